This is an optimization exercise on Yosys and OpenROAD, whose aim is small area, a short achievable clock period and few clock cycles, not a production implementation. RTL that was checked went through simulation tests only; none was proved equivalent to the original. The runs stand in the order in which they began. Some may have run side by side, so a run need not build on the results above it, and the first need not be the original design. The series may have gaps, and a smaller design here may also do less where the tests do not look. Function not checked in runs 3 to 9, 11 to 15, 19, 20, 22, 23 and 25 to 29: the RTL went through the layout flow alone. No activity file was given, so power comes from the tool's default toggle rates.

[flow/run.sh]
#!/bin/bash
# synth_recipe.tcl (not shown) runs the flow's synth.tcl, then flattens the netlist and writes it again
# the make line also repeats each setting of config.mk as NAME=value (left out here)
make -C /OpenROAD-flow-scripts/flow DESIGN_CONFIG=/design/flow/config.mk WORK_HOME=/design/flow/orfs CLKGATE_MAP_FILE= SYNTH_SCRIPT=/design/flow/synth_recipe.tcl finish
[flow/config.mk]
export PLATFORM = sky130hd
export DESIGN_NAME = raycast_column_texture_walker_core
export DESIGN_NICKNAME = raycast_column_texture_walker_core
export VERILOG_FILES = /design/flow/design.v
export SDC_FILE = /design/flow/constraint.sdc
export NUM_CORES = 4
export LEC_CHECK = 0
export CAP_MARGIN = 20
export CORE_MARGIN = 2
export CORE_UTILIZATION = 40
export SLEW_MARGIN = 20
[flow/constraint.sdc]
create_clock -name core_clock -period 10.0 [get_ports {clk}]
set_input_delay 2.0000 -clock core_clock [delete_from_list [all_inputs] [get_ports {clk}]]
set_output_delay 2.0000 -clock core_clock [all_outputs]
set_load 0.01 [all_outputs]
[flow/design.v]
`timescale 1ns / 1ps
`default_nettype none
package rctw_pkg;
  localparam int FRAC_BITS_DEF = 16;
  localparam int MAX_SCREEN    = 2048;
  localparam int MAX_TEX       = 256;
  localparam int IN_TDATA_W  = 160;
  localparam int OUT_TDATA_W = 64;
  localparam int OUT_TUSER_W = 4;
  localparam int CFG_IDX_W   = 3;
  localparam int CFG_DATA_W  = 24;
  localparam int TEXW_W   = 9;    
  localparam int SCR_W    = 12;   
  localparam int ROW_CMP_W = 13;  
  localparam int LH_W     = 16;
  localparam int STEP_W   = 32;
  localparam int POS_W    = 40;
  localparam int OFF_W    = 17;
  localparam int PROD_W   = 43;   
  localparam logic [7:0] TEX_COL_MASK = 8'(MAX_TEX - 1);
  typedef enum logic [2:0] {
    CFG_TEX_WIDTH     = 3'd0,
    CFG_TEX_HEIGHT    = 3'd1,
    CFG_SCREEN_WIDTH  = 3'd2,
    CFG_SCREEN_HEIGHT = 3'd3,
    CFG_SKY_COLOR     = 3'd4,
    CFG_FLOOR_COLOR   = 3'd5
  } cfg_reg_t;
  localparam logic [1:0] REGION_SKY   = 2'd0;
  localparam logic [1:0] REGION_WALL  = 2'd1;
  localparam logic [1:0] REGION_FLOOR = 2'd2;
  localparam logic [1:0] TEX_NORTH = 2'd0;
  localparam logic [1:0] TEX_SOUTH = 2'd1;
  localparam logic [1:0] TEX_WEST  = 2'd2;
  localparam logic [1:0] TEX_EAST  = 2'd3;
  localparam logic OP_COLUMN = 1'b0;
  localparam logic OP_ROW    = 1'b1;
  typedef enum logic [2:0] {
    ST_IDLE,
    ST_PROD,
    ST_SUM,
    ST_COL,
    ST_MIRR,
    ST_DIV,
    ST_POS
  } ctrl_state_t;
  typedef struct packed {
    logic        op;
    logic [10:0] column;
    logic [21:0] pos_x;
    logic [21:0] pos_y;
    logic [17:0] ray_dir_x;
    logic [17:0] ray_dir_y;
    logic [23:0] perp_dist;
    logic        hit_side;
    logic [15:0] line_height;
    logic [10:0] draw_start;
    logic [10:0] draw_end;
  } in_item_t;
  typedef struct packed {
    logic        last_row;
    logic [23:0] flat_color;
    logic [15:0] texel_index;
    logic [1:0]  texture_id;
    logic [1:0]  region;
    logic [21:0] pixel_addr;
  } out_item_t;
  typedef struct packed {
    logic col_load;
    logic row_load;
    logic prod_en;
    logic sum_en;
    logic col_en;
    logic mirr_en;
    logic pos_en;
  } ctrl_cmd_t;
  typedef struct packed {
    logic queue_full;
    logic div_last;
  } dp_status_t;
endpackage
`default_nettype wire
`timescale 1ns / 1ps
`default_nettype none
module rctw_div #(
  parameter int DIVIDEND_W = 25,
  parameter int DIVISOR_W  = 16
) (
  input  logic                  clk,
  input  logic                  rst_n,
  input  logic                  start,
  input  logic [DIVIDEND_W-1:0] dividend,
  input  logic [DIVISOR_W-1:0]  divisor,
  output logic [DIVIDEND_W-1:0] quotient,
  output logic                  last
);
  localparam int CNT_W = $clog2(DIVIDEND_W + 1);
  logic [CNT_W-1:0]      cnt_r;
  logic [DIVISOR_W-1:0]  div_r;
  logic [DIVISOR_W-1:0]  rem_r;
  logic [DIVIDEND_W-1:0] quo_r;
  logic [DIVISOR_W:0]    trial;
  logic [DIVISOR_W:0]    diff;
  logic                  fits;
  assign trial = {rem_r, quo_r[DIVIDEND_W-1]};
  assign diff  = trial - {1'b0, div_r};
  assign fits  = ~diff[DIVISOR_W];
  always_ff @(posedge clk) begin
    if (!rst_n) begin
      cnt_r <= '0;
    end else if (start) begin
      cnt_r <= CNT_W'(DIVIDEND_W);
    end else if (cnt_r != '0) begin
      cnt_r <= cnt_r - CNT_W'(1);
    end
  end
  always_ff @(posedge clk) begin
    if (start) begin
      div_r <= divisor;
      rem_r <= '0;
      quo_r <= dividend;
    end else if (cnt_r != '0) begin
      rem_r <= fits ? diff[DIVISOR_W-1:0] : trial[DIVISOR_W-1:0];
      quo_r <= {quo_r[DIVIDEND_W-2:0], fits};
    end
  end
  assign quotient = quo_r;
  assign last     = (cnt_r == CNT_W'(1));
endmodule
`default_nettype wire
`timescale 1ns / 1ps
`default_nettype none
module rctw_ctrl (
  input  logic                  clk,
  input  logic                  rst_n,
  input  logic                  in_tvalid,
  input  logic                  in_op,
  output logic                  in_tready,
  input  rctw_pkg::dp_status_t  status,
  output rctw_pkg::ctrl_cmd_t   cmd
);
  rctw_pkg::ctrl_state_t state_r;
  rctw_pkg::ctrl_state_t state_nxt;
  logic                  accept;
  assign accept = in_tvalid && in_tready;
  always_ff @(posedge clk) begin
    if (!rst_n) begin
      state_r <= rctw_pkg::ST_IDLE;
    end else begin
      state_r <= state_nxt;
    end
  end
  always_comb begin
    state_nxt = state_r;
    case (state_r)
      rctw_pkg::ST_IDLE: begin
        if (accept && (in_op == rctw_pkg::OP_COLUMN)) begin
          state_nxt = rctw_pkg::ST_PROD;
        end
      end
      rctw_pkg::ST_PROD: state_nxt = rctw_pkg::ST_SUM;
      rctw_pkg::ST_SUM:  state_nxt = rctw_pkg::ST_COL;
      rctw_pkg::ST_COL:  state_nxt = rctw_pkg::ST_MIRR;
      rctw_pkg::ST_MIRR: state_nxt = rctw_pkg::ST_DIV;
      rctw_pkg::ST_DIV: begin
        if (status.div_last) begin
          state_nxt = rctw_pkg::ST_POS;
        end
      end
      rctw_pkg::ST_POS:  state_nxt = rctw_pkg::ST_IDLE;
      default:           state_nxt = rctw_pkg::ST_IDLE;
    endcase
  end
  always_comb begin
    in_tready = 1'b0;
    cmd       = '0;
    case (state_r)
      rctw_pkg::ST_IDLE: begin
        in_tready    = !status.queue_full;
        cmd.col_load = in_tvalid && !status.queue_full && (in_op == rctw_pkg::OP_COLUMN);
        cmd.row_load = in_tvalid && !status.queue_full && (in_op == rctw_pkg::OP_ROW);
      end
      rctw_pkg::ST_PROD: cmd.prod_en = 1'b1;
      rctw_pkg::ST_SUM:  cmd.sum_en  = 1'b1;
      rctw_pkg::ST_COL:  cmd.col_en  = 1'b1;
      rctw_pkg::ST_MIRR: cmd.mirr_en = 1'b1;
      rctw_pkg::ST_DIV:  cmd         = '0;
      rctw_pkg::ST_POS:  cmd.pos_en  = 1'b1;
      default:           cmd         = '0;
    endcase
  end
endmodule
`default_nettype wire
`timescale 1ns / 1ps
`default_nettype none
module rctw_datapath #(
  parameter int FRAC_BITS = rctw_pkg::FRAC_BITS_DEF
) (
  input  logic                            clk,
  input  logic                            rst_n,
  input  logic                            cfg_we,
  input  logic [rctw_pkg::CFG_IDX_W-1:0]  cfg_index,
  input  logic [rctw_pkg::CFG_DATA_W-1:0] cfg_data,
  input  rctw_pkg::in_item_t              in_item,
  input  rctw_pkg::ctrl_cmd_t             cmd,
  output rctw_pkg::dp_status_t            status,
  output rctw_pkg::out_item_t             out_item,
  output logic                            out_valid,
  input  logic                            out_ready
);
  localparam int HW    = 2 * FRAC_BITS;
  localparam int DW    = rctw_pkg::TEXW_W + FRAC_BITS;
  localparam int QX    = (DW > rctw_pkg::STEP_W) ? DW : rctw_pkg::STEP_W + 1;
  localparam int CPW   = FRAC_BITS + rctw_pkg::TEXW_W;
  logic [8:0]  tex_width_r;
  logic [8:0]  tex_height_r;
  logic [11:0] screen_width_r;
  logic [11:0] screen_height_r;
  logic [23:0] sky_color_r;
  logic [23:0] floor_color_r;
  always_ff @(posedge clk) begin
    if (!rst_n) begin
      tex_width_r     <= 9'd64;
      tex_height_r    <= 9'd64;
      screen_width_r  <= 12'd640;
      screen_height_r <= 12'd480;
      sky_color_r     <= '0;
      floor_color_r   <= '0;
    end else if (cfg_we) begin
      case (cfg_index)
        rctw_pkg::CFG_TEX_WIDTH:     tex_width_r     <= cfg_data[8:0];
        rctw_pkg::CFG_TEX_HEIGHT:    tex_height_r    <= cfg_data[8:0];
        rctw_pkg::CFG_SCREEN_WIDTH:  screen_width_r  <= cfg_data[11:0];
        rctw_pkg::CFG_SCREEN_HEIGHT: screen_height_r <= cfg_data[11:0];
        rctw_pkg::CFG_SKY_COLOR:     sky_color_r     <= cfg_data;
        rctw_pkg::CFG_FLOOR_COLOR:   floor_color_r   <= cfg_data;
        default: ;
      endcase
    end
  end
  logic [21:0] pos_sel_r;
  logic [17:0] ray_sel_r;
  logic [23:0] perp_r;
  logic        side_r;
  logic        rdx_neg_r;
  logic        rdy_neg_r;
  logic [15:0] lh_r;
  logic [10:0] ds_r;
  always_ff @(posedge clk) begin
    if (cmd.col_load) begin
      pos_sel_r <= in_item.hit_side ? in_item.pos_x : in_item.pos_y;
      ray_sel_r <= in_item.hit_side ? in_item.ray_dir_x : in_item.ray_dir_y;
      perp_r    <= in_item.perp_dist;
      side_r    <= in_item.hit_side;
      rdx_neg_r <= in_item.ray_dir_x[17];
      rdy_neg_r <= in_item.ray_dir_y[17];
      lh_r      <= in_item.line_height;
      ds_r      <= in_item.draw_start;
    end
  end
  logic signed [rctw_pkg::PROD_W-1:0] prod_r;
  logic [HW-1:0]                      hit_sum;
  logic [FRAC_BITS-1:0]               frac_r;
  logic signed [rctw_pkg::OFF_W-1:0]  off_r;
  logic [CPW-1:0]                     colprod_r;
  logic [8:0]                         col9;
  logic [8:0]                         col_mirr;
  logic [8:0]                         col_sel;
  logic                               mirror;
  assign hit_sum  = HW'({pos_sel_r, {FRAC_BITS{1'b0}}}) + HW'(prod_r);
  assign col9     = colprod_r[CPW-1:FRAC_BITS];
  assign col_mirr = tex_width_r - col9 - 9'd1;
  assign mirror   = side_r ? rdy_neg_r : !rdx_neg_r;
  assign col_sel  = mirror ? col_mirr : col9;
  always_ff @(posedge clk) begin
    if (cmd.prod_en) begin
      prod_r <= $signed({1'b0, perp_r}) * $signed(ray_sel_r);
    end
    if (cmd.sum_en) begin
      frac_r <= hit_sum[HW-1:FRAC_BITS];
      off_r  <= $signed({6'd0, ds_r}) - $signed({6'd0, screen_height_r[11:1]})
              + $signed({2'd0, lh_r[15:1]});
    end
    if (cmd.col_en) begin
      colprod_r <= frac_r * tex_width_r;
    end
  end
  logic [DW-1:0] div_quo;
  logic          div_last;
  logic [15:0]   divisor;
  logic [QX-1:0] quo_ext;
  logic [31:0]   step_val;
  logic signed [rctw_pkg::OFF_W+rctw_pkg::STEP_W:0] pos_prod;
  assign divisor  = (lh_r == 16'd0) ? 16'd1 : lh_r;
  assign quo_ext  = QX'(div_quo);
  assign step_val = (|quo_ext[QX-1:rctw_pkg::STEP_W]) ? '1 : quo_ext[rctw_pkg::STEP_W-1:0];
  assign pos_prod = off_r * $signed({1'b0, step_val});
  rctw_div #(
    .DIVIDEND_W (DW),
    .DIVISOR_W  (rctw_pkg::LH_W)
  ) u_div (
    .clk      (clk),
    .rst_n    (rst_n),
    .start    (cmd.mirr_en),
    .dividend ({tex_width_r, {FRAC_BITS{1'b0}}}),
    .divisor  (divisor),
    .quotient (div_quo),
    .last     (div_last)
  );
  logic [10:0] cur_column_r;
  logic [11:0] row_count_r;
  logic [11:0] row_count_nxt;
  logic [10:0] slice_top_r;
  logic [10:0] slice_bottom_r;
  logic [7:0]  tex_column_r;
  logic [1:0]  tex_select_r;
  logic [39:0] tex_position_r;
  logic [39:0] tex_position_nxt;
  logic [31:0] tex_step_r;
  logic [12:0] eff_h;
  logic        row_active;
  logic        row_fire;
  logic        is_sky;
  logic        is_wall;
  logic [8:0]  hmask;
  logic [8:0]  trow;
  logic [17:0] texel_prod;
  logic [15:0] texel_sum;
  logic [23:0] addr_prod;
  rctw_pkg::out_item_t row_item;
  assign eff_h      = ({1'b0, screen_height_r} < 13'(rctw_pkg::MAX_SCREEN))
                    ? {1'b0, screen_height_r} : 13'(rctw_pkg::MAX_SCREEN);
  assign row_active = {1'b0, row_count_r} < eff_h;
  assign row_fire   = cmd.row_load && row_active;
  assign is_sky     = row_count_r < {1'b0, slice_top_r};
  assign is_wall    = !is_sky && (row_count_r <= {1'b0, slice_bottom_r});
  assign hmask      = tex_height_r - 9'd1;
  assign trow       = tex_position_r[FRAC_BITS+8:FRAC_BITS] & hmask;
  assign texel_prod = trow * tex_width_r;
  assign texel_sum  = texel_prod[15:0] + {8'd0, tex_column_r};
  assign addr_prod  = row_count_r * screen_width_r;
  always_comb begin
    row_item.pixel_addr  = addr_prod[21:0] + {11'd0, cur_column_r};
    row_item.texture_id  = tex_select_r;
    row_item.last_row    = (({1'b0, row_count_r} + 13'd1) == {1'b0, screen_height_r});
    if (is_sky) begin
      row_item.region      = rctw_pkg::REGION_SKY;
      row_item.texel_index = '0;
      row_item.flat_color  = sky_color_r;
    end else if (is_wall) begin
      row_item.region      = rctw_pkg::REGION_WALL;
      row_item.texel_index = texel_sum;
      row_item.flat_color  = '0;
    end else begin
      row_item.region      = rctw_pkg::REGION_FLOOR;
      row_item.texel_index = '0;
      row_item.flat_color  = floor_color_r;
    end
  end
  always_comb begin
    row_count_nxt = row_count_r;
    if (cmd.col_load) begin
      row_count_nxt = '0;
    end else if (row_fire) begin
      row_count_nxt = row_count_r + 12'd1;
    end
  end
  always_comb begin
    tex_position_nxt = tex_position_r;
    if (cmd.pos_en) begin
      tex_position_nxt = pos_prod[rctw_pkg::POS_W-1:0];
    end else if (row_fire && is_wall) begin
      tex_position_nxt = tex_position_r + {8'd0, tex_step_r};
    end
  end
  always_ff @(posedge clk) begin
    if (!rst_n) begin
      cur_column_r   <= '0;
      row_count_r    <= '0;
      slice_top_r    <= '0;
      slice_bottom_r <= '0;
      tex_column_r   <= '0;
      tex_select_r   <= '0;
      tex_position_r <= '0;
      tex_step_r     <= '0;
    end else begin
      row_count_r    <= row_count_nxt;
      tex_position_r <= tex_position_nxt;
      if (cmd.col_load) begin
        cur_column_r   <= in_item.column;
        slice_top_r    <= in_item.draw_start;
        slice_bottom_r <= in_item.draw_end;
        if (in_item.hit_side) begin
          tex_select_r <= in_item.ray_dir_y[17] ? rctw_pkg::TEX_NORTH : rctw_pkg::TEX_SOUTH;
        end else begin
          tex_select_r <= in_item.ray_dir_x[17] ? rctw_pkg::TEX_WEST : rctw_pkg::TEX_EAST;
        end
      end
      if (cmd.mirr_en) begin
        tex_column_r <= col_sel[7:0] & rctw_pkg::TEX_COL_MASK;
      end
      if (cmd.pos_en) begin
        tex_step_r <= step_val;
      end
    end
  end
  rctw_pkg::out_item_t q0_r;
  rctw_pkg::out_item_t q1_r;
  logic [1:0]          cnt_r;
  logic                pop;
  assign pop = out_valid && out_ready;
  always_ff @(posedge clk) begin
    if (!rst_n) begin
      cnt_r <= '0;
    end else if (row_fire && !pop) begin
      cnt_r <= cnt_r + 2'd1;
    end else if (pop && !row_fire) begin
      cnt_r <= cnt_r - 2'd1;
    end
  end
  always_ff @(posedge clk) begin
    if (pop) begin
      q0_r <= (row_fire && (cnt_r == 2'd1)) ? row_item : q1_r;
      if (row_fire) begin
        q1_r <= row_item;
      end
    end else if (row_fire) begin
      if (cnt_r == 2'd0) begin
        q0_r <= row_item;
      end else begin
        q1_r <= row_item;
      end
    end
  end
  assign out_item          = q0_r;
  assign out_valid         = (cnt_r != 2'd0);
  assign status.queue_full = (cnt_r == 2'd2);
  assign status.div_last   = div_last;
endmodule
`default_nettype wire
`timescale 1ns / 1ps
`default_nettype none
module raycast_column_texture_walker_core #(
  parameter int FRAC_BITS = rctw_pkg::FRAC_BITS_DEF
) (
  input  logic                             clk,
  input  logic                             rst_n,
  input  logic                             cfg_valid,
  output logic                             cfg_ready,
  input  logic [rctw_pkg::CFG_IDX_W-1:0]   cfg_index,
  input  logic [rctw_pkg::CFG_DATA_W-1:0]  cfg_data,
  input  logic                             in_tvalid,
  output logic                             in_tready,
  input  logic [rctw_pkg::IN_TDATA_W-1:0]  in_tdata,
  input  logic                             in_tuser,
  output logic                             out_tvalid,
  input  logic                             out_tready,
  output logic [rctw_pkg::OUT_TDATA_W-1:0] out_tdata,
  output logic [rctw_pkg::OUT_TUSER_W-1:0] out_tuser,
  output logic                             out_tlast
);
  rctw_pkg::in_item_t   in_item;
  rctw_pkg::out_item_t  out_item;
  rctw_pkg::ctrl_cmd_t  cmd;
  rctw_pkg::dp_status_t status;
  always_comb begin
    in_item.op          = in_tuser;
    in_item.column      = in_tdata[10:0];
    in_item.pos_x       = in_tdata[32:11];
    in_item.pos_y       = in_tdata[54:33];
    in_item.ray_dir_x   = in_tdata[72:55];
    in_item.ray_dir_y   = in_tdata[90:73];
    in_item.perp_dist   = in_tdata[114:91];
    in_item.hit_side    = in_tdata[115];
    in_item.line_height = in_tdata[131:116];
    in_item.draw_start  = in_tdata[142:132];
    in_item.draw_end    = in_tdata[153:143];
  end
  assign cfg_ready = 1'b1;
  rctw_ctrl u_ctrl (
    .clk       (clk),
    .rst_n     (rst_n),
    .in_tvalid (in_tvalid),
    .in_op     (in_item.op),
    .in_tready (in_tready),
    .status    (status),
    .cmd       (cmd)
  );
  rctw_datapath #(
    .FRAC_BITS (FRAC_BITS)
  ) u_dp (
    .clk       (clk),
    .rst_n     (rst_n),
    .cfg_we    (cfg_valid && cfg_ready),
    .cfg_index (cfg_index),
    .cfg_data  (cfg_data),
    .in_item   (in_item),
    .cmd       (cmd),
    .status    (status),
    .out_item  (out_item),
    .out_valid (out_tvalid),
    .out_ready (out_tready)
  );
  assign out_tdata = {2'd0, out_item.flat_color, out_item.texel_index, out_item.pixel_addr};
  assign out_tuser = {out_item.texture_id, out_item.region};
  assign out_tlast = out_item.last_row;
endmodule
`default_nettype wire
==> results of run 1 <==
[worst max-delay path by stage]
| stage | slack, ns | to | start |
|---|---|---|---|
| finish | 2.66 | u_dp.prod_r[30] | u_dp.ray_sel_r[3] |
| global route | 2.12 | u_dp.prod_r[30] | u_dp.ray_sel_r[3] |
| CTS | 2.63 | u_dp.prod_r[30] | u_dp.ray_sel_r[7] |
| detailed placement | 2.64 | u_dp.prod_r[30] | u_dp.ray_sel_r[7] |
| global placement | 2.68 | u_dp.prod_r[30] | u_dp.ray_sel_r[7] |
| floorplan | 3.67 | u_dp.q1_r[0] | in_tuser |
[cells in the final DEF, fill, tap and decap left out, types with 68 or more instances in the layout]
master / n
and2_1: 359
nor2_1: 136
o21ai_0: 88
nand2_1: 1192
mux2_2: 68
a21oi_1: 263
xnor2_1: 158
edfxtp_1: 304
dfxtp_1: 236
fa_1: 788
clkdlybuf4s50_1: 241
ha_1: 448
inv_1: 996
[registers in the layout (all words and copies together) (netlist names), 16 cells and up]
signal and flops:
u_dp.floor_color_r 24, u_dp.frac_r 16, u_dp.lh_r 16, u_dp.off_r 17, u_dp.perp_r 24, u_dp.pos_sel_r 16, u_dp.prod_r 16, u_dp.q0_r 67
u_dp.q1_r 67, u_dp.ray_sel_r 18, u_dp.sky_color_r 24, u_dp.tex_position_r 25, u_dp.tex_step_r 25, u_dp.u_div.div_r 16, u_dp.u_div.quo_r 25, u_dp.u_div.rem_r 16
[critical path, cell delays in order (launching register included)]
cell and delay (ns):
edfxtp_1 1.01, nand2_1 0.18, fa_1 0.58, inv_1 0.06, fa_1 0.52, inv_1 0.05
fa_1 0.51, inv_1 0.06, fa_1 0.52, inv_1 0.05, fa_1 0.47, inv_1 0.05
fa_1 0.44, ha_1 0.31, nand2_1 0.06, o21ai_0 0.23, a21oi_1 0.09, o21ai_0 0.53
o21ai_0 0.45, a211oi_1 0.51, nor3_1 0.14, o21bai_1 0.18, xor2_1 0.08
[synth_stat cells (14+ instances only)]
library cell	n	area (µm²)
o21a_1	26	195
dfxtp_1	237	4740
buf_1	23	86.3
o21ai_0	88	440
o211ai_1	19	143
xnor2_1	158	1380
a21o_1	43	323
a22o_1	24	210
nor2b_1	34	213
nand2b_1	31	194
and3_1	55	344
clkbuf_1	274	1030
mux2i_1	22	220
ha_1	448	5610
and2_1	359	2250
xor2_1	66	578
nand3_1	46	230
a21boi_0	36	270
fa_1	788	15800
or3_1	19	119
o21bai_1	20	150
nand4_1	17	106
nor2_1	137	514
buf_2	14	70.1
edfxtp_1	304	9130
nand2_1	1193	4480
a21oi_1	265	1330
nor3_1	59	295
mux2_2	68	766
inv_1	999	3750
a211oi_1	31	233
[per-stage QoR]
step           setup slack [ns]  std cells  utilization (%)
3_5_place_dp               2.64       7911             43.2
6_report                   2.66       8035             44.8
5_1_grt                    2.12       8035             44.8
4_1_cts                    2.63       8032             44.8
2_1_floorplan              3.67       6061                -
3_3_place_gp               2.68       7910             43.2
[cell families after synthesis]
logic type	Yosys count	synth area share (%)
buffers and inverters	1317	8.83
XOR/XNOR	224	3.47
AO/OA/AOI/OAI	647	7.32
multiplexers	90	1.74
adder cells (fa/ha/maj)	1236	37.8
AND/OR/NAND/NOR	2003	16.2
other	2	0.0133
flip-flops	541	24.6
[per-layer routing]
layer / track usage [%] / wire [µm] / vias to the layer above
met4: 6.31 / 4040 / 16
li1: - / - / 19081
met5: 0 / 105 / -
met2: 33.1 / 65700 / 858
met1: 25.5 / 59600 / 20086
met3: 2.90 / 6790 / 204
[final cells by class]
cell class                 count  area (µm²)
fill                       13573       77200
multi-input combinational   4203       37700
sequential                   541       13900
inverter                     999        3760
timing repair buffer         292        2810
tap                         1876        2350
clock buffer                  86        1800
clock inverter                35         405
antenna                        3        7.51
==> results.toml, run 1 <==
[yosys]
syn_area_per_cell_um2 = 9.32
synth-seq-area-share_pct = 24.6
synth_warnings = 4
netlist_area_um2 = 56500
ys_ff_latch = 541
syn_inst = 6060
async_reset_ff_share_pct = 0
synth_top_flop_cell = "edfxtp_1"
yosysUniqueCellTypes = 75
synth-edff-count = 304

[global_routing]
grt_pass1_vias = 42372
grt.overflow.total = 0
antenna_found_initial = 12
grt_max_degree = 74
grt_util_all_layers_pct = 19.5
grt_pass1_wl_um = 226000

[route]
viasPerCell = 5.01
drc = 0
via_count = 40245
postRouteAntennaNets = 0
drt_wl_total_um = 136000
dr.pass1.iters = 5
post_drt_wl_per_cell_um = 17.0
drt_iter0_markers = 2082

[worst_setup_path]
critPathKind = "flop to flop"
r2r_cells = 22
cp.arrival_ns = 7.74
worst-r2r-setup-slack_ns = 2.66
crit_fanout = 24
critPathCaptureType = "flop"
r2r_end = "u_dp.prod_r[30]"
required_ns = 10.41
worstSetupStartpointType = "flop"
r2r_start = "u_dp.ray_sel_r[3]"

[floorplan]
io_pins = 265
core_um2 = 140000
rows = 137
start_util_pct = 40.4
die_x_um = 380
die-area_um2 = 144000
chipHeight_um = 380

[sta]
worst_pin_slew_ns = 1.11
finClkSkew_ns = 0.0372
relSlewSlack_pct = 25.7
finalSetupViolCount = 0
finalHoldViolations = 0
max_freq_ghz = 0.136
final.setup.tns_ns = 0
min_period_ns = 7.34
rsz0062_at_grt = "no"
fin_hold_ws_ns = 0.453
slew_viol_final = 0
fin_crit_sh_pct = 73.4

[clock_tree]
clock_sinks = 541
numCtsBuffers = 67
cts-root-buf = "clkbuf_16"
htreeDepth = 3
insertion_delay_ns = 0.68
cts_resized = 0
cts_tree = "done"
cts_hold_buf = 0
clockBufferDepth = 3
clk_pin_slew_worst_paths_ns = 0.06
postCtsSetupRepairBufs = 0

[finish]
syn2layout_area_growth_pct = 11.0
nets = 7533
final_layout_size_suffix_gt1_share_pct = 4.13
post-route-cell-area_um2 = 62700

[place]
port_buffers = 243
hpwlAfterDp_um = 104000
gp_congestion = 0.854
placed_area_um2 = 60500

[job]
drv_cap = 0

[min_path]
hold_class = "flop to flop"
min_to = "u_dp.sky_color_r[13]"
hold_start = "u_dp.sky_color_r[13]"
hold_path_depth = 2

[status]
status = "timing/DRC/antenna clean"
Testbench counts, summed over its fixed seeds: cycles 29,688.
Power of run 1 is not shown: the default activity estimate is doubtful for this run.
==> run 2: changes to the inputs <==
==> flow/design.v (replaced) <==
`timescale 1ns / 1ps
`default_nettype none
package rctw_pkg;
  localparam int IN_TDATA_W  = 160;
  localparam int OUT_TDATA_W = 64;
  localparam int OUT_TUSER_W = 4;
  localparam int CFG_IDX_W   = 3;
  localparam int CFG_DATA_W  = 24;
  localparam int POS_W = 25;
  localparam logic [1:0] REGION_SKY   = 2'd0;
  localparam logic [1:0] REGION_WALL  = 2'd1;
  localparam logic [1:0] REGION_FLOOR = 2'd2;
endpackage
`default_nettype wire
`timescale 1ns / 1ps
`default_nettype none
module rctw_div (
  input  logic                      clk,
  input  logic                      rst_n,
  input  logic                      start,
  input  logic [8:0]                tex_width,
  input  logic [15:0]               line_height,
  input  logic [10:0]               draw_start,    
  input  logic [10:0]               half_height,   
  input  logic                      advance,       
  output logic                      busy,
  output logic                      busy_nxt,
  output logic [rctw_pkg::POS_W-1:0] position
);
  localparam int PW = rctw_pkg::POS_W;
  logic [4:0]    cnt_r;     
  logic [15:0]   div_r;
  logic [15:0]   rem_r;
  logic [PW-1:0] quo_r;     
  logic [16:0]   off_r;
  logic [PW-1:0] pos_r;
  logic [16:0]   trial;
  logic [16:0]   diff;
  logic          fits;
  logic [PW-1:0] add_a;
  logic [PW-1:0] add_b;
  logic [PW-1:0] pos_sum;
  assign busy  = (cnt_r != 5'd0);
  assign busy_nxt = start || (busy && (cnt_r != 5'd26));
  assign trial = {rem_r, quo_r[PW-1]};
  assign diff  = trial - {1'b0, div_r};
  assign fits  = ~diff[16];
  assign add_a   = busy ? {pos_r[PW-2:0], 1'b0} : pos_r;
  assign add_b   = busy ? (quo_r[0] ? {{(PW-17){off_r[16]}}, off_r} : '0) : quo_r;
  assign pos_sum = add_a + add_b;
  always_ff @(posedge clk) begin
    if (!rst_n) begin
      cnt_r <= '0;
      quo_r <= '0;
      pos_r <= '0;
    end else if (start) begin
      cnt_r <= 5'd1;
      quo_r <= {tex_width, 16'd0};
      pos_r <= '0;
    end else if (busy) begin
      cnt_r <= (cnt_r == 5'd26) ? 5'd0 : cnt_r + 5'd1;
      if (cnt_r <= 5'd25) begin
        quo_r <= {quo_r[PW-2:0], fits};
      end
      pos_r <= pos_sum;
    end else if (advance) begin
      pos_r <= pos_sum;
    end
  end
  always_ff @(posedge clk) begin
    if (start) begin
      div_r <= (line_height == 16'd0) ? 16'd1 : line_height;
      rem_r <= '0;
    end else if (busy && (cnt_r <= 5'd25)) begin
      rem_r <= fits ? diff[15:0] : trial[15:0];
    end
    if (busy && (cnt_r == 5'd1)) begin
      off_r <= {6'd0, draw_start} - {6'd0, half_height} + {2'd0, div_r[15:1]};
    end
  end
  assign position = pos_r;
endmodule
`default_nettype wire
`timescale 1ns / 1ps
`default_nettype none
module rctw_ctrl (
  input  logic        clk,
  input  logic        rst_n,
  input  logic        start,
  input  logic [23:0] perp,
  input  logic [17:0] dir,
  input  logic [15:0] pos_lo,
  input  logic [8:0]  tex_width,
  input  logic        mirror,
  input  logic        cnt_load,
  input  logic [11:0] cnt_value,
  input  logic        cnt_dec,
  output logic        cnt_one,
  output logic        busy,
  output logic        busy_nxt,
  output logic [7:0]  tex_col
);
  logic [5:0]  st_r;       
  logic [23:0] a_r;
  logic [23:0] m_r;
  logic [17:0] q_r;
  logic [15:0] f_r;
  logic [8:0]  tw_r;
  logic        mir_r;
  logic        ph_mul;
  logic        ph_frac;
  logic        ph_col;
  logic        ph_mirr;
  logic        bit_en;
  logic        sub;
  logic [23:0] opnd;
  logic [24:0] sum;
  logic [15:0] f_sum;
  assign busy    = (st_r != 6'd0);
  assign busy_nxt = start || (busy && (st_r != 6'd36));
  assign ph_mul  = (st_r >= 6'd1) && (st_r <= 6'd18);
  assign ph_frac = (st_r == 6'd19);
  assign ph_col  = (st_r >= 6'd20) && (st_r <= 6'd35);
  assign ph_mirr = (st_r == 6'd36);
  assign sub    = (st_r == 6'd18) || ph_mirr;
  assign bit_en = ph_mul ? q_r[0] : ph_col ? f_r[0] : ph_mirr;
  assign opnd   = bit_en ? (m_r ^ {24{sub}}) : 24'd0;
  assign sum    = {1'b0, a_r} + {1'b0, opnd} + {24'd0, bit_en & sub};
  assign f_sum   = f_r + (busy ? {a_r[13:0], q_r[17:16]} : 16'hFFFF);
  assign cnt_one = (f_r == 16'd1);
  always_ff @(posedge clk) begin
    if (!rst_n) begin
      st_r     <= '0;
      a_r[7:0] <= '0;
    end else if (start) begin
      st_r     <= 6'd1;
      a_r[7:0] <= '0;
    end else if (busy) begin
      st_r <= (st_r == 6'd36) ? 6'd0 : st_r + 6'd1;
      if (ph_mul || ph_col) begin
        a_r[7:0] <= sum[8:1];
      end else if (ph_frac) begin
        a_r[7:0] <= '0;
      end else if (mir_r) begin
        a_r[7:0] <= ~sum[7:0];
      end
    end
  end
  always_ff @(posedge clk) begin
    if (start) begin
      a_r[23:8] <= '0;
      m_r       <= perp;
      q_r       <= dir;
      f_r       <= pos_lo;
      tw_r      <= tex_width;
      mir_r     <= mirror;
    end else if (busy) begin
      if (ph_mul || ph_col) begin
        a_r[23:8] <= sum[24:9];
      end else if (ph_frac) begin
        a_r[23:8] <= '0;
      end
      if (ph_mul) begin
        q_r <= {sum[0], q_r[17:1]};
      end
      if (ph_frac) begin
        f_r <= f_sum;
        m_r <= {15'd0, tw_r};
      end else if (ph_col) begin
        f_r <= {1'b0, f_r[15:1]};
      end
    end else if (cnt_load) begin
      f_r <= {4'd0, cnt_value};
    end else if (cnt_dec) begin
      f_r <= f_sum;
    end
  end
  assign tex_col = a_r[7:0];
endmodule
`default_nettype wire
`timescale 1ns / 1ps
`default_nettype none
module rctw_datapath (
  input  logic                            clk,
  input  logic                            rst_n,
  input  logic                            cfg_we,
  input  logic [rctw_pkg::CFG_IDX_W-1:0]  cfg_index,
  input  logic [rctw_pkg::CFG_DATA_W-1:0] cfg_data,
  input  logic                            in_tvalid,
  input  logic                            in_tuser,
  input  logic [rctw_pkg::IN_TDATA_W-1:0] in_tdata,
  output logic                            in_tready,
  output logic                            out_valid,
  input  logic                            out_ready,
  output logic [21:0]                     pixel_addr,
  output logic [15:0]                     texel_index,
  output logic [23:0]                     flat_color,
  output logic [1:0]                      region,
  output logic [1:0]                      texture_id,
  output logic                            last_row
);
  logic [8:0]  tex_width_r;
  logic [8:0]  hmask_r;         
  logic [11:0] screen_width_r;
  logic [11:0] screen_height_r;
  logic [23:0] sky_color_r;
  logic [23:0] floor_color_r;
  logic        sw_write;
  assign sw_write = cfg_we && (cfg_index == 3'd2);
  always_ff @(posedge clk) begin
    if (!rst_n) begin
      tex_width_r     <= 9'd64;
      hmask_r         <= 9'd63;
      screen_width_r  <= 12'd640;
      screen_height_r <= 12'd480;
      sky_color_r     <= '0;
      floor_color_r   <= '0;
    end else if (cfg_we) begin
      case (cfg_index)
        3'd0: tex_width_r     <= cfg_data[8:0];
        3'd1: hmask_r         <= cfg_data[8:0] - 9'd1;
        3'd2: screen_width_r  <= cfg_data[11:0];
        3'd3: screen_height_r <= cfg_data[11:0];
        3'd4: sky_color_r     <= cfg_data;
        3'd5: floor_color_r   <= cfg_data;
        default: ;
      endcase
    end
  end
  logic in_tready_r;
  logic col_acc;
  logic row_acc;
  assign in_tready = in_tready_r;
  assign col_acc   = in_tvalid && in_tready_r && !in_tuser;
  assign row_acc   = in_tvalid && in_tready_r && in_tuser;
  logic [10:0] column_r;
  logic [10:0] ds_r;
  logic [10:0] de_r;
  logic [1:0]  tsel_r;
  logic [11:0] rc_r;
  logic        side;
  logic        rdx_neg;
  logic        rdy_neg;
  assign side    = in_tdata[115];
  assign rdx_neg = in_tdata[72];
  assign rdy_neg = in_tdata[90];
  logic       busy_a;
  logic       busy_b;
  logic       busy_a_nxt;
  logic       busy_b_nxt;
  logic [7:0] tex_col;
  logic [24:0] tex_pos;
  logic       cnt_load;
  logic       cnt_dec;
  logic       cnt_one;
  logic       advance;
  rctw_ctrl u_col (
    .clk       (clk),
    .rst_n     (rst_n),
    .start     (col_acc),
    .perp      (in_tdata[114:91]),
    .dir       (side ? in_tdata[72:55] : in_tdata[90:73]),
    .pos_lo    (side ? in_tdata[26:11] : in_tdata[48:33]),
    .tex_width (tex_width_r),
    .mirror    (side ? rdy_neg : !rdx_neg),
    .cnt_load  (cnt_load),
    .cnt_value (rc_r),
    .cnt_dec   (cnt_dec),
    .cnt_one   (cnt_one),
    .busy      (busy_a),
    .busy_nxt  (busy_a_nxt),
    .tex_col   (tex_col)
  );
  rctw_div u_step (
    .clk         (clk),
    .rst_n       (rst_n),
    .start       (col_acc),
    .tex_width   (tex_width_r),
    .line_height (in_tdata[131:116]),
    .draw_start  (ds_r),
    .half_height (screen_height_r[11:1]),
    .advance     (advance),
    .busy        (busy_b),
    .busy_nxt    (busy_b_nxt),
    .position    (tex_pos)
  );
  logic        active;
  logic        is_sky;
  logic        is_wall;
  logic [11:0] rc_inc;
  logic        active_inc;
  logic        wall_inc;
  logic [8:0]  trow;
  logic [17:0] texel_prod;
  logic [15:0] texel;
  assign rc_inc     = rc_r + 12'd1;
  assign active     = !rc_r[11] && (rc_r < screen_height_r);
  assign is_sky     = rc_r < {1'b0, ds_r};
  assign is_wall    = !is_sky && (rc_r <= {1'b0, de_r});
  assign active_inc = !rc_inc[11] && (rc_inc < screen_height_r);
  assign wall_inc   = (rc_inc >= {1'b0, ds_r}) && (rc_inc <= {1'b0, de_r});
  assign trow       = tex_pos[24:16] & hmask_r;
  assign texel_prod = trow * tex_width_r;
  assign texel      = texel_prod[15:0] + {8'd0, tex_col};
  logic        held_r;       
  logic        dirty_r;      
  logic        ff_r;         
  logic        o_valid_r;
  logic [21:0] o_addr_r;
  logic [15:0] o_texel_r;
  logic        o_sky_r;
  logic        o_wall_r;
  logic        o_floor_r;
  logic [1:0]  o_tsel_r;
  logic        o_last_r;
  logic        want;
  logic        can_gen;
  logic        fire;
  logic        held_nxt;
  logic        busy_nxt;
  logic        stall_nxt;
  logic        ff_step;
  logic        ff_begin;
  logic        ff_done;
  logic        rc_zero;
  assign rc_zero  = (rc_r == 12'd0);
  assign want     = (held_r || row_acc) && active;
  assign can_gen  = (!o_valid_r || out_ready) && !dirty_r;
  assign fire     = want && can_gen;
  assign held_nxt = want && !can_gen;
  assign advance  = fire && is_wall;
  assign ff_begin = dirty_r && !ff_r && !busy_a && !col_acc;
  assign ff_step  = ff_r && !cnt_one && !col_acc;
  assign ff_done  = ff_r && cnt_one;
  assign cnt_load = ff_begin;
  assign cnt_dec  = ff_step;
  assign busy_nxt = busy_a_nxt || busy_b_nxt;
  always_comb begin
    if (col_acc) begin
      stall_nxt = (in_tdata[142:132] == 11'd0) && (screen_height_r != 12'd0);
    end else if (fire) begin
      stall_nxt = busy_nxt && wall_inc && active_inc;
    end else begin
      stall_nxt = busy_nxt && is_wall && active;
    end
  end
  always_ff @(posedge clk) begin
    if (!rst_n) begin
      in_tready_r <= 1'b1;
      held_r      <= 1'b0;
      dirty_r     <= 1'b0;
      ff_r        <= 1'b0;
      o_valid_r   <= 1'b0;
      column_r    <= '0;
      ds_r        <= '0;
      de_r        <= '0;
      tsel_r      <= '0;
      rc_r        <= '0;
    end else begin
      in_tready_r <= !held_nxt && !stall_nxt;
      held_r      <= held_nxt;
      if (fire) begin
        o_valid_r <= 1'b1;
      end else if (out_ready) begin
        o_valid_r <= 1'b0;
      end
      if (col_acc) begin
        column_r <= in_tdata[10:0];
        ds_r     <= in_tdata[142:132];
        de_r     <= in_tdata[153:143];
        tsel_r   <= side ? {1'b0, !rdy_neg} : {1'b1, !rdx_neg};
        rc_r     <= '0;
      end else if (fire) begin
        rc_r     <= rc_inc;
      end
      if (sw_write) begin
        dirty_r <= 1'b1;
      end else if (col_acc || (ff_begin && rc_zero) || ff_done) begin
        dirty_r <= 1'b0;
      end
      if (col_acc || ff_done || sw_write) begin
        ff_r <= 1'b0;
      end else if (ff_begin && !rc_zero) begin
        ff_r <= 1'b1;
      end
    end
  end
  always_ff @(posedge clk) begin
    if (fire) begin
      o_addr_r  <= rc_zero ? {11'd0, column_r} : o_addr_r + {10'd0, screen_width_r};
      o_texel_r <= is_wall ? texel : 16'd0;
      o_sky_r   <= is_sky;
      o_wall_r  <= is_wall;
      o_floor_r <= !is_sky && !is_wall;
      o_tsel_r  <= tsel_r;
      o_last_r  <= ({1'b0, rc_inc} == {1'b0, screen_height_r});
    end else if (ff_begin && !rc_zero) begin
      o_addr_r  <= {11'd0, column_r};
    end else if (ff_step) begin
      o_addr_r  <= o_addr_r + {10'd0, screen_width_r};
    end
  end
  assign out_valid   = o_valid_r;
  assign pixel_addr  = o_addr_r;
  assign texel_index = o_texel_r;
  assign flat_color  = ({24{o_sky_r}} & sky_color_r) | ({24{o_floor_r}} & floor_color_r);
  assign region      = {o_floor_r, o_wall_r};
  assign texture_id  = o_tsel_r;
  assign last_row    = o_last_r;
endmodule
`default_nettype wire
`timescale 1ns / 1ps
`default_nettype none
module raycast_column_texture_walker_core #(
  parameter int FRAC_BITS = 16
) (
  input  logic                             clk,
  input  logic                             rst_n,
  input  logic                             cfg_valid,
  output logic                             cfg_ready,
  input  logic [rctw_pkg::CFG_IDX_W-1:0]   cfg_index,
  input  logic [rctw_pkg::CFG_DATA_W-1:0]  cfg_data,
  input  logic                             in_tvalid,
  output logic                             in_tready,
  input  logic [rctw_pkg::IN_TDATA_W-1:0]  in_tdata,
  input  logic                             in_tuser,
  output logic                             out_tvalid,
  input  logic                             out_tready,
  output logic [rctw_pkg::OUT_TDATA_W-1:0] out_tdata,
  output logic [rctw_pkg::OUT_TUSER_W-1:0] out_tuser,
  output logic                             out_tlast
);
  logic [21:0] pixel_addr;
  logic [15:0] texel_index;
  logic [23:0] flat_color;
  logic [1:0]  region;
  logic [1:0]  texture_id;
  assign cfg_ready = 1'b1;
  rctw_datapath u_dp (
    .clk         (clk),
    .rst_n       (rst_n),
    .cfg_we      (cfg_valid),
    .cfg_index   (cfg_index),
    .cfg_data    (cfg_data),
    .in_tvalid   (in_tvalid),
    .in_tuser    (in_tuser),
    .in_tdata    (in_tdata),
    .in_tready   (in_tready),
    .out_valid   (out_tvalid),
    .out_ready   (out_tready),
    .pixel_addr  (pixel_addr),
    .texel_index (texel_index),
    .flat_color  (flat_color),
    .region      (region),
    .texture_id  (texture_id),
    .last_row    (out_tlast)
  );
  assign out_tdata = {2'd0, flat_color, texel_index, pixel_addr};
  assign out_tuser = {texture_id, region};
endmodule
`default_nettype wire
==> results.toml, run 2 <==
[sta]
layout_setup_ws_ns = 4.60
finalHoldViolations = 0
finClkSkew_ns = 0.0323
rsz0062_at_grt = "no"
fin_crit_sh_pct = 54.0
slew_viol_final = 0
relSlewSlack_pct = 27.5
worst_pin_slew_ns = 1.09
finalSetupViolCount = 0
final.setup.tns_ns = 0
min_period_ns = 5.40
max_freq_ghz = 0.185

[global_routing]
grt_pass1_vias = 22001
grt_util_met2_pct = 35.1
grt_pass1_wl_um = 120000
grt.overflow.total = 0
grt_util_met1_pct = 29.1
busiest_layer = "met2"
grt_use_met3_pct = 2.80
grt_util_all_layers_pct = 21.2
grt_max_degree = 114
antenna_found_initial = 3

[yosys]
yosys.area.top_type = "dfxtp_1"
syn_inst = 3109
yosysUniqueCellTypes = 87
synth_area_leaders = "dfxtp_1 (18%), edfxtp_1 (16%), ha_1 (11%)"
synth-edff-count = 145
async_reset_ff_share_pct = 0
ys_ff_latch = 388
synth_common_cells = "nand2_1 (587), dfxtp_1 (243), ha_1 (241)"
synth_warnings = 3
synth-seq-area-share_pct = 34.4
synth_top_flop_cell = "dfxtp_1"
synthMostInstantiatedCell = "nand2_1"
syn_area_per_cell_um2 = 8.63
synth_top_area_share_pct = 18.1
netlist_area_um2 = 26800

[finish]
largestRegisters = "u_dp.u_step.pos_r: 25 flops, u_dp.u_step.quo_r: 25 flops"
area.sequential_um2 = 9220
nets = 3735
num-fill-cells = 6301
final_layout_size_suffix_gt1_share_pct = 4.33
final_common_cell = "nand2_1"
final_cell_mix = "nand2_1 (585), dfxtp_1 (243), ha_1 (241), clkdlybuf4s50_1 (241), nor2_1 (166)"
multi_input_area_um2 = 16300
syn2layout_area_growth_pct = 16.8

[clock_tree]
clock_sinks = 388
htreeDepth = 2
cts_tree = "done"
cts_resized = 0
postCtsSetupRepairBufs = 0
numCtsBuffers = 47
insertion_delay_ns = 0.61
cts-root-buf = "clkbuf_16"
cts_hold_buf = 0
clk_pin_slew_worst_paths_ns = 0.06
clockBufferDepth = 3

[floorplan]
core_um2 = 66100
start_util_pct = 40.6
chipHeight_um = 263
die-area_um2 = 69200
rows = 94
die_x_um = 263
io_pins = 265

[pwr]
p_int_uw = 3660
switching_share_pct = 34.4
p_leak_uw = 0.0134
peakVddDrop_mv = 0.106
power_frac_seq_pct = 36.3
total_power_uw = 5580
p_switching_uw = 1920
power_density_nw_per_um2 = 178
clkPwrFrac_pct = 31.1
combPwrFrac_pct = 32.6

[place]
port_buffers = 243
hpwlAfterDp_um = 55300
gp_congestion = 0.894
pre_cts_slack_ns = 4.07

[route]
drc = 0
via_count = 22217
postRouteAntennaNets = 0
dr.pass1.iters = 5
drt_iter0_markers = 1614
post_drt_wl_per_cell_um = 18.0
viasPerCell = 5.36
drt_wl_total_um = 74800

[worst_setup_path]
crit_fanout = 12
r2r_start = "u_dp.tex_width_r[2]"
critPathKind = "flop to flop"
startpoint = "u_dp.tex_width_r[2]"
cp.arrival_ns = 5.72
required_ns = 10.32
critPathCaptureType = "flop"
worstSetupStartpointType = "flop"

[status]
status = "timing/DRC/antenna clean"

[job]
drv_cap = 0

[min_path]
hold_start = "u_dp.de_r[1]"
hold_class = "flop to flop"
==> run 2: worst paths after layout <==
path | end | slack [ns] | depth (start not counted)
worst min register to register | u_dp.de_r[1] | 0.47 | 2
worst max register to register | u_dp.o_texel_r[15] | 4.60 | 17
worst max-delay path | u_dp.o_texel_r[15] | 4.60 | 17
worst min-delay path | u_dp.de_r[1] | 0.47 | 2
==> run 2: worst max-delay path, cell delays in order, from the launching register on <==
cell and delay [ns]:
dfxtp_1 0.65, nand3_1 0.20, fa_1 0.58, inv_1 0.06, fa_1 0.51, inv_1 0.05
fa_1 0.46, fa_1 0.55, inv_1 0.05, fa_1 0.47, ha_1 0.38, a21oi_1 0.15
o21ai_0 0.14, a41oi_1 0.31, a21oi_1 0.16, a31oi_1 0.22, xnor2_1 0.13, nor2_1 0.06
==> run 2: cell type report <==
class / count / share of cell area, %
inverters: 161 / 1.93
flip-flops and latches: 388 / 29.4
clock inverters: 23 / 0.822
clock buffers: 64 / 4.22
diodes: 1 / 0.00798
multi-input cells: 2377 / 51.9
repair buffers: 265 / 8.29
well taps: 864 / 3.45
==> run 2: layer usage <==
metal  up-vias  wire [µm]  share of wire (%)
met5         -         23              0.031
met4         4       1580                2.1
met3       106       3610                4.8
met2       543      34700                 46
met1     10494      34900                 47
li1      11070          -                  -
==> run 2: cell families (layout without fill, tap and decap cells) <==
| group | count (synthesis) | count (layout) | synth area share [%] |
|---|---|---|---|
| compound gates | 675 | 675 | 17.0 |
| xor+xnor | 178 | 178 | 5.81 |
| fa+ha+maj | 302 | 302 | 15.8 |
| buf+inv | 345 | 513 | 5.18 |
| flops | 388 | 388 | 34.4 |
| mux | 61 | 61 | 2.32 |
| other cells | 2 | 4 | 0.0280 |
| simple gates | 1158 | 1158 | 19.5 |
==> run 2: per-stage QoR <==
step,hold slack (ns),instance area (µm²),std cells,util [%]
floorplan,0.406,26800,3110,-
global placement,0.445,29700,4054,45.0
detailed placement,0.460,29700,4054,45.0
CTS,0.468,31300,4141,47.4
global route,0.479,31300,4142,47.4
finish,0.465,31300,4143,47.4
==> run 2: power by group through the flow <==
stage	Sequential, µW	Combinational (µW)	Clock [µW]
finish	2030	1820	1730
global route	2050	2040	1830
CTS	2020	1820	1780
detailed placement	2050	1810	0
global placement	2050	1770	0
floorplan	1990	1390	0
Testbench counts for the RTL of run 2, summed over its fixed seeds: cycles 28,167.
==> run 3: changes to the inputs <==
--- a/flow/design.v
+++ b/flow/design.v
@@ -290,3 +290,2 @@
   logic [11:0] rc_inc;
-  logic        active_inc;
   logic        wall_inc;
@@ -299,3 +298,2 @@
   assign is_wall    = !is_sky && (rc_r <= {1'b0, de_r});
-  assign active_inc = !rc_inc[11] && (rc_inc < screen_height_r);
   assign wall_inc   = (rc_inc >= {1'b0, ds_r}) && (rc_inc <= {1'b0, de_r});
@@ -320,2 +318,3 @@
   logic        busy_nxt;
+  logic        busy;
   logic        stall_nxt;
@@ -327,3 +326,3 @@
   assign want     = (held_r || row_acc) && active;
-  assign can_gen  = (!o_valid_r || out_ready) && !dirty_r;
+  assign can_gen  = (!o_valid_r || out_ready) && !dirty_r && !(is_wall && busy);
   assign fire     = want && can_gen;
@@ -337,9 +336,10 @@
   assign busy_nxt = busy_a_nxt || busy_b_nxt;
+  assign busy     = busy_a || busy_b;
   always_comb begin
     if (col_acc) begin
-      stall_nxt = (in_tdata[142:132] == 11'd0) && (screen_height_r != 12'd0);
+      stall_nxt = (in_tdata[142:132] == 11'd0);
     end else if (fire) begin
-      stall_nxt = busy_nxt && wall_inc && active_inc;
+      stall_nxt = busy_nxt && wall_inc;
     end else begin
-      stall_nxt = busy_nxt && is_wall && active;
+      stall_nxt = busy_nxt && is_wall;
     end
--- a/flow/config.mk
+++ b/flow/config.mk
@@ -9,3 +9,4 @@
 export CORE_MARGIN = 2
-export CORE_UTILIZATION = 40
+export CORE_UTILIZATION = 60
+export SETUP_SLACK_MARGIN = 5
 export SLEW_MARGIN = 20
==> results.toml, run 3 <==
[yosys]
synthMostInstantiatedCell = "nand2_1"
syn_inst = 3117
synth_common_cells = "nand2_1 (574), dfxtp_1 (243), ha_1 (229)"
async_reset_ff_share_pct = 0
synth-edff-count = 145
yosysUniqueCellTypes = 75
synth-seq-area-share_pct = 34.4
synth_warnings = 3
syn_area_per_cell_um2 = 8.59
synth_area_leaders = "dfxtp_1 (18%), edfxtp_1 (16%), ha_1 (11%)"
yosys.area.top_type = "dfxtp_1"
synth_top_area_share_pct = 18.2
netlist_area_um2 = 26800
synth_top_flop_cell = "dfxtp_1"
ys_ff_latch = 388

[worst_setup_path]
crit_slowest_cell = "fa_1"
required_ns = 10.31
crit_buf_inv = 4
critPathTopFamily = "adder cells"
worstSetupStartpointType = "flop"
crit_fanout = 6
cp.arrival_ns = 5.22
path_cells = "and2_4, nand2_1, fa_1, inv_1, fa_1, ha_1, fa_1, inv_1, fa_1, inv_1, ha_1, inv_2, o21bai_2, a21oi_2, o21bai_2, a221oi_2, o21ai_0, xnor2_1, nor2_1"
slowest_delay_ns = 0.53
critPathKind = "flop to flop"
crit_path_frequent_cell = "fa_1"
critPathCaptureType = "flop"

[floorplan]
core_um2 = 44100
chipHeight_um = 215
rows = 77
io_pins = 265
die_x_um = 215
die-area_um2 = 46400
start_util_pct = 60.7

[finish]
post-route-cell-area_um2 = 31100
n_antenna_cell = 0
finalCoreUtilization_pct = 70.4
nets = 3737
num-fill-cells = 3584
syn2layout_area_growth_pct = 16.0
largestRegisters = "u_dp.u_step.pos_r: 25 flops, u_dp.u_step.quo_r: 25 flops"
final_cell_mix = "nand2_1 (572), clkdlybuf4s50_1 (241), ha_1 (226)"
final_common_cell = "nand2_1"
fin_cells = 3882
final_layout_size_suffix_gt1_share_pct = 5.84

[clock_tree]
cts_hold_buf = 0
cts_tree = "done"
clk_pin_slew_worst_paths_ns = 0.06
clockBufferDepth = 3
cts-root-buf = "clkbuf_16"
clock_sinks = 388
numCtsBuffers = 45
insertion_delay_ns = 0.59
htreeDepth = 2

[global_routing]
grt_pass1_wl_um = 114000
antenna_found_initial = 0
grt_util_all_layers_pct = 30.2
grt.overflow.total = 0
grt_max_degree = 104
grt_pass1_vias = 22781

[route]
drt_wl_total_um = 70200
drc = 0
postRouteAntennaNets = 0
dr.pass1.iters = 5
post_drt_wl_per_cell_um = 18.1
drt_iter0_markers = 1506
viasPerCell = 5.87
via_count = 22804

[sta]
max_freq_ghz = 0.204
finClkSkew_ns = 0.0212
rsz0062_at_grt = "yes"
relSlewSlack_pct = 28.5
fin_crit_sh_pct = 49.1
min_period_ns = 4.91
finalHoldViolations = 0
finalSetupViolCount = 0
slew_viol_final = 0
final.setup.tns_ns = 0
worst_pin_slew_ns = 1.07

[status]
status = "timing/DRC/antenna clean"

[place]
gp_congestion = 0.934
placed_area_um2 = 29400
dp.cells = 3794
hpwlAfterDp_um = 51700
port_buffers = 243

[pwr]
peakVddDrop_mv = 0.263
power_density_nw_per_um2 = 193
p_leak_uw = 0.0130

[job]
drv_cap = 0

[min_path]
hold_class = "flop to flop"
[run 3: per-layer routing]
metal  vias up  global-route usage (%)  share of wire, %
met1     10853                    36.4                41
met3       152                    5.63               6.3
met2       695                    53.6                49
li1      11104                       -                 -
met5         -                       0                 0
met4         0                    10.8               3.1
[run 3: worst reg2reg max path, stage by stage (launching register included)]
cell and delay, ns:
dfxtp_2 0.38, and2_4 0.19, nand2_1 0.08, fa_1 0.53, inv_1 0.06, fa_1 0.46, ha_1 0.33, fa_1 0.53
inv_1 0.05, fa_1 0.53, inv_1 0.04, ha_1 0.33, inv_2 0.09, o21bai_2 0.08, a21oi_2 0.18, o21bai_2 0.12
a221oi_2 0.30, o21ai_0 0.16, xnor2_1 0.17, nor2_1 0.06
[run 3: timing repair]
action | CTS | global route
pin swaps | 0 | 6
setup endpoints to repair | 69 | 57
setup buffers | 0 | 5
gates resized for setup | 23 | 46
[run 3: through the flow]
step / hold slack (ns) / worst slack, ns / power, µW
global route: 0.461 / 4.85 / 6350
finish: 0.446 / 5.09 / 5990
CTS: 0.445 / 4.93 / 5990
floorplan: 0.406 / 5.08 / 3730
global placement: 0.420 / 4.15 / 4250
detailed placement: 0.433 / 4.08 / 4330
[run 3: kinds of logic (layout without fill, tap and decap cells)]
| family | Yosys count | after routing | share of synthesized area [%] |
|---|---|---|---|
| xor+xnor | 181 | 181 | 5.92 |
| compound gates | 724 | 724 | 18.0 |
| buf+inv | 351 | 523 | 5.06 |
| mux | 74 | 74 | 2.87 |
| other cells | 2 | 3 | 0.0280 |
| fa+ha+maj | 290 | 290 | 15.3 |
| simple gates | 1107 | 1107 | 18.5 |
| flops | 388 | 388 | 34.4 |
[run 3: cell type report]
| cell class | instances | area, µm² | share of cell area, % |
|---|---|---|---|
| multi-input cells | 2379 | 16400 | 52.6 |
| flip-flops and latches | 388 | 9270 | 29.8 |
| repair buffers | 264 | 2600 | 8.36 |
| clock buffers | 54 | 1190 | 3.83 |
| well taps | 592 | 741 | 2.38 |
| inverters | 176 | 666 | 2.14 |
| clock inverters | 29 | 260 | 0.837 |
[run 3: worst paths after layout]
check,startpoint,endpoint,slack [ns],cells past startpoint
setup reg to reg,u_dp.hmask_r[4],u_dp.o_texel_r[15],5.09,19
hold / removal,u_dp.tsel_r[1],u_dp.o_tsel_r[1],0.45,0
setup / recovery,u_dp.hmask_r[4],u_dp.o_texel_r[15],5.09,19
hold reg to reg,u_dp.tsel_r[1],u_dp.o_tsel_r[1],0.45,0
[run 3: report_power, final]
part / switching [µW] / internal (µW)
clock network: 681 / 953
registers: 194 / 1930
logic: 1290 / 941
total: 2160 / 3830
==> run 4: changes to the inputs <==
--- a/flow/design.v
+++ b/flow/design.v
@@ -27,2 +27,3 @@
   output logic                      busy_nxt,
+  output logic                      prime,
   output logic [rctw_pkg::POS_W-1:0] position
@@ -43,3 +44,4 @@
   assign busy  = (cnt_r != 5'd0);
-  assign busy_nxt = start || (busy && (cnt_r != 5'd26));
+  assign busy_nxt = start || (busy && (cnt_r != 5'd27));
+  assign prime    = (cnt_r == 5'd27);
   assign trial = {rem_r, quo_r[PW-1]};
@@ -47,4 +49,6 @@
   assign fits  = ~diff[16];
-  assign add_a   = busy ? {pos_r[PW-2:0], 1'b0} : pos_r;
-  assign add_b   = busy ? (quo_r[0] ? {{(PW-17){off_r[16]}}, off_r} : '0) : quo_r;
+  logic horner;
+  assign horner  = busy && !prime;
+  assign add_a   = horner ? {pos_r[PW-2:0], 1'b0} : pos_r;
+  assign add_b   = horner ? (quo_r[0] ? {{(PW-17){off_r[16]}}, off_r} : '0) : quo_r;
   assign pos_sum = add_a + add_b;
@@ -60,3 +64,3 @@
     end else if (busy) begin
-      cnt_r <= (cnt_r == 5'd26) ? 5'd0 : cnt_r + 5'd1;
+      cnt_r <= prime ? 5'd0 : cnt_r + 5'd1;
       if (cnt_r <= 5'd25) begin
@@ -256,2 +260,3 @@
   logic       advance;
+  logic       prime;
   rctw_ctrl u_col (
@@ -284,2 +289,3 @@
     .busy_nxt    (busy_b_nxt),
+    .prime       (prime),
     .position    (tex_pos)
@@ -291,4 +297,2 @@
   logic        wall_inc;
-  logic [8:0]  trow;
-  logic [17:0] texel_prod;
   logic [15:0] texel;
@@ -299,5 +303,52 @@
   assign wall_inc   = (rc_inc >= {1'b0, ds_r}) && (rc_inc <= {1'b0, de_r});
-  assign trow       = tex_pos[24:16] & hmask_r;
-  assign texel_prod = trow * tex_width_r;
-  assign texel      = texel_prod[15:0] + {8'd0, tex_col};
+  logic [15:0] cs_s_r;
+  logic [15:0] cs_c_r;
+  logic [8:0]  u_r;
+  logic        tex_dirty_r;
+  logic        reprime;
+  logic        cs_load;
+  logic [8:0]  u_raw;
+  logic [8:0]  u;
+  logic [15:0] pp [9];
+  logic [15:0] l1s [3];
+  logic [15:0] l1c [3];
+  logic [15:0] l2s [2];
+  logic [15:0] l2c [2];
+  logic [15:0] l3s, l3c, l4s, l4c;
+  logic [31:0] t1 [3];
+  logic [31:0] t2 [2];
+  logic [31:0] t3, t4;
+  function automatic logic [31:0] csa(input logic [15:0] a, input logic [15:0] b,
+                                      input logic [15:0] c);
+    logic [15:0] sm;
+    logic [15:0] cy;
+    sm = a ^ b ^ c;
+    cy = (a & b) | (a & c) | (b & c);
+    csa = {sm, cy[14:0], 1'b0};
+  endfunction
+  assign u_raw = reprime ? u_r : tex_pos[24:16];
+  assign u     = u_raw & hmask_r;
+  always_comb begin
+    for (int i = 0; i < 9; i++) begin
+      pp[i] = u[i] ? (16'(tex_width_r) << i) : 16'd0;
+    end
+    for (int i = 0; i < 3; i++) begin
+      t1[i]  = csa(pp[3*i], pp[3*i+1], pp[3*i+2]);
+      l1s[i] = t1[i][31:16];
+      l1c[i] = t1[i][15:0];
+    end
+    t2[0]  = csa(l1s[0], l1c[0], l1s[1]);
+    t2[1]  = csa(l1c[1], l1s[2], l1c[2]);
+    l2s[0] = t2[0][31:16];
+    l2c[0] = t2[0][15:0];
+    l2s[1] = t2[1][31:16];
+    l2c[1] = t2[1][15:0];
+    t3     = csa(l2s[0], l2c[0], l2s[1]);
+    l3s    = t3[31:16];
+    l3c    = t3[15:0];
+    t4     = csa(l3s, l3c, l2c[1]);
+    l4s    = t4[31:16];
+    l4c    = t4[15:0];
+  end
+  assign texel = cs_s_r + cs_c_r + {8'd0, tex_col};
   logic        held_r;       
@@ -308,3 +359,3 @@
   logic [15:0] o_texel_r;
-  logic        o_sky_r;
+  logic [23:0] o_flat_r;
   logic        o_wall_r;
@@ -326,3 +377,4 @@
   assign want     = (held_r || row_acc) && active;
-  assign can_gen  = (!o_valid_r || out_ready) && !dirty_r && !(is_wall && busy);
+  assign can_gen  = (!o_valid_r || out_ready) && !dirty_r && !tex_dirty_r
+                 && !(is_wall && busy);
   assign fire     = want && can_gen;
@@ -387,2 +439,23 @@
   end
+  assign reprime = tex_dirty_r && !busy_b;
+  assign cs_load = advance || prime || reprime;
+  always_ff @(posedge clk) begin
+    if (!rst_n) begin
+      tex_dirty_r <= 1'b0;
+      cs_s_r      <= '0;
+      cs_c_r      <= '0;
+      u_r         <= '0;
+    end else begin
+      if (cfg_we && (cfg_index[2:1] == 2'd0)) begin
+        tex_dirty_r <= 1'b1;
+      end else if (reprime || prime) begin
+        tex_dirty_r <= 1'b0;
+      end
+      if (cs_load) begin
+        cs_s_r <= l4s;
+        cs_c_r <= l4c;
+        u_r    <= u_raw;
+      end
+    end
+  end
   always_ff @(posedge clk) begin
@@ -391,3 +464,3 @@
       o_texel_r <= is_wall ? texel : 16'd0;
-      o_sky_r   <= is_sky;
+      o_flat_r  <= is_sky ? sky_color_r : is_wall ? 24'd0 : floor_color_r;
       o_wall_r  <= is_wall;
@@ -405,3 +478,3 @@
   assign texel_index = o_texel_r;
-  assign flat_color  = ({24{o_sky_r}} & sky_color_r) | ({24{o_floor_r}} & floor_color_r);
+  assign flat_color  = o_flat_r;
   assign region      = {o_floor_r, o_wall_r};
==> results.toml, run 4 <==
[finish]
largestRegisters = "u_dp.u_step.pos_r: 25 flops, u_dp.u_step.quo_r: 25 flops"
nets = 3876
final_layout_size_suffix_gt1_share_pct = 4.36
post-route-cell-area_um2 = 33300
final_common_cell = "nand2_1"
n_antenna_cell = 0
num-fill-cells = 3824
syn2layout_area_growth_pct = 15.7
final_cell_mix = "nand2_1 (633), dfxtp_1 (280), clkdlybuf4s50_1 (241)"

[global_routing]
grt_pass1_vias = 23340
antenna_found_initial = 0
grt.overflow.total = 0
grt_pass1_wl_um = 119000
grt_max_degree = 127
grt_util_all_layers_pct = 29.6

[pwr]
power_frac_seq_pct = 36.6
power_density_nw_per_um2 = 195
p_leak_uw = 0.0138
clkPwrFrac_pct = 28.6
switching_share_pct = 34.9
p_switching_uw = 2270
peakVddDrop_mv = 0.168
p_int_uw = 4230
combPwrFrac_pct = 34.7

[min_path]
hold_class = "flop to flop"
hold_start = "u_dp.tsel_r[1]"

[place]
gp_congestion = 0.914
placed_area_um2 = 31400
port_buffers = 243
hpwlAfterDp_um = 53600

[sta]
max_freq_ghz = 0.207
finalSetupViolCount = 0
worst_pin_slew_ns = 1.04
fin_crit_sh_pct = 48.2
min_period_ns = 4.82
rsz0062_at_grt = "yes"
finClkSkew_ns = 0.0152
relSlewSlack_pct = 29.9
slew_viol_final = 0
finalHoldViolations = 0
final.setup.tns_ns = 0

[route]
viasPerCell = 5.87
drt_wl_total_um = 75300
post_drt_wl_per_cell_um = 18.6
dr.pass1.iters = 6
via_count = 23806
drt_iter0_markers = 1667
postRouteAntennaNets = 0
drc = 0

[yosys]
ys_ff_latch = 448
synth_common_cells = "nand2_1 (634), dfxtp_1 (280), ha_1 (225)"
netlist_area_um2 = 28700
synth_top_flop_cell = "dfxtp_1"
synth_area_leaders = "dfxtp_1 (20%), edfxtp_1 (18%), ha_1 (9.8%)"
syn_area_per_cell_um2 = 8.86
yosys.area.top_type = "dfxtp_1"
synthMostInstantiatedCell = "nand2_1"
synth_top_area_share_pct = 19.5
synth-seq-area-share_pct = 37.1
synth-edff-count = 168
synth_warnings = 10
syn_inst = 3244
async_reset_ff_share_pct = 0
yosysUniqueCellTypes = 85

[worst_setup_path]
cp.arrival_ns = 5.28
startpoint = "u_dp.u_col.st_r[0]"
crit_fanout = 28
critPathKind = "flop to flop"
critPathCaptureType = "flop"
worstSetupStartpointType = "flop"
required_ns = 10.46
r2r_start = "u_dp.u_col.st_r[0]"

[floorplan]
core_um2 = 47500
io_pins = 265
die-area_um2 = 49700
chipHeight_um = 223
rows = 80
start_util_pct = 60.4
die_x_um = 223

[clock_tree]
cts_hold_buf = 0
numCtsBuffers = 50
insertion_delay_ns = 0.60
htreeDepth = 2
cts-root-buf = "clkbuf_16"
clock_sinks = 448
clk_pin_slew_worst_paths_ns = 0.06
cts_tree = "done"
clockBufferDepth = 3

[job]
drv_cap = 0

[status]
status = "timing/DRC/antenna clean"
## run 4: cell types whose count changed after synthesis, moves of 23 or more
| cell | change |
|---|---|
| nand2_1 | +60 |
| edfxtp_1 | +23 |
| mux2i_1 | +33 |
| and3_1 | -43 |
| o21ai_0 | -37 |
| mux2_2 | -23 |
| inv_1 | -33 |
| dfxtp_1 | +37 |
| and2_1 | +42 |
| nor2b_1 | +39 |
## run 4: power by group through the flow
stage	combinational, µW	clock [µW]	sequential (µW)
floorplan	1600	0	2360
global placement	2120	0	2410
detailed placement	2190	0	2410
CTS	2220	1890	2380
global route	2490	1960	2400
finish	2260	1860	2380
## run 4: routing by layer
layer	part of all wire (%)	vias to the layer above	track usage [%]
met5	0	-	0
met4	4.0	0	11.9
met3	4.7	164	3.05
met2	48	646	50.5
met1	44	11406	38.5
li1	-	11590	-
## run 4: final cells by class
type / count / area (µm²) / area share, %
tap: 615 / 769 / 2.31
clock buffer: 70 / 1420 / 4.26
timing repair buffer: 273 / 2670 / 8.01
clock inverter: 24 / 248 / 0.745
sequential: 448 / 10700 / 32.0
inverter: 144 / 542 / 1.63
multi-input combinational: 2479 / 17000 / 51.0
## run 4: critical path, stage by stage (launching register included)
cell and delay [ns]:
dfxtp_1 0.36, inv_1 0.10, ha_1 0.20, nand2b_1 0.14, or3_1 0.34, buf_6 0.20, o211a_1 0.25, a311oi_4 0.29
buf_6 0.15, nor2_1 0.06, fa_1 0.43, fa_2 0.40, a211oi_2 0.26, o21bai_1 0.12, a21oi_2 0.21, a221o_1 0.29
a31oi_4 0.16, a31oi_4 0.24, o21ai_0 0.11, a221oi_1 0.26, nor3_1 0.07
## run 4: stage by stage
step	instances	total power, µW	utilization (%)	hold slack (ns)	setup slack [ns]
detailed placement	3951	4600	66.1	0.429	4.53
global placement	3951	4530	66.1	0.418	4.57
floorplan	3245	3970	-	0.406	5.30
global route	4053	6860	69.9	0.463	4.90
CTS	4048	6490	69.7	0.443	4.96
finish	4053	6500	69.9	0.449	5.18
## run 4: cell families (layout without fill, tap and decap cells)
group | after synthesis | count (layout) | synth area share [%]
compound gates | 702 | 703 | 16.6
xor+xnor | 186 | 186 | 5.67
other cells | 2 | 3 | 0.0261
flops | 448 | 448 | 37.1
mux | 85 | 85 | 2.97
fa+ha+maj | 287 | 287 | 14.1
buf+inv | 320 | 511 | 4.44
simple gates | 1214 | 1215 | 19.1
## run 4: repair_timing
action / CTS / global route
endpoints found under the setup margin: 50 / 30
cloned: 1 / 2
setup buffers: 2 / 3
pin swaps: 1 / 6
resized for setup: 10 / 18
## run 4: path summary, 6_finish.rpt
path	cells past startpoint	slack (ns)	endpoint
setup / recovery	20	5.18	u_dp.u_col.a_r[23]
hold / removal	0	0.45	u_dp.o_tsel_r[1]
setup reg to reg	20	5.18	u_dp.u_col.a_r[23]
hold reg to reg	0	0.45	u_dp.o_tsel_r[1]
==> run 5: changes to the inputs <==
==> flow/flow/run.sh (new file) <==
#!/bin/bash
set -euo pipefail
MARGIN=$(cat flow/margin.txt)
sed -E "s/ SETUP_SLACK_MARGIN=[^ ]*//; s/CLKGATE_MAP_FILE= /CLKGATE_MAP_FILE= SETUP_SLACK_MARGIN=$MARGIN /" standard.sh > standard_margin.sh
grep -q "SETUP_SLACK_MARGIN=$MARGIN " standard_margin.sh
bash standard_margin.sh synth > make_synth.log 2>&1
bash standard_margin.sh finish > make_finish.log 2>&1
test -s out/final.def
==> flow/flow/margin.txt (new file) <==
6.5
==> flow/standard.sh (new file) <==
#!/bin/bash
# synth_recipe.tcl (not shown) runs the flow's synth.tcl, then flattens the netlist and writes it again
# the make line also repeats each setting of config.mk as NAME=value (left out here)
make -C /OpenROAD-flow-scripts/flow DESIGN_CONFIG=/design/flow/config.mk WORK_HOME=/design/flow/orfs CLKGATE_MAP_FILE= SYNTH_SCRIPT=/design/flow/synth_recipe.tcl "${@:-finish}"
--- a/flow/config.mk
+++ b/flow/config.mk
@@ -10,3 +10,2 @@
 export CORE_UTILIZATION = 60
-export SETUP_SLACK_MARGIN = 5
 export SLEW_MARGIN = 20
removed: flow/run.sh
==> results.toml, run 5 <==
[status]
status = "timing/DRC/antenna clean"

[sta]
min_period_ns = 4.22
final.setup.tns_ns = 0
rsz0062_at_grt = "yes"
finalHoldViolations = 0
fin_crit_sh_pct = 42.2
layout_setup_ws_ns = 5.78
finalSetupViolCount = 0
slew_viol_final = 0
relSlewSlack_pct = 27.5
worst_pin_slew_ns = 1.09
finClkSkew_ns = 0.0310
max_freq_ghz = 0.237

[clock_tree]
clock_sinks = 448
clockBufferDepth = 3
cts-root-buf = "clkbuf_16"
insertion_delay_ns = 0.62
clk_pin_slew_worst_paths_ns = 0.06
numCtsBuffers = 51
cts_tree = "done"
htreeDepth = 2

[yosys]
yosys.area.top_type = "dfxtp_1"
syn_area_per_cell_um2 = 8.86
synth_warnings = 10
synth_top_area_share_pct = 19.5
synth-seq-area-share_pct = 37.1
synth_area_leaders = "dfxtp_1 (20%), edfxtp_1 (18%), ha_1 (9.8%)"
ys_ff_latch = 448
netlist_area_um2 = 28700
synth_common_cells = "nand2_1 (634), dfxtp_1 (280), ha_1 (225)"
synth-edff-count = 168
synthMostInstantiatedCell = "nand2_1"
yosysUniqueCellTypes = 85
synth_top_flop_cell = "dfxtp_1"
syn_inst = 3244
async_reset_ff_share_pct = 0

[worst_setup_path]
crit_buf_inv = 1
worstSetupStartpointType = "flop"
path_depth = 18
r2r_end = "u_dp.u_col.a_r[17]"
critPathTopFamily = "compound AO/OA/AOI/OAI gates"
cp.arrival_ns = 4.70
crit_fanout = 4
r2r_cells = 18
slowest_delay_ns = 0.40
path_cells = "inv_4, ha_4, nand2b_4, or3_4, o211a_4, a311oi_4, nor2b_2, fa_2, fa_2, a211oi_2, o21bai_1, a21oi_2, a221o_1, a31oi_4, a211o_1, a21oi_2, or4b_4, nand3_2"
r2r_start = "u_dp.u_col.st_r[1]"
crit_slowest_cell = "fa_2"
worst-r2r-setup-slack_ns = 5.78
required_ns = 10.48
critPathCaptureType = "flop"
critPathKind = "flop to flop"

[finish]
final_cell_mix = "nand2_1 (572), dfxtp_1 (261), ha_1 (184)"
finalCoreUtilization_pct = 78.8
final_layout_size_suffix_gt1_share_pct = 19.1
nets = 4069
final_common_cell = "nand2_1"
area.sequential_um2 = 10700
largestRegisters = "u_dp.u_step.pos_r: 25 flops, u_dp.u_step.quo_r: 25 flops"
fin_cells = 4248
num-fill-cells = 3038
syn2layout_area_growth_pct = 30.4
multi_input_area_um2 = 19000

[min_path]
hold_path_depth = 0
min_to = "u_dp.o_tsel_r[0]"
hold_class = "flop to flop"
hold_start = "u_dp.tsel_r[0]"

[global_routing]
grt_max_degree = 73
antenna_found_initial = 1
grt_pass1_wl_um = 131000
grt.overflow.total = 0
grt_pass1_vias = 24856
grt_util_all_layers_pct = 33.0

[place]
pre_cts_slack_ns = 4.61
dp.cells = 3948
hpwlAfterDp_um = 53200
gp_congestion = 0.903
port_buffers = 243

[route]
drt_iter0_markers = 2338
dr.pass1.iters = 6
postRouteAntennaNets = 0
drt_wl_total_um = 87800
topRoutingLayerUsed = "met4"
wl_met1_um = 35500
viasPerCell = 6.06
post_drt_wl_per_cell_um = 20.7
drc = 0
met3_length_um = 6520
via_count = 25735
routed-wl-met2_um = 42000

[floorplan]
die-area_um2 = 49700
chipHeight_um = 223
rows = 80
io_pins = 265
die_x_um = 223
start_util_pct = 60.4
core_um2 = 47500

[pwr]
power_density_nw_per_um2 = 194
total_power_uw = 7260
p_leak_uw = 0.0155
peakVddDrop_mv = 0.141

[job]
drv_cap = 0
-- run 5: logic make-up after synthesis --
kind of cell,synth area share (%)
AND/OR/NAND/NOR,19.1
multiplexers,2.97
XOR/XNOR,5.67
adder cells (fa/ha/maj),14.1
flip-flops,37.1
buffers and inverters,4.44
AO/OA/AOI/OAI,16.6
other,0.0261
-- run 5: routing by layer --
layer	vias up	global-route usage, %
met5	-	0
met4	0	13.4
met3	227	5.17
met2	1012	55.4
met1	12500	42.6
li1	11996	-
-- run 5: how the worst max path moves through the flow --
stage	from	endpoint	slack, ns
final	u_dp.u_col.st_r[1]	u_dp.u_col.a_r[17]	5.78
after floorplan	u_dp.u_col.st_r[2]	u_dp.u_col.a_r[23]	5.67
after global routing	u_dp.u_col.st_r[1]	u_dp.u_col.a_r[17]	5.66
after detailed placement	out_tready	u_dp.o_addr_r[0]	4.61
after CTS	u_dp.u_col.st_r[3]	u_dp.u_col.a_r[17]	5.90
after global placement	out_tready	u_dp.o_addr_r[0]	4.68
-- run 5: metrics by stage --
| step | area, µm² | hold WS, ns |
|---|---|---|
| 2_1_floorplan | 29500 | 0.406 |
| 3_3_place_gp | 32000 | 0.415 |
| 3_5_place_dp | 32000 | 0.413 |
| 4_1_cts | 36100 | 0.427 |
| 5_1_grt | 37500 | 0.443 |
| 6_report | 37500 | 0.429 |
-- run 5: cell type report --
| type | count | area share, % |
|---|---|---|
| inverters | 144 | 1.50 |
| clock buffers | 68 | 3.88 |
| multi-input cells | 2483 | 50.8 |
| well taps | 615 | 2.05 |
| flip-flops and latches | 448 | 28.6 |
| diodes | 1 | 0.00668 |
| clock inverters | 28 | 0.835 |
| repair buffers | 461 | 12.4 |
-- run 5: worst register-to-register path, cell delays in order (launching register included) --
cell and delay (ns):
dfxtp_4 0.35, inv_4 0.06, ha_4 0.14, nand2b_4 0.05, or3_4 0.38, o211a_4 0.28
a311oi_4 0.38, nor2b_2 0.09, fa_2 0.40, fa_2 0.38, a211oi_2 0.27, o21bai_1 0.12
a21oi_2 0.16, a221o_1 0.23, a31oi_4 0.14, a211o_1 0.30, a21oi_2 0.17, or4b_4 0.15
nand3_2 0.05
-- run 5: timing repair --
action	in CTS	in global routing
resized for setup	329	195
hold endpoints to repair	0	0
hold buffers	0	0
cloned	13	6
setup buffers	131	53
setup endpoints to repair	401	264
pin swaps	146	132
-- run 5: power by group --
part / internal (µW) / switching, µW / leakage, µW
Combinational: 1270 / 1590 / 0.0108
Sequential: 2200 / 211 / 0.00386
Clock: 1180 / 807 / 0.000853
Total: 4650 / 2610 / 0.0155
==> run 6: changes to the inputs <==
==> flow/flow/margin.txt (replaced) <==
7
==> results.toml, run 6 <==
[sta]
relSlewSlack_pct = 18.5
final.setup.tns_ns = 0
slew_viol_final = 0
max_freq_ghz = 0.231
worst_pin_slew_ns = 1.22
min_period_ns = 4.33
finalHoldViolations = 0
finClkSkew_ns = 0.0312
fin_crit_sh_pct = 43.3
finalSetupViolCount = 0
rsz0062_at_grt = "yes"

[worst_setup_path]
worst-r2r-setup-slack_ns = 5.67
r2r_cells = 19
cp.arrival_ns = 4.82
critPathCaptureType = "flop"
required_ns = 10.49
r2r_end = "u_dp.u_col.a_r[17]"
critPathKind = "flop to flop"
crit_fanout = 4
r2r_start = "u_dp.u_col.st_r[1]"
worstSetupStartpointType = "flop"

[finish]
multi_input_area_um2 = 20100
area.sequential_um2 = 10700
num-fill-cells = 2480
fin_cells = 4412
syn2layout_area_growth_pct = 41.2
largestRegisters = "u_dp.u_step.pos_r: 25 flops, u_dp.u_step.quo_r: 25 flops"
final_common_cell = "nand2_1"
nets = 4234
final_cell_mix = "nand2_1 (550), dfxtp_1 (249), buf_4 (203)"
n_antenna_cell = 0
final_layout_size_suffix_gt1_share_pct = 29.5
finalCoreUtilization_pct = 85.3

[global_routing]
grt_max_degree = 70
grt_util_all_layers_pct = 36.7
grt.overflow.total = 0
grt_pass1_vias = 26767
grt_pass1_wl_um = 144000
antenna_found_initial = 2

[job]
drv_cap = 0

[yosys]
syn_area_per_cell_um2 = 8.86
yosysUniqueCellTypes = 85
ys_ff_latch = 448
synthMostInstantiatedCell = "nand2_1"
syn_inst = 3244
synth_area_leaders = "dfxtp_1 (20%), edfxtp_1 (18%), ha_1 (9.8%)"
synth-seq-area-share_pct = 37.1
synth_top_area_share_pct = 19.5
synth_warnings = 10
async_reset_ff_share_pct = 0
netlist_area_um2 = 28700
synth_top_flop_cell = "dfxtp_1"
synth-edff-count = 168
yosys.area.top_type = "dfxtp_1"
synth_common_cells = "nand2_1 (634), dfxtp_1 (280), ha_1 (225)"

[route]
via_count = 28483
dr.pass1.iters = 8
drt_iter0_markers = 3105
drc = 0
viasPerCell = 6.46
postRouteAntennaNets = 0
post_drt_wl_per_cell_um = 24.8
drt_wl_total_um = 109000

[min_path]
min_to = "u_dp.o_tsel_r[1]"
hold_path_depth = 0
hold_class = "flop to flop"
hold_start = "u_dp.tsel_r[1]"

[floorplan]
die-area_um2 = 49700
core_um2 = 47500
start_util_pct = 60.4
chipHeight_um = 223
rows = 80
die_x_um = 223
io_pins = 265

[pwr]
peakVddDrop_mv = 0.144
p_leak_uw = 0.0169
power_density_nw_per_um2 = 203

[clock_tree]
cts_tree = "done"
cts-root-buf = "clkbuf_16"
clock_sinks = 448
clk_pin_slew_worst_paths_ns = 0.07
cts_hold_buf = 0
numCtsBuffers = 51
htreeDepth = 2
clockBufferDepth = 3
insertion_delay_ns = 0.63

[place]
port_buffers = 243
dp.cells = 3947
gp_congestion = 0.920
hpwlAfterDp_um = 54700

[status]
status = "timing/DRC/antenna clean"
## run 6: cells by family after synthesis
family                     synth area share [%]
other                                    0.0261
buffers and inverters                      4.44
adders and majority gates                  14.1
AOI/OAI and AO/OA                          16.6
xor gates and xnor gates                   5.67
and+or+nand+nor                            19.1
muxes                                      2.97
DFF                                        37.1
## run 6: worst max path at each step
| stage | to | from | slack [ns] |
|---|---|---|---|
| after CTS | u_dp.u_col.a_r[23] | u_dp.u_col.st_r[3] | 5.84 |
| after global routing | u_dp.u_col.a_r[22] | u_dp.u_col.st_r[3] | 5.56 |
| final | u_dp.u_col.a_r[17] | u_dp.u_col.st_r[1] | 5.67 |
| after floorplan | u_dp.u_col.a_r[23] | u_dp.u_col.st_r[2] | 5.68 |
| after global placement | u_dp.u_step.pos_r[17] | in_tvalid | 4.64 |
| after detailed placement | u_dp.u_step.pos_r[17] | in_tvalid | 4.55 |
## run 6: report_power, final
group,total (µW),switching [µW],internal [µW]
Combinational,3740,1990,1750
Clock,2040,829,1210
Sequential,2430,234,2200
Total,8220,3060,5160
## run 6: metal layers
layer,routed length (µm),GRT usage (%),vias to the layer above
met1,38600,45.2,13661
li1,-,-,12334
met3,11800,6.22,626
met5,13,0,-
met2,50700,61.3,1860
met4,8340,20.7,2
## run 6: worst max-delay path, stage by stage (launching register included)
cell,delay [ns]
dfxtp_4,0.36
inv_4,0.07
ha_4,0.15
nand2b_4,0.06
or3_4,0.33
o211a_1,0.25
a311oi_4,0.30
buf_12,0.18
nor2b_1,0.07
fa_2,0.38
fa_2,0.41
a211oi_2,0.26
o21bai_1,0.13
a21oi_2,0.19
a221o_1,0.23
a31oi_4,0.14
a211o_1,0.34
a21oi_2,0.14
or4b_1,0.13
nand3_1,0.07
## run 6: layout make-up
class	count	area share, %
repair inverters	5	0.231
repair buffers	613	15.9
well taps	615	1.90
inverters	144	1.42
multi-input cells	2491	49.6
clock buffers	74	3.74
flip-flops and latches	448	26.4
clock inverters	22	0.725
## run 6: repair_timing
item / 4_1_cts / 5_1_grt
setup buffers: 193 / 126
gates cloned: 32 / 18
pin swaps: 152 / 232
endpoints found under the setup margin: 605 / 418
resized for setup: 692 / 370
## run 6: per-stage QoR
stage | cell area [µm²] | worst slack (ns) | total power [µW] | hold slack [ns]
2_1_floorplan | 30100 | 5.68 | 4150 | 0.406
3_5_place_dp | 32300 | 4.55 | 4740 | 0.415
6_report | 40600 | 5.67 | 8220 | 0.441
4_1_cts | 37700 | 5.84 | 7400 | 0.429
5_1_grt | 40600 | 5.56 | 8470 | 0.460
3_3_place_gp | 32300 | 4.64 | 4660 | 0.415
==> run 7: changes to the inputs <==
--- a/flow/design.v
+++ b/flow/design.v
@@ -37,2 +37,6 @@
   logic [PW-1:0] pos_r;
+  logic          ph_sum;
+  logic          ph_sub;
+  logic          ph_div;
+  logic          horner;
   logic [16:0]   trial;
@@ -43,5 +47,7 @@
   logic [PW-1:0] pos_sum;
-  assign busy  = (cnt_r != 5'd0);
-  assign busy_nxt = start || (busy && (cnt_r != 5'd27));
-  assign prime    = (cnt_r == 5'd27);
+  logic [4:0] cnt_nxt;
+  logic       ph_off;
+  assign busy     = (cnt_r != 5'd0);
+  assign cnt_nxt  = start ? 5'd1 : (!busy || prime) ? 5'd0 : cnt_r + 5'd1;
+  assign busy_nxt = (cnt_nxt != 5'd0);
   assign trial = {rem_r, quo_r[PW-1]};
@@ -49,23 +55,44 @@
   assign fits  = ~diff[16];
-  logic horner;
-  assign horner  = busy && !prime;
-  assign add_a   = horner ? {pos_r[PW-2:0], 1'b0} : pos_r;
-  assign add_b   = horner ? (quo_r[0] ? {{(PW-17){off_r[16]}}, off_r} : '0) : quo_r;
-  assign pos_sum = add_a + add_b;
+  always_comb begin
+    if (ph_sum) begin
+      add_a = {14'd0, draw_start};
+      add_b = {10'd0, div_r[15:1]};    
+    end else if (ph_sub) begin
+      add_a = pos_r;
+      add_b = ~{14'd0, half_height};
+    end else if (horner) begin
+      add_a = {pos_r[PW-2:0], 1'b0};
+      add_b = quo_r[0] ? {{(PW-17){off_r[16]}}, off_r} : '0;
+    end else begin
+      add_a = pos_r;
+      add_b = quo_r;
+    end
+  end
+  assign pos_sum = add_a + add_b + {{(PW-1){1'b0}}, ph_sub};
   always_ff @(posedge clk) begin
     if (!rst_n) begin
-      cnt_r <= '0;
-      quo_r <= '0;
-      pos_r <= '0;
-    end else if (start) begin
-      cnt_r <= 5'd1;
+      cnt_r  <= '0;
+      ph_sum <= 1'b0;
+      ph_sub <= 1'b0;
+      ph_off <= 1'b0;
+      ph_div <= 1'b0;
+      horner <= 1'b0;
+      prime  <= 1'b0;
+    end else begin
+      cnt_r  <= cnt_nxt;
+      ph_sum <= (cnt_nxt == 5'd1);
+      ph_sub <= (cnt_nxt == 5'd2);
+      ph_off <= (cnt_nxt == 5'd3);
+      ph_div <= (cnt_nxt >= 5'd3) && (cnt_nxt <= 5'd27);
+      horner <= (cnt_nxt >= 5'd3) && (cnt_nxt <= 5'd28);
+      prime  <= (cnt_nxt == 5'd29);
+    end
+  end
+  always_ff @(posedge clk) begin
+    if (start) begin
       quo_r <= {tex_width, 16'd0};
-      pos_r <= '0;
-    end else if (busy) begin
-      cnt_r <= prime ? 5'd0 : cnt_r + 5'd1;
-      if (cnt_r <= 5'd25) begin
-        quo_r <= {quo_r[PW-2:0], fits};
-      end
-      pos_r <= pos_sum;
-    end else if (advance) begin
+    end else if (ph_div) begin
+      quo_r <= {quo_r[PW-2:0], fits};
+    end
+    if (busy || advance) begin
       pos_r <= pos_sum;
@@ -77,7 +104,7 @@
       rem_r <= '0;
-    end else if (busy && (cnt_r <= 5'd25)) begin
+    end else if (ph_div) begin
       rem_r <= fits ? diff[15:0] : trial[15:0];
     end
-    if (busy && (cnt_r == 5'd1)) begin
-      off_r <= {6'd0, draw_start} - {6'd0, half_height} + {2'd0, div_r[15:1]};
+    if (ph_off) begin
+      off_r <= pos_r[16:0];
     end
@@ -113,6 +140,8 @@
   logic        mir_r;
-  logic        ph_mul;
-  logic        ph_frac;
-  logic        ph_col;
-  logic        ph_mirr;
+  logic [5:0]  st_nxt;
+  logic        ph_mul_r;
+  logic        ph_last_r;    
+  logic        ph_frac_r;
+  logic        ph_col_r;
+  logic        ph_mirr_r;
   logic        bit_en;
@@ -122,10 +151,24 @@
   logic [15:0] f_sum;
-  assign busy    = (st_r != 6'd0);
-  assign busy_nxt = start || (busy && (st_r != 6'd36));
-  assign ph_mul  = (st_r >= 6'd1) && (st_r <= 6'd18);
-  assign ph_frac = (st_r == 6'd19);
-  assign ph_col  = (st_r >= 6'd20) && (st_r <= 6'd35);
-  assign ph_mirr = (st_r == 6'd36);
-  assign sub    = (st_r == 6'd18) || ph_mirr;
-  assign bit_en = ph_mul ? q_r[0] : ph_col ? f_r[0] : ph_mirr;
+  assign busy     = (st_r != 6'd0);
+  assign st_nxt   = start ? 6'd1 : (!busy || (st_r == 6'd36)) ? 6'd0 : st_r + 6'd1;
+  assign busy_nxt = (st_nxt != 6'd0);
+  always_ff @(posedge clk) begin
+    if (!rst_n) begin
+      st_r      <= '0;
+      ph_mul_r  <= 1'b0;
+      ph_last_r <= 1'b0;
+      ph_frac_r <= 1'b0;
+      ph_col_r  <= 1'b0;
+      ph_mirr_r <= 1'b0;
+    end else begin
+      st_r      <= st_nxt;
+      ph_mul_r  <= (st_nxt >= 6'd1) && (st_nxt <= 6'd18);
+      ph_last_r <= (st_nxt == 6'd18);
+      ph_frac_r <= (st_nxt == 6'd19);
+      ph_col_r  <= (st_nxt >= 6'd20) && (st_nxt <= 6'd35);
+      ph_mirr_r <= (st_nxt == 6'd36);
+    end
+  end
+  assign sub    = ph_last_r || ph_mirr_r;
+  assign bit_en = (ph_mul_r && q_r[0]) || (ph_col_r && f_r[0]) || ph_mirr_r;
   assign opnd   = bit_en ? (m_r ^ {24{sub}}) : 24'd0;
@@ -135,15 +178,10 @@
   always_ff @(posedge clk) begin
-    if (!rst_n) begin
-      st_r     <= '0;
-      a_r[7:0] <= '0;
-    end else if (start) begin
-      st_r     <= 6'd1;
+    if (start) begin
       a_r[7:0] <= '0;
     end else if (busy) begin
-      st_r <= (st_r == 6'd36) ? 6'd0 : st_r + 6'd1;
-      if (ph_mul || ph_col) begin
+      if (ph_mul_r || ph_col_r) begin
         a_r[7:0] <= sum[8:1];
-      end else if (ph_frac) begin
+      end else if (ph_frac_r) begin
         a_r[7:0] <= '0;
-      end else if (mir_r) begin
+      end else if (ph_mirr_r && mir_r) begin
         a_r[7:0] <= ~sum[7:0];
@@ -161,14 +199,14 @@
     end else if (busy) begin
-      if (ph_mul || ph_col) begin
+      if (ph_mul_r || ph_col_r) begin
         a_r[23:8] <= sum[24:9];
-      end else if (ph_frac) begin
+      end else if (ph_frac_r) begin
         a_r[23:8] <= '0;
       end
-      if (ph_mul) begin
+      if (ph_mul_r) begin
         q_r <= {sum[0], q_r[17:1]};
       end
-      if (ph_frac) begin
+      if (ph_frac_r) begin
         f_r <= f_sum;
         m_r <= {15'd0, tw_r};
-      end else if (ph_col) begin
+      end else if (ph_col_r) begin
         f_r <= {1'b0, f_r[15:1]};
@@ -307,2 +345,3 @@
   logic        tex_dirty_r;
+  logic        fresh_r;      
   logic        reprime;
@@ -311,11 +350,7 @@
   logic [8:0]  u;
-  logic [15:0] pp [9];
-  logic [15:0] l1s [3];
-  logic [15:0] l1c [3];
-  logic [15:0] l2s [2];
-  logic [15:0] l2c [2];
-  logic [15:0] l3s, l3c, l4s, l4c;
-  logic [31:0] t1 [3];
-  logic [31:0] t2 [2];
-  logic [31:0] t3, t4;
+  logic [10:0] tw3_r;        
+  logic        tex_wr_r;     
+  logic [15:0] pp [5];
+  logic [15:0] l1s, l1c, l2s, l2c, l3s, l3c;
+  logic [31:0] t1, t2, t3;
   function automatic logic [31:0] csa(input logic [15:0] a, input logic [15:0] b,
@@ -328,2 +363,14 @@
   endfunction
+  function automatic logic [15:0] pick(input logic [1:0] d, input logic [8:0] tw,
+                                       input logic [10:0] tw3);
+    case (d)
+      2'd0:    pick = 16'd0;
+      2'd1:    pick = {7'd0, tw};
+      2'd2:    pick = {6'd0, tw, 1'b0};
+      default: pick = {5'd0, tw3};
+    endcase
+  endfunction
+  always_ff @(posedge clk) begin
+    tw3_r <= {2'd0, tex_width_r} + {1'd0, tex_width_r, 1'b0};
+  end
   assign u_raw = reprime ? u_r : tex_pos[24:16];
@@ -331,22 +378,15 @@
   always_comb begin
-    for (int i = 0; i < 9; i++) begin
-      pp[i] = u[i] ? (16'(tex_width_r) << i) : 16'd0;
+    for (int i = 0; i < 4; i++) begin
+      pp[i] = pick(u[2*i+1 -: 2], tex_width_r, tw3_r) << (2 * i);
     end
-    for (int i = 0; i < 3; i++) begin
-      t1[i]  = csa(pp[3*i], pp[3*i+1], pp[3*i+2]);
-      l1s[i] = t1[i][31:16];
-      l1c[i] = t1[i][15:0];
-    end
-    t2[0]  = csa(l1s[0], l1c[0], l1s[1]);
-    t2[1]  = csa(l1c[1], l1s[2], l1c[2]);
-    l2s[0] = t2[0][31:16];
-    l2c[0] = t2[0][15:0];
-    l2s[1] = t2[1][31:16];
-    l2c[1] = t2[1][15:0];
-    t3     = csa(l2s[0], l2c[0], l2s[1]);
-    l3s    = t3[31:16];
-    l3c    = t3[15:0];
-    t4     = csa(l3s, l3c, l2c[1]);
-    l4s    = t4[31:16];
-    l4c    = t4[15:0];
+    pp[4] = u[8] ? {tex_width_r[7:0], 8'd0} : 16'd0;
+    t1  = csa(pp[0], pp[1], pp[2]);
+    l1s = t1[31:16];
+    l1c = t1[15:0];
+    t2  = csa(pp[3], pp[4], l1s);
+    l2s = t2[31:16];
+    l2c = t2[15:0];
+    t3  = csa(l1c, l2s, l2c);
+    l3s = t3[31:16];
+    l3c = t3[15:0];
   end
@@ -439,3 +479,3 @@
   end
-  assign reprime = tex_dirty_r && !busy_b;
+  assign reprime = tex_dirty_r && !tex_wr_r && !busy_b;
   assign cs_load = advance || prime || reprime;
@@ -444,15 +484,13 @@
       tex_dirty_r <= 1'b0;
-      cs_s_r      <= '0;
-      cs_c_r      <= '0;
-      u_r         <= '0;
+      tex_wr_r    <= 1'b0;
+      fresh_r     <= 1'b1;
     end else begin
+      tex_wr_r <= cfg_we && (cfg_index[2:1] == 2'd0);
       if (cfg_we && (cfg_index[2:1] == 2'd0)) begin
         tex_dirty_r <= 1'b1;
-      end else if (reprime || prime) begin
+      end else if (reprime) begin
         tex_dirty_r <= 1'b0;
       end
-      if (cs_load) begin
-        cs_s_r <= l4s;
-        cs_c_r <= l4c;
-        u_r    <= u_raw;
+      if (col_acc) begin
+        fresh_r <= 1'b0;
       end
@@ -461,5 +499,12 @@
   always_ff @(posedge clk) begin
+    if (cs_load) begin
+      cs_s_r <= l3s;
+      cs_c_r <= l3c;
+      u_r    <= u_raw;
+    end
+  end
+  always_ff @(posedge clk) begin
     if (fire) begin
       o_addr_r  <= rc_zero ? {11'd0, column_r} : o_addr_r + {10'd0, screen_width_r};
-      o_texel_r <= is_wall ? texel : 16'd0;
+      o_texel_r <= (is_wall && !fresh_r) ? texel : 16'd0;
       o_flat_r  <= is_sky ? sky_color_r : is_wall ? 24'd0 : floor_color_r;
==> flow/flow/margin.txt (replaced) <==
6.5
==> results.toml, run 7 <==
[sta]
fin_crit_sh_pct = 36.8
fin_hold_ws_ns = 0.437
finalSetupViolCount = 0
rsz0062_at_grt = "yes"
final.setup.tns_ns = 0
finClkSkew_ns = 0.0175
slew_viol_final = 0
worst_pin_slew_ns = 0.949
relSlewSlack_pct = 36.6
min_period_ns = 3.68
max_freq_ghz = 0.272
finalHoldViolations = 0

[worst_setup_path]
path_cells = "inv_4, ha_4, nor4b_4, nand3b_1, buf_6, mux2i_2, nor2b_2, buf_6, mux2i_1, nor2_1, a21oi_2, fa_1, inv_2, fa_1, fa_2"
cp.arrival_ns = 4.02
required_ns = 10.34
worstSetupStartpointType = "flop"
crit_slowest_cell = "fa_1"
crit_fanout = 8
critPathKind = "flop to flop"
critPathCaptureType = "flop"
worst-r2r-setup-slack_ns = 6.32
slowest_delay_ns = 0.55

[route]
viasPerCell = 6.05
postRouteAntennaNets = 0
drc = 0
drt_iter0_markers = 1997
dr.pass1.iters = 7
via_count = 23762
post_drt_wl_per_cell_um = 20.2
drt_wl_total_um = 79500

[yosys]
async_reset_ff_share_pct = 0
yosys.area.top_type = "edfxtp_1"
netlist_area_um2 = 28300
synth_common_cells = "nand2_1 (471), edfxtp_1 (239), dfxtp_1 (234)"
ys_ff_latch = 473
synth_top_area_share_pct = 25.4
synth-edff-count = 239
synth_top_flop_cell = "edfxtp_1"
synth-seq-area-share_pct = 42.0
syn_area_per_cell_um2 = 9.38
yosysUniqueCellTypes = 87
synth_area_leaders = "edfxtp_1 (25%), dfxtp_1 (17%), ha_1 (8.8%)"
synthMostInstantiatedCell = "nand2_1"
syn_inst = 3013
synth_warnings = 4

[pwr]
p_switching_uw = 1930
power_density_nw_per_um2 = 179
combPwrFrac_pct = 29.4
total_power_uw = 6230
p_int_uw = 4300
clkPwrFrac_pct = 32.0
peakVddDrop_mv = 0.175
power_frac_seq_pct = 38.6
switching_share_pct = 31.0
p_leak_uw = 0.0141

[place]
gp_congestion = 0.963
dp.cells = 3717
hpwlAfterDp_um = 52200
port_buffers = 243

[floorplan]
core_um2 = 46600
chipHeight_um = 221
io_pins = 265
start_util_pct = 60.7
rows = 79
die_x_um = 221
die-area_um2 = 48900

[clock_tree]
htreeDepth = 2
insertion_delay_ns = 0.61
cts_tree = "done"
numCtsBuffers = 51
cts_hold_buf = 0
cts-root-buf = "clkbuf_16"
clock_sinks = 473
clk_pin_slew_worst_paths_ns = 0.06
clockBufferDepth = 3

[finish]
syn2layout_area_growth_pct = 22.9
fin_cells = 3930
multi_input_area_um2 = 16000
final_common_cell = "nand2_1"
num-fill-cells = 3332
nets = 3702
final_layout_size_suffix_gt1_share_pct = 11.9
area.sequential_um2 = 11900
largestRegisters = "u_dp.u_step.pos_r: 25 flops, u_dp.u_step.quo_r: 25 flops"
final_cell_mix = "nand2_1 (462), edfxtp_1 (239), dfxtp_1 (221)"

[job]
drv_cap = 0

[global_routing]
antenna_found_initial = 3
grt_max_degree = 76
grt.overflow.total = 0
grt_util_all_layers_pct = 31.1
grt_pass1_vias = 22649
grt_pass1_wl_um = 122000

[status]
status = "timing/DRC/antenna clean"

[min_path]
hold_class = "flop to flop"
==> run 7: logic make-up after synthesis <==
logic type | Yosys count | share of synthesized area, %
XOR/XNOR | 175 | 5.42
adder cells (fa/ha/maj) | 232 | 11.2
buffers and inverters | 309 | 4.36
flip-flops | 473 | 42.0
other | 2 | 0.0266
AND/OR/NAND/NOR | 984 | 15.6
AO/OA/AOI/OAI | 694 | 16.2
multiplexers | 144 | 5.25
==> run 7: area by class of cell <==
| type | count | share of cell area [%] |
|---|---|---|
| Antenna cell | 3 | 0.0216 |
| Clock buffer | 75 | 4.44 |
| Clock inverter | 21 | 0.716 |
| Inverter | 135 | 1.56 |
| Multi-Input combinational cell | 2237 | 45.9 |
| Sequential cell | 473 | 34.2 |
| Tap cell | 607 | 2.19 |
| Timing Repair Buffer | 376 | 10.9 |
| Timing Repair inverter | 3 | 0.0828 |
==> run 7: per-stage QoR <==
step | instance area (µm²) | worst slack (ns) | util, %
CTS | 33900 | 6.33 | 72.9
finish | 34800 | 6.32 | 74.6
global route | 34800 | 6.20 | 74.6
global placement | 31100 | 4.50 | 66.9
detailed placement | 31100 | 4.51 | 66.9
floorplan | 28500 | 5.94 | -
==> run 7: power groups by stage <==
stage	registers, µW	clock network, µW	logic [µW]
after floorplan	2400	0	1100
after global placement	2430	0	1470
after detailed placement	2440	0	1520
after CTS	2400	2020	1670
after global routing	2420	2100	1990
final	2400	2000	1830
==> run 7: worst paths after layout <==
| path | endpoint | startpoint | cells after the start |
|---|---|---|---|
| max | u_dp.cs_s_r[8] | u_dp.u_step.cnt_r[0] | 15 |
| min reg2reg | u_dp.o_tsel_r[1] | u_dp.tsel_r[1] | 0 |
| max reg2reg | u_dp.cs_s_r[8] | u_dp.u_step.cnt_r[0] | 15 |
| min | u_dp.o_tsel_r[1] | u_dp.tsel_r[1] | 0 |
==> run 7: per-layer routing <==
metal | share of wire (%) | global-route usage (%) | vias up
met5 | 0 | 0 | -
met2 | 47 | 50.4 | 930
li1 | - | - | 11203
met3 | 6.8 | 4.30 | 188
met4 | 3.2 | 10.9 | 0
met1 | 43 | 42.8 | 11441
==> run 7: critical path, delay by kind of cell (launching register included) <==
kind / cells / cell delay [ns]
multiplexers: 2 / 0.24
AO/OA/AOI/OAI: 1 / 0.06
buffers and inverters: 4 / 0.44
AND/OR/NAND/NOR: 4 / 0.72
adder cells (fa/ha/maj): 4 / 1.58
flip-flops: 1 / 0.35
==> run 7: what timing repair did <==
item                                    4_1_cts  5_1_grt
setup buffers                                54       43
pin swaps                                    41       56
gates resized for setup                     155       97
gates cloned                                 13        4
endpoints found under the setup margin      469      203
==> run 8: changes to the inputs <==
--- a/flow/design.v
+++ b/flow/design.v
@@ -49,3 +49,4 @@
   logic       ph_off;
-  assign busy     = (cnt_r != 5'd0);
+  logic       busy_r;
+  assign busy     = busy_r;
   assign cnt_nxt  = start ? 5'd1 : (!busy || prime) ? 5'd0 : cnt_r + 5'd1;
@@ -70,3 +71,5 @@
   end
-  assign pos_sum = add_a + add_b + {{(PW-1){1'b0}}, ph_sub};
+  logic [PW:0] pos_x;
+  assign pos_x   = {add_a, 1'b1} + {add_b, ph_sub};
+  assign pos_sum = pos_x[PW:1];
   always_ff @(posedge clk) begin
@@ -74,2 +77,3 @@
       cnt_r  <= '0;
+      busy_r <= 1'b0;
       ph_sum <= 1'b0;
@@ -82,2 +86,3 @@
       cnt_r  <= cnt_nxt;
+      busy_r <= busy_nxt;
       ph_sum <= (cnt_nxt == 5'd1);
@@ -151,4 +156,5 @@
   logic [15:0] f_sum;
-  assign busy     = (st_r != 6'd0);
-  assign st_nxt   = start ? 6'd1 : (!busy || (st_r == 6'd36)) ? 6'd0 : st_r + 6'd1;
+  logic        busy_r;
+  assign busy     = busy_r;
+  assign st_nxt   = start ? 6'd1 : (!busy || ph_mirr_r) ? 6'd0 : st_r + 6'd1;
   assign busy_nxt = (st_nxt != 6'd0);
@@ -157,2 +163,3 @@
       st_r      <= '0;
+      busy_r    <= 1'b0;
       ph_mul_r  <= 1'b0;
@@ -164,2 +171,3 @@
       st_r      <= st_nxt;
+      busy_r    <= busy_nxt;
       ph_mul_r  <= (st_nxt >= 6'd1) && (st_nxt <= 6'd18);
@@ -174,3 +182,5 @@
   assign opnd   = bit_en ? (m_r ^ {24{sub}}) : 24'd0;
-  assign sum    = {1'b0, a_r} + {1'b0, opnd} + {24'd0, bit_en & sub};
+  logic [25:0] sum_x;
+  assign sum_x  = {1'b0, a_r, 1'b1} + {1'b0, opnd, bit_en & sub};
+  assign sum    = sum_x[25:1];
   assign f_sum   = f_r + (busy ? {a_r[13:0], q_r[17:16]} : 16'hFFFF);
==> results.toml, run 8 <==
[yosys]
synth-seq-area-share_pct = 42.1
synth_common_cells = "nand2_1 (471), a21oi_1 (259), edfxtp_1 (239)"
synth_top_flop_cell = "edfxtp_1"
syn_inst = 3048
synth_warnings = 4
ys_ff_latch = 475
async_reset_ff_share_pct = 0
yosysUniqueCellTypes = 78
synthMostInstantiatedCell = "nand2_1"
synth_area_leaders = "edfxtp_1 (25%), dfxtp_1 (17%), ha_1 (8.8%)"
synth-edff-count = 239
syn_area_per_cell_um2 = 9.27
yosys.area.top_type = "edfxtp_1"
netlist_area_um2 = 28200
synth_top_area_share_pct = 25.4

[worst_setup_path]
path_cells = "nor3b_4, buf_12, buf_6, mux2i_2, nor2b_1, buf_6, mux2i_1, nor2_1, a21oi_2, fa_1, inv_2, fa_2, fa_2"
slowest_delay_ns = 0.60
crit_buf_inv = 4
required_ns = 10.34
critPathCaptureType = "flop"
crit_fanout = 8
worstSetupStartpointType = "flop"
crit_slowest_cell = "fa_1"
critPathKind = "flop to flop"
worst-r2r-setup-slack_ns = 6.41
critPathTopFamily = "adder cells"
cp.arrival_ns = 3.93

[finish]
n_antenna_cell = 0
syn2layout_area_growth_pct = 23.2
final_common_cell = "nand2_1"
post-route-cell-area_um2 = 34800
nets = 3739
area.sequential_um2 = 11900
multi_input_area_um2 = 16200
finalCoreUtilization_pct = 74.9
final_layout_size_suffix_gt1_share_pct = 11.8
largestRegisters = "u_dp.u_step.pos_r: 25 flops, u_dp.u_step.quo_r: 25 flops"
num-fill-cells = 3298
final_cell_mix = "nand2_1 (459), a21oi_1 (250), edfxtp_1 (239)"
fin_cells = 3965

[floorplan]
rows = 79
die_x_um = 221
die-area_um2 = 48800
start_util_pct = 60.8
chipHeight_um = 221
io_pins = 265
core_um2 = 46500

[clock_tree]
clk_pin_slew_worst_paths_ns = 0.07
cts_hold_buf = 0
clock_sinks = 475
insertion_delay_ns = 0.62
htreeDepth = 2
cts-root-buf = "clkbuf_16"
clockBufferDepth = 3
numCtsBuffers = 51
cts_tree = "done"

[sta]
min_period_ns = 3.59
worst_pin_slew_ns = 0.884
rsz0062_at_grt = "yes"
slew_viol_final = 0
finalSetupViolCount = 0
finClkSkew_ns = 0.0248
finalHoldViolations = 0
max_freq_ghz = 0.279
fin_crit_sh_pct = 35.9
relSlewSlack_pct = 41.0
final.setup.tns_ns = 0

[pwr]
total_power_uw = 5870
peakVddDrop_mv = 0.161
p_leak_uw = 0.0141
power_density_nw_per_um2 = 169

[place]
port_buffers = 243
dp.cells = 3745
placed_area_um2 = 31100
gp_congestion = 0.906
hpwlAfterDp_um = 55200

[global_routing]
grt_pass1_wl_um = 132000
antenna_found_initial = 0
grt_pass1_vias = 24143
grt.overflow.total = 0
grt_util_all_layers_pct = 33.8
grt_max_degree = 100

[route]
drt_wl_total_um = 86000
drt_iter0_markers = 2507
viasPerCell = 6.20
drc = 0
via_count = 24602
post_drt_wl_per_cell_um = 21.7
postRouteAntennaNets = 0
dr.pass1.iters = 8

[min_path]
hold_class = "flop to flop"

[status]
status = "timing/DRC/antenna clean"

[job]
drv_cap = 0
-- run 8: changes by cell type in the layout (fill, tap and decap cells not counted), sizes merged, moves of 8 or more --
cell / delta
a21o: +22
a21oi: +89
nand2b: +11
and3: +22
nor2: +18
a21boi: -107
a221oi: +13
a211o: +9
a211oi: +11
inv: -18
a22o: -8
xor2: -15
o21ai: -17
a31o: +9
-- run 8: kinds of logic (layout without fill, tap and decap cells) --
logic type               Yosys count  count (layout)  synth area share [%]
AND/OR/NAND/NOR                 1033            1035                  16.5
flip-flops                       475             475                  42.1
multiplexers                     143             143                  5.14
buffers and inverters            291             589                  3.98
XOR/XNOR                         158             158                  4.90
adder cells (fa/ha/maj)          230             230                  11.0
other                              2               3                0.0266
AO/OA/AOI/OAI                    716             725                  16.3
-- run 8: layout make-up --
cell class,count,area share (%)
inverter,114,1.36
clock buffer,75,4.16
clock inverter,20,0.342
timing repair buffer,376,11.1
timing repair inverter,4,0.155
sequential,475,34.3
multi-input combinational,2294,46.4
tap,607,2.18
-- run 8: path summary, 6_finish.rpt --
| path | depth (start not counted) | from | to |
|---|---|---|---|
| worst max-delay path | 13 | u_dp.tex_dirty_r | u_dp.cs_s_r[9] |
| worst min-delay path | 0 | u_dp.tsel_r[0] | u_dp.o_tsel_r[0] |
| worst max register to register | 13 | u_dp.tex_dirty_r | u_dp.cs_s_r[9] |
| worst min register to register | 0 | u_dp.tsel_r[0] | u_dp.o_tsel_r[0] |
-- run 8: what timing repair did --
| action | in CTS | in global routing |
|---|---|---|
| setup buffers | 49 | 51 |
| gates resized for setup | 165 | 106 |
| pin swaps | 25 | 47 |
| hold endpoints to repair | 0 | 0 |
| gates cloned | 22 | 3 |
| endpoints found under the setup margin | 488 | 176 |
-- run 8: report_power, final --
part,switching [µW],internal [µW]
logic,942,736
registers,124,2260
clock network,802,1000
-- run 8: through the flow --
stage          hold WS (ns)  worst slack (ns)
2_1_floorplan         0.375              6.45
5_1_grt               0.455              6.31
3_5_place_dp          0.426              4.46
4_1_cts               0.440              6.43
3_3_place_gp          0.414              4.53
6_report              0.438              6.41
-- run 8: layer usage --
metal | up-vias | GRT usage, % | part of all wire, %
li1 | 11463 | - | -
met1 | 11863 | 42.9 | 40
met2 | 1034 | 57.3 | 49
met3 | 242 | 5.32 | 7.1
met4 | 0 | 14.5 | 4.4
met5 | - | 0 | 0
==> run 9: changes to the inputs <==
==> flow/flow/margin.txt (replaced) <==
6.8
==> results.toml, run 9 <==
[yosys]
async_reset_ff_share_pct = 0
synth_area_leaders = "edfxtp_1 (25%), dfxtp_1 (17%), ha_1 (8.8%)"
yosys.area.top_type = "edfxtp_1"
synth_top_area_share_pct = 25.4
netlist_area_um2 = 28200
synth-seq-area-share_pct = 42.1
ys_ff_latch = 475
synth-edff-count = 239
syn_area_per_cell_um2 = 9.27
syn_inst = 3048
synth_common_cells = "nand2_1 (471), a21oi_1 (259), edfxtp_1 (239)"
synth_warnings = 4
synth_top_flop_cell = "edfxtp_1"
yosysUniqueCellTypes = 78
synthMostInstantiatedCell = "nand2_1"

[floorplan]
die-area_um2 = 48800
chipHeight_um = 221
start_util_pct = 60.8
io_pins = 265
die_x_um = 221
core_um2 = 46500
rows = 79

[sta]
rsz0062_at_grt = "yes"
min_period_ns = 3.55
finClkSkew_ns = 0.0231
max_freq_ghz = 0.281
finalSetupViolCount = 0
final.setup.tns_ns = 0
fin_crit_sh_pct = 35.5
worst_pin_slew_ns = 0.873
relSlewSlack_pct = 41.7
finalHoldViolations = 0
slew_viol_final = 0

[route]
viasPerCell = 6.20
drt_iter0_markers = 2394
postRouteAntennaNets = 0
post_drt_wl_per_cell_um = 21.6
dr.pass1.iters = 6
drc = 0
drt_wl_total_um = 87400
via_count = 25121

[clock_tree]
htreeDepth = 2
cts-root-buf = "clkbuf_16"
clockBufferDepth = 3
cts_tree = "done"
clk_pin_slew_worst_paths_ns = 0.06
clock_sinks = 475
cts_hold_buf = 0
numCtsBuffers = 51
insertion_delay_ns = 0.63

[global_routing]
grt_pass1_vias = 24135
grt_pass1_wl_um = 132000
antenna_found_initial = 3
grt_util_all_layers_pct = 33.7
grt_max_degree = 84
grt.overflow.total = 0

[worst_setup_path]
required_ns = 10.37
critPathKind = "flop to flop"
worst-r2r-setup-slack_ns = 6.45
r2r_cells = 13
crit_fanout = 5
critPathCaptureType = "flop"
cp.arrival_ns = 3.92
r2r_end = "u_dp.cs_s_r[10]"
worstSetupStartpointType = "flop"
r2r_start = "u_dp.u_step.busy_r"

[job]
drv_cap = 0

[place]
dp.cells = 3742
port_buffers = 243
gp_congestion = 0.930
hpwlAfterDp_um = 54200

[pwr]
power_density_nw_per_um2 = 170
clkPwrFrac_pct = 31.4
switching_share_pct = 31.7
peakVddDrop_mv = 0.142
p_switching_uw = 1950
p_int_uw = 4190
p_leak_uw = 0.0147
combPwrFrac_pct = 29.6
total_power_uw = 6130
power_frac_seq_pct = 39.0

[finish]
final_common_cell = "nand2_1"
num-fill-cells = 3143
nets = 3824
syn2layout_area_growth_pct = 28.1
finalCoreUtilization_pct = 77.9
fin_cells = 4052
largestRegisters = "u_dp.u_step.pos_r: 25 flops, u_dp.u_step.quo_r: 25 flops"
final_cell_mix = "nand2_1 (452), a21oi_1 (242), edfxtp_1 (239)"
final_layout_size_suffix_gt1_share_pct = 19.0

[min_path]
hold_class = "flop to flop"
hold_path_depth = 0
hold_start = "u_dp.tsel_r[1]"
min_to = "u_dp.o_tsel_r[1]"

[status]
status = "timing/DRC/antenna clean"
[run 9: power groups by stage]
stage / Clock [µW] / Sequential, µW / Combinational [µW]
6_report: 1920 / 2390 / 1820
5_1_grt: 2020 / 2400 / 1960
4_1_cts: 1930 / 2390 / 1640
3_5_place_dp: 0 / 2430 / 1420
3_3_place_gp: 0 / 2420 / 1380
2_1_floorplan: 0 / 2390 / 1030
[run 9: cell families (layout without fill, tap and decap cells)]
group	count (synthesis)	after routing	share of synthesized area (%)
buffers and inverters	291	673	3.98
XOR/XNOR	158	158	4.90
AO/OA/AOI/OAI	716	723	16.3
AND/OR/NAND/NOR	1033	1038	16.5
adder cells (fa/ha/maj)	230	230	11.0
other	2	5	0.0266
flip-flops	475	475	42.1
multiplexers	143	143	5.14
[run 9: metrics by stage]
stage	worst slack (ns)	cell area, µm²	hold WS [ns]
2_1_floorplan	6.47	28700	0.375
5_1_grt	6.32	36200	0.443
3_3_place_gp	4.53	31200	0.413
3_5_place_dp	4.43	31200	0.416
4_1_cts	6.59	34900	0.433
6_report	6.45	36200	0.433
[run 9: worst max-delay path: stages, from the launching register on]
cell	delay, ns
dfxtp_4	0.36
nor3b_4	0.27
buf_4	0.17
buf_6	0.10
buf_16	0.11
mux2i_1	0.26
inv_1	0.13
nand2_4	0.10
and2_4	0.18
a21oi_1	0.09
fa_1	0.52
inv_1	0.05
fa_2	0.53
fa_2	0.42
[run 9: what timing repair did]
item	4_1_cts	5_1_grt
setup buffers	117	67
setup endpoints to repair	606	330
gates cloned	27	2
pin swaps	79	79
resized for setup	501	177
[run 9: layer usage]
metal  wire, µm  track usage, %
met5          0               0
met3       6600            5.07
met1      35000            43.7
met2      42000            57.6
met4       3830            11.9
[run 9: area by class of cell]
| cell class | instances | area [µm²] | area share (%) |
|---|---|---|---|
| clock buffer | 76 | 1500 | 4.15 |
| timing repair inverter | 4 | 50.0 | 0.138 |
| multi-input combinational | 2295 | 16800 | 46.4 |
| clock inverter | 19 | 210 | 0.581 |
| sequential | 475 | 12000 | 33.0 |
| timing repair buffer | 460 | 4440 | 12.3 |
| tap | 607 | 759 | 2.10 |
| inverter | 114 | 478 | 1.32 |
| antenna | 2 | 5.00 | 0.0138 |
[run 9: how the worst max path moves through the flow]
| stage | from | to | slack (ns) | depth (start not counted) |
|---|---|---|---|---|
| 2_1_floorplan | in_tvalid | u_dp.o_addr_r[4] | 6.47 | 8 |
| 3_3_place_gp | in_tvalid | u_dp.in_tready_r | 4.53 | 11 |
| 3_5_place_dp | in_tvalid | u_dp.in_tready_r | 4.43 | 11 |
| 4_1_cts | out_tready | u_dp.o_addr_r[3] | 6.59 | 7 |
| 5_1_grt | u_dp.u_step.busy_r | u_dp.cs_s_r[10] | 6.32 | 13 |
| 6_report | u_dp.u_step.busy_r | u_dp.cs_s_r[10] | 6.45 | 13 |
==> run 10: changes to the inputs <==
--- a/flow/design.v
+++ b/flow/design.v
@@ -347,6 +347,17 @@
   assign rc_inc     = rc_r + 12'd1;
-  assign active     = !rc_r[11] && (rc_r < screen_height_r);
-  assign is_sky     = rc_r < {1'b0, ds_r};
-  assign is_wall    = !is_sky && (rc_r <= {1'b0, de_r});
-  assign wall_inc   = (rc_inc >= {1'b0, ds_r}) && (rc_inc <= {1'b0, de_r});
+  logic        sky_r;
+  logic        wall_r;
+  logic        act_r;
+  logic        sky_inc;
+  logic        act_inc;
+  logic        sh_write;
+  logic [11:0] sh_new;
+  assign active     = act_r;
+  assign is_sky     = sky_r;
+  assign is_wall    = wall_r;
+  assign sky_inc    = rc_inc < {1'b0, ds_r};
+  assign wall_inc   = !sky_inc && (rc_inc <= {1'b0, de_r});
+  assign act_inc    = !rc_inc[11] && (rc_inc < screen_height_r);
+  assign sh_write   = cfg_we && (cfg_index == 3'd3);
+  assign sh_new     = cfg_data[11:0];
   logic [15:0] cs_s_r;
@@ -426,2 +437,5 @@
   assign rc_zero  = (rc_r == 12'd0);
+  logic [21:0] addr_nxt;
+  assign addr_nxt = (rc_zero || (dirty_r && !ff_r)) ? {11'd0, column_r}
+                  : o_addr_r + {10'd0, screen_width_r};
   assign want     = (held_r || row_acc) && active;
@@ -456,2 +470,5 @@
       column_r    <= '0;
+      sky_r       <= 1'b0;
+      wall_r      <= 1'b1;
+      act_r       <= 1'b1;
       ds_r        <= '0;
@@ -469,2 +486,16 @@
       if (col_acc) begin
+        sky_r  <= (in_tdata[142:132] != 11'd0);
+        wall_r <= (in_tdata[142:132] == 11'd0);
+      end else if (fire) begin
+        sky_r  <= sky_inc;
+        wall_r <= wall_inc;
+      end
+      if (sh_write) begin
+        act_r <= !rc_r[11] && (rc_r < sh_new);
+      end else if (col_acc) begin
+        act_r <= (screen_height_r != 12'd0);
+      end else if (fire) begin
+        act_r <= act_inc;
+      end
+      if (col_acc) begin
         column_r <= in_tdata[10:0];
@@ -517,3 +548,3 @@
     if (fire) begin
-      o_addr_r  <= rc_zero ? {11'd0, column_r} : o_addr_r + {10'd0, screen_width_r};
+      o_addr_r  <= addr_nxt;
       o_texel_r <= (is_wall && !fresh_r) ? texel : 16'd0;
@@ -524,6 +555,4 @@
       o_last_r  <= ({1'b0, rc_inc} == {1'b0, screen_height_r});
-    end else if (ff_begin && !rc_zero) begin
-      o_addr_r  <= {11'd0, column_r};
-    end else if (ff_step) begin
-      o_addr_r  <= o_addr_r + {10'd0, screen_width_r};
+    end else if ((ff_begin && !rc_zero) || ff_step) begin
+      o_addr_r  <= addr_nxt;
     end
==> flow/flow/margin.txt (replaced) <==
6.5
==> results.toml, run 10 <==
[status]
status = "timing/DRC/antenna clean"

[worst_setup_path]
crit_slowest_cell = "o41a_1"
slowest_delay_ns = 0.45
crit_buf_inv = 2
worstSetupStartpointType = "flop"
path_cells = "clkinv_8, buf_8, o211ai_1, o21ai_1, nor2_1, a21oi_2, ha_1, a211oi_2, o21bai_1, nand3_1, nand2_2, a41o_1, o41a_1, a31oi_4, nor2b_4, xnor2_1"
required_ns = 10.35
critPathCaptureType = "flop"
worst-r2r-setup-slack_ns = 6.34
critPathKind = "flop to flop"
cp.arrival_ns = 4.01
crit_fanout = 5
critPathTopFamily = "compound AO/OA/AOI/OAI gates"

[floorplan]
io_pins = 265
chipHeight_um = 220
die_x_um = 220
die-area_um2 = 48300
core_um2 = 46300
rows = 79
start_util_pct = 60.4

[min_path]
hold_class = "flop to flop"

[sta]
relSlewSlack_pct = 31.4
final.setup.tns_ns = 0
layout_setup_ws_ns = 6.34
finalSetupViolCount = 0
min_period_ns = 3.66
fin_hold_ws_ns = 0.438
fin_crit_sh_pct = 36.6
rsz0062_at_grt = "yes"
slew_viol_final = 0
worst_pin_slew_ns = 1.03
max_freq_ghz = 0.273
finClkSkew_ns = 0.0390
finalHoldViolations = 0

[route]
dr.pass1.iters = 5
drt_iter0_markers = 1817
drt_wl_total_um = 79800
postRouteAntennaNets = 0
viasPerCell = 6.03
post_drt_wl_per_cell_um = 20.3
via_count = 23689
drc = 0

[finish]
area.sequential_um2 = 12000
final_cell_mix = "nand2_1 (483), edfxtp_1 (239), dfxtp_1 (225)"
final_common_cell = "nand2_1"
post-route-cell-area_um2 = 34600
multi_input_area_um2 = 15600
final_layout_size_suffix_gt1_share_pct = 12.0
largestRegisters = "u_dp.u_step.pos_r: 25 flops, u_dp.u_step.quo_r: 25 flops"
syn2layout_area_growth_pct = 23.9
nets = 3684
num-fill-cells = 3414

[yosys]
synth_top_area_share_pct = 25.7
synth_compound_area_share_pct = 17.1
synth-seq-area-share_pct = 42.8
netlist_area_um2 = 27900
synth_top_flop_cell = "edfxtp_1"
synth_common_cells = "nand2_1 (490), dfxtp_1 (239), edfxtp_1 (239)"
yosys.area_share.simple_pct = 15.5
ys_ff_latch = 478
yosys-mux-area-fraction_pct = 4.80
synth_xor_area_share_pct = 4.95
yosysUniqueCellTypes = 79
synthMostInstantiatedCell = "nand2_1"
synth_warnings = 4
synth-edff-count = 239
syn_inst = 2990
yosys.area.top_type = "edfxtp_1"
synth-adder-area-share_pct = 10.6
syn_area_per_cell_um2 = 9.34
synth_comb_area_leader = "compound AO/OA/AOI/OAI gates"
async_reset_ff_share_pct = 0
synth_area_leaders = "edfxtp_1 (26%), dfxtp_1 (17%), ha_1 (8.3%)"

[clock_tree]
numCtsBuffers = 52
insertion_delay_ns = 0.61
clock_sinks = 478
cts_tree = "done"
clockBufferDepth = 3
cts-root-buf = "clkbuf_16"
clk_pin_slew_worst_paths_ns = 0.06
htreeDepth = 2
cts_hold_buf = 0

[pwr]
p_switching_uw = 1830
combPwrFrac_pct = 27.4
peakVddDrop_mv = 0.169
power_frac_seq_pct = 40.7
switching_share_pct = 30.8
clkPwrFrac_pct = 32.0
p_leak_uw = 0.0141
p_int_uw = 4110
power_density_nw_per_um2 = 171

[place]
pre_cts_slack_ns = 4.21
placed_area_um2 = 30800
port_buffers = 243
gp_congestion = 0.901
hpwlAfterDp_um = 51000

[global_routing]
grt_pass1_wl_um = 121000
grt_pass1_vias = 22513
grt_util_all_layers_pct = 31.9
grt.overflow.total = 0
grt_max_degree = 84
antenna_found_initial = 2

[job]
drv_cap = 0
run 10: cell types whose count changed after synthesis, sizes merged, moves of 12 or more:
cell,delta
nor3,-20
a21oi,-105
buf,-12
o21ai,+30
inv,+17
nor2,-33
a21boi,+114
nand2,+19
ha,-12
run 10: cell type report:
class | instances | area share (%)
clock buffers | 68 | 4.32
clock inverters | 29 | 0.571
repair inverters | 3 | 0.0759
flip-flops and latches | 478 | 34.6
multi-input cells | 2216 | 45.2
repair buffers | 391 | 11.4
well taps | 607 | 2.19
inverters | 131 | 1.62
diodes | 3 | 0.0217
run 10: cell families (layout without fill, tap and decap cells):
kind of cell             count (synthesis)  after routing
AO/OA/AOI/OAI                          722            726
XOR/XNOR                               158            158
adder cells (fa/ha/maj)                218            218
buffers and inverters                  304            622
flip-flops                             478            478
multiplexers                           133            133
other                                    2              6
AND/OR/NAND/NOR                        975            978
run 10: worst paths after layout:
kind                      startpoint                    end  cells past startpoint
hold / removal        u_dp.tsel_r[0]       u_dp.o_tsel_r[0]                      0
setup / recovery  u_dp.u_step.horner  u_dp.u_step.pos_r[22]                     16
setup reg to reg  u_dp.u_step.horner  u_dp.u_step.pos_r[22]                     16
hold reg to reg       u_dp.tsel_r[0]       u_dp.o_tsel_r[0]                      0
run 10: power by group through the flow:
stage	Sequential, µW	Clock [µW]	Combinational, µW
floorplan	2410	0	1020
global placement	2440	0	1350
detailed placement	2450	0	1390
CTS	2410	1910	1520
global route	2430	1990	1770
finish	2410	1900	1620
run 10: repair_timing:
item | 4_1_cts | 5_1_grt
setup buffers | 60 | 51
setup endpoints to repair | 387 | 164
cloned | 20 | 3
resized for setup | 169 | 97
pin swaps | 43 | 50
run 10: stage by stage:
stage | instances | total power, µW | utilization [%]
3_3_place_gp | 3691 | 3790 | 66.6
4_1_cts | 3869 | 5840 | 73.1
5_1_grt | 3925 | 6190 | 74.8
2_1_floorplan | 2991 | 3430 | -
3_5_place_dp | 3692 | 3840 | 66.6
6_report | 3926 | 5930 | 74.8
run 10: layer usage:
layer / wire length [µm] / part of all wire [%] / GRT usage, % / vias to the layer above
li1: - / - / - / 11159
met1: 32600 / 41 / 40.8 / 11412
met3: 5750 / 7.2 / 5.81 / 222
met5: 0 / 0 / 0 / -
met2: 37800 / 47 / 52.9 / 896
met4: 3660 / 4.6 / 14.2 / 0
Testbench counts for the RTL of run 10, summed over its fixed seeds: cycles 28,167.
==> run 11: changes to the inputs <==
--- a/flow/design.v
+++ b/flow/design.v
@@ -420,3 +420,3 @@
   logic [15:0] o_texel_r;
-  logic [23:0] o_flat_r;
+  logic        o_sky_r;
   logic        o_wall_r;
@@ -550,3 +550,3 @@
       o_texel_r <= (is_wall && !fresh_r) ? texel : 16'd0;
-      o_flat_r  <= is_sky ? sky_color_r : is_wall ? 24'd0 : floor_color_r;
+      o_sky_r   <= is_sky;
       o_wall_r  <= is_wall;
@@ -562,3 +562,3 @@
   assign texel_index = o_texel_r;
-  assign flat_color  = o_flat_r;
+  assign flat_color  = ({24{o_sky_r}} & sky_color_r) | ({24{o_floor_r}} & floor_color_r);
   assign region      = {o_floor_r, o_wall_r};
==> results.toml, run 11 <==
[status]
status = "timing/DRC/antenna clean"

[global_routing]
antenna_found_initial = 0
grt.overflow.total = 0
grt_max_degree = 87
grt_pass1_wl_um = 118000
grt_pass1_vias = 22117
grt_util_all_layers_pct = 31.2

[min_path]
hold_class = "flop to flop"
hold_path_depth = 2

[pwr]
p_leak_uw = 0.0134
power_density_nw_per_um2 = 169
peakVddDrop_mv = 0.152

[finish]
post-route-cell-area_um2 = 33200
final_common_cell = "nand2_1"
syn2layout_area_growth_pct = 20.5
finalCoreUtilization_pct = 73.2
largestRegisters = "u_dp.u_step.pos_r: 25 flops, u_dp.u_step.quo_r: 25 flops"
num-fill-cells = 3338
nets = 3630
final_cell_mix = "nand2_1 (467), dfxtp_1 (230), edfxtp_1 (216)"
final_layout_size_suffix_gt1_share_pct = 9.69

[route]
drt_iter0_markers = 2110
drc = 0
viasPerCell = 6.06
via_count = 23380
drt_wl_total_um = 77200
postRouteAntennaNets = 0
dr.pass1.iters = 5
post_drt_wl_per_cell_um = 20.0

[yosys]
synth_top_flop_cell = "dfxtp_1"
synth_top_area_share_pct = 23.6
yosysUniqueCellTypes = 77
synth-edff-count = 216
synth_area_leaders = "edfxtp_1 (24%), dfxtp_1 (17%), ha_1 (8.5%)"
syn_area_per_cell_um2 = 9.18
yosys.area.top_type = "edfxtp_1"
async_reset_ff_share_pct = 0
syn_inst = 2998
synth-seq-area-share_pct = 41.0
synth_common_cells = "nand2_1 (477), dfxtp_1 (239), edfxtp_1 (216)"
synthMostInstantiatedCell = "nand2_1"
ys_ff_latch = 455
netlist_area_um2 = 27500
synth_warnings = 4

[sta]
final.setup.tns_ns = 0
slew_viol_final = 0
max_freq_ghz = 0.271
finalSetupViolCount = 0
worst_pin_slew_ns = 1.10
finClkSkew_ns = 0.0210
finalHoldViolations = 0
rsz0062_at_grt = "yes"
fin_crit_sh_pct = 37.0
min_period_ns = 3.70
relSlewSlack_pct = 27.0

[worst_setup_path]
cp.arrival_ns = 1.70
required_ns = 8.00
critPathCaptureType = "output port"
r2r_cells = 13
r2r_start = "u_dp.u_col.f_r[0]"
r2r_end = "u_dp.u_col.a_r[22]"
startpoint = "u_dp.o_floor_r"
cp-endpoint = "out_tdata[39]"
critPathKind = "flop to output port"
worst-r2r-setup-slack_ns = 6.39
crit_fanout = 4
worstSetupStartpointType = "flop"

[clock_tree]
clock_sinks = 455
insertion_delay_ns = 0.61
clockBufferDepth = 3
cts-root-buf = "clkbuf_16"
htreeDepth = 2
cts_hold_buf = 0
cts_tree = "done"
clk_pin_slew_worst_paths_ns = 0.06
numCtsBuffers = 50

[floorplan]
rows = 78
io_pins = 265
start_util_pct = 60.8
die_x_um = 218
chipHeight_um = 218
core_um2 = 45300
die-area_um2 = 47600

[place]
gp_congestion = 0.917
placed_area_um2 = 30200
port_buffers = 243
hpwlAfterDp_um = 51100

[job]
drv_cap = 0
==> run 11: cell types whose count changed after synthesis, sizes merged, moves of 6 or more <==
cell | before | now
a21o | 57 | 50
a21oi | 154 | 162
a22o | 25 | 41
edfxtp | 239 | 216
nand2 | 490 | 477
nand2b | 45 | 51
nand4 | 11 | 17
nor2 | 183 | 174
nor2b | 34 | 42
o21ai | 168 | 179
o31ai | 4 | 11
==> run 11: worst min path at each step <==
| stage | start | endpoint |
|---|---|---|
| after floorplan | u_dp.tex_width_r[0] | u_dp.tw3_r[0] |
| after global placement | u_dp.tsel_r[1] | u_dp.o_tsel_r[1] |
| after detailed placement | u_dp.tsel_r[1] | u_dp.o_tsel_r[1] |
| after CTS | u_dp.fresh_r | u_dp.fresh_r |
| after global routing | u_dp.tsel_r[1] | u_dp.o_tsel_r[1] |
| final | u_dp.fresh_r | u_dp.fresh_r |
==> run 11: critical path: stages, from the launching register on <==
cell and delay [ns]:
edfxtp_1 0.44, buf_4 0.18, buf_2 0.15, a22o_1 0.18, buf_2 0.14
==> run 11: repair_timing <==
item                       in CTS  in global routing
cloned                         10                  6
gates resized for setup       202                 91
setup endpoints to repair     335                149
setup buffers                  30                 40
pin swaps                      21                 28
==> run 11: where the power goes <==
group          internal (µW)  switching (µW)
clock                   1100             775
sequential              2150             127
combinational            651             805
==> run 11: stage by stage <==
| step | power, µW | hold WS (ns) | instances | setup WS [ns] |
|---|---|---|---|---|
| 6_report | 5610 | 0.440 | 3861 | 6.30 |
| 5_1_grt | 5860 | 0.447 | 3860 | 6.25 |
| 4_1_cts | 5520 | 0.440 | 3813 | 6.30 |
| 3_5_place_dp | 3600 | 0.430 | 3680 | 4.32 |
| 3_3_place_gp | 3560 | 0.418 | 3680 | 4.45 |
| 2_1_floorplan | 3210 | 0.376 | 2999 | 5.93 |
==> run 11: cell type report <==
cell class              instances  area [µm²]  area share [%]
diodes                          1        2.50         0.00755
clock buffers                  70        1420            4.28
clock inverters                23         239           0.721
inverters                     129         534            1.61
multi-input cells            2243       15600            46.9
flip-flops and latches        455       11300            34.1
well taps                     600         751            2.26
repair buffers                337        3320            10.0
repair inverters                3        37.5           0.113
==> run 11: cells by family after synthesis <==
family	count (synthesis)	share of synthesized area (%)
other	2	0.0273
flip-flops	455	41.0
XOR/XNOR	157	5.00
adder cells (fa/ha/maj)	218	10.8
multiplexers	135	4.93
AO/OA/AOI/OAI	756	18.2
buffers and inverters	308	4.32
AND/OR/NAND/NOR	967	15.8
==> run 11: metal layers <==
metal	wire, µm	vias up	global-route usage (%)
li1	-	11093	-
met1	32700	11181	41.6
met2	36600	929	52.3
met3	5310	177	4.08
met4	2600	0	10.7
met5	0	-	0
==> run 12: changes to the inputs <==
--- a/flow/config.mk
+++ b/flow/config.mk
@@ -9,3 +9,3 @@
 export CORE_MARGIN = 2
-export CORE_UTILIZATION = 60
+export CORE_UTILIZATION = 70
 export SLEW_MARGIN = 20
==> results.toml, run 12 <==
[place]
port_buffers = 243
gp_congestion = 0.942
hpwlAfterDp_um = 50700

[global_routing]
grt_pass1_wl_um = 123000
grt_util_all_layers_pct = 37.6
antenna_found_initial = 0
grt_pass1_vias = 23470
grt_max_degree = 79
grt.overflow.total = 0

[floorplan]
die_x_um = 202
io_pins = 265
rows = 72
start_util_pct = 71.0
die-area_um2 = 40900
chipHeight_um = 202
core_um2 = 38700

[worst_setup_path]
crit_fanout = 13
r2r_start = "u_dp.u_step.horner"
cp-endpoint = "out_tdata[47]"
r2r_end = "u_dp.u_step.pos_r[24]"
r2r_cells = 13
crit_slowest_cell = "edfxtp_1"
startpoint = "u_dp.o_floor_r"
critPathCaptureType = "output port"
path_cells = "buf_4, a22o_1, dlygate4sd2_1"
worst-r2r-setup-slack_ns = 6.39
cp.arrival_ns = 1.78
path_depth = 3
required_ns = 8.00
critPathTopFamily = "buffers and inverters"
crit_buf_inv = 2
worstSetupStartpointType = "flop"
slowest_delay_ns = 0.42
critPathKind = "flop to output port"

[pwr]
peakVddDrop_mv = 0.160
p_leak_uw = 0.0136
power_density_nw_per_um2 = 172

[yosys]
synth_area_leaders = "edfxtp_1 (24%), dfxtp_1 (17%), ha_1 (8.5%)"
synth-edff-count = 216
synth_common_cells = "nand2_1 (477), dfxtp_1 (239), edfxtp_1 (216)"
netlist_area_um2 = 27500
synth_warnings = 4
syn_area_per_cell_um2 = 9.18
yosysUniqueCellTypes = 77
synthMostInstantiatedCell = "nand2_1"
async_reset_ff_share_pct = 0
syn_inst = 2998
synth-seq-area-share_pct = 41.0
synth_top_area_share_pct = 23.6
ys_ff_latch = 455
synth_top_flop_cell = "dfxtp_1"
yosys.area.top_type = "edfxtp_1"

[clock_tree]
cts_tree = "done"
cts-root-buf = "clkbuf_16"
htreeDepth = 2
clock_sinks = 455
cts_hold_buf = 0
clockBufferDepth = 3
insertion_delay_ns = 0.61
numCtsBuffers = 49
clk_pin_slew_worst_paths_ns = 0.06

[sta]
finalHoldViolations = 0
final.setup.tns_ns = 0
worst_pin_slew_ns = 1.03
rsz0062_at_grt = "yes"
relSlewSlack_pct = 31.2
finalSetupViolCount = 0
slew_viol_final = 0
min_period_ns = 3.78
fin_crit_sh_pct = 37.8
max_freq_ghz = 0.265
finClkSkew_ns = 0.0168

[route]
drt_iter0_markers = 2556
dr.pass1.iters = 8
via_count = 24344
drt_wl_total_um = 80400
postRouteAntennaNets = 0
post_drt_wl_per_cell_um = 21.3
viasPerCell = 6.44
drc = 0

[finish]
final_common_cell = "nand2_1"
final_layout_size_suffix_gt1_share_pct = 9.23
num-fill-cells = 2165
final_cell_mix = "nand2_1 (467), dfxtp_1 (227), edfxtp_1 (216)"
largestRegisters = "u_dp.u_step.pos_r: 25 flops, u_dp.u_step.quo_r: 25 flops"
finalCoreUtilization_pct = 85.7
syn2layout_area_growth_pct = 20.6
nets = 3631

[status]
status = "timing/DRC/antenna clean"

[min_path]
hold_class = "flop to flop"
hold_start = "u_dp.fresh_r"

[job]
drv_cap = 0
run 12: layout make-up:
| type | instances | area (µm²) | area share [%] |
|---|---|---|---|
| diodes | 1 | 2.50 | 0.00754 |
| clock buffers | 71 | 1450 | 4.37 |
| clock inverters | 21 | 254 | 0.765 |
| inverters | 129 | 538 | 1.62 |
| multi-input cells | 2241 | 15500 | 46.8 |
| flip-flops and latches | 455 | 11300 | 34.0 |
| well taps | 518 | 648 | 1.95 |
| repair buffers | 341 | 3420 | 10.3 |
| repair inverters | 3 | 37.5 | 0.113 |
run 12: worst min-delay path by stage:
stage / to / cells after the start / slack (ns)
after global placement: u_dp.o_tsel_r[1] / 0 / 0.42
after global routing: u_dp.o_tsel_r[1] / 0 / 0.47
after floorplan: u_dp.tw3_r[0] / 0 / 0.38
final: u_dp.fresh_r / 2 / 0.44
after CTS: u_dp.fresh_r / 2 / 0.44
after detailed placement: u_dp.o_tsel_r[1] / 0 / 0.44
run 12: metal layers:
metal	GRT usage (%)	up-vias	routed length, µm
li1	-	11093	-
met1	48.2	11623	30700
met2	63.4	1334	38200
met3	6.30	294	7570
met4	15.3	0	3920
met5	0	-	0
run 12: cells by family after synthesis:
family / synth area share (%)
adders and majority gates: 10.8
other: 0.0273
xor gates and xnor gates: 5.00
AOI/OAI and AO/OA: 18.2
and+or+nand+nor: 15.8
buffers and inverters: 4.32
muxes: 4.93
DFF: 41.0
run 12: timing repair:
action	in CTS	in global routing
endpoints found under the setup margin	377	163
pin swaps	16	32
hold endpoints to repair	0	0
setup buffers	31	40
resized for setup	140	78
gates cloned	13	4
run 12: worst min-delay path: stages, from the launching register on:
cell     delay, ns
dfxtp_1       0.30
nand2_1       0.05
nand2_1       0.04
run 12: through the flow:
| stage | setup WS [ns] | hold WS [ns] | instances | total power, µW | cell area (µm²) |
|---|---|---|---|---|---|
| after global routing | 6.16 | 0.466 | 3779 | 5910 | 33200 |
| after global placement | 4.45 | 0.415 | 3599 | 3540 | 30100 |
| after floorplan | 5.93 | 0.376 | 2999 | 3210 | 27600 |
| final | 6.22 | 0.439 | 3780 | 5690 | 33200 |
| after CTS | 6.23 | 0.442 | 3735 | 5580 | 32500 |
| after detailed placement | 4.54 | 0.437 | 3599 | 3600 | 30100 |
run 12: power by group:
| group | switching (µW) | total (µW) | internal [µW] | leakage, µW |
|---|---|---|---|---|
| logic | 842 | 1490 | 651 | 0.00878 |
| registers | 123 | 2280 | 2150 | 0.00398 |
| clock network | 782 | 1920 | 1140 | 0.000843 |
==> run 13: changes to the inputs <==
--- a/flow/design.v
+++ b/flow/design.v
@@ -136,2 +136,3 @@
   output logic        busy_nxt,
+  output logic        tex_load,
   output logic [7:0]  tex_col
@@ -158,3 +159,5 @@
   assign busy     = busy_r;
-  assign st_nxt   = start ? 6'd1 : (!busy || ph_mirr_r) ? 6'd0 : st_r + 6'd1;
+  logic        ph_tex_r;
+  assign st_nxt   = start ? 6'd1 : (!busy || ph_tex_r) ? 6'd0 : st_r + 6'd1;
+  assign tex_load = ph_tex_r;
   assign busy_nxt = (st_nxt != 6'd0);
@@ -169,2 +172,3 @@
       ph_mirr_r <= 1'b0;
+      ph_tex_r  <= 1'b0;
     end else begin
@@ -177,2 +181,3 @@
       ph_mirr_r <= (st_nxt == 6'd36);
+      ph_tex_r  <= (st_nxt == 6'd37);
     end
@@ -309,2 +314,3 @@
   logic       prime;
+  logic       tex_load;
   rctw_ctrl u_col (
@@ -324,2 +330,3 @@
     .busy_nxt  (busy_a_nxt),
+    .tex_load  (tex_load),
     .tex_col   (tex_col)
@@ -353,3 +360,5 @@
   logic        sh_write;
-  logic [11:0] sh_new;
+  logic        sh_dirty_r;
+  logic        act_lt;
+  logic        last_eq;
   assign active     = act_r;
@@ -359,5 +368,6 @@
   assign wall_inc   = !sky_inc && (rc_inc <= {1'b0, de_r});
-  assign act_inc    = !rc_inc[11] && (rc_inc < screen_height_r);
+  assign act_lt     = rc_inc < screen_height_r;
+  assign last_eq    = (rc_inc == screen_height_r);
+  assign act_inc    = !rc_inc[11] && act_lt;
   assign sh_write   = cfg_we && (cfg_index == 3'd3);
-  assign sh_new     = cfg_data[11:0];
   logic [15:0] cs_s_r;
@@ -373,5 +383,5 @@
   logic        tex_wr_r;     
-  logic [15:0] pp [5];
-  logic [15:0] l1s, l1c, l2s, l2c, l3s, l3c;
-  logic [31:0] t1, t2, t3;
+  logic [15:0] pp [6];
+  logic [15:0] l1s, l1c, l2s, l2c, l3s, l3c, l4s, l4c;
+  logic [31:0] t1, t2, t3, t4;
   function automatic logic [31:0] csa(input logic [15:0] a, input logic [15:0] b,
@@ -396,3 +406,3 @@
   end
-  assign u_raw = reprime ? u_r : tex_pos[24:16];
+  assign u_raw = (reprime || tex_load) ? u_r : tex_pos[24:16];
   assign u     = u_raw & hmask_r;
@@ -403,2 +413,3 @@
     pp[4] = u[8] ? {tex_width_r[7:0], 8'd0} : 16'd0;
+    pp[5] = {8'd0, tex_col};
     t1  = csa(pp[0], pp[1], pp[2]);
@@ -406,10 +417,13 @@
     l1c = t1[15:0];
-    t2  = csa(pp[3], pp[4], l1s);
+    t2  = csa(pp[3], pp[4], pp[5]);
     l2s = t2[31:16];
     l2c = t2[15:0];
-    t3  = csa(l1c, l2s, l2c);
+    t3  = csa(l1s, l1c, l2s);
     l3s = t3[31:16];
     l3c = t3[15:0];
+    t4  = csa(l3s, l3c, l2c);
+    l4s = t4[31:16];
+    l4c = t4[15:0];
   end
-  assign texel = cs_s_r + cs_c_r + {8'd0, tex_col};
+  assign texel = cs_s_r + cs_c_r;
   logic        held_r;       
@@ -441,6 +455,6 @@
   assign want     = (held_r || row_acc) && active;
-  assign can_gen  = (!o_valid_r || out_ready) && !dirty_r && !tex_dirty_r
+  assign can_gen  = (!o_valid_r || out_ready) && !dirty_r && !tex_dirty_r && !sh_dirty_r
                  && !(is_wall && busy);
   assign fire     = want && can_gen;
-  assign held_nxt = want && !can_gen;
+  assign held_nxt = (held_r || row_acc) && (active || sh_dirty_r) && !can_gen;
   assign advance  = fire && is_wall;
@@ -471,2 +485,3 @@
       sky_r       <= 1'b0;
+      sh_dirty_r  <= 1'b0;
       wall_r      <= 1'b1;
@@ -492,6 +507,7 @@
       end
-      if (sh_write) begin
-        act_r <= !rc_r[11] && (rc_r < sh_new);
-      end else if (col_acc) begin
+      sh_dirty_r <= sh_write;
+      if (col_acc) begin
         act_r <= (screen_height_r != 12'd0);
+      end else if (sh_dirty_r) begin
+        act_r <= !rc_r[11] && (act_lt || last_eq);
       end else if (fire) begin
@@ -520,4 +536,4 @@
   end
-  assign reprime = tex_dirty_r && !tex_wr_r && !busy_b;
-  assign cs_load = advance || prime || reprime;
+  assign reprime = tex_dirty_r && !tex_wr_r && !busy_a && !busy_b;
+  assign cs_load = advance || tex_load || reprime;
   always_ff @(posedge clk) begin
@@ -541,5 +557,7 @@
     if (cs_load) begin
-      cs_s_r <= l3s;
-      cs_c_r <= l3c;
-      u_r    <= u_raw;
+      cs_s_r <= l4s;
+      cs_c_r <= l4c;
+    end
+    if (advance || prime) begin
+      u_r <= tex_pos[24:16];
     end
@@ -554,3 +572,3 @@
       o_tsel_r  <= tsel_r;
-      o_last_r  <= ({1'b0, rc_inc} == {1'b0, screen_height_r});
+      o_last_r  <= last_eq;
     end else if ((ff_begin && !rc_zero) || ff_step) begin
==> results.toml, run 13 <==
[status]
status = "timing/DRC/antenna clean"

[clock_tree]
numCtsBuffers = 48
cts-root-buf = "clkbuf_16"
clock_sinks = 459
htreeDepth = 2
clockBufferDepth = 3
clk_pin_slew_worst_paths_ns = 0.06
cts_tree = "done"
insertion_delay_ns = 0.60

[floorplan]
core_um2 = 38600
rows = 72
io_pins = 265
chipHeight_um = 202
die_x_um = 202
start_util_pct = 71.0
die-area_um2 = 40800

[route]
drc = 0
drt_iter0_markers = 2924
postRouteAntennaNets = 0
post_drt_wl_per_cell_um = 21.7
via_count = 25184
viasPerCell = 6.54
drt_wl_total_um = 83700
dr.pass1.iters = 7

[worst_setup_path]
crit_fanout = 12
required_ns = 8.00
r2r_start = "u_dp.u_col.busy_r"
worst-r2r-setup-slack_ns = 6.27
slowest_delay_ns = 0.42
path_cells = "buf_6, a22o_1, dlygate4sd2_1"
critPathCaptureType = "output port"
critPathTopFamily = "buffers and inverters"
cp.arrival_ns = 1.74
crit_slowest_cell = "edfxtp_1"
worstSetupStartpointType = "flop"
critPathKind = "flop to output port"
crit_buf_inv = 2
startpoint = "u_dp.o_sky_r"

[global_routing]
grt_pass1_vias = 24388
grt_util_all_layers_pct = 38.1
grt_max_degree = 89
antenna_found_initial = 2
grt_pass1_wl_um = 125000
grt.overflow.total = 0

[finish]
multi_input_area_um2 = 15500
nets = 3694
final_common_cell = "nand2_1"
num-fill-cells = 2038
area.sequential_um2 = 11400
syn2layout_area_growth_pct = 21.4
final_layout_size_suffix_gt1_share_pct = 10.4
final_cell_mix = "nand2_1 (498), a21oi_1 (286), dfxtp_1 (231)"
largestRegisters = "u_dp.u_step.pos_r: 25 flops, u_dp.u_step.quo_r: 25 flops"

[sta]
min_period_ns = 3.74
max_freq_ghz = 0.267
relSlewSlack_pct = 29.7
fin_crit_sh_pct = 37.4
final.setup.tns_ns = 0
finClkSkew_ns = 0.0279
finalHoldViolations = 0
worst_pin_slew_ns = 1.06
rsz0062_at_grt = "yes"
finalSetupViolCount = 0
fin_hold_ws_ns = 0.440
slew_viol_final = 0

[yosys]
yosys.area.top_type = "edfxtp_1"
yosysUniqueCellTypes = 91
synthMostInstantiatedCell = "nand2_1"
netlist_area_um2 = 27400
syn_area_per_cell_um2 = 8.93
synth_compound_area_share_pct = 15.9
yosys.area_share.simple_pct = 17.9
syn_inst = 3073
synth-edff-count = 218
ys_ff_latch = 459
synth_top_area_share_pct = 23.9
synth_area_leaders = "edfxtp_1 (24%), dfxtp_1 (18%), ha_1 (8.0%)"
synth_xor_area_share_pct = 4.53
yosys-mux-area-fraction_pct = 5.25
synth_comb_area_leader = "simple AND/OR/NAND/NOR gates"
synth-adder-area-share_pct = 10.4
synth-seq-area-share_pct = 41.4
synth_top_flop_cell = "dfxtp_1"
synth_warnings = 4
synth_common_cells = "nand2_1 (508), a21oi_1 (299), dfxtp_1 (241)"
async_reset_ff_share_pct = 0

[min_path]
hold_class = "flop to flop"
hold_start = "u_dp.tsel_r[0]"

[pwr]
power_density_nw_per_um2 = 178
total_power_uw = 5930
p_leak_uw = 0.0135
peakVddDrop_mv = 0.174

[place]
port_buffers = 243
hpwlAfterDp_um = 51600
gp_congestion = 0.946

[job]
drv_cap = 0
## run 13: per-stage QoR
step / utilization [%] / setup slack, ns / std cells / cell area (µm²)
6_report: 86.2 / 6.26 / 3852 / 33300
5_1_grt: 86.2 / 6.22 / 3851 / 33300
4_1_cts: 84.6 / 6.26 / 3821 / 32700
3_5_place_dp: 77.8 / 4.59 / 3669 / 30100
3_3_place_gp: 77.8 / 4.60 / 3669 / 30100
2_1_floorplan: - / 5.99 / 3074 / 27600
## run 13: final cells by class
| cell class | instances | share of cell area, % |
|---|---|---|
| Multi-Input combinational cell | 2298 | 46.6 |
| Sequential cell | 459 | 34.2 |
| Timing Repair Buffer | 344 | 10.4 |
| Clock buffer | 70 | 4.32 |
| Tap cell | 518 | 1.95 |
| Inverter | 139 | 1.72 |
| Clock inverter | 19 | 0.714 |
| Timing Repair inverter | 3 | 0.120 |
| Antenna cell | 2 | 0.0150 |
## run 13: per-layer routing
layer | routed length (µm) | track usage, % | up-vias | part of all wire [%]
li1 | - | - | 11272 | -
met1 | 31100 | 47.3 | 11959 | 37
met2 | 40000 | 63.9 | 1581 | 48
met3 | 8270 | 6.95 | 372 | 9.9
met4 | 4390 | 19.5 | 0 | 5.2
met5 | 0 | 0 | - | 0
## run 13: cell families after synthesis
logic type               Yosys count
AO/OA/AOI/OAI                    721
adder cells (fa/ha/maj)          208
AND/OR/NAND/NOR                 1074
buffers and inverters            324
flip-flops                       459
other                              2
multiplexers                     143
XOR/XNOR                         142
## run 13: worst paths after layout
| kind | to | cells after the start |
|---|---|---|
| max | out_tdata[46] | 3 |
| min | u_dp.o_tsel_r[0] | 0 |
| max reg2reg | u_dp.cs_s_r[10] | 14 |
| min reg2reg | u_dp.o_tsel_r[0] | 0 |
## run 13: what timing repair did
action / 4_1_cts / 5_1_grt
endpoints found under the setup margin: 512 / 125
pin swaps: 14 / 42
setup buffers: 48 / 23
gates cloned: 15 / 6
gates resized for setup: 171 / 103
hold buffers: 0 / 0
## run 13: worst register-to-register path, delay by kind of cell, from the launching register on
family	cells	cell delay [ns]
AOI/OAI and AO/OA	2	0.26
DFF	1	0.38
buffers and inverters	4	0.48
and+or+nand+nor	3	0.32
adders and majority gates	3	1.59
muxes	2	0.41
## run 13: power by group
| group | internal (µW) | switching, µW | leakage [µW] |
|---|---|---|---|
| clock | 1130 | 776 | 0.000835 |
| sequential | 2200 | 143 | 0.00401 |
| combinational | 725 | 951 | 0.00862 |
==> run 14: changes to the inputs <==
--- a/flow/config.mk
+++ b/flow/config.mk
@@ -9,3 +9,5 @@
 export CORE_MARGIN = 2
-export CORE_UTILIZATION = 70
+export CORE_UTILIZATION = 60
+export CTS_BUF_LIST = sky130_fd_sc_hd__clkbuf_8
+export CTS_CLUSTER_SIZE = 20
 export SLEW_MARGIN = 20
==> results.toml, run 14 <==
[sta]
min_period_ns = 3.83
fin_hold_ws_ns = 0.434
finalHoldViolations = 0
max_freq_ghz = 0.261
finClkSkew_ns = 0.0271
rsz0062_at_grt = "yes"
slew_viol_final = 0
relSlewSlack_pct = 36.6
fin_crit_sh_pct = 38.3
final.setup.tns_ns = 0
finalSetupViolCount = 0
worst_pin_slew_ns = 0.950

[clock_tree]
cts_tree = "done"
clockBufferDepth = 3
clk_pin_slew_worst_paths_ns = 0.06
numCtsBuffers = 80
cts-root-buf = "clkbuf_8"
insertion_delay_ns = 0.67
cts_hold_buf = 0
clock_sinks = 459
htreeDepth = 3

[route]
wl_met1_um = 33100
via_count = 23733
viasPerCell = 5.97
routed-wl-met2_um = 36600
post_drt_wl_per_cell_um = 19.6
met3_length_um = 5780
postRouteAntennaNets = 0
drt_iter0_markers = 2006
drt_wl_total_um = 78000
drc = 0
dr.pass1.iters = 5
topRoutingLayerUsed = "met4"

[job]
drv_cap = 0

[finish]
largestRegisters = "u_dp.u_step.pos_r: 25 flops, u_dp.u_step.quo_r: 25 flops"
final_cell_mix = "nand2_1 (498), a21oi_1 (280), dfxtp_1 (230)"
syn2layout_area_growth_pct = 20.6
multi_input_area_um2 = 15400
final_layout_size_suffix_gt1_share_pct = 10.3
final_common_cell = "nand2_1"
area.sequential_um2 = 11400
num-fill-cells = 3467
nets = 3705

[yosys]
netlist_area_um2 = 27400
synth-seq-area-share_pct = 41.4
synth_warnings = 4
synth_common_cells = "nand2_1 (508), a21oi_1 (299), dfxtp_1 (241)"
synth-edff-count = 218
async_reset_ff_share_pct = 0
syn_area_per_cell_um2 = 8.93
yosysUniqueCellTypes = 91
synth_area_leaders = "edfxtp_1 (24%), dfxtp_1 (18%), ha_1 (8.0%)"
synth_top_area_share_pct = 23.9
yosys.area.top_type = "edfxtp_1"
synthMostInstantiatedCell = "nand2_1"
synth_top_flop_cell = "dfxtp_1"
ys_ff_latch = 459
syn_inst = 3073

[global_routing]
grt_pass1_vias = 22771
grt_max_degree = 105
grt.overflow.total = 0
grt_util_all_layers_pct = 32.1
grt_pass1_wl_um = 121000
antenna_found_initial = 3

[floorplan]
io_pins = 265
die-area_um2 = 47500
rows = 78
core_um2 = 45300
die_x_um = 218
chipHeight_um = 218
start_util_pct = 60.6

[worst_setup_path]
worstSetupStartpointType = "flop"
cp.arrival_ns = 1.83
required_ns = 8.00
critPathKind = "flop to output port"
critPathCaptureType = "output port"
crit_fanout = 12

[pwr]
power_density_nw_per_um2 = 175
switching_share_pct = 31.6
combPwrFrac_pct = 27.3
p_leak_uw = 0.0135
clkPwrFrac_pct = 32.6
p_switching_uw = 1830
p_int_uw = 3960
power_frac_seq_pct = 40.2
peakVddDrop_mv = 0.137

[place]
hpwlAfterDp_um = 51700
gp_congestion = 0.929
port_buffers = 243

[status]
status = "timing/DRC/antenna clean"

[min_path]
hold_class = "flop to flop"
## run 14: logic make-up after synthesis
| logic type | Yosys count | synth area share (%) |
|---|---|---|
| AND/OR/NAND/NOR | 1074 | 17.9 |
| multiplexers | 143 | 5.25 |
| adder cells (fa/ha/maj) | 208 | 10.4 |
| other | 2 | 0.0274 |
| flip-flops | 459 | 41.4 |
| AO/OA/AOI/OAI | 721 | 15.9 |
| buffers and inverters | 324 | 4.58 |
| XOR/XNOR | 142 | 4.53 |
## run 14: what timing repair did
item | CTS | global route
setup buffers | 38 | 19
cloned | 10 | 2
gates resized for setup | 167 | 75
pin swaps | 17 | 34
setup endpoints to repair | 377 | 202
## run 14: worst max-delay path, cell delays in order, from the launching register on
cell and delay, ns:
edfxtp_1 0.42, buf_6 0.18, a22o_1 0.24, dlygate4sd2_1 0.30
## run 14: worst paths after layout
| path | cells past startpoint | slack (ns) | to | start |
|---|---|---|---|---|
| min | 0 | 0.43 | u_dp.o_tsel_r[0] | u_dp.tsel_r[0] |
| max reg2reg | 14 | 6.44 | u_dp.cs_s_r[7] | u_dp.u_step.busy_r |
| min reg2reg | 0 | 0.43 | u_dp.o_tsel_r[0] | u_dp.tsel_r[0] |
| max | 3 | 6.17 | out_tdata[47] | u_dp.o_sky_r |
## run 14: cell type report
type | instances | share of cell area [%]
clock inverter | 56 | 1.47
timing repair inverter | 2 | 0.0643
antenna | 3 | 0.0227
multi-input combinational | 2294 | 46.6
clock buffer | 92 | 3.83
timing repair buffer | 328 | 9.61
inverter | 139 | 1.71
sequential | 459 | 34.4
tap | 600 | 2.27
## run 14: per-layer routing
layer | track usage, % | up-vias
met1 | 43.2 | 11280
met2 | 52.7 | 973
met3 | 4.66 | 170
met4 | 11.7 | 0
met5 | 0 | -
li1 | - | 11310
## run 14: metrics by stage
step	total power [µW]	worst slack [ns]	util [%]	cells	area (µm²)
after floorplan	3370	5.99	-	3074	27600
final	5800	6.17	73.1	3973	33100
after global placement	3730	4.60	66.6	3753	30200
after global routing	6070	6.13	73.1	3971	33100
after detailed placement	3780	4.55	66.6	3753	30200
after CTS	5740	6.17	72.0	3949	32600
## run 14: power groups by stage
stage                     clock network (µW)  registers, µW  logic (µW)
after floorplan                            0           2320        1050
after global placement                     0           2370        1370
after detailed placement                   0           2370        1410
after CTS                               1910           2330        1510
after global routing                    1990           2340        1730
final                                   1890           2330        1580
==> run 15: changes to the inputs <==
==> flow/flow/margin.txt (replaced) <==
6.3
--- a/flow/config.mk
+++ b/flow/config.mk
@@ -10,4 +10,2 @@
 export CORE_UTILIZATION = 60
-export CTS_BUF_LIST = sky130_fd_sc_hd__clkbuf_8
-export CTS_CLUSTER_SIZE = 20
 export SLEW_MARGIN = 20
==> results.toml, run 15 <==
[yosys]
synth_warnings = 4
yosysUniqueCellTypes = 91
synth_compound_area_share_pct = 15.9
synth_area_leaders = "edfxtp_1 (24%), dfxtp_1 (18%), ha_1 (8.0%)"
netlist_area_um2 = 27400
syn_area_per_cell_um2 = 8.93
yosys.area_share.simple_pct = 17.9
synth_comb_area_leader = "simple AND/OR/NAND/NOR gates"
yosys.area.top_type = "edfxtp_1"
synth-seq-area-share_pct = 41.4
ys_ff_latch = 459
synthMostInstantiatedCell = "nand2_1"
syn_inst = 3073
async_reset_ff_share_pct = 0
synth-adder-area-share_pct = 10.4
synth_common_cells = "nand2_1 (508), a21oi_1 (299), dfxtp_1 (241)"
yosys-mux-area-fraction_pct = 5.25
synth_xor_area_share_pct = 4.53
synth_top_flop_cell = "dfxtp_1"
synth_top_area_share_pct = 23.9
synth-edff-count = 218

[finish]
syn2layout_area_growth_pct = 19.4
finalCoreUtilization_pct = 72.4
area.sequential_um2 = 11400
nets = 3667
multi_input_area_um2 = 15200
final_common_cell = "nand2_1"
final_cell_mix = "nand2_1 (500), a21oi_1 (294), dfxtp_1 (234)"
largestRegisters = "u_dp.u_step.pos_r: 25 flops, u_dp.u_step.quo_r: 25 flops"
final_layout_size_suffix_gt1_share_pct = 7.95
num-fill-cells = 3435

[global_routing]
grt_util_all_layers_pct = 30.8
grt.overflow.total = 0
antenna_found_initial = 4
grt_max_degree = 104
grt_pass1_wl_um = 117000
grt_pass1_vias = 22463

[route]
viasPerCell = 6.06
drt_wl_total_um = 76200
drt_iter0_markers = 1946
drc = 0
post_drt_wl_per_cell_um = 19.5
via_count = 23692
postRouteAntennaNets = 0
dr.pass1.iters = 6

[worst_setup_path]
critPathCaptureType = "output port"
critPathKind = "flop to output port"
worstSetupStartpointType = "flop"
cp.arrival_ns = 1.75
required_ns = 8.00
crit_fanout = 12

[clock_tree]
cts_hold_buf = 0
clockBufferDepth = 3
clk_pin_slew_worst_paths_ns = 0.06
cts_tree = "done"
htreeDepth = 2
insertion_delay_ns = 0.61
numCtsBuffers = 51
cts-root-buf = "clkbuf_16"
clock_sinks = 459

[pwr]
peakVddDrop_mv = 0.141
power_density_nw_per_um2 = 177
total_power_uw = 5810
p_leak_uw = 0.0132

[sta]
max_freq_ghz = 0.266
fin_crit_sh_pct = 37.5
finClkSkew_ns = 0.0272
final.setup.tns_ns = 0
slew_viol_final = 0
finalSetupViolCount = 0
worst_pin_slew_ns = 1.01
relSlewSlack_pct = 32.9
finalHoldViolations = 0
rsz0062_at_grt = "yes"
min_period_ns = 3.75
layout_setup_ws_ns = 6.25

[place]
hpwlAfterDp_um = 51300
port_buffers = 243
pre_cts_slack_ns = 4.81
gp_congestion = 0.922

[floorplan]
core_um2 = 45300
start_util_pct = 60.6
rows = 78
chipHeight_um = 218
io_pins = 265
die_x_um = 218
die-area_um2 = 47500

[min_path]
hold_class = "flop to flop"

[job]
drv_cap = 0

[status]
status = "timing/DRC/antenna clean"
run 15: timing repair:
item | 4_1_cts | 5_1_grt
resized for setup | 123 | 53
cloned | 5 | 10
pin swaps | 8 | 24
endpoints found under the setup margin | 333 | 148
setup buffers | 14 | 28
run 15: final cells by class:
| cell class | instances | share of cell area [%] |
|---|---|---|
| timing repair buffer | 315 | 9.61 |
| multi-input combinational | 2298 | 46.3 |
| sequential | 459 | 34.7 |
| timing repair inverter | 2 | 0.0496 |
| inverter | 139 | 1.73 |
| tap | 600 | 2.29 |
| clock inverter | 23 | 0.779 |
| clock buffer | 73 | 4.43 |
| antenna | 3 | 0.0229 |
run 15: per-stage QoR:
stage	instances	cell area (µm²)	hold slack (ns)
finish	3912	32800	0.432
detailed placement	3756	30100	0.419
global placement	3756	30100	0.416
floorplan	3074	27500	0.376
CTS	3871	32200	0.434
global route	3910	32800	0.440
run 15: power breakdown:
| part | switching (µW) | leakage [µW] | internal, µW |
|---|---|---|---|
| registers | 131 | 0.00401 | 2200 |
| logic | 866 | 0.00832 | 682 |
| clock network | 793 | 0.000835 | 1140 |
| total | 1790 | 0.0132 | 4020 |
run 15: per-layer routing:
metal,vias up,GRT usage (%),share of wire (%)
met5,-,0,0
met4,0,11.0,3.6
li1,11234,-,-
met2,1002,50.8,46
met3,198,6.07,8.7
met1,11258,40.4,42
run 15: kinds of logic after synthesis:
family	after synthesis
buffers and inverters	324
adders and majority gates	208
DFF	459
and+or+nand+nor	1074
muxes	143
other	2
xor gates and xnor gates	142
AOI/OAI and AO/OA	721
run 15: path summary, 6_finish.rpt:
path,depth (start not counted),slack [ns],from,endpoint
max,3,6.25,u_dp.o_sky_r,out_tdata[42]
min,0,0.43,u_dp.tsel_r[1],u_dp.o_tsel_r[1]
max reg2reg,13,6.42,u_dp.u_step.horner,u_dp.u_step.pos_r[24]
min reg2reg,0,0.43,u_dp.tsel_r[1],u_dp.o_tsel_r[1]
run 15: worst max-delay path, cell delays in order (launching register included):
cell and delay [ns]:
edfxtp_1 0.43, buf_6 0.18, a22o_1 0.25, dlygate4sd2_1 0.29
==> run 16: changes to the inputs <==
--- a/flow/design.v
+++ b/flow/design.v
@@ -139,3 +139,3 @@
 );
-  logic [5:0]  st_r;       
+  logic [4:0]  st_r;       
   logic [23:0] a_r;
@@ -146,8 +146,10 @@
   logic        mir_r;
-  logic [5:0]  st_nxt;
-  logic        ph_mul_r;
+  logic [4:0]  st_nxt;
+  logic        busy_r;
+  logic        ph_shift_r;   
   logic        ph_last_r;    
-  logic        ph_frac_r;
-  logic        ph_col_r;
-  logic        ph_mirr_r;
+  logic        ph_frac_r;    
+  logic        ph_twm_r;     
+  logic        ph_mirr_r;    
+  logic        ph_tex_r;     
   logic        bit_en;
@@ -156,28 +158,28 @@
   logic [24:0] sum;
+  logic [25:0] sum_x;
   logic [15:0] f_sum;
-  logic        busy_r;
   assign busy     = busy_r;
-  logic        ph_tex_r;
-  assign st_nxt   = start ? 6'd1 : (!busy || ph_tex_r) ? 6'd0 : st_r + 6'd1;
+  assign st_nxt   = start ? 5'd1 : (!busy || ph_tex_r) ? 5'd0 : st_r + 5'd1;
+  assign busy_nxt = (st_nxt != 5'd0);
   assign tex_load = ph_tex_r;
-  assign busy_nxt = (st_nxt != 6'd0);
   always_ff @(posedge clk) begin
     if (!rst_n) begin
-      st_r      <= '0;
-      busy_r    <= 1'b0;
-      ph_mul_r  <= 1'b0;
-      ph_last_r <= 1'b0;
-      ph_frac_r <= 1'b0;
-      ph_col_r  <= 1'b0;
-      ph_mirr_r <= 1'b0;
-      ph_tex_r  <= 1'b0;
+      st_r       <= '0;
+      busy_r     <= 1'b0;
+      ph_shift_r <= 1'b0;
+      ph_last_r  <= 1'b0;
+      ph_frac_r  <= 1'b0;
+      ph_twm_r   <= 1'b0;
+      ph_mirr_r  <= 1'b0;
+      ph_tex_r   <= 1'b0;
     end else begin
-      st_r      <= st_nxt;
-      busy_r    <= busy_nxt;
-      ph_mul_r  <= (st_nxt >= 6'd1) && (st_nxt <= 6'd18);
-      ph_last_r <= (st_nxt == 6'd18);
-      ph_frac_r <= (st_nxt == 6'd19);
-      ph_col_r  <= (st_nxt >= 6'd20) && (st_nxt <= 6'd35);
-      ph_mirr_r <= (st_nxt == 6'd36);
-      ph_tex_r  <= (st_nxt == 6'd37);
+      st_r       <= st_nxt;
+      busy_r     <= busy_nxt;
+      ph_shift_r <= ((st_nxt >= 5'd1) && (st_nxt <= 5'd18))
+                 || ((st_nxt >= 5'd20) && (st_nxt <= 5'd28));
+      ph_last_r  <= (st_nxt == 5'd18);
+      ph_frac_r  <= (st_nxt == 5'd19);
+      ph_twm_r   <= (st_nxt == 5'd28);
+      ph_mirr_r  <= (st_nxt == 5'd29);
+      ph_tex_r   <= (st_nxt == 5'd30);
     end
@@ -185,5 +187,4 @@
   assign sub    = ph_last_r || ph_mirr_r;
-  assign bit_en = (ph_mul_r && q_r[0]) || (ph_col_r && f_r[0]) || ph_mirr_r;
+  assign bit_en = (ph_shift_r && q_r[0]) || ph_mirr_r;
   assign opnd   = bit_en ? (m_r ^ {24{sub}}) : 24'd0;
-  logic [25:0] sum_x;
   assign sum_x  = {1'b0, a_r, 1'b1} + {1'b0, opnd, bit_en & sub};
@@ -193,12 +194,8 @@
   always_ff @(posedge clk) begin
-    if (start) begin
-      a_r[7:0] <= '0;
-    end else if (busy) begin
-      if (ph_mul_r || ph_col_r) begin
-        a_r[7:0] <= sum[8:1];
-      end else if (ph_frac_r) begin
-        a_r[7:0] <= '0;
-      end else if (ph_mirr_r && mir_r) begin
-        a_r[7:0] <= ~sum[7:0];
-      end
+    if (start || ph_frac_r) begin
+      a_r <= '0;
+    end else if (ph_shift_r) begin
+      a_r <= sum[24:1];
+    end else if (ph_mirr_r && mir_r) begin
+      a_r[14:7] <= ~sum[14:7];
     end
@@ -207,22 +204,17 @@
     if (start) begin
-      a_r[23:8] <= '0;
-      m_r       <= perp;
-      q_r       <= dir;
-      f_r       <= pos_lo;
-      tw_r      <= tex_width;
-      mir_r     <= mirror;
+      m_r   <= perp;
+      q_r   <= dir;
+      f_r   <= pos_lo;
+      tw_r  <= tex_width;
+      mir_r <= mirror;
     end else if (busy) begin
-      if (ph_mul_r || ph_col_r) begin
-        a_r[23:8] <= sum[24:9];
-      end else if (ph_frac_r) begin
-        a_r[23:8] <= '0;
-      end
-      if (ph_mul_r) begin
+      if (ph_shift_r) begin
         q_r <= {sum[0], q_r[17:1]};
+      end else if (ph_frac_r) begin
+        q_r <= {9'd0, tw_r};
       end
       if (ph_frac_r) begin
-        f_r <= f_sum;
-        m_r <= {15'd0, tw_r};
-      end else if (ph_col_r) begin
-        f_r <= {1'b0, f_r[15:1]};
+        m_r <= {8'd0, f_sum};
+      end else if (ph_twm_r) begin
+        m_r <= {8'd0, tw_r, 7'd0};
       end
@@ -234,3 +226,3 @@
   end
-  assign tex_col = a_r[7:0];
+  assign tex_col = a_r[14:7];
 endmodule
==> flow/flow/margin.txt (replaced) <==
6.5
==> results.toml, run 16 <==
[route]
drc = 0
viasPerCell = 6.05
post_drt_wl_per_cell_um = 20.4
via_count = 23285
drt_iter0_markers = 1796
postRouteAntennaNets = 0
dr.pass1.iters = 6
drt_wl_total_um = 78400

[sta]
worst_pin_slew_ns = 0.987
layout_setup_ws_ns = 6.17
rsz0062_at_grt = "yes"
fin_crit_sh_pct = 38.3
final.setup.tns_ns = 0
slew_viol_final = 0
max_freq_ghz = 0.261
finalSetupViolCount = 0
finClkSkew_ns = 0.0213
finalHoldViolations = 0
min_period_ns = 3.83
relSlewSlack_pct = 34.1

[place]
port_buffers = 243
gp_congestion = 0.943
placed_area_um2 = 29900
pre_cts_slack_ns = 4.79
hpwlAfterDp_um = 50900

[worst_setup_path]
critPathCaptureType = "output port"
required_ns = 8.00
worstSetupStartpointType = "flop"
crit_slowest_cell = "edfxtp_1"
crit_buf_inv = 4
critPathKind = "flop to output port"
crit_fanout = 4
path_cells = "buf_12, buf_8, buf_6, a22o_1, buf_2"
cp.arrival_ns = 1.83
critPathTopFamily = "buffers and inverters"
slowest_delay_ns = 0.45

[global_routing]
grt_pass1_wl_um = 118000
antenna_found_initial = 3
grt_max_degree = 87
grt_util_all_layers_pct = 31.6
grt_pass1_vias = 22465
grt.overflow.total = 0

[floorplan]
start_util_pct = 60.4
io_pins = 265
chipHeight_um = 217
rows = 78
core_um2 = 45100
die_x_um = 217
die-area_um2 = 47100

[clock_tree]
clock_sinks = 458
numCtsBuffers = 49
cts-root-buf = "clkbuf_16"
clk_pin_slew_worst_paths_ns = 0.07
htreeDepth = 2
clockBufferDepth = 3
insertion_delay_ns = 0.60
cts_tree = "done"

[finish]
final_cell_mix = "nand2_1 (460), dfxtp_1 (227), edfxtp_1 (218)"
largestRegisters = "u_dp.u_step.pos_r: 25 flops, u_dp.u_step.quo_r: 25 flops"
post-route-cell-area_um2 = 33300
final_layout_size_suffix_gt1_share_pct = 10.9
final_common_cell = "nand2_1"
nets = 3606
syn2layout_area_growth_pct = 22.3

[yosys]
synth_warnings = 4
synth-edff-count = 218
synthMostInstantiatedCell = "nand2_1"
synth_top_area_share_pct = 24.0
synth_top_flop_cell = "dfxtp_1"
syn_inst = 2964
async_reset_ff_share_pct = 0
yosys.area.top_type = "edfxtp_1"
synth_common_cells = "nand2_1 (471), dfxtp_1 (240), edfxtp_1 (218)"
yosysUniqueCellTypes = 73
ys_ff_latch = 458
synth_area_leaders = "edfxtp_1 (24%), dfxtp_1 (18%), ha_1 (8.0%)"
syn_area_per_cell_um2 = 9.19
netlist_area_um2 = 27200
synth-seq-area-share_pct = 41.7

[min_path]
hold_class = "flop to flop"

[pwr]
p_leak_uw = 0.0135
power_density_nw_per_um2 = 170
peakVddDrop_mv = 0.137

[status]
status = "timing/DRC/antenna clean"

[job]
drv_cap = 0
[run 16: changes by cell type after synthesis, moves of 8 or more]
cell | previous run | this run
nand2b_1 | 45 | 37
xor2_1 | 71 | 79
buf_1 | 13 | 26
clkbuf_1 | 157 | 134
nor2b_1 | 32 | 46
a21boi_0 | 8 | 114
xnor2_1 | 71 | 80
a211oi_1 | 18 | 40
a21o_1 | 24 | 33
o21ai_1 | 7 | 27
o21ai_0 | 170 | 115
nand2_1 | 508 | 471
a21oi_1 | 299 | 168
inv_1 | 136 | 124
[run 16: final timing paths]
path	startpoint	end	slack [ns]	cells after the start
setup / recovery	u_dp.o_sky_r	out_tdata[45]	6.17	5
hold / removal	u_dp.tsel_r[1]	u_dp.o_tsel_r[1]	0.44	0
setup reg to reg	u_dp.u_step.horner	u_dp.u_step.pos_r[24]	6.38	13
hold reg to reg	u_dp.tsel_r[1]	u_dp.o_tsel_r[1]	0.44	0
[run 16: stage by stage]
| step | total power (µW) | std cells | util (%) | hold slack (ns) |
|---|---|---|---|---|
| floorplan | 3160 | 2965 | - | 0.376 |
| global placement | 3490 | 3653 | 66.4 | 0.414 |
| detailed placement | 3540 | 3653 | 66.4 | 0.423 |
| CTS | 5560 | 3803 | 72.2 | 0.437 |
| global route | 5870 | 3847 | 73.9 | 0.461 |
| finish | 5650 | 3848 | 73.9 | 0.438 |
[run 16: repair_timing]
action | in CTS | in global routing
pin swaps | 28 | 42
setup buffers | 44 | 38
hold buffers | 0 | 0
gates resized for setup | 249 | 87
endpoints found under the setup margin | 426 | 178
cloned | 15 | 3
[run 16: power breakdown]
group          switching (µW)  leakage [µW]  internal [µW]
logic                     786       0.00859            624
clock network             783      0.000872           1170
registers                 113       0.00401           2170
total                    1680        0.0135           3970
[run 16: area by class of cell]
| cell class | count | area (µm²) |
|---|---|---|
| antenna | 3 | 7.51 |
| inverter | 124 | 485 |
| timing repair buffer | 354 | 3520 |
| timing repair inverter | 3 | 22.5 |
| fill | 3326 | 11800 |
| multi-input combinational | 2215 | 15400 |
| clock buffer | 68 | 1490 |
| sequential | 458 | 11400 |
| clock inverter | 23 | 259 |
| tap | 600 | 751 |
[run 16: cells by family after synthesis]
logic type | share of synthesized area, %
compound gates | 16.5
flops | 41.7
mux | 5.30
buf+inv | 4.22
simple gates | 16.7
xor+xnor | 5.11
fa+ha+maj | 10.5
other cells | 0.0276
[run 16: worst register-to-register path, cell delays in order (launching register included)]
cell and delay [ns]:
dfxtp_4 0.41, clkinvlp_4 0.16, buf_4 0.19, a221oi_1 0.29, mux2i_1 0.13, ha_1 0.37, a211oi_1 0.33, o211ai_1 0.17
a41o_1 0.31, a2111oi_4 0.39, o21ai_1 0.15, a31o_1 0.22, a21oi_1 0.17, xnor2_1 0.08
[run 16: layer usage]
metal	vias up	global-route usage [%]	part of all wire [%]
met2	927	52.4	47
met4	0	14.2	4.3
met1	11204	40.7	42
met5	-	0	0
li1	10942	-	-
met3	212	5.23	6.6
Testbench counts for the RTL of run 16, summed over its fixed seeds: cycles 27,984.
==> run 17: changes to the inputs <==
==> flow/flow/margin.txt (replaced) <==
6.3
==> results.toml, run 17 <==
[status]
status = "timing/DRC/antenna clean"

[clock_tree]
clock_sinks = 458
clk_pin_slew_worst_paths_ns = 0.06
cts_tree = "done"
numCtsBuffers = 50
htreeDepth = 2
cts-root-buf = "clkbuf_16"
clockBufferDepth = 3
insertion_delay_ns = 0.62

[yosys]
synth_top_area_share_pct = 24.0
yosysUniqueCellTypes = 73
synthMostInstantiatedCell = "nand2_1"
ys_ff_latch = 458
synth-edff-count = 218
synth-seq-area-share_pct = 41.7
yosys.area.top_type = "edfxtp_1"
async_reset_ff_share_pct = 0
synth_common_cells = "nand2_1 (471), dfxtp_1 (240), edfxtp_1 (218)"
syn_area_per_cell_um2 = 9.19
netlist_area_um2 = 27200
synth_top_flop_cell = "dfxtp_1"
synth_warnings = 4
syn_inst = 2964
synth_area_leaders = "edfxtp_1 (24%), dfxtp_1 (18%), ha_1 (8.0%)"

[worst_setup_path]
critPathCaptureType = "output port"
r2r_start = "u_dp.u_step.busy_r"
critPathKind = "flop to output port"
worstSetupStartpointType = "flop"
worst-r2r-setup-slack_ns = 6.42
required_ns = 8.00
r2r_end = "u_dp.cs_s_r[8]"
crit_slowest_cell = "edfxtp_1"
slowest_delay_ns = 0.45
cp.arrival_ns = 1.80
path_cells = "buf_12, a22o_1, dlygate4sd2_1"
startpoint = "u_dp.o_sky_r"
r2r_cells = 11
critPathTopFamily = "buffers and inverters"
crit_fanout = 11
path_depth = 3
crit_buf_inv = 2
cp-endpoint = "out_tdata[45]"

[pwr]
peakVddDrop_mv = 0.133
power_density_nw_per_um2 = 169
total_power_uw = 5480
p_leak_uw = 0.0130

[finish]
largestRegisters = "u_dp.u_step.pos_r: 25 flops, u_dp.u_step.quo_r: 25 flops"
final_layout_size_suffix_gt1_share_pct = 7.91
syn2layout_area_growth_pct = 19.2
final_cell_mix = "nand2_1 (462), dfxtp_1 (232), edfxtp_1 (218)"
nets = 3557
final_common_cell = "nand2_1"

[sta]
worst_pin_slew_ns = 1.06
finalSetupViolCount = 0
relSlewSlack_pct = 28.9
rsz0062_at_grt = "yes"
min_period_ns = 3.80
final.setup.tns_ns = 0
max_freq_ghz = 0.263
finClkSkew_ns = 0.0185
fin_crit_sh_pct = 38.0
slew_viol_final = 0
finalHoldViolations = 0

[global_routing]
grt_util_all_layers_pct = 31.2
grt.overflow.total = 0
grt_pass1_vias = 21893
grt_max_degree = 110
grt_pass1_wl_um = 117000
antenna_found_initial = 2

[floorplan]
die_x_um = 217
core_um2 = 45100
chipHeight_um = 217
die-area_um2 = 47100
io_pins = 265
rows = 78
start_util_pct = 60.4

[job]
drv_cap = 0

[route]
via_count = 22560
viasPerCell = 5.94
post_drt_wl_per_cell_um = 19.7
dr.pass1.iters = 5
drt_iter0_markers = 1737
drc = 0
postRouteAntennaNets = 0
drt_wl_total_um = 74900

[place]
gp_congestion = 0.916
hpwlAfterDp_um = 50600
port_buffers = 243

[min_path]
hold_class = "flop to flop"
## run 17: cell counts after synthesis
No cell type changed its count.
## run 17: worst min-delay path, cell delays in order (launching register included)
cell and delay [ns]:
dfxtp_1 0.30, nand2_1 0.04, a21boi_0 0.06
## run 17: repair_timing
| action | CTS | global route |
|---|---|---|
| pin swaps | 16 | 11 |
| gates resized for setup | 146 | 43 |
| setup buffers | 21 | 15 |
| hold buffers | 0 | 0 |
| gates cloned | 7 | 1 |
| endpoints found under the setup margin | 361 | 121 |
## run 17: routing by layer
layer / wire length, µm / global-route usage, % / vias to the layer above / part of all wire, %
li1: - / - / 10851 / -
met1: 32400 / 41.2 / 10740 / 43
met2: 35100 / 52.0 / 824 / 47
met3: 5070 / 5.19 / 145 / 6.8
met4: 2310 / 10.8 / 0 / 3.1
met5: 0 / 0 / - / 0
## run 17: final cells by class
cell class	instances	area, µm²
multi-input cells	2213	15100
fillers	3425	12600
flip-flops and latches	458	11400
repair buffers	308	3090
clock buffers	74	1490
well taps	600	751
inverters	124	482
clock inverters	20	193
repair inverters	1	8.76
diodes	2	5.00
## run 17: where the power goes
| part | switching, µW | leakage (µW) | internal, µW |
|---|---|---|---|
| Sequential | 113 | 0.00400 | 2170 |
| Combinational | 744 | 0.00819 | 579 |
| Clock | 789 | 0.000834 | 1080 |
## run 17: how the worst min path moves through the flow
stage                           start                      to  depth (start not counted)
2_1_floorplan     u_dp.tex_width_r[0]           u_dp.tw3_r[0]                          0
3_3_place_gp           u_dp.tsel_r[1]        u_dp.o_tsel_r[1]                          0
3_5_place_dp           u_dp.tsel_r[1]        u_dp.o_tsel_r[1]                          0
4_1_cts                u_dp.tsel_r[1]        u_dp.o_tsel_r[1]                          0
5_1_grt                u_dp.tsel_r[1]        u_dp.o_tsel_r[1]                          0
6_report       u_dp.floor_color_r[11]  u_dp.floor_color_r[11]                          2
## run 17: logic make-up after synthesis
group	count (synthesis)	synth area share [%]
AND/OR/NAND/NOR	1011	16.7
AO/OA/AOI/OAI	685	16.5
flip-flops	458	41.7
buffers and inverters	298	4.22
adder cells (fa/ha/maj)	208	10.5
XOR/XNOR	159	5.11
multiplexers	143	5.30
other	2	0.0276
## run 17: stage by stage
| stage | utilization [%] | setup slack [ns] | std cells | hold slack, ns | cell area, µm² |
|---|---|---|---|---|---|
| floorplan | - | 6.23 | 2965 | 0.376 | 27300 |
| global placement | 66.4 | 4.28 | 3657 | 0.423 | 29900 |
| detailed placement | 66.4 | 4.21 | 3657 | 0.436 | 29900 |
| CTS | 71.1 | 6.20 | 3779 | 0.450 | 32100 |
| global route | 72.0 | 6.16 | 3800 | 0.457 | 32500 |
| finish | 72.0 | 6.20 | 3800 | 0.464 | 32500 |
==> run 18: changes to the inputs <==
==> flow/flow/run.sh (replaced) <==
#!/bin/bash
# Standard layout (standard.sh: standard synthesis, ORFS floorplan to
# finish, same SDC), with two make settings added on its command line:
#  * BUFFER_PORTS_ARGS from flow/ports.txt: the cell buffer_ports puts on every
#    input and output port (it still buffers every port).
# Each make run's full output goes to its own log here.
set -euo pipefail
MARGIN=$(cat flow/margin.txt)
PORTBUF=$(cat flow/ports.txt)
sed -E "s/ SETUP_SLACK_MARGIN=[^ ]*//; s/CLKGATE_MAP_FILE= /CLKGATE_MAP_FILE= SETUP_SLACK_MARGIN=$MARGIN 'BUFFER_PORTS_ARGS=-buffer_cell $PORTBUF' /" standard.sh > standard_margin.sh
grep -q "SETUP_SLACK_MARGIN=$MARGIN " standard_margin.sh
bash standard_margin.sh synth > make_synth.log 2>&1
bash standard_margin.sh finish > make_finish.log 2>&1
test -s out/final.def
==> flow/flow/margin.txt (replaced) <==
6.8
==> flow/flow/ports.txt (new file) <==
sky130_fd_sc_hd__buf_2
==> results.toml, run 18 <==
[yosys]
synth_top_area_share_pct = 24.0
synth_common_cells = "nand2_1 (471), dfxtp_1 (240), edfxtp_1 (218)"
syn_inst = 2964
async_reset_ff_share_pct = 0
ys_ff_latch = 458
yosys-mux-area-fraction_pct = 5.30
synth_area_leaders = "edfxtp_1 (24%), dfxtp_1 (18%), ha_1 (8.0%)"
synth_xor_area_share_pct = 5.11
synth-adder-area-share_pct = 10.5
synth-edff-count = 218
yosys.area_share.simple_pct = 16.7
syn_area_per_cell_um2 = 9.19
synth_comb_area_leader = "simple AND/OR/NAND/NOR gates"
synth_top_flop_cell = "dfxtp_1"
synth_compound_area_share_pct = 16.5
netlist_area_um2 = 27200
yosys.area.top_type = "edfxtp_1"
synth-seq-area-share_pct = 41.7
synth_warnings = 4
yosysUniqueCellTypes = 73
synthMostInstantiatedCell = "nand2_1"

[worst_setup_path]
required_ns = 8.00
crit_fanout = 12
critPathCaptureType = "output port"
worstSetupStartpointType = "flop"
critPathKind = "flop to output port"
cp.arrival_ns = 1.64

[global_routing]
grt_pass1_vias = 22563
grt_max_degree = 110
antenna_found_initial = 4
grt_util_all_layers_pct = 32.4
grt_pass1_wl_um = 121000
grt.overflow.total = 0

[sta]
relSlewSlack_pct = 31.0
slew_viol_final = 0
worst_pin_slew_ns = 1.03
fin_crit_sh_pct = 36.4
finClkSkew_ns = 0.0244
finalHoldViolations = 0
finalSetupViolCount = 0
max_freq_ghz = 0.275
layout_setup_ws_ns = 6.36
rsz0062_at_grt = "yes"
min_period_ns = 3.64
final.setup.tns_ns = 0

[pwr]
power_frac_seq_pct = 40.2
p_switching_uw = 1760
peakVddDrop_mv = 0.185
power_density_nw_per_um2 = 170
p_int_uw = 3920
switching_share_pct = 31.0
p_leak_uw = 0.0138
combPwrFrac_pct = 26.2
clkPwrFrac_pct = 33.6

[finish]
largestRegisters = "u_dp.u_step.pos_r: 25 flops, u_dp.u_step.quo_r: 25 flops"
nets = 3686
syn2layout_area_growth_pct = 22.9
fin_cells = 3929
finalCoreUtilization_pct = 74.2
final_cell_mix = "nand2_1 (455), buf_2 (242), dfxtp_1 (222)"
final_common_cell = "nand2_1"
num-fill-cells = 3270
final_layout_size_suffix_gt1_share_pct = 23.1

[place]
port_buffers = 243
gp_congestion = 0.957
dp.cells = 3652
hpwlAfterDp_um = 50300
pre_cts_slack_ns = 5.09

[route]
dr.pass1.iters = 5
drc = 0
drt_iter0_markers = 1871
postRouteAntennaNets = 0
viasPerCell = 6.02
via_count = 23636
post_drt_wl_per_cell_um = 20.3
drt_wl_total_um = 79800

[floorplan]
start_util_pct = 60.4
chipHeight_um = 217
die_x_um = 217
core_um2 = 45100
rows = 78
die-area_um2 = 47100
io_pins = 265

[clock_tree]
insertion_delay_ns = 0.62
cts_tree = "done"
cts_hold_buf = 0
clk_pin_slew_worst_paths_ns = 0.06
clockBufferDepth = 3
clock_sinks = 458
htreeDepth = 2
numCtsBuffers = 50
cts-root-buf = "clkbuf_16"

[min_path]
hold_class = "flop to flop"

[status]
status = "timing/DRC/antenna clean"

[job]
drv_cap = 0
[run 18: repair_timing]
action / CTS / global route
pin swaps: 65 / 92
gates resized for setup: 187 / 151
cloned: 14 / 2
setup buffers: 111 / 54
setup endpoints to repair: 406 / 174
[run 18: logic make-up (layout without fill, tap and decap cells)]
group	Yosys count	count (layout)
and+or+nand+nor	1011	1015
other	2	5
xor gates and xnor gates	159	159
muxes	143	143
buffers and inverters	298	654
AOI/OAI and AO/OA	685	687
DFF	458	458
adders and majority gates	208	208
[run 18: worst paths after layout]
path	from	end	slack [ns]	cells after the start
worst max-delay path	u_dp.o_sky_r	out_tdata[48]	6.36	3
worst min-delay path	u_dp.tsel_r[0]	u_dp.o_tsel_r[0]	0.45	0
worst max register to register	u_dp.u_step.busy_r	u_dp.cs_s_r[10]	6.43	13
worst min register to register	u_dp.tsel_r[0]	u_dp.o_tsel_r[0]	0.45	0
[run 18: worst max-delay path: stages (launching register included)]
cell and delay [ns]:
edfxtp_1 0.42, buf_6 0.18, a22o_1 0.27, buf_2 0.15
[run 18: final cells by class]
type,instances,area (µm²),share of cell area [%]
timing repair inverter,3,25.0,0.0748
clock inverter,23,198,0.591
tap,600,751,2.24
sequential,458,11400,34.1
antenna,2,5.00,0.0150
multi-input combinational,2215,16000,47.9
clock buffer,71,1500,4.47
timing repair buffer,433,3050,9.12
inverter,124,508,1.52
[run 18: metal layers]
layer	global-route usage [%]	vias up	wire, µm	part of all wire, %
met5	0	-	23	0.029
met4	13.4	4	3340	4.2
met3	4.78	216	5560	7.0
met2	53.8	959	37600	47
met1	42.4	11333	33300	42
li1	-	11124	-	-
[run 18: per-stage QoR]
| step | hold slack (ns) | power (µW) | instance area, µm² |
|---|---|---|---|
| 4_1_cts | 0.436 | 5550 | 32400 |
| 5_1_grt | 0.460 | 5890 | 33500 |
| 6_report | 0.446 | 5680 | 33500 |
| 3_5_place_dp | 0.422 | 3490 | 28800 |
| 3_3_place_gp | 0.419 | 3450 | 28800 |
| 2_1_floorplan | 0.376 | 3180 | 27600 |
[run 18: power groups by stage]
stage	Clock [µW]	Sequential (µW)	Combinational (µW)
3_5_place_dp	0	2330	1160
5_1_grt	1990	2290	1610
4_1_cts	1920	2280	1350
6_report	1910	2280	1490
3_3_place_gp	0	2320	1130
2_1_floorplan	0	2280	903
==> run 19: changes to the inputs <==
--- a/flow/design.v
+++ b/flow/design.v
@@ -426,3 +426,3 @@
   logic [15:0] o_texel_r;
-  logic        o_sky_r;
+  logic [23:0] o_flat_r;
   logic        o_wall_r;
@@ -560,3 +560,3 @@
       o_texel_r <= (is_wall && !fresh_r) ? texel : 16'd0;
-      o_sky_r   <= is_sky;
+      o_flat_r  <= is_sky ? sky_color_r : is_wall ? 24'd0 : floor_color_r;
       o_wall_r  <= is_wall;
@@ -572,3 +572,3 @@
   assign texel_index = o_texel_r;
-  assign flat_color  = ({24{o_sky_r}} & sky_color_r) | ({24{o_floor_r}} & floor_color_r);
+  assign flat_color  = o_flat_r;
   assign region      = {o_floor_r, o_wall_r};
==> flow/flow/margin.txt (replaced) <==
6.5
==> results.toml, run 19 <==
[route]
drt_iter0_markers = 1902
drt_wl_total_um = 76400
post_drt_wl_per_cell_um = 19.7
postRouteAntennaNets = 0
via_count = 23025
viasPerCell = 5.94
dr.pass1.iters = 5
drc = 0

[worst_setup_path]
critPathCaptureType = "flop"
crit_slowest_cell = "nand2_4"
critPathTopFamily = "simple AND/OR/NAND/NOR gates"
slowest_delay_ns = 0.41
worstSetupStartpointType = "primary input"
r2r_end = "u_dp.cs_s_r[7]"
crit_fanout = 30
r2r_start = "u_dp.u_step.busy_r"
critPathKind = "primary input to flop"
worst-r2r-setup-slack_ns = 6.50
path_cells = "buf_2, nand2b_1, and3_1, nand3b_1, clkinv_8, nand2_2, nand2_4"
crit_buf_inv = 2
cp.arrival_ns = 3.76
r2r_cells = 14
required_ns = 10.25

[status]
status = "timing/DRC/antenna clean"

[floorplan]
chipHeight_um = 220
core_um2 = 46300
die_x_um = 220
rows = 79
die-area_um2 = 48400
io_pins = 265
start_util_pct = 60.5

[pwr]
peakVddDrop_mv = 0.140
p_leak_uw = 0.0134
power_density_nw_per_um2 = 181

[clock_tree]
htreeDepth = 2
cts_tree = "done"
clk_pin_slew_worst_paths_ns = 0.06
clockBufferDepth = 3
insertion_delay_ns = 0.61
numCtsBuffers = 51
cts_hold_buf = 0
clock_sinks = 481
cts-root-buf = "clkbuf_16"

[sta]
fin_crit_sh_pct = 35.2
rsz0062_at_grt = "yes"
slew_viol_final = 0
worst_pin_slew_ns = 1.11
min_period_ns = 3.52
max_freq_ghz = 0.284
finalSetupViolCount = 0
finClkSkew_ns = 0.0203
finalHoldViolations = 0
layout_setup_ws_ns = 6.48
final.setup.tns_ns = 0
relSlewSlack_pct = 25.1

[yosys]
yosys.area.top_type = "edfxtp_1"
synth_area_leaders = "edfxtp_1 (26%), dfxtp_1 (17%), ha_1 (7.8%)"
synth-seq-area-share_pct = 43.0
syn_inst = 3006
synth_top_flop_cell = "edfxtp_1"
synth-edff-count = 241
synthMostInstantiatedCell = "nand2_1"
synth_common_cells = "nand2_1 (472), edfxtp_1 (241), dfxtp_1 (240)"
async_reset_ff_share_pct = 0
ys_ff_latch = 481
synth_top_area_share_pct = 25.9
yosysUniqueCellTypes = 79
netlist_area_um2 = 28000
syn_area_per_cell_um2 = 9.31
synth_warnings = 4

[min_path]
hold_class = "flop to flop"
hold_path_depth = 0
hold_start = "u_dp.tsel_r[1]"
min_to = "u_dp.o_tsel_r[1]"

[place]
placed_area_um2 = 29500
pre_cts_slack_ns = 4.81
hpwlAfterDp_um = 50900
port_buffers = 243
gp_congestion = 0.919

[finish]
final_common_cell = "nand2_1"
largestRegisters = "u_dp.u_step.pos_r: 25 flops, u_dp.u_step.quo_r: 25 flops"
num-fill-cells = 3563
final_layout_size_suffix_gt1_share_pct = 17.2
finalCoreUtilization_pct = 70.4
final_cell_mix = "nand2_1 (463), buf_2 (242), edfxtp_1 (241)"
nets = 3627
syn2layout_area_growth_pct = 16.3
post-route-cell-area_um2 = 32600

[global_routing]
grt_pass1_vias = 21608
grt_util_all_layers_pct = 30.5
antenna_found_initial = 3
grt.overflow.total = 0
grt_max_degree = 108
grt_pass1_wl_um = 116000

[job]
drv_cap = 0
run 19: changes by cell type after synthesis, moves of 9 or more:
cell	delta
nor2_1	-20
o21ai_1	-12
nand2b_1	+10
edfxtp_1	+23
o21ai_0	+34
or3_1	+12
nor2b_1	+11
clkbuf_1	+16
xor2_1	-9
buf_1	-11
run 19: worst max-delay path by stage:
stage                               start            endpoint  slack (ns)  cells after the start
floorplan               u_dp.u_col.busy_r     u_dp.cs_s_r[10]        6.49                     12
global placement                in_tvalid   u_dp.o_addr_r[19]        4.87                      8
detailed placement              in_tvalid   u_dp.o_addr_r[18]        4.81                      8
CTS                 u_dp.u_col.ph_shift_r  u_dp.u_col.a_r[23]        6.50                     14
global route           u_dp.u_step.busy_r      u_dp.cs_s_r[7]        6.37                     14
finish                         out_tready     u_dp.cs_c_r[15]        6.48                      7
run 19: timing repair:
item / in CTS / in global routing
cloned: 10 / 4
setup buffers: 19 / 50
gates resized for setup: 73 / 95
pin swaps: 13 / 48
endpoints found under the hold margin: 0 / 0
setup endpoints to repair: 313 / 84
run 19: final cells by class:
type / count / area (µm²) / share of cell area (%)
tap: 607 / 759 / 2.33
timing repair buffer: 337 / 2140 / 6.59
inverter: 125 / 502 / 1.54
timing repair inverter: 4 / 33.8 / 0.104
clock inverter: 26 / 228 / 0.699
clock buffer: 70 / 1480 / 4.55
multi-input combinational: 2226 / 15300 / 47.1
sequential: 481 / 12100 / 37.1
antenna: 3 / 7.51 / 0.0231
run 19: cell families (layout without fill, tap and decap cells):
| family | Yosys count | in the layout | share of synthesized area, % |
|---|---|---|---|
| compound gates | 692 | 692 | 15.9 |
| other cells | 2 | 6 | 0.0268 |
| xor+xnor | 148 | 148 | 4.66 |
| buf+inv | 305 | 562 | 4.21 |
| mux | 141 | 141 | 5.08 |
| fa+ha+maj | 208 | 208 | 10.2 |
| flops | 481 | 481 | 43.0 |
| simple gates | 1029 | 1034 | 16.9 |
run 19: through the flow:
stage	power [µW]	std cells	hold WS, ns
2_1_floorplan	3450	3007	0.376
3_3_place_gp	3780	3695	0.416
3_5_place_dp	3830	3696	0.417
4_1_cts	5810	3821	0.432
5_1_grt	6160	3877	0.457
6_report	5890	3879	0.435
run 19: power breakdown:
group          leakage [µW]  internal, µW  switching [µW]
combinational       0.00830           636             883
clock              0.000834          1120             807
sequential          0.00424          2310             137
run 19: routing by layer:
layer | track usage [%] | wire (µm) | vias to the layer above
li1 | - | - | 11047
met1 | 42.4 | 33300 | 10956
met2 | 49.5 | 35500 | 867
met3 | 3.49 | 5200 | 155
met4 | 10.3 | 2440 | 0
met5 | 0 | 0 | -
==> run 20: changes to the inputs <==
==> flow/flow/ports.txt (replaced) <==
sky130_fd_sc_hd__buf_1
==> results.toml, run 20 <==
[route]
viasPerCell = 5.93
drc = 0
dr.pass1.iters = 5
post_drt_wl_per_cell_um = 19.1
postRouteAntennaNets = 0
drt_iter0_markers = 1676
drt_wl_total_um = 74100
via_count = 22944

[clock_tree]
clock_sinks = 481
clockBufferDepth = 3
clk_pin_slew_worst_paths_ns = 0.06
numCtsBuffers = 52
htreeDepth = 2
cts_tree = "done"
cts-root-buf = "clkbuf_16"
insertion_delay_ns = 0.61

[finish]
final_common_cell = "nand2_1"
nets = 3619
fin_cells = 3871
largestRegisters = "u_dp.u_step.pos_r: 25 flops, u_dp.u_step.quo_r: 25 flops"
final_layout_size_suffix_gt1_share_pct = 9.53
final_cell_mix = "nand2_1 (463), buf_1 (241), edfxtp_1 (241)"
syn2layout_area_growth_pct = 15.4
num-fill-cells = 3641

[yosys]
yosys.area.top_type = "edfxtp_1"
syn_area_per_cell_um2 = 9.31
syn_inst = 3006
netlist_area_um2 = 28000
synth-edff-count = 241
synthMostInstantiatedCell = "nand2_1"
async_reset_ff_share_pct = 0
yosysUniqueCellTypes = 79
ys_ff_latch = 481
synth-seq-area-share_pct = 43.0
synth_top_area_share_pct = 25.9
synth_warnings = 4
synth_common_cells = "nand2_1 (472), edfxtp_1 (241), dfxtp_1 (240)"
synth_top_flop_cell = "edfxtp_1"
synth_area_leaders = "edfxtp_1 (26%), dfxtp_1 (17%), ha_1 (7.8%)"

[worst_setup_path]
crit_buf_inv = 6
worst-r2r-setup-slack_ns = 6.40
r2r_cells = 15
critPathTopFamily = "adder cells"
r2r_start = "u_dp.u_col.busy_r"
cp-endpoint = "u_dp.cs_s_r[10]"
critPathCaptureType = "flop"
cp.arrival_ns = 3.93
startpoint = "u_dp.u_col.busy_r"
crit_path_frequent_cell = "buf_6"
slowest_delay_ns = 0.56
crit_fanout = 7
path_depth = 15
worstSetupStartpointType = "flop"
r2r_end = "u_dp.cs_s_r[10]"
required_ns = 10.33
path_cells = "buf_12, nor3_4, a21oi_2, buf_6, buf_12, mux2i_2, nor2b_2, buf_6, and2_4, buf_6, a21oi_2, fa_2, inv_1, fa_2, fa_1"
critPathKind = "flop to flop"
crit_slowest_cell = "fa_2"

[sta]
min_period_ns = 3.60
relSlewSlack_pct = 26.4
slew_viol_final = 0
worst_pin_slew_ns = 1.09
rsz0062_at_grt = "yes"
finalSetupViolCount = 0
fin_crit_sh_pct = 36.0
max_freq_ghz = 0.278
finalHoldViolations = 0
finClkSkew_ns = 0.0302
final.setup.tns_ns = 0

[global_routing]
grt_max_degree = 118
antenna_found_initial = 2
grt_pass1_wl_um = 114000
grt.overflow.total = 0
grt_util_all_layers_pct = 29.8
grt_pass1_vias = 21756

[pwr]
p_int_uw = 4180
combPwrFrac_pct = 24.4
p_switching_uw = 1810
clkPwrFrac_pct = 34.7
p_leak_uw = 0.0127
power_density_nw_per_um2 = 185
peakVddDrop_mv = 0.153
power_frac_seq_pct = 40.9
total_power_uw = 5990
switching_share_pct = 30.2

[floorplan]
die_x_um = 220
die-area_um2 = 48400
rows = 79
io_pins = 265
chipHeight_um = 220
start_util_pct = 60.5
core_um2 = 46300

[min_path]
hold_class = "flop to flop"

[place]
dp.cells = 3703
port_buffers = 243
gp_congestion = 0.914
hpwlAfterDp_um = 50300

[status]
status = "timing/DRC/antenna clean"

[job]
drv_cap = 0
==> run 20: cell types whose count changed in the layout (fill, tap and decap cells not counted), moves of 6 or more <==
cell       delta
a21oi_1       +6
buf_1       +241
buf_2       -242
bufinv_16     +7
clkinv_1      +6
==> run 20: cell families after synthesis <==
kind of cell | share of synthesized area (%)
AND/OR/NAND/NOR | 16.9
other | 0.0268
XOR/XNOR | 4.66
adder cells (fa/ha/maj) | 10.2
buffers and inverters | 4.21
flip-flops | 43.0
multiplexers | 5.08
AO/OA/AOI/OAI | 15.9
==> run 20: final cells by class <==
cell class              instances  area (µm²)  share of cell area (%)
inverters                     125         502                    1.55
clock inverters                36         443                    1.37
flip-flops and latches        481       12100                    37.4
repair buffers                334        1850                    5.72
repair inverters                2        16.3                  0.0504
clock buffers                  62        1410                    4.37
well taps                     607         759                    2.35
multi-input cells            2222       15200                    47.2
diodes                          2        5.00                  0.0155
==> run 20: worst min path at each step <==
| stage | startpoint | end | cells after the start |
|---|---|---|---|
| 2_1_floorplan | u_dp.tex_width_r[0] | u_dp.tw3_r[0] | 0 |
| 3_3_place_gp | u_dp.tsel_r[1] | u_dp.o_tsel_r[1] | 0 |
| 3_5_place_dp | u_dp.tsel_r[1] | u_dp.o_tsel_r[1] | 0 |
| 4_1_cts | u_dp.tsel_r[1] | u_dp.o_tsel_r[1] | 0 |
| 5_1_grt | u_dp.tsel_r[1] | u_dp.o_tsel_r[1] | 0 |
| 6_report | u_dp.tsel_r[1] | u_dp.o_tsel_r[1] | 0 |
==> run 20: timing repair <==
action                                  CTS  global route
hold buffers                              0             0
pin swaps                                19            43
endpoints found under the setup margin  280           146
gates cloned                              6             4
resized for setup                        70            91
setup buffers                            33            25
==> run 20: through the flow <==
step / utilization (%) / area (µm²) / worst slack, ns / hold WS [ns]
detailed placement: 63.3 / 29300 / 4.88 / 0.421
global route: 69.8 / 32300 / 6.31 / 0.463
floorplan: - / 28100 / 6.49 / 0.376
global placement: 63.3 / 29300 / 4.94 / 0.417
CTS: 68.6 / 31700 / 6.47 / 0.435
finish: 69.8 / 32300 / 6.40 / 0.442
==> run 20: layer usage <==
metal	part of all wire, %	vias to the layer above	wire length (µm)	GRT usage, %
met5	0	-	0	0
met4	2.9	0	2140	9.73
met3	6.9	143	5140	4.94
met2	47	769	34800	48.7
met1	43	11001	32000	40.4
li1	-	11031	-	-
==> run 20: power by group through the flow <==
stage	Clock [µW]	Sequential [µW]	Combinational [µW]
2_1_floorplan	0	2440	1010
3_3_place_gp	0	2480	1280
6_report	2080	2450	1460
4_1_cts	2110	2440	1400
3_5_place_dp	0	2480	1320
5_1_grt	2180	2460	1610
==> run 21: changes to the inputs <==
--- a/flow/design.v
+++ b/flow/design.v
@@ -426,3 +426,3 @@
   logic [15:0] o_texel_r;
-  logic [23:0] o_flat_r;
+  logic        o_sky_r;
   logic        o_wall_r;
@@ -560,3 +560,3 @@
       o_texel_r <= (is_wall && !fresh_r) ? texel : 16'd0;
-      o_flat_r  <= is_sky ? sky_color_r : is_wall ? 24'd0 : floor_color_r;
+      o_sky_r   <= is_sky;
       o_wall_r  <= is_wall;
@@ -572,3 +572,3 @@
   assign texel_index = o_texel_r;
-  assign flat_color  = o_flat_r;
+  assign flat_color  = ({24{o_sky_r}} & sky_color_r) | ({24{o_floor_r}} & floor_color_r);
   assign region      = {o_floor_r, o_wall_r};
==> flow/flow/ports.txt (replaced) <==
sky130_fd_sc_hd__buf_2
==> results.toml, run 21 <==
[worst_setup_path]
required_ns = 8.00
cp.arrival_ns = 1.64
worst-r2r-setup-slack_ns = 6.51
critPathCaptureType = "output port"
worstSetupStartpointType = "flop"
r2r_cells = 15
crit_fanout = 12
critPathKind = "flop to output port"
r2r_end = "u_dp.cs_s_r[4]"
r2r_start = "u_dp.u_step.busy_r"

[route]
drt_iter0_markers = 1761
via_count = 22646
post_drt_wl_per_cell_um = 19.4
viasPerCell = 5.93
drt_wl_total_um = 74300
dr.pass1.iters = 5
postRouteAntennaNets = 0
drc = 0

[finish]
syn2layout_area_growth_pct = 16.2
largestRegisters = "u_dp.u_step.pos_r: 25 flops, u_dp.u_step.quo_r: 25 flops"
nets = 3578
num-fill-cells = 3504
final_common_cell = "nand2_1"
final_cell_mix = "nand2_1 (463), buf_2 (241), dfxtp_1 (228)"
final_layout_size_suffix_gt1_share_pct = 16.1

[sta]
worst_pin_slew_ns = 1.03
rsz0062_at_grt = "yes"
min_period_ns = 3.64
finClkSkew_ns = 0.0239
finalHoldViolations = 0
finalSetupViolCount = 0
slew_viol_final = 0
fin_crit_sh_pct = 36.4
final.setup.tns_ns = 0
layout_setup_ws_ns = 6.36
max_freq_ghz = 0.275
fin_hold_ws_ns = 0.431
relSlewSlack_pct = 30.8

[status]
status = "timing/DRC/antenna clean"

[pwr]
peakVddDrop_mv = 0.174
p_leak_uw = 0.0131
power_density_nw_per_um2 = 174

[floorplan]
rows = 78
die_x_um = 217
start_util_pct = 60.4
core_um2 = 45100
chipHeight_um = 217
die-area_um2 = 47100
io_pins = 265

[job]
drv_cap = 0

[clock_tree]
insertion_delay_ns = 0.62
cts_tree = "done"
clk_pin_slew_worst_paths_ns = 0.06
numCtsBuffers = 51
clock_sinks = 458
clockBufferDepth = 3
cts_hold_buf = 0
cts-root-buf = "clkbuf_16"
htreeDepth = 2

[place]
pre_cts_slack_ns = 5.03
port_buffers = 243
hpwlAfterDp_um = 49800
gp_congestion = 0.939

[yosys]
ys_ff_latch = 458
synth_warnings = 4
yosysUniqueCellTypes = 73
synthMostInstantiatedCell = "nand2_1"
yosys.area.top_type = "edfxtp_1"
syn_inst = 2964
synth_top_area_share_pct = 24.0
synth_common_cells = "nand2_1 (471), dfxtp_1 (240), edfxtp_1 (218)"
syn_area_per_cell_um2 = 9.19
synth_top_flop_cell = "dfxtp_1"
synth-seq-area-share_pct = 41.7
async_reset_ff_share_pct = 0
synth_area_leaders = "edfxtp_1 (24%), dfxtp_1 (18%), ha_1 (8.0%)"
netlist_area_um2 = 27200
synth-edff-count = 218

[global_routing]
grt_pass1_vias = 21500
grt_util_all_layers_pct = 30.2
antenna_found_initial = 2
grt_max_degree = 94
grt.overflow.total = 0
grt_pass1_wl_um = 114000

[min_path]
hold_class = "flop to flop"
hold_start = "u_dp.tsel_r[0]"
min_to = "u_dp.o_tsel_r[0]"
hold_path_depth = 0
==> run 21: cell types whose count changed in the layout (fill, tap and decap cells not counted), sizes merged, moves of 11 or more <==
cell | before | now
nor2b | 57 | 46
nor2 | 183 | 205
o21ai | 164 | 142
or3 | 31 | 19
edfxtp | 241 | 218
==> run 21: final cells by class <==
| class | instances | area (µm²) | share of cell area [%] |
|---|---|---|---|
| Multi-Input combinational cell | 2212 | 15200 | 48.2 |
| Sequential cell | 458 | 11400 | 36.0 |
| Timing Repair Buffer | 328 | 2040 | 6.44 |
| Clock buffer | 74 | 1510 | 4.76 |
| Tap cell | 600 | 751 | 2.37 |
| Inverter | 124 | 495 | 1.57 |
| Clock inverter | 22 | 210 | 0.665 |
| Timing Repair inverter | 2 | 16.3 | 0.0514 |
| Antenna cell | 1 | 2.50 | 0.00791 |
==> run 21: worst max-delay path: stages (launching register included) <==
cell and delay (ns):
edfxtp_1 0.42, buf_6 0.19, a22o_1 0.27, buf_2 0.15
==> run 21: repair_timing <==
| action | 4_1_cts | 5_1_grt |
|---|---|---|
| pin swaps | 10 | 36 |
| resized for setup | 56 | 77 |
| setup buffers | 32 | 30 |
| setup endpoints to repair | 310 | 130 |
| gates cloned | 5 | 4 |
==> run 21: stage by stage <==
step / utilization [%] / std cells / total power [µW] / instance area (µm²)
floorplan: - / 2965 / 3160 / 27300
global placement: 63.7 / 3652 / 3440 / 28700
detailed placement: 63.7 / 3652 / 3480 / 28700
CTS: 68.7 / 3785 / 5440 / 31000
global route: 70.1 / 3821 / 5750 / 31600
finish: 70.1 / 3821 / 5510 / 31600
==> run 21: worst max-delay path by stage <==
stage | startpoint | slack (ns) | end | cells past startpoint
3_3_place_gp | in_tvalid | 5.11 | u_dp.in_tready_r | 10
5_1_grt | u_dp.u_step.busy_r | 6.33 | u_dp.cs_s_r[4] | 15
6_report | u_dp.o_sky_r | 6.36 | out_tdata[45] | 3
3_5_place_dp | in_tvalid | 5.03 | u_dp.in_tready_r | 10
4_1_cts | u_dp.o_sky_r | 6.37 | out_tdata[56] | 3
2_1_floorplan | in_tvalid | 6.49 | u_dp.u_col.f_r[0] | 6
==> run 21: logic make-up (layout without fill, tap and decap cells) <==
family	Yosys count	in the layout	synth area share, %
AOI/OAI and AO/OA	685	686	16.5
xor gates and xnor gates	159	159	5.11
adders and majority gates	208	208	10.5
buffers and inverters	298	550	4.22
DFF	458	458	41.7
muxes	143	143	5.30
other	2	4	0.0276
and+or+nand+nor	1011	1013	16.7
==> run 21: power breakdown <==
group | leakage (µW) | switching (µW) | internal (µW) | total [µW]
Sequential | 0.00401 | 112 | 2170 | 2280
Clock | 0.000846 | 788 | 1130 | 1910
Combinational | 0.00825 | 756 | 553 | 1310
Total | 0.0131 | 1660 | 3850 | 5510
==> run 21: layer usage <==
layer	up-vias	global-route usage, %	part of all wire, %	routed length (µm)
li1	10882	-	-	-
met5	-	0	0.015	11
met4	2	11.1	3.8	2830
met2	799	50.6	47	35000
met3	190	4.51	6.4	4760
met1	10773	39.8	43	31600
Testbench counts for the RTL of run 21, summed over its fixed seeds: cycles 27,984.
==> run 22: changes to the inputs <==
--- a/flow/design.v
+++ b/flow/design.v
@@ -137,2 +137,3 @@
   output logic        tex_load,
+  output logic        tex_load_nxt,
   output logic [7:0]  tex_col
@@ -164,2 +165,3 @@
   assign tex_load = ph_tex_r;
+  assign tex_load_nxt = (st_nxt == 5'd30);
   always_ff @(posedge clk) begin
@@ -183,3 +185,3 @@
       ph_mirr_r  <= (st_nxt == 5'd29);
-      ph_tex_r   <= (st_nxt == 5'd30);
+      ph_tex_r   <= tex_load_nxt;
     end
@@ -307,2 +309,3 @@
   logic       tex_load;
+  logic       tex_load_nxt;
   rctw_ctrl u_col (
@@ -323,2 +326,3 @@
     .tex_load  (tex_load),
+    .tex_load_nxt (tex_load_nxt),
     .tex_col   (tex_col)
@@ -370,2 +374,5 @@
   logic        reprime;
+  logic        reprime_r;
+  logic        sel_u_r;
+  logic        go_r;
   logic        cs_load;
@@ -398,3 +405,3 @@
   end
-  assign u_raw = (reprime || tex_load) ? u_r : tex_pos[24:16];
+  assign u_raw = sel_u_r ? u_r : tex_pos[24:16];
   assign u     = u_raw & hmask_r;
@@ -426,3 +433,3 @@
   logic [15:0] o_texel_r;
-  logic        o_sky_r;
+  logic [23:0] o_flat_r;
   logic        o_wall_r;
@@ -449,3 +456,3 @@
                  && !(is_wall && busy);
-  assign fire     = want && can_gen;
+  assign fire     = (held_r || row_acc) && go_r && (!o_valid_r || out_ready);
   assign held_nxt = (held_r || row_acc) && (active || sh_dirty_r) && !can_gen;
@@ -528,3 +535,35 @@
   end
-  assign reprime = tex_dirty_r && !tex_wr_r && !busy_a && !busy_b;
+  logic texw;
+  logic act_n, wall_n, dirty_n, tex_dirty_n, reprime_n;
+  assign texw = cfg_we && (cfg_index[2:1] == 2'd0);
+  always_comb begin
+    if (col_acc) begin
+      act_n  = (screen_height_r != 12'd0);
+      wall_n = (in_tdata[142:132] == 11'd0);
+    end else begin
+      act_n  = sh_dirty_r ? (!rc_r[11] && (act_lt || last_eq)) : fire ? act_inc : act_r;
+      wall_n = fire ? wall_inc : wall_r;
+    end
+    if (sw_write) begin
+      dirty_n = 1'b1;
+    end else if (col_acc || (ff_begin && rc_zero) || ff_done) begin
+      dirty_n = 1'b0;
+    end else begin
+      dirty_n = dirty_r;
+    end
+    tex_dirty_n = texw || (tex_dirty_r && !reprime);
+    reprime_n   = tex_dirty_n && !texw && !busy_a_nxt && !busy_b_nxt;
+  end
+  always_ff @(posedge clk) begin
+    if (!rst_n) begin
+      go_r      <= 1'b1;
+      reprime_r <= 1'b0;
+      sel_u_r   <= 1'b0;
+    end else begin
+      go_r      <= act_n && !dirty_n && !tex_dirty_n && !sh_write && !(wall_n && busy_nxt);
+      reprime_r <= reprime_n;
+      sel_u_r   <= reprime_n || tex_load_nxt;
+    end
+  end
+  assign reprime = reprime_r;
   assign cs_load = advance || tex_load || reprime;
@@ -560,3 +599,3 @@
       o_texel_r <= (is_wall && !fresh_r) ? texel : 16'd0;
-      o_sky_r   <= is_sky;
+      o_flat_r  <= is_sky ? sky_color_r : is_wall ? 24'd0 : floor_color_r;
       o_wall_r  <= is_wall;
@@ -572,3 +611,3 @@
   assign texel_index = o_texel_r;
-  assign flat_color  = ({24{o_sky_r}} & sky_color_r) | ({24{o_floor_r}} & floor_color_r);
+  assign flat_color  = o_flat_r;
   assign region      = {o_floor_r, o_wall_r};
==> results.toml, run 22 <==
[status]
status = "timing/DRC/antenna clean"

[worst_setup_path]
startpoint = "u_dp.u_step.horner"
required_ns = 10.36
crit_fanout = 8
critPathKind = "flop to flop"
r2r_cells = 16
critPathCaptureType = "flop"
cp.arrival_ns = 3.89
cp-endpoint = "u_dp.u_step.pos_r[24]"
r2r_end = "u_dp.u_step.pos_r[24]"
worstSetupStartpointType = "flop"
worst-r2r-setup-slack_ns = 6.47
r2r_start = "u_dp.u_step.horner"

[global_routing]
antenna_found_initial = 2
grt_pass1_wl_um = 114000
grt_max_degree = 80
grt_pass1_vias = 21852
grt.overflow.total = 0
grt_util_all_layers_pct = 29.9

[yosys]
synth_top_area_share_pct = 26.0
yosys.area.top_type = "edfxtp_1"
synth-edff-count = 241
synthMostInstantiatedCell = "nand2_1"
syn_area_per_cell_um2 = 9.12
ys_ff_latch = 483
netlist_area_um2 = 27800
async_reset_ff_share_pct = 0
synth_common_cells = "nand2_1 (497), a21oi_1 (298), dfxtp_1 (242)"
syn_inst = 3045
synth_warnings = 4
synth-seq-area-share_pct = 43.5
synth_area_leaders = "edfxtp_1 (26%), dfxtp_1 (17%), ha_1 (7.9%)"
synth_top_flop_cell = "dfxtp_1"
yosysUniqueCellTypes = 77

[finish]
syn2layout_area_growth_pct = 14.7
final_layout_size_suffix_gt1_share_pct = 15.3
num-fill-cells = 3538
multi_input_area_um2 = 14900
nets = 3630
area.sequential_um2 = 12100
final_cell_mix = "nand2_1 (490), a21oi_1 (285), buf_2 (244)"
final_common_cell = "nand2_1"
largestRegisters = "u_dp.u_step.pos_r: 25 flops, u_dp.u_step.quo_r: 25 flops"

[pwr]
p_leak_uw = 0.0132
power_frac_seq_pct = 41.7
total_power_uw = 5770
power_density_nw_per_um2 = 181
p_switching_uw = 1710
combPwrFrac_pct = 23.2
clkPwrFrac_pct = 35.1
p_int_uw = 4060
peakVddDrop_mv = 0.149
switching_share_pct = 29.6

[sta]
finClkSkew_ns = 0.0177
min_period_ns = 3.53
final.setup.tns_ns = 0
rsz0062_at_grt = "yes"
fin_hold_ws_ns = 0.442
fin_crit_sh_pct = 35.3
finalSetupViolCount = 0
max_freq_ghz = 0.283
worst_pin_slew_ns = 1.11
slew_viol_final = 0
relSlewSlack_pct = 26.3
finalHoldViolations = 0

[route]
drt_iter0_markers = 1717
dr.pass1.iters = 5
via_count = 22738
viasPerCell = 5.87
drc = 0
postRouteAntennaNets = 0
drt_wl_total_um = 74200
post_drt_wl_per_cell_um = 19.2

[clock_tree]
htreeDepth = 2
numCtsBuffers = 53
clk_pin_slew_worst_paths_ns = 0.06
cts-root-buf = "clkbuf_16"
clockBufferDepth = 3
cts_hold_buf = 0
clock_sinks = 483
cts_tree = "done"
insertion_delay_ns = 0.61

[floorplan]
rows = 78
core_um2 = 45600
chipHeight_um = 219
io_pins = 265
die_x_um = 219
die-area_um2 = 48000
start_util_pct = 61.0

[job]
drv_cap = 0

[place]
port_buffers = 243
hpwlAfterDp_um = 50700
gp_congestion = 0.900

[min_path]
hold_class = "flop to flop"
run 22: layout make-up:
cell class	instances	share of cell area [%]
diodes	1	0.00785
clock buffers	78	5.03
clock inverters	22	0.679
inverters	124	1.54
multi-input cells	2262	46.6
flip-flops and latches	483	38.0
well taps	600	2.36
repair buffers	304	5.77
repair inverters	1	0.0236
run 22: critical path, stage by stage (launching register included):
cell        delay, ns
dfxtp_4          0.39
clkinvlp_4       0.14
buf_6            0.15
buf_6            0.13
nand2_1          0.07
a31oi_1          0.10
ha_1             0.36
buf_4            0.16
o21a_1           0.19
a21oi_2          0.21
o211ai_1         0.19
o211ai_1         0.34
o21ai_2          0.14
a2111oi_2        0.31
o21bai_1         0.13
a21oi_1          0.18
xnor2_1          0.08
run 22: worst min-delay path by stage:
| stage | start | end | slack (ns) | cells past startpoint |
|---|---|---|---|---|
| after detailed placement | u_dp.tsel_r[1] | u_dp.o_tsel_r[1] | 0.43 | 0 |
| after CTS | u_dp.tsel_r[0] | u_dp.o_tsel_r[0] | 0.45 | 0 |
| final | u_dp.tsel_r[0] | u_dp.o_tsel_r[0] | 0.44 | 0 |
| after floorplan | u_dp.tex_width_r[0] | u_dp.tw3_r[0] | 0.38 | 0 |
| after global routing | u_dp.sky_color_r[5] | u_dp.sky_color_r[5] | 0.47 | 2 |
| after global placement | u_dp.tsel_r[1] | u_dp.o_tsel_r[1] | 0.41 | 0 |
run 22: cell families after synthesis:
logic type	share of synthesized area [%]
and+or+nand+nor	16.9
DFF	43.5
muxes	5.01
adders and majority gates	10.3
buffers and inverters	4.30
other	0.0270
AOI/OAI and AO/OA	14.8
xor gates and xnor gates	5.21
run 22: per-layer routing:
metal / vias up / wire length (µm) / GRT usage [%]
met5: - / 13 / 0
met4: 2 / 2690 / 11.8
met3: 171 / 4200 / 4.56
met2: 698 / 35800 / 50.9
met1: 10825 / 31500 / 38.3
li1: 11042 / - / -
run 22: per-stage QoR:
| stage | cell area, µm² | util, % | cells | worst slack, ns |
|---|---|---|---|---|
| CTS | 31300 | 68.8 | 3843 | 6.43 |
| finish | 31900 | 69.9 | 3875 | 6.47 |
| detailed placement | 29200 | 64.2 | 3729 | 4.99 |
| global placement | 29200 | 64.2 | 3729 | 5.10 |
| global route | 31900 | 69.9 | 3875 | 6.36 |
| floorplan | 27900 | - | 3046 | 5.64 |
run 22: what timing repair did:
item	CTS	global route
setup endpoints to repair	225	103
resized for setup	51	53
pin swaps	10	28
cloned	1	5
setup buffers	13	25
run 22: power by group through the flow:
stage	combinational [µW]	sequential (µW)	clock, µW
final	1340	2410	2030
after CTS	1240	2400	2060
after global placement	1170	2440	0
after detailed placement	1200	2440	0
after global routing	1470	2420	2140
after floorplan	909	2410	0
==> run 23: changes to the inputs <==
--- a/flow/design.v
+++ b/flow/design.v
@@ -596,4 +596,6 @@
   always_ff @(posedge clk) begin
-    if (fire) begin
+    if (fire || (ff_begin && !rc_zero) || ff_step) begin
       o_addr_r  <= addr_nxt;
+    end
+    if (!o_valid_r || out_ready) begin
       o_texel_r <= (is_wall && !fresh_r) ? texel : 16'd0;
@@ -604,4 +606,2 @@
       o_last_r  <= last_eq;
-    end else if ((ff_begin && !rc_zero) || ff_step) begin
-      o_addr_r  <= addr_nxt;
     end
==> results.toml, run 23 <==
[clock_tree]
numCtsBuffers = 51
clock_sinks = 483
insertion_delay_ns = 0.61
cts-root-buf = "clkbuf_16"
cts_tree = "done"
htreeDepth = 2
clockBufferDepth = 3
clk_pin_slew_worst_paths_ns = 0.06

[place]
hpwlAfterDp_um = 52200
pre_cts_slack_ns = 5.01
placed_area_um2 = 29800
gp_congestion = 0.922
port_buffers = 243

[sta]
max_freq_ghz = 0.285
finClkSkew_ns = 0.0180
finalHoldViolations = 0
layout_setup_ws_ns = 6.49
final.setup.tns_ns = 0
finalSetupViolCount = 0
worst_pin_slew_ns = 1.09
min_period_ns = 3.51
slew_viol_final = 0
rsz0062_at_grt = "yes"
fin_crit_sh_pct = 35.1
relSlewSlack_pct = 27.6

[finish]
final_cell_mix = "nand2_1 (508), buf_2 (243), edfxtp_1 (241)"
syn2layout_area_growth_pct = 14.6
final_layout_size_suffix_gt1_share_pct = 15.2
post-route-cell-area_um2 = 32500
num-fill-cells = 3693
largestRegisters = "u_dp.u_step.pos_r: 25 flops, u_dp.u_step.quo_r: 25 flops"
final_common_cell = "nand2_1"
nets = 3656

[route]
viasPerCell = 5.95
drc = 0
post_drt_wl_per_cell_um = 19.5
dr.pass1.iters = 5
drt_iter0_markers = 1583
via_count = 23256
drt_wl_total_um = 76300
postRouteAntennaNets = 0

[pwr]
peakVddDrop_mv = 0.159
power_density_nw_per_um2 = 177
p_leak_uw = 0.0134

[yosys]
synth_top_flop_cell = "dfxtp_1"
synth-seq-area-share_pct = 42.6
synth_area_leaders = "edfxtp_1 (26%), dfxtp_1 (17%), ha_1 (7.7%)"
synth-edff-count = 241
synth_warnings = 4
netlist_area_um2 = 28300
yosys.area.top_type = "edfxtp_1"
synth_common_cells = "nand2_1 (514), dfxtp_1 (242), edfxtp_1 (241)"
synthMostInstantiatedCell = "nand2_1"
ys_ff_latch = 483
synth_top_area_share_pct = 25.5
syn_inst = 3071
yosysUniqueCellTypes = 79
async_reset_ff_share_pct = 0
syn_area_per_cell_um2 = 9.23

[global_routing]
antenna_found_initial = 1
grt_pass1_wl_um = 118000
grt_max_degree = 105
grt.overflow.total = 0
grt_util_all_layers_pct = 29.8
grt_pass1_vias = 22284

[floorplan]
io_pins = 265
start_util_pct = 60.9
die-area_um2 = 49000
rows = 79
die_x_um = 221
chipHeight_um = 221
core_um2 = 46600

[worst_setup_path]
worstSetupStartpointType = "primary input"
critPathKind = "primary input to flop"
cp.arrival_ns = 3.83
worst-r2r-setup-slack_ns = 6.55
required_ns = 10.32
crit_fanout = 54
critPathCaptureType = "flop"

[min_path]
hold_class = "flop to flop"

[job]
drv_cap = 0

[status]
status = "timing/DRC/antenna clean"
[run 23: cell count changes after synthesis, sizes merged, moves of 10 or more]
cell    before  now
nand2      497  514
and2        22   37
a21boi      10  117
nand2b      64   74
nor2       227  178
xor2        83   71
nor3        34   53
and3        21   32
a21oi      298  167
[run 23: power by group]
group	internal [µW]	switching, µW
logic	588	857
clock network	1060	807
registers	2320	125
[run 23: cells by family (layout without fill, tap and decap cells)]
group	after synthesis	count (layout)	synth area share, %
buffers and inverters	298	523	4.08
adder cells (fa/ha/maj)	208	208	10.1
XOR/XNOR	146	146	4.51
AO/OA/AOI/OAI	708	708	16.2
flip-flops	483	483	42.6
multiplexers	133	133	4.75
AND/OR/NAND/NOR	1093	1094	17.7
other	2	4	0.0265
[run 23: per-layer routing]
metal / GRT usage [%] / vias to the layer above / wire length, µm
met2: 49.5 / 816 / 35800
met4: 9.72 / 0 / 2620
met3: 4.17 / 169 / 4840
li1: - / 11209 / -
met5: 0 / - / 0
met1: 40.1 / 11062 / 33100
[run 23: final cells by class]
class	count	area [µm²]	area share [%]
multi-input combinational	2292	15600	48.0
sequential	483	12100	37.2
timing repair buffer	305	1900	5.85
clock buffer	78	1500	4.62
tap	607	759	2.34
inverter	121	470	1.45
clock inverter	18	141	0.435
timing repair inverter	1	7.51	0.0231
antenna	1	2.50	0.00770
[run 23: final timing paths]
kind / to / cells past startpoint / startpoint
setup / recovery: u_dp.u_col.f_r[2] / 7 / in_tvalid
hold / removal: u_dp.o_tsel_r[0] / 0 / u_dp.tsel_r[0]
setup reg to reg: u_dp.go_r / 13 / u_dp.rc_r[0]
hold reg to reg: u_dp.o_tsel_r[0] / 0 / u_dp.tsel_r[0]
[run 23: stage by stage]
stage                     power (µW)  hold WS, ns  utilization (%)  std cells
after detailed placement        3810        0.424             64.1       3763
after global routing            6030        0.451             69.8       3906
after global placement          3770        0.417             64.1       3763
final                           5760        0.441             69.8       3906
after CTS                       5720        0.438             68.5       3873
after floorplan                 3440        0.376                -       3072
[run 23: repair_timing]
action,in CTS,in global routing
hold buffers,0,0
setup buffers,11,28
setup endpoints to repair,249,51
gates resized for setup,73,67
cloned,3,4
pin swaps,8,23
[run 23: critical path: stages]
cell and delay [ns]:
buf_2 0.12, nand2_4 0.04, or2_4 0.35, buf_16 0.23
buf_8 0.25, a211oi_1 0.73, a31oi_1 0.07
==> run 24: changes to the inputs <==
==> flow/design.v: back to that of run 16 <==
==> flow/flow/margin.txt (replaced) <==
6.3
==> results.toml, run 24 <==
[finish]
largestRegisters = "u_dp.u_step.pos_r: 25 flops, u_dp.u_step.quo_r: 25 flops"
post-route-cell-area_um2 = 31000
final_layout_size_suffix_gt1_share_pct = 14.3
num-fill-cells = 3678
area.sequential_um2 = 11400
syn2layout_area_growth_pct = 13.9
fin_cells = 3790
final_common_cell = "nand2_1"
nets = 3548
multi_input_area_um2 = 15000
final_cell_mix = "nand2_1 (465), buf_2 (243), dfxtp_1 (232)"

[global_routing]
grt_util_all_layers_pct = 30.1
grt_pass1_wl_um = 114000
grt.overflow.total = 0
grt_pass1_vias = 21280
grt_max_degree = 92
antenna_found_initial = 1

[worst_setup_path]
critPathCaptureType = "output port"
worstSetupStartpointType = "flop"
slowest_delay_ns = 0.43
r2r_cells = 11
path_cells = "buf_4, a22o_1, buf_2"
required_ns = 8.00
worst-r2r-setup-slack_ns = 6.39
critPathKind = "flop to output port"
cp.arrival_ns = 1.64
crit_slowest_cell = "edfxtp_1"
crit_fanout = 8

[sta]
max_freq_ghz = 0.274
rsz0062_at_grt = "yes"
finalSetupViolCount = 0
final.setup.tns_ns = 0
relSlewSlack_pct = 26.9
fin_crit_sh_pct = 36.4
worst_pin_slew_ns = 1.09
finClkSkew_ns = 0.0194
finalHoldViolations = 0
fin_hold_ws_ns = 0.435
min_period_ns = 3.64
slew_viol_final = 0

[clock_tree]
htreeDepth = 2
clk_pin_slew_worst_paths_ns = 0.06
cts-root-buf = "clkbuf_16"
clockBufferDepth = 3
clock_sinks = 458
numCtsBuffers = 50
cts_tree = "done"
insertion_delay_ns = 0.60

[route]
viasPerCell = 5.92
dr.pass1.iters = 5
via_count = 22419
drt_wl_total_um = 72600
postRouteAntennaNets = 0
drt_iter0_markers = 1855
post_drt_wl_per_cell_um = 19.2
drc = 0

[place]
hpwlAfterDp_um = 49600
gp_congestion = 0.912
placed_area_um2 = 28700
dp.cells = 3653
port_buffers = 243

[yosys]
synth_common_cells = "nand2_1 (471), dfxtp_1 (240), edfxtp_1 (218)"
async_reset_ff_share_pct = 0
yosysUniqueCellTypes = 73
syn_inst = 2964
synth-seq-area-share_pct = 41.7
synth_area_leaders = "edfxtp_1 (24%), dfxtp_1 (18%), ha_1 (8.0%)"
synth-edff-count = 218
synth_warnings = 4
synthMostInstantiatedCell = "nand2_1"
synth_top_flop_cell = "dfxtp_1"
syn_area_per_cell_um2 = 9.19
netlist_area_um2 = 27200
ys_ff_latch = 458
yosys.area.top_type = "edfxtp_1"
synth_top_area_share_pct = 24.0

[floorplan]
die_x_um = 217
chipHeight_um = 217
die-area_um2 = 47100
start_util_pct = 60.4
io_pins = 265
core_um2 = 45100
rows = 78

[pwr]
p_leak_uw = 0.0129
peakVddDrop_mv = 0.144
combPwrFrac_pct = 23.1
p_switching_uw = 1610
total_power_uw = 5370
power_frac_seq_pct = 42.5
p_int_uw = 3760
clkPwrFrac_pct = 34.4
switching_share_pct = 30.0
power_density_nw_per_um2 = 173

[job]
drv_cap = 0

[min_path]
hold_class = "flop to flop"
hold_path_depth = 0

[status]
status = "timing/DRC/antenna clean"
==> run 24: worst paths after layout <==
path / from / end
max reg2reg: u_dp.u_step.busy_r / u_dp.cs_s_r[8]
min: u_dp.tsel_r[0] / u_dp.o_tsel_r[0]
min reg2reg: u_dp.tsel_r[0] / u_dp.o_tsel_r[0]
max: u_dp.o_sky_r / out_tdata[45]
==> run 24: metal layers <==
layer | track usage [%] | vias to the layer above | share of wire [%]
li1 | - | 10826 | -
met2 | 50.6 | 772 | 48
met1 | 40.5 | 10690 | 43
met3 | 4.28 | 131 | 6.5
met5 | 0 | - | 0
met4 | 9.34 | 0 | 2.8
==> run 24: critical path: cells and delay by family, from the launching register on <==
family	cells	cell delay (ns)
flip-flops	1	0.43
AO/OA/AOI/OAI	1	0.26
buffers and inverters	2	0.35
==> run 24: power groups by stage <==
stage	clock [µW]	combinational (µW)	sequential, µW
6_report	1850	1240	2280
4_1_cts	1870	1200	2280
3_3_place_gp	0	1120	2320
2_1_floorplan	0	878	2280
5_1_grt	1940	1380	2300
3_5_place_dp	0	1160	2320
==> run 24: stage by stage <==
stage	utilization, %	worst slack [ns]
6_report	68.8	6.36
5_1_grt	68.8	6.19
4_1_cts	68.1	6.14
3_5_place_dp	63.7	4.96
3_3_place_gp	63.7	5.00
2_1_floorplan	-	6.23
==> run 24: cells by family after synthesis <==
| kind of cell | share of synthesized area [%] |
|---|---|
| adder cells (fa/ha/maj) | 10.5 |
| buffers and inverters | 4.22 |
| flip-flops | 41.7 |
| AND/OR/NAND/NOR | 16.7 |
| AO/OA/AOI/OAI | 16.5 |
| other | 0.0276 |
| multiplexers | 5.30 |
| XOR/XNOR | 5.11 |
==> run 24: repair_timing <==
action,4_1_cts,5_1_grt
setup buffers,19,15
gates resized for setup,35,45
setup endpoints to repair,214,65
hold endpoints to repair,0,0
pin swaps,4,6
hold buffers,0,0
cloned,6,2
==> run 24: area by class of cell <==
cell class                      count  share of cell area [%]
Multi-Input combinational cell   2215                    48.5
Sequential cell                   458                    36.7
Timing Repair Buffer              297                    5.56
Clock buffer                       77                    4.78
Tap cell                          600                    2.42
Inverter                          124                    1.57
Clock inverter                     17                   0.496
Timing Repair inverter              1                  0.0161
Antenna cell                        1                 0.00807
Testbench counts for the RTL of run 24, summed over its fixed seeds: cycles 27,984.
==> run 25: changes to the inputs <==
==> flow/design.v: back to that of run 22 <==
==> flow/flow/margin.txt (replaced) <==
6.5
--- a/flow/config.mk
+++ b/flow/config.mk
@@ -10,2 +10,3 @@
 export CORE_UTILIZATION = 60
+export PLACE_DENSITY = 0.75
 export SLEW_MARGIN = 20
==> results.toml, run 25 <==
[status]
status = "timing/DRC/antenna clean"

[clock_tree]
cts_tree = "done"
numCtsBuffers = 51
cts-root-buf = "clkbuf_16"
clock_sinks = 483
insertion_delay_ns = 0.63
cts_hold_buf = 0
clockBufferDepth = 3
htreeDepth = 2
clk_pin_slew_worst_paths_ns = 0.06

[yosys]
synth_area_leaders = "edfxtp_1 (26%), dfxtp_1 (17%), ha_1 (7.9%)"
synth-seq-area-share_pct = 43.5
netlist_area_um2 = 27800
syn_area_per_cell_um2 = 9.12
synth-edff-count = 241
synth_top_flop_cell = "dfxtp_1"
syn_inst = 3045
async_reset_ff_share_pct = 0
synthMostInstantiatedCell = "nand2_1"
synth_common_cells = "nand2_1 (497), a21oi_1 (298), dfxtp_1 (242)"
yosysUniqueCellTypes = 77
ys_ff_latch = 483
synth_top_area_share_pct = 26.0
yosys.area.top_type = "edfxtp_1"
synth_warnings = 4

[route]
post_drt_wl_per_cell_um = 19.2
viasPerCell = 5.95
topRoutingLayerUsed = "met5"
postRouteAntennaNets = 0
drt_iter0_markers = 1952
dr.pass1.iters = 8
drt_wl_total_um = 74500
drc = 0
met3_length_um = 5380
via_count = 23111
routed-wl-met2_um = 35700
wl_met1_um = 29900

[worst_setup_path]
path_cells = "buf_4, nand2b_4, buf_12, mux2i_1, o21ai_0, ha_1, a211o_1, o211ai_1, a21oi_2, a221o_1, a41oi_2, nor3_2, a211oi_2, a21oi_2, xor2_1"
worstSetupStartpointType = "flop"
crit_slowest_cell = "dfxtp_4"
crit_fanout = 13
critPathKind = "flop to flop"
slowest_delay_ns = 0.38
critPathCaptureType = "flop"
crit_path_frequent_cell = "a21oi_2"
cp.arrival_ns = 3.95
required_ns = 10.36

[global_routing]
antenna_found_initial = 4
grt_pass1_wl_um = 114000
grt_pass1_vias = 22350
grt.overflow.total = 0
grt_max_degree = 98
grt_util_all_layers_pct = 29.8

[sta]
finalHoldViolations = 0
finalSetupViolCount = 0
slew_viol_final = 0
final.setup.tns_ns = 0
max_freq_ghz = 0.279
fin_crit_sh_pct = 35.9
worst_pin_slew_ns = 1.11
finClkSkew_ns = 0.0308
relSlewSlack_pct = 26.1
min_period_ns = 3.59
rsz0062_at_grt = "yes"

[floorplan]
core_um2 = 45600
die-area_um2 = 48000
die_x_um = 219
rows = 78
io_pins = 265
chipHeight_um = 219
start_util_pct = 61.0

[finish]
final_common_cell = "nand2_1"
area.sequential_um2 = 12100
final_cell_mix = "nand2_1 (490), a21oi_1 (286), buf_2 (244)"
final_layout_size_suffix_gt1_share_pct = 15.5
multi_input_area_um2 = 14900
num-fill-cells = 3470
largestRegisters = "u_dp.u_step.pos_r: 25 flops, u_dp.u_step.quo_r: 25 flops"
syn2layout_area_growth_pct = 14.9
nets = 3638

[place]
port_buffers = 243
gp_congestion = 0.929
hpwlAfterDp_um = 50200

[min_path]
hold_class = "flop to flop"

[pwr]
total_power_uw = 5660
power_density_nw_per_um2 = 177
peakVddDrop_mv = 0.110
p_leak_uw = 0.0132

[job]
drv_cap = 0
-- run 25: cell types whose count changed in the layout (fill, tap and decap cells not counted), sizes merged, moves of 12 or more --
cell | before | now
o21ai | 142 | 165
mux2i | 133 | 121
nor3 | 47 | 34
a21oi | 171 | 298
a21boi | 117 | 10
a22o | 28 | 5
buf | 297 | 309
and2 | 34 | 22
nand2b | 37 | 64
nor2 | 205 | 227
nand2 | 471 | 497
edfxtp | 218 | 241
-- run 25: cell type report --
class,instances,share of cell area [%]
Antenna cell,2,0.0157
Clock buffer,71,4.66
Clock inverter,25,0.650
Inverter,124,1.58
Multi-Input combinational cell,2263,46.7
Sequential cell,483,37.9
Tap cell,600,2.35
Timing Repair Buffer,313,6.12
Timing Repair inverter,1,0.0353
-- run 25: power breakdown --
group	leakage (µW)	internal [µW]	switching [µW]
sequential	0.00426	2290	111
combinational	0.00810	559	786
clock	0.000825	1080	834
total	0.0132	3930	1730
-- run 25: routing by layer --
metal,track usage [%],vias up
li1,-,11025
met1,36.9,11022
met2,50.5,862
met3,5.09,196
met4,14.5,6
met5,0,-
-- run 25: timing repair --
item / CTS / global route
cloned: 4 / 5
setup buffers: 16 / 30
endpoints found under the setup margin: 216 / 124
resized for setup: 75 / 45
pin swaps: 14 / 18
-- run 25: through the flow --
| step | cell area (µm²) | cells | hold slack, ns | utilization, % | worst slack [ns] |
|---|---|---|---|---|---|
| global route | 31900 | 3881 | 0.442 | 70.1 | 6.22 |
| global placement | 29200 | 3729 | 0.413 | 64.2 | 4.73 |
| floorplan | 27900 | 3046 | 0.376 | - | 5.64 |
| detailed placement | 29200 | 3729 | 0.426 | 64.2 | 4.66 |
| CTS | 31400 | 3845 | 0.433 | 68.9 | 6.50 |
| finish | 31900 | 3882 | 0.434 | 70.1 | 6.41 |
-- run 25: worst paths after layout --
path | from | to | slack (ns) | depth (start not counted)
min | u_dp.tsel_r[1] | u_dp.o_tsel_r[1] | 0.43 | 0
max reg2reg | u_dp.u_step.horner | u_dp.u_step.pos_r[23] | 6.41 | 15
max | u_dp.u_step.horner | u_dp.u_step.pos_r[23] | 6.41 | 15
min reg2reg | u_dp.tsel_r[1] | u_dp.o_tsel_r[1] | 0.43 | 0
-- run 25: critical path, delay by kind of cell, from the launching register on --
kind	cells	cell delay, ns
AOI/OAI and AO/OA	8	1.76
DFF	1	0.38
adders and majority gates	1	0.35
buffers and inverters	2	0.31
muxes	1	0.20
and+or+nand+nor	2	0.18
xor gates and xnor gates	1	0.15
-- run 25: kinds of logic (layout without fill, tap and decap cells) --
| kind of cell | count (synthesis) | count (layout) | synth area share (%) |
|---|---|---|---|
| flops | 483 | 483 | 43.5 |
| compound gates | 694 | 696 | 14.8 |
| other cells | 2 | 5 | 0.0270 |
| mux | 137 | 137 | 5.01 |
| simple gates | 1055 | 1056 | 16.9 |
| xor+xnor | 163 | 163 | 5.21 |
| buf+inv | 303 | 534 | 4.30 |
| fa+ha+maj | 208 | 208 | 10.3 |
==> run 26: changes to the inputs <==
--- a/flow/design.v
+++ b/flow/design.v
@@ -596,4 +596,6 @@
   always_ff @(posedge clk) begin
-    if (fire) begin
+    if (fire || (ff_begin && !rc_zero) || ff_step) begin
       o_addr_r  <= addr_nxt;
+    end
+    if (!o_valid_r || out_ready) begin
       o_texel_r <= (is_wall && !fresh_r) ? texel : 16'd0;
@@ -604,4 +606,2 @@
       o_last_r  <= last_eq;
-    end else if ((ff_begin && !rc_zero) || ff_step) begin
-      o_addr_r  <= addr_nxt;
     end
==> flow/flow/margin.txt (replaced) <==
6.6
--- a/flow/config.mk
+++ b/flow/config.mk
@@ -10,3 +10,2 @@
 export CORE_UTILIZATION = 60
-export PLACE_DENSITY = 0.75
 export SLEW_MARGIN = 20
==> results.toml, run 26 <==
[min_path]
hold_path_depth = 0
hold_start = "u_dp.tsel_r[1]"
hold_class = "flop to flop"
min_to = "u_dp.o_tsel_r[1]"

[worst_setup_path]
worstSetupStartpointType = "primary input"
cp.arrival_ns = 3.79
r2r_end = "u_dp.u_step.pos_r[14]"
worst-r2r-setup-slack_ns = 6.63
critPathKind = "primary input to flop"
r2r_start = "u_dp.u_step.ph_sub"
crit_fanout = 6
critPathCaptureType = "flop"
required_ns = 10.33
r2r_cells = 15

[pwr]
clkPwrFrac_pct = 33.5
p_switching_uw = 1830
p_int_uw = 4090
p_leak_uw = 0.0136
switching_share_pct = 30.9
combPwrFrac_pct = 25.2
power_density_nw_per_um2 = 180
power_frac_seq_pct = 41.4
peakVddDrop_mv = 0.178

[yosys]
synth-edff-count = 241
synth_xor_area_share_pct = 4.51
synth-adder-area-share_pct = 10.1
synth_compound_area_share_pct = 16.2
syn_area_per_cell_um2 = 9.23
async_reset_ff_share_pct = 0
synth_top_flop_cell = "dfxtp_1"
yosys-mux-area-fraction_pct = 4.75
yosys.area.top_type = "edfxtp_1"
synth_area_leaders = "edfxtp_1 (26%), dfxtp_1 (17%), ha_1 (7.7%)"
synth-seq-area-share_pct = 42.6
synth_common_cells = "nand2_1 (514), dfxtp_1 (242), edfxtp_1 (241)"
netlist_area_um2 = 28300
yosysUniqueCellTypes = 79
synth_top_area_share_pct = 25.5
synth_warnings = 4
syn_inst = 3071
synth_comb_area_leader = "simple AND/OR/NAND/NOR gates"
yosys.area_share.simple_pct = 17.7
synthMostInstantiatedCell = "nand2_1"
ys_ff_latch = 483

[clock_tree]
cts-root-buf = "clkbuf_16"
clock_sinks = 483
clockBufferDepth = 3
insertion_delay_ns = 0.61
numCtsBuffers = 51
clk_pin_slew_worst_paths_ns = 0.07
cts_hold_buf = 0
cts_tree = "done"
htreeDepth = 2

[route]
post_drt_wl_per_cell_um = 20.0
dr.pass1.iters = 5
via_count = 23501
viasPerCell = 5.98
drt_iter0_markers = 1780
drc = 0
postRouteAntennaNets = 0
drt_wl_total_um = 78700

[floorplan]
rows = 79
core_um2 = 46600
die-area_um2 = 49000
die_x_um = 221
chipHeight_um = 221
start_util_pct = 60.9
io_pins = 265

[sta]
fin_hold_ws_ns = 0.434
rsz0062_at_grt = "yes"
worst_pin_slew_ns = 1.10
min_period_ns = 3.47
slew_viol_final = 0
relSlewSlack_pct = 26.9
finalSetupViolCount = 0
final.setup.tns_ns = 0
finalHoldViolations = 0
finClkSkew_ns = 0.0166
fin_crit_sh_pct = 34.7
layout_setup_ws_ns = 6.53
max_freq_ghz = 0.288

[finish]
final_cell_mix = "nand2_1 (505), buf_2 (243), edfxtp_1 (241)"
final_layout_size_suffix_gt1_share_pct = 16.3
finalCoreUtilization_pct = 70.8
syn2layout_area_growth_pct = 16.2
num-fill-cells = 3604
largestRegisters = "u_dp.u_step.pos_r: 25 flops, u_dp.u_step.quo_r: 25 flops"
nets = 3676
final_common_cell = "nand2_1"

[place]
hpwlAfterDp_um = 52400
pre_cts_slack_ns = 4.54
port_buffers = 243
gp_congestion = 0.913

[global_routing]
grt_pass1_wl_um = 119000
grt_max_degree = 85
grt_util_all_layers_pct = 30.1
grt.overflow.total = 0
antenna_found_initial = 5
grt_pass1_vias = 21984

[status]
status = "timing/DRC/antenna clean"

[job]
drv_cap = 0
## run 26: cell types whose count changed after synthesis, sizes merged, moves of 10 or more
cell    delta
nand2b    +10
nand2     +17
a21boi   +107
and2      +15
a21oi    -131
and3      +11
nor3      +19
xor2      -12
nor2      -49
## run 26: power groups by stage
stage / Sequential [µW] / Clock, µW / Combinational [µW]
2_1_floorplan: 2450 / 0 / 997
3_3_place_gp: 2480 / 0 / 1290
3_5_place_dp: 2480 / 0 / 1330
4_1_cts: 2440 / 2000 / 1390
5_1_grt: 2460 / 2080 / 1630
6_report: 2450 / 1980 / 1490
## run 26: worst max path at each step
stage,start,slack (ns),cells past startpoint,endpoint
2_1_floorplan,in_tvalid,5.98,6,u_dp.o_addr_r[0]
3_3_place_gp,in_tvalid,4.56,10,u_dp.sel_u_r
3_5_place_dp,in_tvalid,4.54,10,u_dp.sel_u_r
4_1_cts,in_tvalid,6.55,10,u_dp.sel_u_r
5_1_grt,u_dp.u_step.ph_sub,6.49,15,u_dp.u_step.pos_r[14]
6_report,in_tvalid,6.53,8,u_dp.u_col.f_r[2]
## run 26: metrics by stage
stage / cell area, µm² / power, µW / std cells
floorplan: 28500 / 3450 / 3072
global placement: 29900 / 3770 / 3762
finish: 32900 / 5920 / 3928
CTS: 32200 / 5840 / 3880
detailed placement: 29900 / 3810 / 3762
global route: 32900 / 6180 / 3928
## run 26: final cells by class
type	count	area, µm²	share of cell area (%)
Multi-Input combinational cell	2294	15700	47.7
Antenna cell	3	7.51	0.0228
Clock inverter	21	179	0.543
Tap cell	607	759	2.31
Clock buffer	75	1600	4.84
Inverter	121	484	1.47
Timing Repair Buffer	321	2090	6.34
Timing Repair inverter	3	25.0	0.0760
Sequential cell	483	12100	36.7
## run 26: repair_timing
| item | CTS | global route |
|---|---|---|
| cloned | 7 | 9 |
| pin swaps | 13 | 34 |
| setup endpoints to repair | 218 | 126 |
| setup buffers | 15 | 36 |
| gates resized for setup | 81 | 76 |
## run 26: critical path, cell delays in order
cell and delay, ns:
buf_2 0.12, nand2_4 0.11, or2_4 0.37, buf_4 0.16
buf_4 0.15, buf_4 0.19, a211oi_1 0.59, a31oi_1 0.08
## run 26: per-layer routing
metal,share of wire (%),vias up,global-route usage [%]
met5,0.034,-,0
met2,46,837,48.7
met4,3.9,4,11.0
met3,7.4,172,5.92
li1,-,11248,-
met1,43,11240,40.2
## run 26: logic make-up (layout without fill, tap and decap cells)
logic type	after synthesis	count (layout)
xor gates and xnor gates	146	146
AOI/OAI and AO/OA	708	708
DFF	483	483
adders and majority gates	208	208
buffers and inverters	298	541
and+or+nand+nor	1093	1096
muxes	133	133
other	2	6
==> run 27: changes to the inputs <==
==> flow/flow/margin.txt (replaced) <==
6.3
==> results.toml, run 27 <==
[sta]
final.setup.tns_ns = 0
min_period_ns = 3.62
worst_pin_slew_ns = 1.09
fin_hold_ws_ns = 0.428
relSlewSlack_pct = 27.4
fin_crit_sh_pct = 36.2
max_freq_ghz = 0.276
finClkSkew_ns = 0.0194
rsz0062_at_grt = "yes"
finalHoldViolations = 0
slew_viol_final = 0
finalSetupViolCount = 0

[finish]
final_cell_mix = "nand2_1 (507), buf_2 (243), edfxtp_1 (241)"
post-route-cell-area_um2 = 32000
syn2layout_area_growth_pct = 13.0
final_layout_size_suffix_gt1_share_pct = 13.5
multi_input_area_um2 = 15400
nets = 3625
area.sequential_um2 = 12100
largestRegisters = "u_dp.u_step.pos_r: 25 flops, u_dp.u_step.quo_r: 25 flops"
fin_cells = 3877
final_common_cell = "nand2_1"
num-fill-cells = 3772

[worst_setup_path]
critPathCaptureType = "flop"
critPathKind = "primary input to flop"
worstSetupStartpointType = "primary input"
r2r_start = "u_dp.u_step.horner"
required_ns = 10.56
cp.arrival_ns = 4.18
worst-r2r-setup-slack_ns = 6.47
r2r_cells = 12
r2r_end = "u_dp.u_step.pos_r[19]"
crit_fanout = 74

[clock_tree]
clk_pin_slew_worst_paths_ns = 0.06
cts_tree = "done"
htreeDepth = 2
clockBufferDepth = 3
insertion_delay_ns = 0.62
clock_sinks = 483
cts-root-buf = "clkbuf_16"
numCtsBuffers = 52

[floorplan]
core_um2 = 46600
start_util_pct = 60.9
die_x_um = 221
rows = 79
chipHeight_um = 221
io_pins = 265
die-area_um2 = 49000

[yosys]
ys_ff_latch = 483
syn_inst = 3071
syn_area_per_cell_um2 = 9.23
synthMostInstantiatedCell = "nand2_1"
async_reset_ff_share_pct = 0
synth_top_flop_cell = "dfxtp_1"
yosysUniqueCellTypes = 79
synth_common_cells = "nand2_1 (514), dfxtp_1 (242), edfxtp_1 (241)"
yosys.area.top_type = "edfxtp_1"
synth_top_area_share_pct = 25.5
synth_warnings = 4
synth_area_leaders = "edfxtp_1 (26%), dfxtp_1 (17%), ha_1 (7.7%)"
netlist_area_um2 = 28300
synth-edff-count = 241
synth-seq-area-share_pct = 42.6

[min_path]
hold_class = "flop to flop"
hold_start = "u_dp.tsel_r[1]"
hold_path_depth = 0
min_to = "u_dp.o_tsel_r[1]"

[place]
placed_area_um2 = 29800
gp_congestion = 0.922
hpwlAfterDp_um = 52200
port_buffers = 243
dp.cells = 3763

[pwr]
peakVddDrop_mv = 0.195
switching_share_pct = 30.9
clkPwrFrac_pct = 33.5
total_power_uw = 5790
power_frac_seq_pct = 42.3
p_switching_uw = 1790
p_int_uw = 4000
power_density_nw_per_um2 = 181
combPwrFrac_pct = 24.2
p_leak_uw = 0.0132

[route]
dr.pass1.iters = 5
via_count = 23097
viasPerCell = 5.96
postRouteAntennaNets = 0
drt_iter0_markers = 1896
drt_wl_total_um = 75700
drc = 0
post_drt_wl_per_cell_um = 19.5

[status]
status = "timing/DRC/antenna clean"

[global_routing]
grt_util_all_layers_pct = 29.9
grt.overflow.total = 0
grt_pass1_vias = 22302
grt_max_degree = 83
antenna_found_initial = 3
grt_pass1_wl_um = 119000

[job]
drv_cap = 0
run 27: cell types whose count changed in the layout (fill, tap and decap cells not counted), sizes merged, moves of 2 or more:
cell,previous run,this run
clkinv,17,12
clkinvlp,2,4
buf,313,270
or2,8,6
run 27: timing repair:
action                     in CTS  in global routing
pin swaps                       3                  7
gates resized for setup        52                 37
setup buffers                   5                  4
setup endpoints to repair     215                 66
cloned                          3                  2
hold buffers                    0                  0
run 27: kinds of logic after synthesis:
group	synth area share, %
adder cells (fa/ha/maj)	10.1
AND/OR/NAND/NOR	17.7
multiplexers	4.75
flip-flops	42.6
XOR/XNOR	4.51
buffers and inverters	4.08
AO/OA/AOI/OAI	16.2
other	0.0265
run 27: power groups by stage:
stage	combinational, µW	clock, µW	sequential [µW]
detailed placement	1330	0	2490
finish	1400	1940	2450
global route	1550	2040	2470
global placement	1280	0	2480
CTS	1370	1960	2450
floorplan	989	0	2450
run 27: layout make-up:
cell class,count,share of cell area [%]
multi-input cells,2291,48.0
clock inverters,19,0.554
well taps,607,2.37
clock buffers,79,4.80
diodes,2,0.0156
flip-flops and latches,483,37.8
inverters,121,1.48
repair inverters,1,0.0156
repair buffers,274,5.01
run 27: routing by layer:
| layer | track usage [%] | wire (µm) | vias up |
|---|---|---|---|
| met3 | 4.83 | 4890 | 124 |
| met1 | 40.6 | 33500 | 11041 |
| met4 | 8.75 | 1950 | 0 |
| li1 | - | - | 11133 |
| met5 | 0 | 0 | - |
| met2 | 49.4 | 35400 | 799 |
run 27: per-stage QoR:
stage | utilization (%) | setup slack, ns
after floorplan | - | 5.98
after global placement | 64.0 | 4.36
after detailed placement | 64.0 | 4.23
after CTS | 68.4 | 6.33
after global routing | 68.8 | 6.27
final | 68.8 | 6.38
run 27: worst max-delay path by stage:
stage	cells past startpoint	slack (ns)	start	to
after floorplan	6	5.98	in_tvalid	u_dp.o_addr_r[0]
after global placement	11	4.36	in_tvalid	u_dp.sel_u_r
after detailed placement	11	4.23	in_tvalid	u_dp.sel_u_r
after CTS	14	6.33	u_dp.u_step.ph_sum	u_dp.u_step.pos_r[24]
after global routing	13	6.27	u_dp.rc_r[1]	u_dp.go_r
final	11	6.38	in_tvalid	u_dp.sel_u_r
run 27: critical path: stages:
cell and delay [ns]:
buf_2 0.12, nand2_4 0.05, or2_4 0.32, buf_16 0.20
inv_16 0.23, buf_16 0.25, nor2_2 0.12, a21oi_1 0.19
nor4b_2 0.32, and4_1 0.25, or2_2 0.11
==> run 28: changes to the inputs <==
--- a/flow/design.v
+++ b/flow/design.v
@@ -108,6 +108,4 @@
       div_r <= (line_height == 16'd0) ? 16'd1 : line_height;
-      rem_r <= '0;
-    end else if (ph_div) begin
-      rem_r <= fits ? diff[15:0] : trial[15:0];
     end
+    rem_r <= ph_sub ? 16'd0 : fits ? diff[15:0] : trial[15:0];
     if (ph_off) begin
@@ -137,3 +135,2 @@
   output logic        tex_load,
-  output logic        tex_load_nxt,
   output logic [7:0]  tex_col
@@ -165,3 +162,2 @@
   assign tex_load = ph_tex_r;
-  assign tex_load_nxt = (st_nxt == 5'd30);
   always_ff @(posedge clk) begin
@@ -185,3 +181,3 @@
       ph_mirr_r  <= (st_nxt == 5'd29);
-      ph_tex_r   <= tex_load_nxt;
+      ph_tex_r   <= (st_nxt == 5'd30);
     end
@@ -207,3 +203,2 @@
       m_r   <= perp;
-      q_r   <= dir;
       f_r   <= pos_lo;
@@ -212,7 +207,2 @@
     end else if (busy) begin
-      if (ph_shift_r) begin
-        q_r <= {sum[0], q_r[17:1]};
-      end else if (ph_frac_r) begin
-        q_r <= {9'd0, tw_r};
-      end
       if (ph_frac_r) begin
@@ -228,2 +218,11 @@
   end
+  always_ff @(posedge clk) begin
+    if (start) begin
+      q_r <= dir;
+    end else if (ph_frac_r) begin
+      q_r <= {9'd0, tw_r};
+    end else begin
+      q_r <= {sum[0], q_r[17:1]};
+    end
+  end
   assign tex_col = a_r[14:7];
@@ -309,3 +308,2 @@
   logic       tex_load;
-  logic       tex_load_nxt;
   rctw_ctrl u_col (
@@ -326,3 +324,2 @@
     .tex_load  (tex_load),
-    .tex_load_nxt (tex_load_nxt),
     .tex_col   (tex_col)
@@ -374,5 +371,2 @@
   logic        reprime;
-  logic        reprime_r;
-  logic        sel_u_r;
-  logic        go_r;
   logic        cs_load;
@@ -405,3 +399,3 @@
   end
-  assign u_raw = sel_u_r ? u_r : tex_pos[24:16];
+  assign u_raw = (reprime || tex_load) ? u_r : tex_pos[24:16];
   assign u     = u_raw & hmask_r;
@@ -433,3 +427,3 @@
   logic [15:0] o_texel_r;
-  logic [23:0] o_flat_r;
+  logic        o_sky_r;
   logic        o_wall_r;
@@ -456,3 +450,3 @@
                  && !(is_wall && busy);
-  assign fire     = (held_r || row_acc) && go_r && (!o_valid_r || out_ready);
+  assign fire     = want && can_gen;
   assign held_nxt = (held_r || row_acc) && (active || sh_dirty_r) && !can_gen;
@@ -535,35 +529,3 @@
   end
-  logic texw;
-  logic act_n, wall_n, dirty_n, tex_dirty_n, reprime_n;
-  assign texw = cfg_we && (cfg_index[2:1] == 2'd0);
-  always_comb begin
-    if (col_acc) begin
-      act_n  = (screen_height_r != 12'd0);
-      wall_n = (in_tdata[142:132] == 11'd0);
-    end else begin
-      act_n  = sh_dirty_r ? (!rc_r[11] && (act_lt || last_eq)) : fire ? act_inc : act_r;
-      wall_n = fire ? wall_inc : wall_r;
-    end
-    if (sw_write) begin
-      dirty_n = 1'b1;
-    end else if (col_acc || (ff_begin && rc_zero) || ff_done) begin
-      dirty_n = 1'b0;
-    end else begin
-      dirty_n = dirty_r;
-    end
-    tex_dirty_n = texw || (tex_dirty_r && !reprime);
-    reprime_n   = tex_dirty_n && !texw && !busy_a_nxt && !busy_b_nxt;
-  end
-  always_ff @(posedge clk) begin
-    if (!rst_n) begin
-      go_r      <= 1'b1;
-      reprime_r <= 1'b0;
-      sel_u_r   <= 1'b0;
-    end else begin
-      go_r      <= act_n && !dirty_n && !tex_dirty_n && !sh_write && !(wall_n && busy_nxt);
-      reprime_r <= reprime_n;
-      sel_u_r   <= reprime_n || tex_load_nxt;
-    end
-  end
-  assign reprime = reprime_r;
+  assign reprime = tex_dirty_r && !tex_wr_r && !busy_a && !busy_b;
   assign cs_load = advance || tex_load || reprime;
@@ -596,8 +558,6 @@
   always_ff @(posedge clk) begin
-    if (fire || (ff_begin && !rc_zero) || ff_step) begin
+    if (fire) begin
       o_addr_r  <= addr_nxt;
-    end
-    if (!o_valid_r || out_ready) begin
       o_texel_r <= (is_wall && !fresh_r) ? texel : 16'd0;
-      o_flat_r  <= is_sky ? sky_color_r : is_wall ? 24'd0 : floor_color_r;
+      o_sky_r   <= is_sky;
       o_wall_r  <= is_wall;
@@ -606,2 +566,4 @@
       o_last_r  <= last_eq;
+    end else if ((ff_begin && !rc_zero) || ff_step) begin
+      o_addr_r  <= addr_nxt;
     end
@@ -611,3 +573,3 @@
   assign texel_index = o_texel_r;
-  assign flat_color  = o_flat_r;
+  assign flat_color  = ({24{o_sky_r}} & sky_color_r) | ({24{o_floor_r}} & floor_color_r);
   assign region      = {o_floor_r, o_wall_r};
==> flow/flow/margin.txt (replaced) <==
6.5
==> results.toml, run 28 <==
[worst_setup_path]
required_ns = 8.00
critPathKind = "flop to output port"
cp.arrival_ns = 1.63
worst-r2r-setup-slack_ns = 6.47
r2r_end = "u_dp.cs_s_r[10]"
worstSetupStartpointType = "flop"
r2r_cells = 14
crit_fanout = 12
critPathCaptureType = "output port"
r2r_start = "u_dp.u_col.busy_r"

[global_routing]
grt_pass1_vias = 22319
grt_use_met3_pct = 5.96
grt_util_met1_pct = 39.8
grt.overflow.total = 0
antenna_found_initial = 1
grt_max_degree = 105
grt_util_met2_pct = 52.1
busiest_layer = "met2"
grt_pass1_wl_um = 116000
grt_util_all_layers_pct = 30.9

[yosys]
synth-edff-count = 200
async_reset_ff_share_pct = 0
synth_warnings = 4
yosys-mux-area-fraction_pct = 4.97
synth_compound_area_share_pct = 16.8
synth_top_flop_cell = "dfxtp_1"
synth_top_area_share_pct = 22.3
synth_area_leaders = "edfxtp_1 (22%), dfxtp_1 (19%), ha_1 (8.1%)"
synth_comb_area_leader = "simple AND/OR/NAND/NOR gates"
synth_common_cells = "nand2_1 (472), dfxtp_1 (258), nor2_1 (224)"
netlist_area_um2 = 26900
syn_inst = 2956
syn_area_per_cell_um2 = 9.12
synth_xor_area_share_pct = 5.04
yosysUniqueCellTypes = 79
synth-seq-area-share_pct = 41.5
synth-adder-area-share_pct = 10.6
ys_ff_latch = 458
yosys.area.top_type = "edfxtp_1"
synthMostInstantiatedCell = "nand2_1"
yosys.area_share.simple_pct = 16.8

[floorplan]
start_util_pct = 60.8
io_pins = 265
rows = 77
die-area_um2 = 46600
chipHeight_um = 216
die_x_um = 216
core_um2 = 44300

[place]
placed_area_um2 = 28500
gp_congestion = 0.916
hpwlAfterDp_um = 49000
port_buffers = 243

[finish]
post-route-cell-area_um2 = 32200
final_cell_mix = "nand2_1 (462), dfxtp_1 (249), buf_2 (243)"
largestRegisters = "u_dp.u_step.pos_r: 25 flops, u_dp.u_step.quo_r: 25 flops"
final_common_cell = "nand2_1"
final_layout_size_suffix_gt1_share_pct = 19.2
nets = 3632
syn2layout_area_growth_pct = 19.5

[clock_tree]
htreeDepth = 2
numCtsBuffers = 50
clockBufferDepth = 3
insertion_delay_ns = 0.61
clk_pin_slew_worst_paths_ns = 0.06
cts-root-buf = "clkbuf_16"
cts_hold_buf = 0
clock_sinks = 458
cts_tree = "done"

[status]
status = "timing/DRC/antenna clean"

[pwr]
p_leak_uw = 0.0136
power_density_nw_per_um2 = 191
peakVddDrop_mv = 0.187

[sta]
final.setup.tns_ns = 0
finalHoldViolations = 0
worst_pin_slew_ns = 1.07
min_period_ns = 3.63
finalSetupViolCount = 0
slew_viol_final = 0
max_freq_ghz = 0.276
finClkSkew_ns = 0.0173
rsz0062_at_grt = "yes"
relSlewSlack_pct = 28.6
fin_crit_sh_pct = 36.3

[route]
via_count = 22929
post_drt_wl_per_cell_um = 19.6
viasPerCell = 5.93
dr.pass1.iters = 6
drt_wl_total_um = 75600
drc = 0
drt_iter0_markers = 1763
postRouteAntennaNets = 0

[min_path]
hold_class = "flop to flop"
min_to = "u_dp.o_tsel_r[0]"
hold_start = "u_dp.tsel_r[0]"
hold_path_depth = 0

[job]
drv_cap = 0
[run 28: changes by cell type in the layout (fill, tap and decap cells not counted), sizes merged, moves of 20 or more]
cell	delta
nor2	+46
edfxtp	-41
nand2b	-36
nand2	-41
a21oi	+20
o21ai	-43
buf	+110
[run 28: repair_timing]
action / in CTS / in global routing
hold endpoints to repair: 0 / 0
gates resized for setup: 87 / 120
setup buffers: 59 / 53
setup endpoints to repair: 250 / 176
pin swaps: 29 / 59
gates cloned: 13 / 7
[run 28: per-layer routing]
metal	wire length (µm)	share of wire, %
met4	2320	3.1
met5	13	0.017
met1	31300	41
met2	35900	47
met3	6100	8.1
[run 28: worst max-delay path: stages (launching register included)]
cell,delay [ns]
edfxtp_1,0.44
buf_6,0.19
a22o_1,0.24
buf_2,0.14
[run 28: stage by stage]
stage / cells / total power (µW) / util [%] / setup slack (ns) / hold slack [ns]
finish: 3867 / 6150 / 72.7 / 6.37 / 0.439
floorplan: 2957 / 3570 / - / 6.50 / 0.376
detailed placement: 3639 / 3960 / 64.2 / 4.55 / 0.424
global placement: 3639 / 3900 / 64.2 / 4.64 / 0.416
CTS: 3805 / 6010 / 70.4 / 6.36 / 0.439
global route: 3865 / 6440 / 72.6 / 6.33 / 0.454
[run 28: worst max path at each step]
| stage | startpoint | end | slack (ns) | cells after the start |
|---|---|---|---|---|
| after global routing | u_dp.u_step.horner | u_dp.u_step.pos_r[22] | 6.33 | 15 |
| after detailed placement | in_tvalid | u_dp.o_addr_r[15] | 4.55 | 9 |
| final | u_dp.o_sky_r | out_tdata[41] | 6.37 | 3 |
| after floorplan | u_dp.u_step.ph_sub | u_dp.u_step.pos_r[23] | 6.50 | 14 |
| after CTS | u_dp.o_sky_r | out_tdata[43] | 6.36 | 3 |
| after global placement | in_tvalid | u_dp.o_addr_r[15] | 4.64 | 9 |
[run 28: report_power, final]
part / switching [µW] / total [µW] / internal [µW] / leakage [µW]
Combinational: 1040 / 1880 / 845 / 0.00874
Sequential: 137 / 2350 / 2210 / 0.00398
Clock: 781 / 1920 / 1140 / 0.000852
[run 28: logic make-up after synthesis]
logic type | Yosys count
AND/OR/NAND/NOR | 1017
XOR/XNOR | 155
multiplexers | 133
other | 2
buffers and inverters | 301
adder cells (fa/ha/maj) | 208
flip-flops | 458
AO/OA/AOI/OAI | 682
[run 28: final cells by class]
class / count / area [µm²]
clock inverters: 17 / 210
fillers: 3336 / 12100
well taps: 592 / 741
clock buffers: 77 / 1510
diodes: 2 / 5.00
inverters: 128 / 510
multi-input cells: 2201 / 15200
flip-flops and latches: 458 / 11200
repair buffers: 389 / 2770
repair inverters: 3 / 30.0
==> run 29: changes to the inputs <==
--- a/flow/design.v
+++ b/flow/design.v
@@ -135,2 +135,3 @@
   output logic        tex_load,
+  output logic        tex_load_nxt,
   output logic [7:0]  tex_col
@@ -162,2 +163,3 @@
   assign tex_load = ph_tex_r;
+  assign tex_load_nxt = (st_nxt == 5'd30);
   always_ff @(posedge clk) begin
@@ -181,3 +183,3 @@
       ph_mirr_r  <= (st_nxt == 5'd29);
-      ph_tex_r   <= (st_nxt == 5'd30);
+      ph_tex_r   <= tex_load_nxt;
     end
@@ -308,2 +310,3 @@
   logic       tex_load;
+  logic       tex_load_nxt;
   rctw_ctrl u_col (
@@ -324,2 +327,3 @@
     .tex_load  (tex_load),
+    .tex_load_nxt (tex_load_nxt),
     .tex_col   (tex_col)
@@ -371,2 +375,5 @@
   logic        reprime;
+  logic        reprime_r;
+  logic        sel_u_r;
+  logic        go_r;
   logic        cs_load;
@@ -399,3 +406,3 @@
   end
-  assign u_raw = (reprime || tex_load) ? u_r : tex_pos[24:16];
+  assign u_raw = sel_u_r ? u_r : tex_pos[24:16];
   assign u     = u_raw & hmask_r;
@@ -427,3 +434,3 @@
   logic [15:0] o_texel_r;
-  logic        o_sky_r;
+  logic [23:0] o_flat_r;
   logic        o_wall_r;
@@ -450,3 +457,3 @@
                  && !(is_wall && busy);
-  assign fire     = want && can_gen;
+  assign fire     = (held_r || row_acc) && go_r && (!o_valid_r || out_ready);
   assign held_nxt = (held_r || row_acc) && (active || sh_dirty_r) && !can_gen;
@@ -529,3 +536,35 @@
   end
-  assign reprime = tex_dirty_r && !tex_wr_r && !busy_a && !busy_b;
+  logic texw;
+  logic act_n, wall_n, dirty_n, tex_dirty_n, reprime_n;
+  assign texw = cfg_we && (cfg_index[2:1] == 2'd0);
+  always_comb begin
+    if (col_acc) begin
+      act_n  = (screen_height_r != 12'd0);
+      wall_n = (in_tdata[142:132] == 11'd0);
+    end else begin
+      act_n  = sh_dirty_r ? (!rc_r[11] && (act_lt || last_eq)) : fire ? act_inc : act_r;
+      wall_n = fire ? wall_inc : wall_r;
+    end
+    if (sw_write) begin
+      dirty_n = 1'b1;
+    end else if (col_acc || (ff_begin && rc_zero) || ff_done) begin
+      dirty_n = 1'b0;
+    end else begin
+      dirty_n = dirty_r;
+    end
+    tex_dirty_n = texw || (tex_dirty_r && !reprime);
+    reprime_n   = tex_dirty_n && !texw && !busy_a_nxt && !busy_b_nxt;
+  end
+  always_ff @(posedge clk) begin
+    if (!rst_n) begin
+      go_r      <= 1'b1;
+      reprime_r <= 1'b0;
+      sel_u_r   <= 1'b0;
+    end else begin
+      go_r      <= act_n && !dirty_n && !tex_dirty_n && !sh_write && !(wall_n && busy_nxt);
+      reprime_r <= reprime_n;
+      sel_u_r   <= reprime_n || tex_load_nxt;
+    end
+  end
+  assign reprime = reprime_r;
   assign cs_load = advance || tex_load || reprime;
@@ -558,6 +597,8 @@
   always_ff @(posedge clk) begin
-    if (fire) begin
+    if (fire || (ff_begin && !rc_zero) || ff_step) begin
       o_addr_r  <= addr_nxt;
+    end
+    if (!o_valid_r || out_ready) begin
       o_texel_r <= (is_wall && !fresh_r) ? texel : 16'd0;
-      o_sky_r   <= is_sky;
+      o_flat_r  <= is_sky ? sky_color_r : is_wall ? 24'd0 : floor_color_r;
       o_wall_r  <= is_wall;
@@ -566,4 +607,2 @@
       o_last_r  <= last_eq;
-    end else if ((ff_begin && !rc_zero) || ff_step) begin
-      o_addr_r  <= addr_nxt;
     end
@@ -573,3 +612,3 @@
   assign texel_index = o_texel_r;
-  assign flat_color  = ({24{o_sky_r}} & sky_color_r) | ({24{o_floor_r}} & floor_color_r);
+  assign flat_color  = o_flat_r;
   assign region      = {o_floor_r, o_wall_r};
==> flow/flow/margin.txt (replaced) <==
6.6
==> results.toml, run 29 <==
[yosys]
yosys.area_share.simple_pct = 17.7
netlist_area_um2 = 27700
yosysUniqueCellTypes = 72
synth_compound_area_share_pct = 15.1
synth-edff-count = 223
synth_common_cells = "nand2_1 (512), dfxtp_1 (260), edfxtp_1 (223)"
synth_warnings = 4
ys_ff_latch = 483
yosys-mux-area-fraction_pct = 5.05
synth_xor_area_share_pct = 4.80
synth_top_flop_cell = "dfxtp_1"
synth_area_leaders = "edfxtp_1 (24%), dfxtp_1 (19%), ha_1 (7.9%)"
synth_comb_area_leader = "simple AND/OR/NAND/NOR gates"
syn_inst = 3034
synthMostInstantiatedCell = "nand2_1"
synth-seq-area-share_pct = 42.9
synth_top_area_share_pct = 24.1
synth-adder-area-share_pct = 10.3
yosys.area.top_type = "edfxtp_1"
syn_area_per_cell_um2 = 9.14
async_reset_ff_share_pct = 0

[sta]
min_period_ns = 3.54
fin_crit_sh_pct = 35.4
finalSetupViolCount = 0
final.setup.tns_ns = 0
finalHoldViolations = 0
slew_viol_final = 0
relSlewSlack_pct = 27.1
worst_pin_slew_ns = 1.09
finClkSkew_ns = 0.0274
max_freq_ghz = 0.282
rsz0062_at_grt = "yes"

[global_routing]
grt_pass1_wl_um = 114000
grt_pass1_vias = 21389
grt.overflow.total = 0
antenna_found_initial = 6
grt_max_degree = 112
grt_util_all_layers_pct = 30.2

[worst_setup_path]
worst-r2r-setup-slack_ns = 6.58
crit_slowest_cell = "or3_4"
critPathKind = "primary input to flop"
path_cells = "buf_2, nand2_4, or2_4, clkinv_16, or3_4, o211ai_1, o21ai_1, o41ai_1, and3_1"
slowest_delay_ns = 0.51
critPathCaptureType = "flop"
required_ns = 10.56
worstSetupStartpointType = "primary input"
cp.arrival_ns = 4.10
crit_fanout = 28

[pwr]
peakVddDrop_mv = 0.172
power_density_nw_per_um2 = 185
p_leak_uw = 0.0134

[route]
viasPerCell = 5.86
drc = 0
drt_iter0_markers = 1762
postRouteAntennaNets = 0
drt_wl_total_um = 74900
via_count = 22735
post_drt_wl_per_cell_um = 19.3
dr.pass1.iters = 5

[place]
port_buffers = 243
gp_congestion = 0.944
dp.cells = 3723
hpwlAfterDp_um = 50300

[clock_tree]
htreeDepth = 2
insertion_delay_ns = 0.61
cts_tree = "done"
clk_pin_slew_worst_paths_ns = 0.07
cts-root-buf = "clkbuf_16"
cts_hold_buf = 0
clock_sinks = 483
numCtsBuffers = 52
clockBufferDepth = 3

[floorplan]
chipHeight_um = 219
start_util_pct = 61.0
die_x_um = 219
core_um2 = 45500
rows = 78
io_pins = 265
die-area_um2 = 48000

[finish]
nets = 3634
largestRegisters = "u_dp.u_step.pos_r: 25 flops, u_dp.u_step.quo_r: 25 flops"
final_cell_mix = "nand2_1 (504), dfxtp_1 (246), buf_2 (241)"
final_layout_size_suffix_gt1_share_pct = 16.0
syn2layout_area_growth_pct = 16.0
num-fill-cells = 3566
fin_cells = 3880
final_common_cell = "nand2_1"

[status]
status = "timing/DRC/antenna clean"

[job]
drv_cap = 0

[min_path]
hold_class = "flop to flop"
[run 29: cell count changes in the layout (fill, tap and decap cells not counted), sizes merged, moves of 24 or more]
cell / change
a21oi: -24
buf: -76
nand2: +40
nand2b: +37
o21ai: +41
[run 29: area by class of cell]
type / count / area (µm²) / area share [%]
timing repair inverter: 2 / 18.8 / 0.0583
inverter: 129 / 514 / 1.60
clock inverter: 26 / 224 / 0.696
antenna: 4 / 10.0 / 0.0311
tap: 600 / 751 / 2.33
multi-input combinational: 2254 / 15300 / 47.4
timing repair buffer: 311 / 2030 / 6.30
clock buffer: 71 / 1440 / 4.48
sequential: 483 / 11900 / 37.1
[run 29: metrics by stage]
step	area, µm²	setup WS, ns	hold WS [ns]	utilization [%]	total power [µW]
2_1_floorplan	27900	5.96	0.376	-	3590
3_3_place_gp	29300	4.76	0.413	64.3	3910
3_5_place_dp	29300	4.67	0.423	64.3	3970
4_1_cts	31500	6.54	0.436	69.4	5910
5_1_grt	32200	6.43	0.453	70.8	6250
6_report	32200	6.46	0.439	70.8	5970
[run 29: per-layer routing]
layer / share of wire [%] / track usage (%) / vias to the layer above
met4: 3.1 / 10.7 / 0
met3: 6.8 / 4.02 / 147
met2: 46 / 49.1 / 804
met1: 44 / 41.5 / 10800
li1: - / - / 10984
met5: 0 / 0 / -
[run 29: path summary, 6_finish.rpt]
path,startpoint,to,depth (start not counted)
setup / recovery,in_tvalid,u_dp.go_r,9
hold reg to reg,u_dp.fresh_r,u_dp.fresh_r,2
hold / removal,u_dp.fresh_r,u_dp.fresh_r,2
setup reg to reg,u_dp.u_step.ph_sum,u_dp.u_step.pos_r[23],15
[run 29: worst max-delay path: cells and delay by family]
family | cells | cell delay (ns)
AOI/OAI and AO/OA | 3 | 0.72
and+or+nand+nor | 4 | 1.05
buffers and inverters | 2 | 0.29
[run 29: report_power, final]
part	total, µW	switching (µW)	internal [µW]
registers	2450	132	2320
logic	1620	940	678
clock network	1900	808	1090
[run 29: cells by family after synthesis]
kind of cell,after synthesis
AND/OR/NAND/NOR,1088
flip-flops,483
AO/OA/AOI/OAI,661
buffers and inverters,302
adder cells (fa/ha/maj),208
other,2
multiplexers,138
XOR/XNOR,152
[run 29: timing repair]
action,in CTS,in global routing
endpoints found under the setup margin,264,94
setup buffers,20,22
gates cloned,7,7
resized for setup,82,81
pin swaps,22,33

==> re-timing with driven ports <==
The results above use ideal ports. As a check the final layouts listed here were re-extracted and re-timed, cells and wires unchanged.
Step 1 sets driving cells, clkbuf_16 on the clock port and buf_2 on the other inputs (assumed; they add their load-dependent delay and slew).
Step 2 moves the port delays by t, midway between the first and last clock arrival at a register: inputs arrive t later, outputs are due t later. That takes back most of the time a late clock gives input paths.
Three values: ideal ports, drivers, drivers and shift; two values: the first two.
run	shift t [ns]	setup WS [ns]	worst setup path after step 2
run 1	0.728	2.663 / 2.663 / 2.663	register to register
run 2	0.655	4.605 / 4.605 / 4.252	input to register
run 3	0.637	5.088 / 5.088 / 4.669	input to register
run 4	0.651	5.179 / 5.179 / 4.715	input to register
run 5	0.665	5.783 / 5.783 / 5.783	register to register
run 6	0.680	5.667 / 5.667 / 5.581	input to register
run 7	0.663	6.320 / 6.320 / 5.952	input to register
run 8	0.666	6.411 / 6.411 / 5.891	input to register
run 9	0.684	6.446 / 6.446 / 6.000	input to register
run 10	0.651	6.338 / 6.338 / 5.916	input to register
run 11	0.656	6.304 / 6.244 / 5.751	input to register
run 12	0.665	6.224 / 6.163 / 5.837	input to register
run 13	0.649	6.260 / 6.202 / 5.933	input to register
run 14	0.719	6.173 / 6.116 / 5.840	input to register
run 15	0.658	6.246 / 6.188 / 5.665	input to register
run 16	0.649	6.168 / 6.107 / 5.944	input to register
run 17	0.665	6.198 / 6.140 / 5.689	input to register
run 18	0.667	6.360 / 6.299 / 6.179	input to register
run 19	0.657	6.484 / 6.496 / 5.862	input to register
run 20	0.663	6.401 / 6.401 / 5.893	input to register
run 21	0.665	6.360 / 6.299 / 5.935	input to register
run 22	0.665	6.466 / 6.466 / 5.921	input to register
run 23	0.664	6.485 / 6.505 / 5.841	input to register
run 24	0.651	6.356 / 6.297 / 5.741	input to register
run 25	0.672	6.409 / 6.409 / 5.916	input to register
run 26	0.657	6.532 / 6.562 / 5.904	input to register
run 27	0.669	6.378 / 6.412 / 5.743	input to register
run 28	0.659	6.375 / 6.316 / 6.015	input to register
run 29	0.657	6.456 / 6.411 / 5.841	input to register
After both steps every run listed still meets setup and hold. For run 23, which loses most, drivers alone change the setup slack by +0.020 ns; drivers and shift together by -0.644 ns.
